This is an optimization exercise on Yosys and OpenROAD, whose aim is small area and a short achievable clock period, not a production implementation. Where RTL was checked, it was by simulation tests only, not by an equivalence proof against the original. Runs are listed by start time; runs that overlapped did not see each other's results, and the first one shown may already differ from the original design. Some runs may be left out. An edit can pass the tests and still lose a function that they never use. For run 4, only the layout was checked, not whether the RTL still works. Power figures rest on the tool's default switching activity, not on a simulated workload. The clock port is modelled as an ideal driver; clocking choices that lean on that would not hold on a real chip.

`flow/run.sh`:
```
#!/bin/bash
# synth_recipe.tcl (not shown) runs the flow's synth.tcl, then flattens the netlist and writes it again
# the make line also repeats each setting of config.mk as NAME=value (left out here)
make -C /OpenROAD-flow-scripts/flow DESIGN_CONFIG=/design/flow/config.mk WORK_HOME=/design/flow/orfs CLKGATE_MAP_FILE= SYNTH_SCRIPT=/design/flow/synth_recipe.tcl finish
```
`flow/config.mk`:
```
export PLATFORM = sky130hd
export DESIGN_NAME = dac_playback
export DESIGN_NICKNAME = dac_playback
export VERILOG_FILES = /design/flow/design.v
export SDC_FILE = /design/flow/constraint.sdc
export NUM_CORES = 4
export LEC_CHECK = 0
export CAP_MARGIN = 20
export CORE_MARGIN = 2
export CORE_UTILIZATION = 40
export SLEW_MARGIN = 20
```
`flow/design.v`:
```
package dac_pkg;
    typedef enum logic [1:0] {IDLE, PRIME, PLAY} state_t;
    localparam int ADDR_W_DEF = 8;
    localparam int DATA_W_DEF = 8;
    localparam logic [7:0] IDLE_CODE = 8'd128;
endpackage
module dac_sample_ram #(
    parameter int ADDR_W = 8,
    parameter int DATA_W = 8
) (
    input  logic              clk_35M,
    input  logic              wr_en,
    input  logic [ADDR_W-1:0] wr_addr,
    input  logic [DATA_W-1:0] wr_data,
    input  logic [ADDR_W-1:0] rd_addr,
    output logic [DATA_W-1:0] rd_data
);
    logic [DATA_W-1:0] mem [2**ADDR_W];
    always_ff @(posedge clk_35M) begin
        if (wr_en) mem[wr_addr] <= wr_data;
        rd_data <= mem[rd_addr];
    end
endmodule
module dac_playback #(
    parameter int ADDR_W = dac_pkg::ADDR_W_DEF,
    parameter int DATA_W = dac_pkg::DATA_W_DEF,
    parameter logic [DATA_W-1:0] IDLE_CODE = DATA_W'(dac_pkg::IDLE_CODE)
) (
    input logic clk_35M,
    input logic rst,
    input  logic              wr_en,
    input  logic [ADDR_W-1:0] wr_addr,
    input  logic [DATA_W-1:0] wr_data,
    input  logic              start,
    input  logic              stop,
    input  logic [ADDR_W-1:0] len,
    input  logic              loop,
    input  logic [7:0]        div,
    input  logic              test_ramp,
    output logic [DATA_W-1:0] da_data,
    output logic              sample_stb,
    output logic              busy,
    output logic              done
);
    dac_pkg::state_t            state;
    logic [ADDR_W-1:0] len_q;
    logic [ADDR_W-1:0] nxt;
    logic [ADDR_W-1:0] succ;
    logic [ADDR_W-1:0] raddr;
    logic [7:0]        div_q;
    logic [7:0]        cnt;
    logic              loop_q;
    logic              stop_q;
    logic              first;
    logic              last;
    logic              bnd;
    logic              fin;
    logic [DATA_W-1:0] rd_data;
    logic [DATA_W-1:0] smp;
    assign bnd   = state == dac_pkg::PLAY && cnt == '0;
    assign succ  = nxt == len_q ? '0 : nxt + 1'b1;
    assign raddr = bnd ? succ : nxt;
    logic              ramp_q;
    logic [DATA_W-1:0] ramp_v;
    assign smp = ramp_q ? ramp_v : rd_data;
    assign fin = !ramp_q && !loop_q && nxt == len_q;
    dac_sample_ram #(.ADDR_W(ADDR_W), .DATA_W(DATA_W)) u_ram (
        .clk_35M(clk_35M),
        .wr_en(wr_en),
        .wr_addr(wr_addr),
        .wr_data(wr_data),
        .rd_addr(raddr),
        .rd_data(rd_data)
    );
    always_ff @(posedge clk_35M or posedge rst) begin
        if (rst) begin
            state          <= dac_pkg::IDLE;
            da_data    <= IDLE_CODE;
            sample_stb <= 1'b0;
            busy       <= 1'b0;
            done       <= 1'b0;
            len_q          <= '0;
            div_q          <= '0;
            loop_q         <= 1'b0;
            cnt            <= '0;
            nxt            <= '0;
            stop_q         <= 1'b0;
            first          <= 1'b0;
            last           <= 1'b0;
            ramp_q         <= 1'b0;
            ramp_v         <= '0;
        end else begin
            sample_stb <= 1'b0;
            done       <= 1'b0;
            case (state)
                dac_pkg::IDLE: if (start) begin
                    state    <= dac_pkg::PRIME;
                    busy <= 1'b1;
                    len_q    <= len;
                    div_q    <= div;
                    loop_q   <= loop;
                    cnt      <= '0;
                    nxt      <= '0;
                    stop_q   <= 1'b0;
                    first    <= 1'b1;
                    last     <= 1'b0;
                    ramp_q   <= test_ramp;
                    ramp_v   <= '0;
                end
                dac_pkg::PRIME: begin
                    state  <= dac_pkg::PLAY;
                    stop_q <= stop;
                end
                dac_pkg::PLAY: begin
                    if (stop) stop_q <= 1'b1;
                    if (!bnd) cnt <= cnt - 1'b1;
                    else if (!first && (last || stop_q)) begin
                        state       <= dac_pkg::IDLE;
                        busy    <= 1'b0;
                        done    <= 1'b1;
                        da_data <= IDLE_CODE;
                    end else begin
                        da_data    <= smp;
                        sample_stb <= 1'b1;
                        cnt            <= div_q;
                        nxt            <= succ;
                        first          <= 1'b0;
                        last           <= fin;
                        ramp_v         <= ramp_v + 1'b1;
                    end
                end
                default: state <= dac_pkg::IDLE;
            endcase
        end
    end
endmodule
```
`flow/constraint.sdc`:
```
create_clock -name core_clock -period 6.0 [get_ports {clk_35M}]
set_input_delay 1.2000 -clock core_clock [delete_from_list [all_inputs] [get_ports {clk_35M}]]
set_output_delay 1.2000 -clock core_clock [all_outputs]
set_load 0.01 [all_outputs]
```
==> flow_results.org, run 1 <==
** STA
- Based on the critical path, the design can be clocked at up to roughly 180 MHz.
- The final-report max-slew violation count is 0.
- Worst-case headroom to the max-slew limit :: 0.178
- Clock Skew :: 46.9 ps
- Min Tclk post-route :: 5680 ps
- At the pin with the least slew margin, the transition time is around 1200 ps.
- RSZ-0062 raised after global routing :: false
- In the final timing run, aggregate negative setup slack is 0 ps.
- Post-route fraction of the period consumed by the critical path :: 0.947
- The number of hold-slack violations in the final timing report came to 0.
- Number of setup violations in the final report :: 0

** Setup path
- Data arrival time of the critical path :: 6450 ps
- Counting stages on the worst path, the most repeated cell is sky130_fd_sc_hd__buf_4.
- Data required time of the worst path :: 6770 ps
- The worst register-to-register path has a depth of 16.
- Cell-by-cell listing of the critical path :: inv_1 -> ha_1 -> or3b_2 -> nor3_4 -> o211ai_4 -> nand2_8 -> buf_12 -> buf_4 -> mux2i_1 -> a32oi_1 -> nand4_1 -> o311ai_0 -> buf_4 -> o31ai_1 -> buf_4 -> o32ai_1
- The worst setup path is launched from a flip-flop.
- Kind of end point of the critical path :: flip-flop
- The cell family contributing the most delay on the critical path is compound AO/OA/AOI/OAI gates.
- The worst setup path is of the reg2reg kind.
- Critical Path Fanout Max :: 37
- The worst register-to-register path has a setup slack of between 300 and 400 ps.
- FF-to-FF End :: u_ram.rd_data[3]
- Together, buffers and inverters on the worst path number 5.
- Reg-to-reg startpoint :: cnt[0]
- CP max stage cell :: sky130_fd_sc_hd__o311ai_0
- Delay of the slowest critical-path stage :: 1020 ps

** Power
- Power spread over the standard cell area amounts to between 400 and 500 nW/um^2.
- Highest ir drop seen on vdd :: slightly above 0.4 mV
- For this design the static power due to leakage is 0.0315 uW.

** CTS
- The tree is rooted in a sky130_fd_sc_hd__clkbuf_16.
- TritonCTS sink count :: ~2.1k
- TritonCTS clock tree :: built
- After clock tree synthesis, the repair step resized 0 gates.
- Hold Buf Count CTS :: 0
- Post-CTS setup repair buffer count :: 0
- Clock-pin transition on the worst setup and hold timing paths :: ~60 ps
- The later pin in the worst-skew pair is clocked with a latency of about 880 ps.
- Number of buffers on the longest clock path :: 3
- Total CTS buffers :: 210
- The H-tree was split into 4 levels.

** Drt
- Remaining number of nets flagged by the antenna check after routing :: 0
- After detailed routing, the average wire length per cell comes to ~31 microns.
- The final layout contains routed wiring with a total length of around 280000 microns.
- Number of design rule violations left after detail routing :: 0
- After detailed routing, the number of vias per cell comes to 6.06.
- After the first detailed-routing iteration, the DRC count stood at a little under 9k.
- Number of vias after detailed routing :: 54.5k
- Pre-antenna DRT Iters :: 8

** Synth
- The share of the Yosys chip area taken by registers is 0.744.
- Nets in the synthesized netlist :: ~5.9k
- Synthesis handed over a netlist of between 5k and 6k instances.
- Per-instance average area after synthesis :: around 14 sq um
- Counting flops and latches in the post-synthesis netlist gives about 2.1k.
- Summing every instance area after synthesis gives 84800 sq um.
- Fraction of synthesis flops using an asynchronous set or reset pin :: 0.0274
- The Yosys step of the flow raised 2 warnings.
- Of the post-synthesis cell area, the dominant cell type holds 0.725.
- Synth Flop Type :: sky130_fd_sc_hd__edfxtp_1
- The biggest area contributor in the post-synthesis netlist is sky130_fd_sc_hd__edfxtp_1.
- Number of synthesized flops with an enable pin :: around 2k
- Cells taking the most area after synthesis :: sky130_fd_sc_hd__edfxtp_1 72%, sky130_fd_sc_hd__nand2_1 5.6%, sky130_fd_sc_hd__mux2i_1 2.8%, sky130_fd_sc_hd__nand3_1 1.8%, sky130_fd_sc_hd__mux4_2 1.7%
- Count of unique library cells instantiated by Yosys :: 86

** GRT
- The initial antenna violation count came to 22.
- First-pass GRT wire length :: about 400000 microns
- Across every metal layer, demand over resource in global routing totals 0.254.
- Vias in the first global route :: approximately 50k
- Maximum number of pins on one net before global-route repair :: around 170
- After global routing the overflow that remains totals 0.

** Hold path
- Hold Crit Start :: da_data[3]
- The worst hold path passes through 2 cells.
- Hold Crit Endpoint :: da_data[3]
- Class of the most critical hold timing path :: reg2reg

** Final layout
- Synth-to-layout area growth :: 13.2%
- Fill cells in the final layout number approximately 19k.
- Number of nets in the layout :: between 6k and 7k
- Fraction of final layout cells with drive strength greater than 1 :: 0.110
- Leaving out fill and tap cells, the most frequent cell in the layout is sky130_fd_sc_hd__edfxtp_1.
- The top cell types in the final layout, fill and taps aside, are 2048 x sky130_fd_sc_hd__edfxtp_1, 1259 x sky130_fd_sc_hd__nand2_1, 324 x sky130_fd_sc_hd__nor2_1.
- After the flow finishes, the layout carries non-filler instances totaling approximately 9.0k.

** Floorplan
- Number of placement rows :: about 170
- Starting density of the core :: 0.401
- Placeable core region :: around 210000 sq um
- 50 I/O pins were placed.
- Measured along the x axis, the die boundary spans 465 microns.
- From bottom edge to top edge, the die measures 465 microns.
- The die covers 216000 sq um.

** Flow run
- Max-capacitance violation count :: 0

** Placement
- The count of buffers added on input and output ports is 49.
- The wire-length estimate of the detail-placed layout is 170000 microns.
- Last weighted congestion value of the routability-driven placer :: roughly 0.9
- Placed cell count :: ~8.6k

** Outcome
- The run finished with no timing, DRC or antenna violations.
==> worst reg2reg max path: stages, from the launching register on <==
cell                       delay, ps
sky130_fd_sc_hd__dfrtp_1         390
sky130_fd_sc_hd__inv_1           120
sky130_fd_sc_hd__ha_1            170
sky130_fd_sc_hd__or3b_2          520
sky130_fd_sc_hd__nor3_4          640
sky130_fd_sc_hd__o211ai_4        430
sky130_fd_sc_hd__nand2_8         510
sky130_fd_sc_hd__buf_12          340
sky130_fd_sc_hd__buf_4           270
sky130_fd_sc_hd__mux2i_1         120
sky130_fd_sc_hd__a32oi_1         310
sky130_fd_sc_hd__nand4_1         180
sky130_fd_sc_hd__o311ai_0       1020
sky130_fd_sc_hd__buf_4           250
sky130_fd_sc_hd__o31ai_1          60
sky130_fd_sc_hd__buf_4           170
sky130_fd_sc_hd__o32ai_1         100
==> cell usage after synthesis, drive strengths merged, types with 31 or more instances <==
| cell | instances |
|---|---|
| nor3 | 31 |
| edfxtp | 2048 |
| a32oi | 66 |
| a21oi | 172 |
| nand4 | 59 |
| mux4 | 66 |
| clkbuf | 132 |
| dfrtp | 57 |
| a211oi | 48 |
| o21ai | 78 |
| nor2 | 342 |
| a22oi | 50 |
| buf | 253 |
| nand2 | 1265 |
| and3 | 103 |
| o22ai | 85 |
| mux2i | 239 |
| a31oi | 156 |
| nand3 | 300 |
==> cells by family after synthesis <==
| kind of cell | count (synthesis) | synth area share |
|---|---|---|
| xor gates and xnor gates | 18 | 0.00186 |
| muxes | 328 | 0.0488 |
| adders and majority gates | 9 | 0.00133 |
| and+or+nand+nor | 2178 | 0.110 |
| AOI/OAI and AO/OA | 842 | 0.0678 |
| buffers and inverters | 398 | 0.0261 |
| DFF | 2114 | 0.744 |
==> sequential cells by signal, summed over array words and instances, names as in the netlist <==
name           count
loop_q             1
div_q              8
stop_q             1
busy               1
nxt                8
len_q              8
first              1
cnt                8
last               1
state              2
da_data            8
ramp_q             1
u_ram.rd_data      8
u_ram.mem       2048
ramp_v             8
done               1
sample_stb         1
==> report_power, final <==
group / total, uW / switching [uW] / internal [uW]
Clock: 13200 / 5730 / 7470
Combinational: 12300 / 8300 / 4020
Sequential: 16600 / 232 / 16400
==> layout make-up <==
class	count	area [sq um]	area share
Clock inverter	131	1340	0.0140
Antenna cell	15	37.5	0.000391
Timing Repair Buffer	274	2770	0.0289
Inverter	13	48.8	0.000508
Clock buffer	259	5500	0.0573
Tap cell	2821	3530	0.0368
Sequential cell	2114	63100	0.657
Multi-Input combinational cell	3375	19700	0.205
==> worst max-delay path by stage <==
stage            from  cells after the start               end  slack, ps
3_5_place_dp   cnt[0]                     13  u_ram.rd_data[6]        500
6_report       cnt[0]                     16  u_ram.rd_data[3]        320
5_1_grt        cnt[0]                     16  u_ram.rd_data[0]        110
2_1_floorplan  cnt[0]                     13  u_ram.rd_data[1]       2330
4_1_cts        cnt[0]                     13  u_ram.rd_data[6]        460
3_3_place_gp   cnt[0]                     13  u_ram.rd_data[4]        400
==> per-stage QoR <==
| step | utilization | cell area [sq um] | setup WS, ps | hold WS, ps | power [uW] |
|---|---|---|---|---|---|
| after global routing | 0.454 | 96000 | 114 | 514 | 43500 |
| after CTS | 0.454 | 96000 | 457 | 487 | 42000 |
| after detailed placement | 0.422 | 89100 | 500 | 474 | 29000 |
| after floorplan | - | 84800 | 2330 | 465 | 24700 |
| final | 0.454 | 96000 | 316 | 479 | 42100 |
| after global placement | 0.421 | 89100 | 399 | 473 | 28900 |
==> routing by layer <==
metal  wire (microns)  track usage  vias up  share of wire
li1                 -            -    22606              -
met1           111000        0.357    27708           0.40
met2           124000        0.377     3618           0.44
met3            33700       0.0633      589           0.12
met4            11600        0.103       22          0.041
met5              204            0        -        0.00073
==> inputs of run 2 (changes only) <==
==> flow/design.v (replaced) <==
package dac_pkg;
    typedef enum logic [1:0] {IDLE, PRIME, PLAY} state_t;
    localparam int ADDR_W_DEF = 8;
    localparam int DATA_W_DEF = 8;
    localparam logic [7:0] IDLE_CODE = 8'd128;
endpackage
module dac_aoi222 (
    input  logic a0, b0, a1, b1, a2, b2,
    output logic y
);
    assign y = !((a0 && b0) || (a1 && b1) || (a2 && b2));
endmodule
module dac_sample_ram #(
    parameter int ADDR_W = 8,
    parameter int DATA_W = 8,
    parameter int GRP_W  = 2
) (
    input  logic                         clk_35M,
    input  logic                         wr_en,
    input  logic [ADDR_W-1:0]            wr_addr,
    input  logic [DATA_W-1:0]            wr_data,
    input  logic [ADDR_W-1:0]            rd_addr,
    output logic [2**GRP_W*DATA_W-1:0]   rd_grp
);
    localparam int N  = 2**ADDR_W;
    localparam int NG = 2**GRP_W;
    localparam int LW = ADDR_W - GRP_W;
    localparam int GN = 2**LW;
    localparam int NT = GN / 3;               
    localparam int NR = GN - 3 * NT;          
    localparam int NX = NT + (NR > 0 ? 1 : 0);
    logic [N*DATA_W-1:0]       mem;
    logic [N-1:0]              we;
    logic [GN-1:0]             rs;
    logic [NG*DATA_W-1:0]      rd_or;
    always_comb begin
        for (int w = 0; w < N; w++)
            we[w] = wr_en && wr_addr == ADDR_W'(w);
        for (int w = 0; w < GN; w++)
            rs[w] = rd_addr[LW-1:0] == LW'(w);
    end
    for (genvar w = 0; w < N; w++) begin : g_word
        always_ff @(posedge clk_35M)
            if (we[w]) mem[w*DATA_W +: DATA_W] <= wr_data;
    end
    for (genvar g = 0; g < NG; g++) begin : g_grp
        for (genvar b = 0; b < DATA_W; b++) begin : g_bit
            logic [NX-1:0] x;    
            for (genvar t = 0; t < NT; t++) begin : g_t
                dac_aoi222 u_aoi (
                    .a0(rs[3*t]),   .b0(mem[(g*GN+3*t)*DATA_W + b]),
                    .a1(rs[3*t+1]), .b1(mem[(g*GN+3*t+1)*DATA_W + b]),
                    .a2(rs[3*t+2]), .b2(mem[(g*GN+3*t+2)*DATA_W + b]),
                    .y(x[t])
                );
            end
            if (NR == 1) begin : g_r1
                assign x[NT] = !(rs[3*NT] && mem[(g*GN+3*NT)*DATA_W + b]);
            end else if (NR == 2) begin : g_r2
                assign x[NT] = !((rs[3*NT] && mem[(g*GN+3*NT)*DATA_W + b]) ||
                                 (rs[3*NT+1] && mem[(g*GN+3*NT+1)*DATA_W + b]));
            end
            assign rd_or[g*DATA_W + b] = !(&x);
        end
    end
    always_ff @(posedge clk_35M) rd_grp <= rd_or;
endmodule
module dac_playback #(
    parameter int ADDR_W = dac_pkg::ADDR_W_DEF,
    parameter int DATA_W = dac_pkg::DATA_W_DEF,
    parameter logic [DATA_W-1:0] IDLE_CODE = DATA_W'(dac_pkg::IDLE_CODE)
) (
    input logic clk_35M,
    input logic rst,
    input  logic              wr_en,
    input  logic [ADDR_W-1:0] wr_addr,
    input  logic [DATA_W-1:0] wr_data,
    input  logic              start,
    input  logic              stop,
    input  logic [ADDR_W-1:0] len,
    input  logic              loop,
    input  logic [7:0]        div,
    input  logic              test_ramp,
    output logic [DATA_W-1:0] da_data,
    output logic              sample_stb,
    output logic              busy,
    output logic              done
);
    logic              prime;      
    logic              bnd;        
    logic [ADDR_W-1:0] len_q;
    logic [ADDR_W-1:0] ra;         
    logic [ADDR_W-1:0] sa;         
    logic [ADDR_W-1:0] sa_succ;
    logic              eq;         
    logic [7:0]        div_q;
    logic              div_z;
    logic [7:0]        cnt;
    logic              loop_q;
    logic              stop_q;
    logic              first;
    logic              last;
    logic              ramp_q;
    logic [DATA_W-1:0] ramp_v;
    localparam int GRP_W = 2;
    logic [2**GRP_W*DATA_W-1:0] rd_grp;
    logic [GRP_W-1:0]  rd_gsel;    
    logic [DATA_W-1:0] rd_data;
    logic              fin;
    logic              play;
    logic              bnd_n;
    assign play    = busy && !prime;
    assign fin     = !ramp_q && !loop_q && eq;
    assign sa_succ = sa == len_q ? '0 : sa + 1'b1;
    logic end_now;
    assign end_now = !first && (last || stop_q);
    always_comb begin
        if (prime)      bnd_n = 1'b1;
        else if (!play) bnd_n = 1'b0;
        else if (bnd)   bnd_n = !end_now && div_z;
        else            bnd_n = cnt == 8'd1;
    end
    assign rd_data = rd_grp[rd_gsel*DATA_W +: DATA_W];
    dac_sample_ram #(.ADDR_W(ADDR_W), .DATA_W(DATA_W), .GRP_W(GRP_W)) u_ram (
        .clk_35M(clk_35M),
        .wr_en(wr_en),
        .wr_addr(wr_addr),
        .wr_data(wr_data),
        .rd_addr(ra),
        .rd_grp(rd_grp)
    );
    always_ff @(posedge clk_35M or posedge rst) begin
        if (rst) begin
            prime      <= 1'b0;
            bnd        <= 1'b0;
            da_data    <= IDLE_CODE;
            sample_stb <= 1'b0;
            busy       <= 1'b0;
            done       <= 1'b0;
            len_q      <= '0;
            div_q      <= '0;
            div_z      <= 1'b0;
            loop_q     <= 1'b0;
            cnt        <= '0;
            ra         <= '0;
            sa         <= '0;
            eq         <= 1'b0;
            stop_q     <= 1'b0;
            first      <= 1'b0;
            last       <= 1'b0;
            ramp_q     <= 1'b0;
            ramp_v     <= '0;
            rd_gsel    <= '0;
        end else begin
            sample_stb <= 1'b0;
            done       <= 1'b0;
            rd_gsel    <= ra[ADDR_W-1 -: GRP_W];
            bnd        <= bnd_n;
            eq         <= ra == len_q;
            if (bnd_n) begin
                ra <= sa;
                sa <= sa_succ;
            end
            if (!busy) begin
                if (start) begin
                    prime  <= 1'b1;
                    busy   <= 1'b1;
                    len_q  <= len;
                    div_q  <= div;
                    div_z  <= div == 8'd0;
                    loop_q <= loop;
                    ra     <= '0;
                    sa     <= {7'd0, len != '0};
                    stop_q <= 1'b0;
                    first  <= 1'b1;
                    last   <= 1'b0;
                    ramp_q <= test_ramp;
                    ramp_v <= '0;
                end
            end else if (prime) begin
                prime  <= 1'b0;
                stop_q <= stop;
            end else begin
                if (stop) stop_q <= 1'b1;
                if (!bnd) cnt <= cnt - 1'b1;
                else if (end_now) begin
                    busy    <= 1'b0;
                    done    <= 1'b1;
                    da_data <= IDLE_CODE;
                end else begin
                    da_data    <= ramp_q ? ramp_v : rd_data;
                    sample_stb <= 1'b1;
                    cnt        <= div_q;
                    first      <= 1'b0;
                    last       <= fin;
                    ramp_v     <= ramp_v + 1'b1;
                end
            end
        end
    end
endmodule
--- a/flow/config.mk
+++ b/flow/config.mk
@@ -7,5 +7,8 @@
 export LEC_CHECK = 0
 export CAP_MARGIN = 20
 export CORE_MARGIN = 2
-export CORE_UTILIZATION = 40
+export CORE_UTILIZATION = 65
+export SETUP_SLACK_MARGIN = 3.0
 export SLEW_MARGIN = 20
+export SYNTH_HIERARCHICAL = 1
+export TNS_END_PERCENT = 10
==> flow_results.org, run 2 <==
** Setup path
- Critical Path Fanout Max :: 8 (-78%)
- The required time of the critical path was 6680 ps (-90 ps).
- The critical path is of the reg2reg type.
- STA classifies the critical path endpoint as a flip-flop.
- Element type at the critical path start :: flip-flop
- The data arrival time of the critical path came to 4210 ps (-2240 ps).

** Final layout
- Leaving out fill and tap cells, the most frequent cell in the layout is sky130_fd_sc_hd__edfxtp_1.
- The register with the most flip-flops in the final layout is u_ram.mem.
- From synthesis to final layout, the design area changed by 16.8%.
- Fillcell total :: 6307 (-66%)
- Multi-input gate area in the final layout :: 13100 sq um (-34%)
- The post-layout net count is 4296 (-29%).
- The fraction of final layout cells sized beyond drive strength 1 was 0.197 (+0.0875).
- The number of flip-flops under the largest register name is 2048 (unchanged).
- Number of standard cells in the layout, taps in and fillers out :: 5947 (-34%)
- Sequential standard cell area :: 63900 sq um (+1.2%)
- The largest registers in the layout are u_ram.mem x2048, u_ram.rd_grp x32.
- Highest-count cells in the layout ignoring fill and taps :: 2048 x sky130_fd_sc_hd__edfxtp_1, 672 x sky130_fd_sc_hd__a222oi_1, 207 x sky130_fd_sc_hd__clkbuf_16

** Synth
- In the synthesized netlist, the cells that appear most often are 2048 x sky130_fd_sc_hd__edfxtp_1, 672 x sky130_fd_sc_hd__a222oi_1, 337 x sky130_fd_sc_hd__nor2_1.
- The most used flip-flop cell after synthesis is sky130_fd_sc_hd__edfxtp_1.
- Per-instance average area after synthesis :: 19.9 sq um (+38%)
- The top cell type's share of synthesized area came to 0.809 (+0.0838).
- Cell count after synthesis :: 3828 (-35%)
- Cell type contributing the most total cell area after synthesis :: sky130_fd_sc_hd__edfxtp_1
- Yosys instantiated no cell more often than sky130_fd_sc_hd__edfxtp_1.
- The area of the mapped netlist came to 76000 sq um (-10%).
- Cells taking the most area after synthesis :: sky130_fd_sc_hd__edfxtp_1 81%, sky130_fd_sc_hd__a222oi_1 8.8%, sky130_fd_sc_hd__dfrtp_1 2.3%, sky130_fd_sc_hd__nor2_1 1.7%, sky130_fd_sc_hd__nand4_1 1.1%
- Nets in the synthesized netlist :: 3871 (-35%)
- XOR/XNOR Fraction of Synth Area :: 0.00219 (+0.000330)
- Adder and majority gate portion of the synthesized area :: 0.000658 (-0.000669)
- The simple-gate share of the synthesized area came to 0.0483 (-0.0618).
- Count of synthesis-stage warnings from yosys :: 8 (+6)
- Count of unique library cells instantiated by Yosys :: 61 (-29%)
- The number of flops mapped to enable cells by yosys came to 2048 (unchanged).
- The fraction of registers with async set or reset after synthesis was 0.0326 (+0.00512).
- The share of synthesized area occupied by flip-flops and latches was 0.840 (+0.0962).
- Compound-gate portion of the synthesized area :: 0.100 (+0.0327)
- Post-synthesis mux area share :: 0.00355 (-0.0453)
- Dominant combinational cell family by area after synthesis :: compound AO/OA/AOI/OAI gates
- The register bit count reported by yosys is 2150 (+1.7%).

** STA
- Final-layout setup total negative slack :: 0 ps (unchanged)
- The final-report max-slew violation count was 0 (unchanged).
- RSZ-0062 raised after global routing :: true
- The transition time at the pin with the least slew margin came to 1320 ps (+103 ps).
- The final worst clock skew is 24.6 ps (-22.4 ps).
- The worst-case setup margin in the final layout came to 2470 ps (+2160 ps).
- The shortest period the worst path allows came to 3530 ps (-2160 ps).
- Worst-case headroom to the max-slew limit :: 0.116 (-0.0616)
- The worst hold margin is 426 ps (-53.3 ps).
- Number of setup violations in the final report :: 0 (unchanged)
- Post-route fraction of the period consumed by the critical path :: 0.588 (-0.360)
- The number of hold-slack violations in the final timing report is 0 (unchanged).
- Fmax achieved :: 284 MHz (+61%)

** Floorplan
- Area of the die :: 120000 sq um (-45%)
- The number of placement rows is 125 (-26%).
- Horizontal die dimension :: 346 microns (-26%)
- Boundary Pins :: 50 (unchanged)
- The initial cell density of the core was 0.655 (+0.254).
- Placeable core region :: 116000 sq um (-45%)
- Height of the die :: 346 microns (-26%)

** GRT
- The met3 track utilization from global routing is 0.0975 (+0.0341).
- Vias in the first global route :: 43.0k (-16%)
- Initial antenna violation count :: 11 (-50%)
- Remaining Overflow, GRT :: 0 (unchanged)
- The layer flagged by global routing as most heavily used is met2.
- The global routing usage on met2 was 0.561 (+0.184).
- Met1 demand-to-capacity share in global routing :: 0.523 (+0.165)
- Overall fraction of global-route tracks in use :: 0.370 (+0.116)
- First-pass GRT wire length :: 312000 microns (-21%)
- The maximum number of pins on one net before global-route repair is 117 (-31%).

** CTS
- The number of levels the H-tree was split into is 4 (unchanged).
- The total CTS buffers is 199 (-5.2%).
- Clock tree root buffer cell :: sky130_fd_sc_hd__clkbuf_16
- Number of buffers on the longest clock path :: 3 (unchanged)
- TritonCTS sink count :: 2150 (+1.7%)
- TritonCTS clock tree :: built
- The number of hold-repair buffers added at the cts stage came to 0 (unchanged).
- The clock insertion delay at the later pin of the skew report was 800 ps (-80 ps).
- The clock transition at the register clock pins on the worst setup and hold paths after CTS came to 60 ps (about the same).

** Drt
- The number of detailed-routing iterations run before antenna repair is 11 (+3).
- Remaining number of nets flagged by the antenna check after routing :: 0 (unchanged)
- The average vias per placed instance is 7.64 (+26%).
- The via count is 45.4k (-17%).
- Aggregate routed wire length :: 224000 microns (-20%)
- First DRT Iteration DRCs :: 11.2k (+26%)
- Routed length per placed instance :: 37.6 microns (+21%)
- The DRC violation count after routing came to 0 (unchanged).

** Placement
- Placed cell count :: 5432 (-37%)
- The number of buffer cells added on primary ports came to 49 (unchanged).
- Worst Setup Slack post-DPL :: 1730 ps (+1230 ps)
- HPWL Detailed :: 130000 microns (-24%)
- The final weighted congestion in routability-driven placement came to 0.910 (-0.47%).

** Power
- LEAKAGE :: 0.0280 uW (-11%)
- P per Cell Area :: 362 nW/um^2 (-18%)
- The maximum vdd drop is 0.358 mV (-13%).

** Hold path
- The path class of the tightest hold or removal check is reg2reg.

** Outcome
- The flow ran to the end and the layout has no timing, DRC or antenna violations.

** Flow run
- The max-capacitance violation count came to 0 (unchanged).
run 2: critical path, stage by stage (launching register included):
cell and delay (ps):
sky130_fd_sc_hd__dfrtp_2 500, sky130_fd_sc_hd__nor2b_4 190, sky130_fd_sc_hd__buf_4 160, sky130_fd_sc_hd__nand2_4 80, sky130_fd_sc_hd__nor2_4 80, sky130_fd_sc_hd__buf_12 170
sky130_fd_sc_hd__a222oi_1 570, sky130_fd_sc_hd__nand4_1 560, sky130_fd_sc_hd__or4_4 730, sky130_fd_sc_hd__a2111o_1 360
run 2: area by class of cell:
cell class                      count  share of cell area
Sequential cell                  2150               0.719
Antenna cell                        5            0.000141
Inverter                            6            0.000254
Tap cell                         1524              0.0215
Clock buffer                      264              0.0607
Clock inverter                    102             0.00982
Timing Repair Buffer              289              0.0414
Multi-Input combinational cell   1607               0.147
run 2: metrics by stage:
| step | total power [uW] | utilization | instance area (sq um) |
|---|---|---|---|
| after detailed placement | 19700 | 0.683 | 79200 |
| final | 32100 | 0.765 | 88800 |
| after global routing | 32900 | 0.765 | 88800 |
| after floorplan | 18400 | - | 76000 |
| after CTS | 32000 | 0.759 | 88100 |
| after global placement | 19600 | 0.683 | 79200 |
run 2: worst paths after layout:
| path | cells after the start | slack, ps | to | startpoint |
|---|---|---|---|---|
| worst min register to register | 0 | 430 | rd_gsel[0] | ra[6] |
| worst max register to register | 9 | 2470 | u_ram.rd_grp[23] | ra[3] |
| worst min-delay path | 0 | 430 | rd_gsel[0] | ra[6] |
| max in group asynchronous | 3 | 4370 | ra[3] | rst |
| min in group asynchronous | 3 | 990 | da_data[6] | rst |
| worst max-delay path | 9 | 2470 | u_ram.rd_grp[23] | ra[3] |
run 2: per-layer routing:
layer  share of wire  wire length, microns
met5         0.00036                    81
met1            0.35                 79300
met2            0.46                103000
met3            0.14                 31000
met4           0.045                 10100
run 2: power breakdown:
part	total (uW)	internal, uW	leakage [uW]	switching, uW
combinational	2860	1020	0.00538	1840
sequential	17100	16700	0.0196	322
clock	12200	6870	0.00306	5330
total	32100	24600	0.0280	7490
run 2: timing repair:
| item | in CTS | in global routing |
|---|---|---|
| gates resized for setup | 280 | 151 |
| pin swaps | 241 | 23 |
| endpoints found under the setup margin | 1802 | 1891 |
| gates cloned | 29 | 3 |
| setup buffers | 84 | 28 |
run 2: cells by family after synthesis:
family,Yosys count
AOI/OAI and AO/OA,791
and+or+nand+nor,774
xor gates and xnor gates,19
adders and majority gates,4
buffers and inverters,73
DFF,2150
muxes,17
run 2: per-module statistics from Yosys (local to each module, per instance), a selection:
module / flip-flops and latches / area (sq um)
dac_playback: 70 / 3680
dac_aoi222: 0 / 10.0
==> inputs of run 3 (changes only) <==
==> flow/design.v (replaced) <==
package dac_pkg;
    typedef enum logic [1:0] {IDLE, PRIME, PLAY} state_t;
    localparam int ADDR_W_DEF = 8;
    localparam int DATA_W_DEF = 8;
    localparam logic [7:0] IDLE_CODE = 8'd128;
endpackage
module dac_aoi222 (
    input  logic a0, b0, a1, b1, a2, b2,
    output logic y
);
    assign y = !((a0 && b0) || (a1 && b1) || (a2 && b2));
endmodule
module dac_sample_ram #(
    parameter int ADDR_W = 8,
    parameter int DATA_W = 8,
    parameter int GRP_W  = 3
) (
    input  logic                            clk_35M,
    input  logic                            wr_en,
    input  logic [ADDR_W-1:0]               wr_addr,
    input  logic [DATA_W-1:0]               wr_data,
    input  logic [2**(ADDR_W-GRP_W)-1:0]    rd_sel,    
    output logic [2**GRP_W*DATA_W-1:0]      rd_grp
);
    localparam int N  = 2**ADDR_W;
    localparam int NG = 2**GRP_W;
    localparam int GN = 2**(ADDR_W-GRP_W);
    localparam int NT = GN / 3;               
    localparam int NR = GN - 3 * NT;          
    localparam int NX = NT + (NR > 0 ? 1 : 0);
    logic [N*DATA_W-1:0]       mem;
    logic [N-1:0]              we;
    logic [NG*DATA_W-1:0]      rd_or;
    always_comb
        for (int w = 0; w < N; w++)
            we[w] = wr_en && wr_addr == ADDR_W'(w);
    for (genvar w = 0; w < N; w++) begin : g_word
        always_ff @(posedge clk_35M)
            if (we[w]) mem[w*DATA_W +: DATA_W] <= wr_data;
    end
    for (genvar g = 0; g < NG; g++) begin : g_grp
        for (genvar b = 0; b < DATA_W; b++) begin : g_bit
            logic [NX-1:0] x;    
            for (genvar t = 0; t < NT; t++) begin : g_t
                dac_aoi222 u_aoi (
                    .a0(rd_sel[3*t]),   .b0(mem[(g*GN+3*t)*DATA_W + b]),
                    .a1(rd_sel[3*t+1]), .b1(mem[(g*GN+3*t+1)*DATA_W + b]),
                    .a2(rd_sel[3*t+2]), .b2(mem[(g*GN+3*t+2)*DATA_W + b]),
                    .y(x[t])
                );
            end
            if (NR == 1) begin : g_r1
                assign x[NT] = !(rd_sel[3*NT] && mem[(g*GN+3*NT)*DATA_W + b]);
            end else if (NR == 2) begin : g_r2
                assign x[NT] = !((rd_sel[3*NT] && mem[(g*GN+3*NT)*DATA_W + b]) ||
                                 (rd_sel[3*NT+1] && mem[(g*GN+3*NT+1)*DATA_W + b]));
            end
            assign rd_or[g*DATA_W + b] = !(&x);
        end
    end
    always_ff @(posedge clk_35M) rd_grp <= rd_or;
endmodule
module dac_playback #(
    parameter int ADDR_W = dac_pkg::ADDR_W_DEF,
    parameter int DATA_W = dac_pkg::DATA_W_DEF,
    parameter logic [DATA_W-1:0] IDLE_CODE = DATA_W'(dac_pkg::IDLE_CODE)
) (
    input logic clk_35M,
    input logic rst,
    input  logic              wr_en,
    input  logic [ADDR_W-1:0] wr_addr,
    input  logic [DATA_W-1:0] wr_data,
    input  logic              start,
    input  logic              stop,
    input  logic [ADDR_W-1:0] len,
    input  logic              loop,
    input  logic [7:0]        div,
    input  logic              test_ramp,
    output logic [DATA_W-1:0] da_data,
    output logic              sample_stb,
    output logic              busy,
    output logic              done
);
    localparam int GRP_W = 3;
    localparam int LW    = ADDR_W - GRP_W;
    logic              prime;      
    logic              bnd;        
    logic              bnd_n;      
    logic              play;
    logic              end_now;
    logic              wrap;
    logic [ADDR_W-1:0] len_q;
    logic [ADDR_W-1:0] ra;         
    logic [2**LW-1:0]  rs;         
    logic              eq;         
    logic [7:0]        div_q;
    logic              div_z;
    logic [7:0]        cnt;
    logic              loop_q;
    logic              stop_q;
    logic              first;
    logic              last;
    logic              ramp_q;
    logic [DATA_W-1:0] ramp_v;
    logic [2**GRP_W*DATA_W-1:0] rd_grp;
    logic [GRP_W-1:0]  rd_gsel;    
    logic [DATA_W-1:0] rd_data;
    logic              wq_en;
    logic [ADDR_W-1:0] wq_addr;
    logic [DATA_W-1:0] wq_data;
    logic              hit;        
    logic [DATA_W-1:0] hit_data;
    assign play    = busy && !prime;
    assign end_now = !first && (last || stop_q);
    assign wrap    = ra == len_q;
    assign rd_data = hit ? hit_data : rd_grp[rd_gsel*DATA_W +: DATA_W];
    always_comb begin
        if (prime)      bnd_n = 1'b1;
        else if (!play) bnd_n = 1'b0;
        else if (bnd)   bnd_n = !end_now && div_z;
        else            bnd_n = cnt == 8'd1;
    end
    dac_sample_ram #(.ADDR_W(ADDR_W), .DATA_W(DATA_W), .GRP_W(GRP_W)) u_ram (
        .clk_35M(clk_35M),
        .wr_en(wq_en),
        .wr_addr(wq_addr),
        .wr_data(wq_data),
        .rd_sel(rs),
        .rd_grp(rd_grp)
    );
    always_ff @(posedge clk_35M or posedge rst) begin
        if (rst) begin
            prime      <= 1'b0;
            bnd        <= 1'b0;
            da_data    <= IDLE_CODE;
            sample_stb <= 1'b0;
            busy       <= 1'b0;
            done       <= 1'b0;
        end else begin
            sample_stb <= 1'b0;
            done       <= 1'b0;
            bnd        <= bnd_n;
            if (!busy) begin
                if (start) begin
                    prime <= 1'b1;
                    busy  <= 1'b1;
                end
            end else if (prime) begin
                prime <= 1'b0;
            end else if (bnd) begin
                if (end_now) begin
                    busy    <= 1'b0;
                    done    <= 1'b1;
                    da_data <= IDLE_CODE;
                end else begin
                    da_data    <= ramp_q ? ramp_v : rd_data;
                    sample_stb <= 1'b1;
                end
            end
        end
    end
    always_ff @(posedge clk_35M) begin
        wq_en    <= wr_en;
        wq_addr  <= wr_addr;
        wq_data  <= wr_data;
        hit      <= wq_en && wq_addr == ra;
        hit_data <= wq_data;
        eq      <= wrap;
        rd_gsel <= ra[ADDR_W-1 -: GRP_W];
        if (bnd_n) begin
            ra <= wrap ? '0 : ra + 1'b1;
            rs <= wrap ? (2**LW)'(1) : {rs[2**LW-2:0], rs[2**LW-1]};
        end
        if (!busy) begin
            if (start) begin
                len_q  <= len;
                div_q  <= div;
                div_z  <= div == 8'd0;
                loop_q <= loop;
                ra     <= '0;
                rs     <= (2**LW)'(1);
                stop_q <= 1'b0;
                first  <= 1'b1;
                last   <= 1'b0;
                ramp_q <= test_ramp;
                ramp_v <= '0;
            end
        end else if (prime) begin
            stop_q <= stop;
        end else begin
            if (stop) stop_q <= 1'b1;
            if (!bnd) cnt <= cnt - 1'b1;
            else if (!end_now) begin
                cnt    <= div_q;
                first  <= 1'b0;
                last   <= !ramp_q && !loop_q && eq;
                ramp_v <= ramp_v + 1'b1;
            end
        end
    end
endmodule
--- a/flow/config.mk
+++ b/flow/config.mk
@@ -7,8 +7,8 @@
 export LEC_CHECK = 0
 export CAP_MARGIN = 20
 export CORE_MARGIN = 2
-export CORE_UTILIZATION = 65
-export SETUP_SLACK_MARGIN = 3.0
+export CORE_UTILIZATION = 55
+export SETUP_SLACK_MARGIN = 3.4
 export SLEW_MARGIN = 20
 export SYNTH_HIERARCHICAL = 1
-export TNS_END_PERCENT = 10
+export TNS_END_PERCENT = 100
==> flow_results.org, run 3 <==
** Drt
- Number of vias after detailed routing :: 44.1k (-2.8%)
- First DRT Iteration DRCs :: 8826 (-21%)
- Pre-antenna DRT Iters :: 10 (-1)
- The average vias per placed instance is 7.11 (-6.8%).
- The DRC violation count after routing was 0 (unchanged).
- The number of routed nets with antenna violations came to 0 (unchanged).
- Aggregate routed wire length :: 214000 microns (-4.6%)
- Routed length per placed instance :: 34.4 microns (-8.5%)

** Setup path
- STA classifies the critical path startpoint as a flip-flop.
- Kind of end point of the critical path :: flip-flop
- The maximum fanout encountered on the critical timing path was 50 (+42).
- The depth of the worst register-to-register path was 3 (-6).
- The setup slack of the worst register-to-register path was 3290 ps (+820 ps).
- Data required time of the worst path :: 6460 ps (-220 ps)
- The startpoint identified for the worst register-to-register timing path is wq_addr[3].
- Tracing the worst setup path back leads to its startpoint at wq_addr[3].
- Data arrival time of the critical path :: 3160 ps (-1050 ps)
- Type of the setup path with the least slack :: reg2reg
- FF-to-FF End :: u_ram.mem[1530]

** STA
- Number of setup violations in the final report :: 0 (unchanged)
- Worst slew pin tran :: 1220 ps (-98.3 ps)
- The shortest period the worst path allows was 2710 ps (-818 ps).
- The sum of negative setup slack was 0 ps (unchanged).
- Max-slew violation count :: 0 (unchanged)
- The number of hold-slack violations in the final timing report is 0 (unchanged).
- The fmax came to 369 MHz (+30%).
- The share of the clock period used by the worst path came to 0.451 (-0.136).
- Clock Skew :: 28.8 ps (+4.24 ps)
- The worst max-slew margin expressed relative to the limit was 0.185 (+0.0687).
- RSZ-0062 raised after global routing :: true

** GRT
- The global routing usage on met2 is 0.439 (-0.122).
- Met1 demand-to-capacity share in global routing :: 0.438 (-0.0843)
- Remaining Overflow, GRT :: 0 (unchanged)
- The met3 track utilization from global routing came to 0.0538 (-0.0436).
- The overall fraction of global-route tracks in use is 0.291 (-0.0792).
- Initial antenna violation count :: 4 (-7)
- Routing layer with the top usage in global route :: met2
- Vias in the first global route :: 42.1k (-2.3%)
- The maximum number of pins on one net before global-route repair was 188 (+61%).
- The global-route wire length before repair came to 304000 microns (-2.7%).

** Placement
- The total half-perimeter wirelength after legalization and detailed placement was 117000 microns (-9.7%).
- Port Buffer Count :: 49 (unchanged)
- The final weighted congestion in routability-driven placement came to 0.845 (-7.2%).
- The total placed instance area came to 81500 sq um (+2.8%).

** Synth
- The mean area per synthesized cell is 20.2 sq um (+1.6%).
- Post-synthesis mux area share :: 0.00563 (+0.00208)
- Cell count after synthesis :: 3876 (+1.3%)
- The top cell type's share of synthesized area is 0.801 (-0.00810).
- Most frequent cell after synthesis :: sky130_fd_sc_hd__edfxtp_1
- Cells taking the most area after synthesis :: sky130_fd_sc_hd__edfxtp_1 80%, sky130_fd_sc_hd__a222oi_1 8.2%, sky130_fd_sc_hd__dfxtp_1 3.4%, sky130_fd_sc_hd__nor3_1 1.6%, sky130_fd_sc_hd__nand4_1 1.1%
- The number of distinct standard cells referenced by the synthesized netlist was 63 (+3.3%).
- The fraction of synthesized cell area in xor and xnor cells was 0.00302 (+0.000834).
- Cell type contributing the most total cell area after synthesis :: sky130_fd_sc_hd__edfxtp_1
- Fraction of synthesis flops using an asynchronous set or reset pin :: 0.00582 (-0.0267)
- The synthesized-area fraction occupied by adder cells is 0.000640 (-0.0000185).
- Compound-gate portion of the synthesized area :: 0.0977 (-0.00282)
- Nets in the synthesized netlist :: 3919 (+1.2%)
- Sequential cell area fraction in the yosys report :: 0.839 (-0.00112)
- The register bit count reported by yosys is 2233 (+3.9%).
- Synth Flop Type :: sky130_fd_sc_hd__edfxtp_1
- By area, the combinational part of the netlist is dominated by compound AO/OA/AOI/OAI gates.
- Count of synthesis-stage warnings from yosys :: 8 (unchanged)
- The number of flops mapped to enable cells by yosys was 2086 (+1.9%).
- Area of the mapped netlist :: 78200 sq um (+2.9%)
- The simple-gate share of the synthesized area came to 0.0460 (-0.00231).
- Ranking of synthesized cells by instance count :: 2086 x sky130_fd_sc_hd__edfxtp_1, 640 x sky130_fd_sc_hd__a222oi_1, 253 x sky130_fd_sc_hd__nor3_1

** Final layout
- The final instance area was 90900 sq um (+2.3%).
- Fraction of final layout cells with drive strength greater than 1 :: 0.183 (-0.0144)
- In the final layout, the registers with the most flip-flops are u_ram.mem x2048, u_ram.rd_grp x64, rs x32.
- Most common cell after layout, fill and taps aside :: sky130_fd_sc_hd__edfxtp_1
- The area growth from synthesis to layout is 16.2%.
- In the layout the commonest cells are 2086 x sky130_fd_sc_hd__edfxtp_1, 640 x sky130_fd_sc_hd__a222oi_1, 214 x sky130_fd_sc_hd__clkbuf_16.
- Largest register by flop count :: u_ram.mem
- The number of flip-flops under the largest register name was 2048 (unchanged).
- The final cell utilization of the core is 0.643 (-0.123).
- The post-layout net count was 4178 (-2.7%).

** Power
- The leakage dissipation was 0.0289 uW (+3.1%).
- The maximum vdd drop was 0.291 mV (-19%).
- P per Cell Area :: 377 nW/um^2 (+4.2%)
- The total chip power came to 34300 uW (+6.6%).

** CTS
- Clock-pin transition on the worst setup and hold timing paths :: 60 ps (about the same)
- The total CTS buffers was 212 (+6.5%).
- The root buffer cell chosen for the clock tree is sky130_fd_sc_hd__clkbuf_16.
- Hold Buf Count CTS :: 0 (unchanged)
- Clk Latency, worst-skew pair :: 840 ps (+40 ps)
- The maximum root-to-sink buffer count is 3 (unchanged).
- The clock sink count is 2233 (+3.9%).
- TritonCTS clock tree :: built
- The number of levels the H-tree was split into is 4 (unchanged).

** Hold path
- The worst hold path begins at da_data[7].
- The min-delay analysis places its worst path in the category reg2reg.
- Hold Crit Endpoint :: da_data[7]
- Worst hold path depth :: 2 (+2)

** Flow run
- Max-capacitance violation count :: 0 (unchanged)

** Floorplan
- Number of placement rows :: 138 (+10%)
- Starting density of the core :: 0.553 (-0.102)
- The number of ports placed on the die boundary is 50 (unchanged).
- Area of the die :: 145000 sq um (+21%)
- Horizontal die dimension :: 381 microns (+10%)
- Height of the die :: 381 microns (+10%)
- The placeable core region came to 141000 sq um (+22%).

** Outcome
- Outcome :: no timing/DRC/antenna violations
-- run 3: cell families (layout without fill, tap and decap cells) --
kind of cell | Yosys count | in the layout
fa+ha+maj | 4 | 4
flops | 2233 | 2233
buf+inv | 138 | 568
simple gates | 655 | 660
other cells | 0 | 1
xor+xnor | 27 | 27
mux | 24 | 24
compound gates | 795 | 795
-- run 3: how the worst max path moves through the flow --
stage	end	slack, ps
after floorplan	u_ram.mem[0]	3510
after global placement	u_ram.mem[1778]	2240
after detailed placement	u_ram.mem[1684]	2060
after CTS	u_ram.mem[1554]	3140
after global routing	u_ram.mem[2036]	3270
final	u_ram.mem[1530]	3290
-- run 3: per-stage QoR --
step	hold WS, ps	cells	worst slack [ps]
floorplan	326	3876	3510
global placement	473	5774	2240
detailed placement	474	5777	2060
CTS	492	6198	3140
global route	518	6201	3270
finish	489	6202	3290
-- run 3: critical path, cell delays in order (launching register included) --
cell and delay, ps:
sky130_fd_sc_hd__dfxtp_2 710, sky130_fd_sc_hd__nand2_4 350, sky130_fd_sc_hd__buf_6 490, sky130_fd_sc_hd__nor3_2 730
-- run 3: power by group --
part	total, uW	switching (uW)	internal [uW]
logic	2850	1920	935
registers	18000	530	17400
clock network	13400	5660	7780
total	34300	8100	26200
-- run 3: Yosys stat by module, one instance, submodules excluded, excerpt --
| module | cell area (sq um) | flip-flops and latches |
|---|---|---|
| dac_playback | 5010 | 121 |
| dac_aoi222 | 10.0 | 0 |
-- run 3: routing by layer --
layer / wire, microns / vias to the layer above
met5: 0 / -
met4: 5410 / 0
met3: 23000 / 306
met2: 98500 / 2933
met1: 86700 / 22721
li1: - / 18163
-- run 3: area by class of cell --
type,count,area [sq um]
Sequential cell,2233,65800
Timing Repair Buffer,169,1560
Inverter,9,33.8
Multi-Input combinational cell,1510,14200
Clock buffer,251,5530
Fill cell,9504,50500
Tap cell,1890,2360
Clock inverter,139,1480
Antenna cell,1,2.50
-- run 3: repair_timing --
| action | CTS | global route |
|---|---|---|
| cloned | 5 | 0 |
| gates resized for setup | 384 | 79 |
| pin swaps | 15 | 5 |
| setup buffers | 26 | 3 |
| endpoints found under the setup margin | 1982 | 1153 |
| hold endpoints to repair | 0 | 0 |
==> inputs of run 4 (changes only) <==
--- a/flow/design.v
+++ b/flow/design.v
@@ -16,8 +16,8 @@
     parameter int GRP_W  = 3
 ) (
     input  logic                            clk_35M,
-    input  logic                            wr_en,
-    input  logic [ADDR_W-1:0]               wr_addr,
+    input  logic [2**(ADDR_W/2)-1:0]        wr_row,    
+    input  logic [2**(ADDR_W-ADDR_W/2)-1:0] wr_col,    
     input  logic [DATA_W-1:0]               wr_data,
     input  logic [2**(ADDR_W-GRP_W)-1:0]    rd_sel,    
     output logic [2**GRP_W*DATA_W-1:0]      rd_grp
@@ -33,7 +33,7 @@
     logic [NG*DATA_W-1:0]      rd_or;
     always_comb
         for (int w = 0; w < N; w++)
-            we[w] = wr_en && wr_addr == ADDR_W'(w);
+            we[w] = wr_row[w >> (ADDR_W-ADDR_W/2)] && wr_col[w % 2**(ADDR_W-ADDR_W/2)];
     for (genvar w = 0; w < N; w++) begin : g_word
         always_ff @(posedge clk_35M)
             if (we[w]) mem[w*DATA_W +: DATA_W] <= wr_data;
@@ -105,11 +105,16 @@
     logic [2**GRP_W*DATA_W-1:0] rd_grp;
     logic [GRP_W-1:0]  rd_gsel;    
     logic [DATA_W-1:0] rd_data;
+    logic [DATA_W-1:0] da_q;       
+    localparam int HW = ADDR_W / 2;
     logic              wq_en;
+    logic [2**HW-1:0]  wq_row;
+    logic [2**(ADDR_W-HW)-1:0] wq_col;
     logic [ADDR_W-1:0] wq_addr;
     logic [DATA_W-1:0] wq_data;
     logic              hit;        
     logic [DATA_W-1:0] hit_data;
+    assign da_data = da_q ^ IDLE_CODE;
     assign play    = busy && !prime;
     assign end_now = !first && (last || stop_q);
     assign wrap    = ra == len_q;
@@ -122,8 +127,8 @@
     end
     dac_sample_ram #(.ADDR_W(ADDR_W), .DATA_W(DATA_W), .GRP_W(GRP_W)) u_ram (
         .clk_35M(clk_35M),
-        .wr_en(wq_en),
-        .wr_addr(wq_addr),
+        .wr_row(wq_row),
+        .wr_col(wq_col),
         .wr_data(wq_data),
         .rd_sel(rs),
         .rd_grp(rd_grp)
@@ -132,7 +137,7 @@
         if (rst) begin
             prime      <= 1'b0;
             bnd        <= 1'b0;
-            da_data    <= IDLE_CODE;
+            da_q       <= '0;
             sample_stb <= 1'b0;
             busy       <= 1'b0;
             done       <= 1'b0;
@@ -151,9 +156,9 @@
                 if (end_now) begin
                     busy    <= 1'b0;
                     done    <= 1'b1;
-                    da_data <= IDLE_CODE;
+                    da_q    <= '0;
                 end else begin
-                    da_data    <= ramp_q ? ramp_v : rd_data;
+                    da_q       <= (ramp_q ? ramp_v : rd_data) ^ IDLE_CODE;
                     sample_stb <= 1'b1;
                 end
             end
@@ -162,6 +167,10 @@
     always_ff @(posedge clk_35M) begin
         wq_en    <= wr_en;
         wq_addr  <= wr_addr;
+        for (int i = 0; i < 2**HW; i++)
+            wq_row[i] <= wr_en && wr_addr[ADDR_W-1:ADDR_W-HW] == HW'(i);
+        for (int i = 0; i < 2**(ADDR_W-HW); i++)
+            wq_col[i] <= wr_addr[ADDR_W-HW-1:0] == (ADDR_W-HW)'(i);
         wq_data  <= wr_data;
         hit      <= wq_en && wq_addr == ra;
         hit_data <= wq_data;
==> flow/flow/run.sh (new file) <==
#!/bin/bash
# The standard layout (standard.sh: ORFS from synthesis to finish) with two changes:
# - the port buffers are buf_4 cells (the default picks a delay cell);
# - clock tree synthesis uses larger sink clusters and no dummy loads: fewer clock buffers.
# make's full output goes to flow_make.log here; ORFS keeps each step's log under orfs/logs.
set -euo pipefail
bash standard.sh \
  BUFFER_PORTS_ARGS="-buffer_cell sky130_fd_sc_hd__buf_4" \
  CTS_ARGS="-sink_clustering_enable -repair_clock_nets -dont_use_dummy_load -sink_clustering_size 30 -sink_clustering_max_diameter 100" \
  finish > flow_make.log 2>&1
==> flow/standard.sh (new file) <==
#!/bin/bash
# synth_recipe.tcl (not shown) runs the flow's synth.tcl, then flattens the netlist and writes it again
# the make line also repeats each setting of config.mk as NAME=value (left out here)
make -C /OpenROAD-flow-scripts/flow DESIGN_CONFIG=/design/flow/config.mk WORK_HOME=/design/flow/orfs CLKGATE_MAP_FILE= SYNTH_SCRIPT=/design/flow/synth_recipe.tcl "${@:-finish}"
--- a/flow/config.mk
+++ b/flow/config.mk
@@ -8,7 +8,7 @@
 export CAP_MARGIN = 20
 export CORE_MARGIN = 2
 export CORE_UTILIZATION = 55
-export SETUP_SLACK_MARGIN = 3.4
+export SETUP_SLACK_MARGIN = 3.6
 export SLEW_MARGIN = 20
 export SYNTH_HIERARCHICAL = 1
 export TNS_END_PERCENT = 100
removed: flow/run.sh
==> flow_results.org, run 4 <==
** Outcome
- The run finished with no timing, DRC or antenna violations.

** STA
- Number of hold violations in the final report :: 0 (unchanged)
- The sum of negative setup slack was 0 ps (unchanged).
- Max-slew violation count :: 0 (unchanged)
- Number of setup violations in the final report :: 0 (unchanged)
- The fmax came to 399 MHz (+8.1%).
- The final worst clock skew is 48.3 ps (+19.5 ps).
- The share of the clock period used by the worst path came to 0.417 (-0.0339).
- RSZ-0062 raised after global routing :: true
- The shortest period the worst path allows came to 2500 ps (-203 ps).
- Worst path setup slack after routing :: 3500 ps (+203 ps)
- Worst-case headroom to the max-slew limit :: 0.254 (+0.0690)
- Worst slew pin tran :: 1120 ps (-104 ps)

** Synth
- Fraction of synthesis flops using an asynchronous set or reset pin :: 0.00574 (-0.0000823)
- The mean area per synthesized cell came to 20.5 sq um (+1.3%).
- Synth Flop Type :: sky130_fd_sc_hd__edfxtp_1
- Synth top area share :: 0.789 (-0.0115)
- Seq cells post-synth :: 2265 (+1.4%)
- By area the synthesized netlist is led by sky130_fd_sc_hd__edfxtp_1 79%, sky130_fd_sc_hd__a222oi_1 8.1%, sky130_fd_sc_hd__dfxtp_1 4.2%, sky130_fd_sc_hd__and2_1 2.0%, sky130_fd_sc_hd__nand4_1 1.0%.
- The area of the mapped netlist is 79400 sq um (+1.5%).
- Count of unique library cells instantiated by Yosys :: 58 (-7.9%)
- Sequential cell area fraction in the yosys report :: 0.835 (-0.00396)
- The most common cell in the synthesized netlist is sky130_fd_sc_hd__edfxtp_1.
- Ranking of synthesized cells by instance count :: 2086 x sky130_fd_sc_hd__edfxtp_1, 640 x sky130_fd_sc_hd__a222oi_1, 258 x sky130_fd_sc_hd__and2_1
- Nets in the synthesized netlist :: 3923 (+0.10%)
- Cell type contributing the most total cell area after synthesis :: sky130_fd_sc_hd__edfxtp_1
- Number of synthesized flops with an enable pin :: 2086 (unchanged)
- Cell count after synthesis :: 3880 (+0.10%)
- Count of synthesis-stage warnings from yosys :: 8 (unchanged)

** Placement
- Last weighted congestion value of the routability-driven placer :: 0.846 (+0.19%)
- Post-placement cell area :: 82200 sq um (+0.97%)
- Placed cell count :: 5809 (+0.55%)
- HPWL Detailed :: 118000 microns (+0.61%)
- The number of buffer cells added on primary ports was 49 (unchanged).
- The post-placement setup slack was 2640 ps (+585 ps).

** GRT
- Overall fraction of global-route tracks in use :: 0.272 (-0.0189)
- The total congestion overflow was 0 (unchanged).
- The initial antenna violation count is 21 (+17).
- The maximum number of pins on one net before global-route repair came to 183 (-2.7%).
- Vias in the first global route :: 38.9k (-7.5%)
- The global-route wire length before repair is 284000 microns (-6.4%).

** Final layout
- In the final layout, the registers with the most flip-flops are u_ram.mem x2048, u_ram.rd_grp x64, rs x32.
- Fraction of final layout cells with drive strength greater than 1 :: 0.0888 (-0.0939)
- Most common cell after layout, fill and taps aside :: sky130_fd_sc_hd__edfxtp_1
- Synth-to-layout area growth :: 6.94%
- Post-route design area :: 84900 sq um (-6.6%)
- Largest register by flop count :: u_ram.mem
- Number of standard cells in the layout, taps in and fillers out :: 5937 (-4.3%)
- Highest-count cells in the layout ignoring fill and taps :: 2086 x sky130_fd_sc_hd__edfxtp_1, 640 x sky130_fd_sc_hd__a222oi_1, 258 x sky130_fd_sc_hd__and2_1
- Number of nets in the layout :: 4052 (-3.0%)
- The number of flip-flops under the largest register name came to 2048 (unchanged).

** Drt
- WL met3 :: 19200 microns (-16%)
- Aggregate routed wire length :: 204000 microns (-4.5%)
- Number of vias after detailed routing :: 41.1k (-6.8%)
- The number of detailed-routing iterations run before antenna repair was 9 (-1).
- The average detailed-routed wire length per instance is 34.4 microns (-0.25%).
- The DRC violation count after routing came to 0 (unchanged).
- The wire length on met2 came to 98400 microns (about the same).
- Met1 routed wirelength after detailed routing :: 80900 microns (-6.7%)
- Vias per std cell :: 6.93 (-2.6%)
- Signal routing reaches up to met5.
- The number of violations reported at the end of detailed-routing iteration 0 was 6780 (-23%).
- The number of routed nets with antenna violations is 0 (unchanged).

** Power
- P per Cell Area :: 332 nW/um^2 (-12%)
- LEAKAGE :: 0.0259 uW (-10%)
- The maximum vdd drop is 0.257 mV (-12%).

** CTS
- The number of levels the H-tree was split into came to 3 (-1).
- Clock tree root buffer cell :: sky130_fd_sc_hd__clkbuf_16
- Number of buffers on the longest clock path :: 3 (unchanged)
- TritonCTS clock tree :: built
- Total CTS buffers :: 85 (-60%)
- The clock sink count came to 2265 (+1.4%).
- Hold Buf Count CTS :: 0 (unchanged)
- Clock-pin transition on the worst setup and hold timing paths :: 110 ps (+50 ps)
- The clock insertion delay at the later pin of the skew report was 730 ps (-110 ps).

** Setup path
- The buffers plus inverters on the worst setup path is 1 (unchanged).
- Among all stages on the critical path, the largest delay is contributed by sky130_fd_sc_hd__dfrtp_1.
- The maximum fanout encountered on the critical timing path was 2 (-96%).
- The delay of the slowest cell on the worst path came to 430 ps (-300 ps).
- Data required time of the worst path :: 4800 ps (-1660 ps)
- Reg-to-reg startpoint :: rs[0]
- The depth of the worst register-to-register path came to 4 (+1).
- The worst setup path is launched from a flip-flop.
- Family with the most delay on the worst path :: flip-flops
- Critical path depth in cells :: 1 (-2)
- FF-to-FF End :: u_ram.rd_grp[29]
- Endpoint of the most critical setup path :: da_data[4]
- Type of the setup path with the least slack :: reg2out
- Data arrival time of the critical path :: 1300 ps (-1860 ps)
- Reg-to-reg slack, setup :: 3550 ps (+260 ps)
- Beginning of the critical path :: da_q[4]
- Walking the worst path, the cells encountered are buf_6.
- Kind of end point of the critical path :: output port

** Floorplan
- Boundary Pins :: 50 (unchanged)
- Starting density of the core :: 0.553 (about the same)
- The number of placement rows came to 139 (+0.72%).
- Height of the die :: 384 microns (+0.72%)
- The width of the die came to 384 microns (+0.72%).
- Placeable core region :: 143000 sq um (+1.5%)
- The die footprint is 147000 sq um (+1.4%).

** Hold path
- Class of the most critical hold timing path :: reg2reg
- The count of cells along the worst hold path was 2 (unchanged).

** Flow run
- The max-capacitance violation count is 0 (unchanged).
## run 4: Yosys stat by module (local to each module, per instance), excerpt
module        flip-flops and latches  times used  cells  cell area [sq um]
dac_aoi222                         0         640      1               10.0
dac_playback                     153           1    506               5990
## run 4: routing by layer
metal	GRT usage	vias up
li1	-	17417
met1	0.384	21577
met2	0.433	1936
met3	0.0524	188
met4	0.0855	2
met5	0	-
## run 4: stage by stage
stage	total power, uW	hold WS, ps	utilization
5_1_grt	29000	468	0.591
6_report	28200	452	0.592
3_3_place_gp	21500	434	0.573
2_1_floorplan	20100	326	-
3_5_place_dp	21500	435	0.573
4_1_cts	28200	450	0.589
## run 4: kinds of logic (layout without fill, tap and decap cells)
kind of cell,count (synthesis),count (layout),synth area share
and+or+nand+nor,667,667,0.0522
muxes,25,25,0.00597
other,0,27,0
AOI/OAI and AO/OA,796,796,0.0963
adders and majority gates,4,4,0.000631
buffers and inverters,96,223,0.00668
xor gates and xnor gates,27,27,0.00298
DFF,2265,2265,0.835
## run 4: area by class of cell
| type | count | area, sq um |
|---|---|---|
| Timing Repair Buffer | 125 | 1280 |
| Inverter | 12 | 48.8 |
| Multi-Input combinational cell | 1519 | 12600 |
| Tap cell | 1903 | 2380 |
| Clock buffer | 85 | 2130 |
| Antenna cell | 27 | 67.6 |
| Timing Repair inverter | 1 | 5.00 |
| Sequential cell | 2265 | 66400 |
| Fill cell | 10503 | 58600 |
## run 4: power breakdown
group	internal (uW)	total [uW]	leakage, uW	switching, uW
clock	2570	6920	0.00105	4350
sequential	17600	18300	0.0203	643
combinational	1340	2990	0.00457	1650
total	21500	28200	0.0259	6640
## run 4: repair_timing
item,CTS,global route
setup buffers,4,8
gates cloned,0,3
pin swaps,21,14
gates resized for setup,50,32
setup endpoints to repair,174,42
## run 4: worst min path at each step
| stage | from | end |
|---|---|---|
| floorplan | ra[6] | rd_gsel[1] |
| global placement | wq_en | hit |
| detailed placement | wq_en | hit |
| CTS | wq_en | hit |
| finish | wq_en | hit |
| global route | wq_en | hit |
==> inputs of run 5 (changes only) <==
--- a/flow/design.v
+++ b/flow/design.v
@@ -105,7 +105,6 @@
     logic [2**GRP_W*DATA_W-1:0] rd_grp;
     logic [GRP_W-1:0]  rd_gsel;    
     logic [DATA_W-1:0] rd_data;
-    logic [DATA_W-1:0] da_q;       
     localparam int HW = ADDR_W / 2;
     logic              wq_en;
     logic [2**HW-1:0]  wq_row;
@@ -114,7 +113,6 @@
     logic [DATA_W-1:0] wq_data;
     logic              hit;        
     logic [DATA_W-1:0] hit_data;
-    assign da_data = da_q ^ IDLE_CODE;
     assign play    = busy && !prime;
     assign end_now = !first && (last || stop_q);
     assign wrap    = ra == len_q;
@@ -137,7 +135,7 @@
         if (rst) begin
             prime      <= 1'b0;
             bnd        <= 1'b0;
-            da_q       <= '0;
+            da_data    <= IDLE_CODE;
             sample_stb <= 1'b0;
             busy       <= 1'b0;
             done       <= 1'b0;
@@ -156,9 +154,9 @@
                 if (end_now) begin
                     busy    <= 1'b0;
                     done    <= 1'b1;
-                    da_q    <= '0;
+                    da_data <= IDLE_CODE;
                 end else begin
-                    da_q       <= (ramp_q ? ramp_v : rd_data) ^ IDLE_CODE;
+                    da_data    <= ramp_q ? ramp_v : rd_data;
                     sample_stb <= 1'b1;
                 end
             end
==> flow/flow/run.sh (replaced) <==
#!/bin/bash
# The standard layout (standard.sh, ORFS from synthesis to finish), with clock tree synthesis
# given larger sink clusters and no dummy loads: fewer, shared clock buffers.
set -euo pipefail
bash standard.sh \
  CTS_ARGS="-sink_clustering_enable -repair_clock_nets -dont_use_dummy_load -sink_clustering_size 30 -sink_clustering_max_diameter 100" \
  finish > flow_make.log 2>&1
--- a/flow/config.mk
+++ b/flow/config.mk
@@ -8,7 +8,7 @@
 export CAP_MARGIN = 20
 export CORE_MARGIN = 2
 export CORE_UTILIZATION = 55
-export SETUP_SLACK_MARGIN = 3.6
+export SETUP_SLACK_MARGIN = 3.4
 export SLEW_MARGIN = 20
 export SYNTH_HIERARCHICAL = 1
 export TNS_END_PERCENT = 100
==> flow_results.org, run 5 <==
** Outcome
- Outcome :: no timing/DRC/antenna violations

** Synth
- The number of distinct standard cells referenced by the synthesized netlist is 64 (+10%).
- Post-synthesis mux area share :: 0.00568 (-0.000293)
- The fraction of registers with async set or reset after synthesis is 0.00574 (unchanged).
- Count of synthesis-stage warnings from yosys :: 8 (unchanged)
- Simple-gate portion of the synthesized area :: 0.0524 (+0.000159)
- Dominant combinational cell family by area after synthesis :: compound AO/OA/AOI/OAI gates
- The mean area per synthesized cell is 20.5 sq um (+0.14%).
- Sorting the synthesized cells by how often they occur yields 2086 x sky130_fd_sc_hd__edfxtp_1, 640 x sky130_fd_sc_hd__a222oi_1, 257 x sky130_fd_sc_hd__and2_1.
- The number of flops mapped to enable cells by yosys was 2086 (unchanged).
- The register bit count reported by yosys was 2265 (unchanged).
- XOR/XNOR Fraction of Synth Area :: 0.00298 (+0.00000367)
- The largest total area in the synthesized netlist belongs to sky130_fd_sc_hd__edfxtp_1.
- Compound-gate portion of the synthesized area :: 0.0963 (about the same)
- The top cell type's share of synthesized area came to 0.790 (+0.000972).
- Cell count after synthesis :: 3870 (-0.26%)
- Adder and majority gate portion of the synthesized area :: 0.000631 (+0.000000776)
- Most frequent cell after synthesis :: sky130_fd_sc_hd__edfxtp_1
- The net count after synthesis came to 3913 (-0.25%).
- Area of the mapped netlist :: 79300 sq um (-0.12%)
- The share of synthesized area occupied by flip-flops and latches came to 0.836 (+0.00104).
- Cells taking the most area after synthesis :: sky130_fd_sc_hd__edfxtp_1 79%, sky130_fd_sc_hd__a222oi_1 8.1%, sky130_fd_sc_hd__dfxtp_1 4.2%, sky130_fd_sc_hd__and2_1 2.0%, sky130_fd_sc_hd__nand4_1 1.0%
- For this run, the leading register cell type out of synthesis is sky130_fd_sc_hd__edfxtp_1.

** Floorplan
- The number of ports placed on the die boundary came to 50 (unchanged).
- Number of placement rows :: 139 (unchanged)
- The initial cell density of the core is 0.553 (about the same).
- The die boundary height is 384 microns (about the same).
- The placeable core region is 143000 sq um (-0.12%).
- The width of the die is 384 microns (about the same).
- Area of the die :: 147000 sq um (-0.12%)

** CTS
- The clock transition at the register clock pins on the worst setup and hold paths after CTS came to 110 ps (about the same).
- Total CTS buffers :: 85 (unchanged)
- Level count of the clock H-tree :: 3 (unchanged)
- Clock tree root buffer cell :: sky130_fd_sc_hd__clkbuf_16
- TritonCTS sink count :: 2265 (unchanged)
- TritonCTS built the clock tree.
- The maximum root-to-sink buffer count came to 3 (unchanged).
- Clk Latency, worst-skew pair :: 740 ps (about the same)

** STA
- The count of final setup violators is 0 (unchanged).
- The final-report max-slew violation count was 0 (unchanged).
- The shortest period the worst path allows is 2570 ps (+66.1 ps).
- Fmax achieved :: 389 MHz (-2.6%)
- RSZ-0062 raised after global routing :: true
- Clock Skew :: 37.4 ps (-10.9 ps)
- Worst slew pin tran :: 1220 ps (+96.6 ps)
- Number of hold violations in the final report :: 0 (unchanged)
- Worst-case headroom to the max-slew limit :: 0.189 (-0.0644)
- Final-layout setup total negative slack :: 0 ps (unchanged)
- The share of the clock period used by the worst path came to 0.428 (+0.0110).

** Setup path
- The data arrival time of the critical path was 1370 ps (+70 ps).
- Data required time of the worst path :: 4800 ps (about the same)
- The delay of the slowest cell on the worst path is 550 ps (+120 ps).
- Critical Path Fanout Max :: 2 (unchanged)
- Buffering stage count on the worst path with inverters included :: 1 (unchanged)
- The largest individual stage delay along the critical path comes from the cell sky130_fd_sc_hd__dfstp_2.
- The worst setup path is captured at an output port.
- Type of the setup path with the least slack :: reg2out
- The worst setup path is launched from a flip-flop.
- Cell-by-cell listing of the critical path :: buf_6
- The cell family contributing the most delay on the critical path is flip-flops.

** Power
- The combinational share of power is 0.110 (+0.004).
- The internal power was 21500 uW (-0.13%).
- Net switching share of the total power :: 0.237 (+0.000858)
- Switching power total :: 6670 uW (+0.35%)
- The sequential cell fraction of total power is 0.644 (-0.004).
- Highest ir drop seen on vdd :: 0.367 mV (+42%)
- LEAKAGE :: 0.0257 uW (-0.94%)
- Part of the power in the clock network :: 0.245 (about the same)
- P per Cell Area :: 333 nW/um^2 (+0.37%)

** Drt
- The routed wire length on met3 was 17500 microns (-9.0%).
- Aggregate routed wire length :: 204000 microns (-0.17%)
- The detailed router used layers up to and including met4.
- The average vias per placed instance is 6.93 (about the same).
- The average detailed-routed wire length per instance is 34.4 microns (about the same).
- Met1 routed wirelength after detailed routing :: 82100 microns (+1.4%)
- The number of detailed-routing iterations run before antenna repair came to 10 (+1).
- Number of vias after detailed routing :: 41.0k (-0.23%)
- The wire length on met2 is 97800 microns (-0.63%).
- The number of violations reported at the end of detailed-routing iteration 0 came to 7140 (+5.3%).
- The number of routed nets with antenna violations is 0 (unchanged).
- The DRC violation count after routing was 0 (unchanged).

** GRT
- The total congestion overflow is 0 (unchanged).
- Vias in the first global route :: 39.0k (+0.16%)
- The global-route wire length before repair is 286000 microns (+0.46%).
- Initial antenna violation count :: 18 (-14%)
- Maximum number of pins on one net before global-route repair :: 201 (+9.8%)
- Overall fraction of global-route tracks in use :: 0.274 (+0.00221)

** Final layout
- Sequential standard cell area :: 66400 sq um (about the same)
- In the final layout, the registers with the most flip-flops are u_ram.mem x2048, u_ram.rd_grp x64, rs x32.
- Highest-count cells in the layout ignoring fill and taps :: 2086 x sky130_fd_sc_hd__edfxtp_1, 640 x sky130_fd_sc_hd__a222oi_1, 257 x sky130_fd_sc_hd__and2_1
- The footprint of the multi-input gates was 12500 sq um (-0.35%).
- The number of fill cells in the layout came to 10.5k (+0.24%).
- Largest register by flop count :: u_ram.mem
- Most common cell after layout, fill and taps aside :: sky130_fd_sc_hd__edfxtp_1
- The post-layout net count came to 4033 (-0.47%).
- The area growth from synthesis to layout is 6.66%.
- The number of flip-flops under the largest register name came to 2048 (unchanged).
- The final cell utilization of the core was 0.590 (-0.00158).
- The fraction of final layout cells sized beyond drive strength 1 was 0.0777 (-0.0111).
- The final instance area was 84600 sq um (-0.39%).

** Placement
- Port Buffer Count :: 49 (unchanged)
- The final weighted congestion in routability-driven placement is 0.801 (-5.3%).
- The total half-perimeter wirelength after legalization and detailed placement came to 115000 microns (-2.6%).
- The total placed instance area was 82300 sq um (+0.11%).

** Flow run
- Max-capacitance violation count :: 0 (unchanged)

** Hold path
- The min-delay analysis places its worst path in the category reg2reg.
==> run 5: cell types whose count changed after synthesis, sizes merged, moves of 2 or more <==
cell    before  now
clkbuf      43   40
a22oi        8    6
xor2        12    9
a22o        71   64
and3         7   10
nor2b        9    1
buf         41   34
o31ai       12    4
o221ai       0    7
xnor2       15   18
nand2      114  121
o21ai        9   15
==> run 5: repair_timing <==
item / in CTS / in global routing
gates resized for setup: 38 / 8
hold endpoints to repair: 0 / 0
gates cloned: 1 / 0
pin swaps: 1 / 1
hold buffers: 0 / 0
setup buffers: 3 / 0
endpoints found under the setup margin: 35 / 16
==> run 5: power groups by stage <==
stage                     registers (uW)  clock network, uW  logic, uW
final                              18200               6910       3110
after global placement             18500                  0       3060
after detailed placement           18500                  0       3100
after floorplan                    18500                  0       1660
after CTS                          18100               7030       3110
after global routing               18200               7520       3280
==> run 5: cell type report <==
cell class / instances / area share
Clock buffer: 85 / 0.0252
Timing Repair inverter: 1 / 0.0000592
Antenna cell: 31 / 0.000917
Sequential cell: 2265 / 0.785
Inverter: 11 / 0.000533
Timing Repair Buffer: 106 / 0.0119
Tap cell: 1903 / 0.0282
Multi-Input combinational cell: 1520 / 0.148
==> run 5: kinds of logic (layout without fill, tap and decap cells) <==
kind of cell    Yosys count  after routing
compound gates          795            795
buf+inv                  85            203
fa+ha+maj                 4              4
xor+xnor                 27             27
mux                      25             25
simple gates            669            669
flops                  2265           2265
other cells               0             31
==> run 5: modules after synthesis (local to each module, per instance), a selection <==
module	flops+latches	copies in the design	cell area, sq um
dac_playback	153	1	5890
dac_aoi222	0	640	10.0
==> run 5: layer usage <==
layer / global-route usage / vias to the layer above
met2: 0.428 / 1947
met5: 0 / -
li1: - / 17371
met4: 0.0916 / 0
met1: 0.397 / 21516
met3: 0.0474 / 193
==> run 5: worst paths after layout <==
kind | to | startpoint | cells past startpoint | slack (ps)
min in group asynchronous | da_data[0] | rst | 2 | 800
hold / removal | da_data[7] | da_data[7] | 2 | 500
setup / recovery | da_data[7] | da_data[7] | 1 | 3430
max in group asynchronous | bnd | rst | 2 | 4810
hold reg to reg | da_data[7] | da_data[7] | 2 | 500
setup reg to reg | u_ram.rd_grp[39] | rs[11] | 4 | 3440
==> run 5: stage by stage <==
stage                     power (uW)  cells  hold slack, ps  setup WS, ps
after global routing           29000   5891             512          3360
after CTS                      28300   5891             500          3340
after detailed placement       21600   5802             475          2360
after global placement         21600   5800             478          2290
after floorplan                20100   3870             326          3510
final                          28200   5922             496          3430
==> inputs of run 6 (changes only) <==
--- a/flow/design.v
+++ b/flow/design.v
@@ -9,6 +9,18 @@
     output logic y
 );
     assign y = !((a0 && b0) || (a1 && b1) || (a2 && b2));
+endmodule
+module dac_nand #(parameter int W = 4) (
+    input  logic [W-1:0] a,
+    output logic         y
+);
+    assign y = !(&a);
+endmodule
+module dac_nor #(parameter int W = 4) (
+    input  logic [W-1:0] a,
+    output logic         y
+);
+    assign y = !(|a);
 endmodule
 module dac_sample_ram #(
     parameter int ADDR_W = 8,
@@ -20,7 +32,7 @@
     input  logic [2**(ADDR_W-ADDR_W/2)-1:0] wr_col,    
     input  logic [DATA_W-1:0]               wr_data,
     input  logic [2**(ADDR_W-GRP_W)-1:0]    rd_sel,    
-    output logic [2**GRP_W*DATA_W-1:0]      rd_grp
+    output logic [2**GRP_W*DATA_W-1:0]      rd_grp_n
 );
     localparam int N  = 2**ADDR_W;
     localparam int NG = 2**GRP_W;
@@ -28,9 +40,10 @@
     localparam int NT = GN / 3;               
     localparam int NR = GN - 3 * NT;          
     localparam int NX = NT + (NR > 0 ? 1 : 0);
+    localparam int NC = (NX + 3) / 4;         
     logic [N*DATA_W-1:0]       mem;
     logic [N-1:0]              we;
-    logic [NG*DATA_W-1:0]      rd_or;
+    logic [NG*DATA_W-1:0]      rd_nor;
     always_comb
         for (int w = 0; w < N; w++)
             we[w] = wr_row[w >> (ADDR_W-ADDR_W/2)] && wr_col[w % 2**(ADDR_W-ADDR_W/2)];
@@ -41,6 +54,7 @@
     for (genvar g = 0; g < NG; g++) begin : g_grp
         for (genvar b = 0; b < DATA_W; b++) begin : g_bit
             logic [NX-1:0] x;    
+            logic [NC-1:0] c;    
             for (genvar t = 0; t < NT; t++) begin : g_t
                 dac_aoi222 u_aoi (
                     .a0(rd_sel[3*t]),   .b0(mem[(g*GN+3*t)*DATA_W + b]),
@@ -55,10 +69,15 @@
                 assign x[NT] = !((rd_sel[3*NT] && mem[(g*GN+3*NT)*DATA_W + b]) ||
                                  (rd_sel[3*NT+1] && mem[(g*GN+3*NT+1)*DATA_W + b]));
             end
-            assign rd_or[g*DATA_W + b] = !(&x);
-        end
-    end
-    always_ff @(posedge clk_35M) rd_grp <= rd_or;
+            for (genvar k = 0; k < NC; k++) begin : g_c
+                localparam int K0 = 4 * k;
+                localparam int KW = NX - K0 < 4 ? NX - K0 : 4;
+                dac_nand #(.W(KW)) u_nand (.a(x[K0 +: KW]), .y(c[k]));
+            end
+            dac_nor #(.W(NC)) u_nor (.a(c), .y(rd_nor[g*DATA_W + b]));
+        end
+    end
+    always_ff @(posedge clk_35M) rd_grp_n <= rd_nor;
 endmodule
 module dac_playback #(
     parameter int ADDR_W = dac_pkg::ADDR_W_DEF,
@@ -102,21 +121,28 @@
     logic              last;
     logic              ramp_q;
     logic [DATA_W-1:0] ramp_v;
-    logic [2**GRP_W*DATA_W-1:0] rd_grp;
-    logic [GRP_W-1:0]  rd_gsel;    
+    logic [2**GRP_W*DATA_W-1:0] rd_grp_n;
+    logic [2**GRP_W-1:0] rd_gsel;  
     logic [DATA_W-1:0] rd_data;
+    logic [DATA_W-1:0] da_q;       
     localparam int HW = ADDR_W / 2;
-    logic              wq_en;
-    logic [2**HW-1:0]  wq_row;
-    logic [2**(ADDR_W-HW)-1:0] wq_col;
-    logic [ADDR_W-1:0] wq_addr;
-    logic [DATA_W-1:0] wq_data;
-    logic              hit;        
-    logic [DATA_W-1:0] hit_data;
+    logic [2**HW-1:0]  wr_row;
+    logic [2**(ADDR_W-HW)-1:0] wr_col;
+    assign da_data = da_q ^ IDLE_CODE;
     assign play    = busy && !prime;
     assign end_now = !first && (last || stop_q);
     assign wrap    = ra == len_q;
-    assign rd_data = hit ? hit_data : rd_grp[rd_gsel*DATA_W +: DATA_W];
+    always_comb begin
+        rd_data = '0;
+        for (int g = 0; g < 2**GRP_W; g++)
+            rd_data = rd_data | ({DATA_W{rd_gsel[g]}} & ~rd_grp_n[g*DATA_W +: DATA_W]);
+    end
+    always_comb begin
+        for (int i = 0; i < 2**HW; i++)
+            wr_row[i] = wr_en && wr_addr[ADDR_W-1:ADDR_W-HW] == HW'(i);
+        for (int i = 0; i < 2**(ADDR_W-HW); i++)
+            wr_col[i] = wr_addr[ADDR_W-HW-1:0] == (ADDR_W-HW)'(i);
+    end
     always_comb begin
         if (prime)      bnd_n = 1'b1;
         else if (!play) bnd_n = 1'b0;
@@ -125,17 +151,17 @@
     end
     dac_sample_ram #(.ADDR_W(ADDR_W), .DATA_W(DATA_W), .GRP_W(GRP_W)) u_ram (
         .clk_35M(clk_35M),
-        .wr_row(wq_row),
-        .wr_col(wq_col),
-        .wr_data(wq_data),
+        .wr_row(wr_row),
+        .wr_col(wr_col),
+        .wr_data(wr_data),
         .rd_sel(rs),
-        .rd_grp(rd_grp)
+        .rd_grp_n(rd_grp_n)
     );
     always_ff @(posedge clk_35M or posedge rst) begin
         if (rst) begin
             prime      <= 1'b0;
             bnd        <= 1'b0;
-            da_data    <= IDLE_CODE;
+            da_q       <= '0;
             sample_stb <= 1'b0;
             busy       <= 1'b0;
             done       <= 1'b0;
@@ -154,44 +180,35 @@
                 if (end_now) begin
                     busy    <= 1'b0;
                     done    <= 1'b1;
-                    da_data <= IDLE_CODE;
+                    da_q    <= '0;
                 end else begin
-                    da_data    <= ramp_q ? ramp_v : rd_data;
+                    da_q       <= ({DATA_W{ramp_q}} & (ramp_v ^ IDLE_CODE)) |
+                                  ({DATA_W{!ramp_q}} & (rd_data ^ IDLE_CODE));
                     sample_stb <= 1'b1;
                 end
             end
         end
     end
     always_ff @(posedge clk_35M) begin
-        wq_en    <= wr_en;
-        wq_addr  <= wr_addr;
-        for (int i = 0; i < 2**HW; i++)
-            wq_row[i] <= wr_en && wr_addr[ADDR_W-1:ADDR_W-HW] == HW'(i);
-        for (int i = 0; i < 2**(ADDR_W-HW); i++)
-            wq_col[i] <= wr_addr[ADDR_W-HW-1:0] == (ADDR_W-HW)'(i);
-        wq_data  <= wr_data;
-        hit      <= wq_en && wq_addr == ra;
-        hit_data <= wq_data;
         eq      <= wrap;
-        rd_gsel <= ra[ADDR_W-1 -: GRP_W];
+        for (int g = 0; g < 2**GRP_W; g++)
+            rd_gsel[g] <= ra[ADDR_W-1 -: GRP_W] == GRP_W'(g);
         if (bnd_n) begin
             ra <= wrap ? '0 : ra + 1'b1;
             rs <= wrap ? (2**LW)'(1) : {rs[2**LW-2:0], rs[2**LW-1]};
         end
         if (!busy) begin
-            if (start) begin
-                len_q  <= len;
-                div_q  <= div;
-                div_z  <= div == 8'd0;
-                loop_q <= loop;
-                ra     <= '0;
-                rs     <= (2**LW)'(1);
-                stop_q <= 1'b0;
-                first  <= 1'b1;
-                last   <= 1'b0;
-                ramp_q <= test_ramp;
-                ramp_v <= '0;
-            end
+            len_q  <= len;
+            div_q  <= div;
+            div_z  <= div == 8'd0;
+            loop_q <= loop;
+            ra     <= '0;
+            rs     <= (2**LW)'(1);
+            stop_q <= 1'b0;
+            first  <= 1'b1;
+            last   <= 1'b0;
+            ramp_q <= test_ramp;
+            ramp_v <= '0;
         end else if (prime) begin
             stop_q <= stop;
         end else begin
==> flow/flow/run.sh (replaced) <==
#!/bin/bash
# The standard layout (standard.sh: ORFS from synthesis to finish) with two changes:
# - the port buffers are buf_4 cells (the default picks a delay cell);
# - clock tree synthesis uses larger sink clusters and no dummy loads: fewer clock buffers.
# make's full output goes to flow_make.log here; ORFS keeps each step's log under orfs/logs.
set -euo pipefail
bash standard.sh \
  BUFFER_PORTS_ARGS="-buffer_cell sky130_fd_sc_hd__buf_4" \
  CTS_ARGS="-sink_clustering_enable -repair_clock_nets -dont_use_dummy_load -sink_clustering_size 30 -sink_clustering_max_diameter 100" \
  finish > flow_make.log 2>&1
--- a/flow/config.mk
+++ b/flow/config.mk
@@ -7,8 +7,8 @@
 export LEC_CHECK = 0
 export CAP_MARGIN = 20
 export CORE_MARGIN = 2
-export CORE_UTILIZATION = 55
-export SETUP_SLACK_MARGIN = 3.4
+export CORE_UTILIZATION = 62
+export SETUP_SLACK_MARGIN = 3.6
 export SLEW_MARGIN = 20
 export SYNTH_HIERARCHICAL = 1
 export TNS_END_PERCENT = 100
==> flow_results.org, run 6 <==
** GRT
- Overall fraction of global-route tracks in use :: 0.338 (+0.0639)
- Maximum number of pins on one net before global-route repair :: 164 (-18%)
- First-pass GRT wire length :: 302000 microns (+5.8%)
- Initial antenna violation count :: 15 (-3)
- The total congestion overflow is 0 (unchanged).
- The number of global-route vias before repair is 40.4k (+3.7%).

** Placement
- The number of buffer cells added on primary ports was 49 (unchanged).
- The total half-perimeter wirelength after legalization and detailed placement was 133000 microns (+15%).
- The total placed instance area is 81100 sq um (-1.5%).
- Last weighted congestion value of the routability-driven placer :: 0.974 (+22%)

** Flow run
- Max-capacitance violation count :: 0 (unchanged)

** Final layout
- The post-layout net count was 4056 (+0.57%).
- The library cells used most frequently in the layout, excluding fill and tap cells, are 2075 x sky130_fd_sc_hd__edfxtp_1, 640 x sky130_fd_sc_hd__a222oi_1, 133 x sky130_fd_sc_hd__nand4_1.
- Post-route design area :: 83600 sq um (-1.1%)
- Compared with the post-synthesis result, the final layout area differs by 7.33%.
- The fraction of final layout cells sized beyond drive strength 1 was 0.138 (+0.0599).
- Largest register by flop count :: u_ram.mem
- Flip-flop count of the largest register after layout :: 2048 (unchanged)
- The number of fill cells in the layout is 8057 (-23%).
- Biggest regs :: u_ram.mem x2048, u_ram.rd_grp_n x64, rs x32
- Most common cell after layout, fill and taps aside :: sky130_fd_sc_hd__edfxtp_1

** STA
- The sum of negative setup slack was 0 ps (unchanged).
- The worst max-slew margin expressed relative to the limit came to 0.188 (-0.00181).
- Fmax achieved :: 402 MHz (+3.2%)
- Number of hold violations in the final report :: 0 (unchanged)
- The count of final setup violators was 0 (unchanged).
- The share of the clock period used by the worst path was 0.415 (-0.0134).
- Min Tclk post-route :: 2490 ps (-80.5 ps)
- RSZ-0062 raised after global routing :: true
- Tightest hold margin :: 501 ps (+4.84 ps)
- Clock Skew :: 38.4 ps (+1.01 ps)
- Max-slew violation count :: 0 (unchanged)
- Worst slew pin tran :: 1210 ps (-8.43 ps)

** Floorplan
- The placeable core region is 125000 sq um (-13%).
- The initial cell density of the core was 0.622 (+0.0691).
- The number of ports placed on the die boundary came to 50 (unchanged).
- The die boundary height is 359 microns (-6.5%).
- The die footprint came to 129000 sq um (-13%).
- Horizontal die dimension :: 359 microns (-6.5%)
- The number of placement rows is 130 (-6.5%).

** Synth
- The fraction of registers with async set or reset after synthesis was 0.00588 (+0.000138).
- The fraction of synthesized cell area in xor and xnor cells came to 0.00236 (-0.000623).
- Simple-gate portion of the synthesized area :: 0.0543 (+0.00191)
- The net count after synthesis came to 3891 (-0.56%).
- The cell count after synthesis came to 3848 (-0.57%).
- The synthesized-area fraction occupied by ao, oa, aoi and oai cells is 0.0989 (+0.00267).
- Most frequent cell after synthesis :: sky130_fd_sc_hd__edfxtp_1
- Cell type contributing the most total cell area after synthesis :: sky130_fd_sc_hd__edfxtp_1
- Per-instance average area after synthesis :: 20.3 sq um (-1.1%)
- Area of the mapped netlist :: 77900 sq um (-1.7%)
- After synthesis, the cell types taking the most area are sky130_fd_sc_hd__edfxtp_1 80%, sky130_fd_sc_hd__a222oi_1 8.2%, sky130_fd_sc_hd__dfxtp_1 3.2%, sky130_fd_sc_hd__and2_1 2.1%, sky130_fd_sc_hd__nand4_1 1.1%.
- The synthesized-area fraction occupied by adder cells is 0.000642 (+0.0000109).
- The number of flops mapped to enable cells by yosys was 2075 (-0.53%).
- Ranking of synthesized cells by instance count :: 2075 x sky130_fd_sc_hd__edfxtp_1, 640 x sky130_fd_sc_hd__a222oi_1, 258 x sky130_fd_sc_hd__and2_1
- The top cell type's share of synthesized area is 0.800 (+0.00935).
- The multiplexer share of the synthesized area came to 0.000257 (-0.00543).
- Sequential cell area fraction in the yosys report :: 0.836 (about the same)
- Seq cells post-synth :: 2212 (-2.3%)
- Count of synthesis-stage warnings from yosys :: 8 (unchanged)
- Count of unique library cells instantiated by Yosys :: 55 (-14%)
- In the synthesized netlist the dominant register cell turns out to be sky130_fd_sc_hd__edfxtp_1.
- Dominant combinational cell family by area after synthesis :: compound AO/OA/AOI/OAI gates

** Drt
- The wire length reported by the detailed router is 219000 microns (+7.6%).
- Pre-antenna DRT Iters :: 13 (+3)
- The DRC violation count after routing was 0 (unchanged).
- The average vias per placed instance was 7.67 (+11%).
- Remaining number of nets flagged by the antenna check after routing :: 0 (unchanged)
- Number of vias after detailed routing :: 43.5k (+5.9%)
- The average detailed-routed wire length per instance came to 38.6 microns (+12%).
- The number of violations reported at the end of detailed-routing iteration 0 is 11.6k (+62%).

** Setup path
- Reg-to-reg slack, setup :: 3560 ps (+120 ps)
- In this run the worst setup path begins at busy.
- Buffering stage count on the worst path with inverters included :: 1 (unchanged)
- The worst setup path is launched from a flip-flop.
- Critical path depth in cells :: 1 (unchanged)
- Data arrival time of the critical path :: 1290 ps (-80 ps)
- The depth of the worst register-to-register path is 4 (unchanged).
- Traced cell by cell, the critical path runs through buf_6.
- FF-to-FF End :: u_ram.rd_grp_n[12]
- Data required time of the worst path :: 4800 ps (about the same)
- Reg-to-reg startpoint :: rs[15]
- Family with the most delay on the worst path :: flip-flops
- Delay of the slowest critical-path stage :: 450 ps (-100 ps)
- Endpoint of the most critical setup path :: busy
- Critical Path Fanout Max :: 2 (unchanged)
- CP max stage cell :: sky130_fd_sc_hd__dfrtp_2
- The worst setup path is captured at an output port.
- Type of the setup path with the least slack :: reg2out

** CTS
- Hold Buf Count CTS :: 0 (unchanged)
- The number of levels the H-tree was split into was 3 (unchanged).
- The clock transition at the register clock pins on the worst setup and hold paths after CTS came to 110 ps (about the same).
- TritonCTS clock tree :: built
- The root buffer cell chosen for the clock tree is sky130_fd_sc_hd__clkbuf_16.
- Number of buffers on the longest clock path :: 3 (unchanged)
- Total CTS buffers :: 83 (-2.4%)
- The clock insertion delay at the later pin of the skew report is 710 ps (-30 ps).
- The clock sink count came to 2212 (-2.3%).

** Power
- The internal power is 20700 uW (-3.8%).
- The switching share of total power was 0.242 (+0.00563).
- The sequential cell fraction of total power is 0.648 (+0.004).
- LEAKAGE :: 0.0254 uW (-1.0%)
- Highest ir drop seen on vdd :: 0.255 mV (-30%)
- P per Cell Area :: 326 nW/um^2 (-2.1%)
- The power spent charging and discharging nets is 6610 uW (-0.80%).
- The combinational share of power came to 0.107 (-0.003).
- The share of power burned in the clock network came to 0.245 (about the same).
- The total chip power is 27300 uW (-3.1%).

** Hold path
- Class of the most critical hold timing path :: reg2reg

** Outcome
- Outcome :: no timing/DRC/antenna violations
## run 6: cell count changes after synthesis, moves of 13 or more
cell / previous run / this run
sky130_fd_sc_hd__nor2_1: 41 / 83
sky130_fd_sc_hd__nand2_1: 120 / 26
sky130_fd_sc_hd__or4_4: 62 / 0
sky130_fd_sc_hd__clkbuf_1: 40 / 10
sky130_fd_sc_hd__a22oi_1: 6 / 84
sky130_fd_sc_hd__clkbuf_2: 0 / 22
sky130_fd_sc_hd__a22o_1: 61 / 1
sky130_fd_sc_hd__mux4_2: 16 / 0
sky130_fd_sc_hd__dfxtp_1: 166 / 124
sky130_fd_sc_hd__nor3_2: 1 / 64
sky130_fd_sc_hd__inv_1: 10 / 23
sky130_fd_sc_hd__nand3_1: 5 / 73
## run 6: worst min path at each step
stage	endpoint	from	depth (start not counted)	slack (ps)
after floorplan	last	eq	2	430
after global placement	first	first	1	460
after detailed placement	da_q[5]	da_q[5]	2	480
after CTS	prime	rst	2	510
after global routing	last	eq	2	520
final	last	eq	2	500
## run 6: cell type report
type | count | area, sq um | share of cell area
Sequential cell | 2212 | 65200 | 0.779
Antenna cell | 8 | 20.0 | 0.000239
Timing Repair Buffer | 155 | 1500 | 0.0180
Multi-Input combinational cell | 1531 | 12700 | 0.152
Tap cell | 1650 | 2060 | 0.0247
Clock buffer | 83 | 2080 | 0.0248
Inverter | 30 | 118 | 0.00141
## run 6: timing repair
item | 4_1_cts | 5_1_grt
setup endpoints to repair | 1462 | 485
pin swaps | 12 | 9
setup buffers | 20 | 6
cloned | 0 | 0
resized for setup | 32 | 29
hold endpoints to repair | 0 | 0
## run 6: modules after synthesis (local to each module, per instance), a selection
module	copies in the design	cell area (sq um)
dac_aoi222	640	10.0
dac_playback	1	4530
## run 6: per-stage QoR
step,setup WS (ps),std cells,util
final,3510,5669,0.668
after global routing,3470,5661,0.668
after CTS,3460,5655,0.666
after detailed placement,2320,5552,0.647
after global placement,2360,5552,0.647
after floorplan,3500,3848,-
## run 6: tightest hold or removal path, delay by kind of cell (launching register included)
kind	cells	cell delay (ps)
flops	1	340
simple gates	1	70
compound gates	1	60
## run 6: power by group through the flow
stage	sequential [uW]	clock, uW	combinational [uW]
3_3_place_gp	18000	0	2750
5_1_grt	17700	7250	3040
2_1_floorplan	17900	0	1300
3_5_place_dp	18000	0	2780
6_report	17700	6680	2920
4_1_cts	17700	6750	2860
## run 6: kinds of logic after synthesis
family,Yosys count
AOI/OAI and AO/OA,814
and+or+nand+nor,690
xor gates and xnor gates,21
buffers and inverters,105
DFF,2212
adders and majority gates,4
muxes,2
## run 6: layer usage
metal,global-route usage,up-vias,routed length [microns]
met5,0,-,51
met3,0.0742,434,27500
met1,0.485,22089,81400
met4,0.116,8,7860
li1,-,17311,-
met2,0.524,3617,102000
==> inputs of run 7 (changes only) <==
==> flow/flow/run.sh (replaced) <==
#!/bin/bash
# The standard layout (standard.sh: ORFS from synthesis to finish) with two changes:
# - the port buffers are buf_4 cells (the default picks a delay cell);
# - clock tree synthesis builds the tree from buf_12 cells (buf_16 at the root), with sink clusters
#   of up to 25 registers and no dummy loads: fewer, faster clock buffers.
# make's full output goes to flow_make.log here; ORFS keeps each step's log under orfs/logs.
set -euo pipefail
bash standard.sh \
  BUFFER_PORTS_ARGS="-buffer_cell sky130_fd_sc_hd__buf_4" \
  CTS_ARGS="-sink_clustering_enable -repair_clock_nets -dont_use_dummy_load -sink_clustering_size 25 -sink_clustering_max_diameter 150 -buf_list sky130_fd_sc_hd__buf_12 -root_buf sky130_fd_sc_hd__buf_16" \
  finish > flow_make.log 2>&1
==> flow_results.org, run 7 <==
** Synth
- The share of synthesized area occupied by flip-flops and latches came to 0.836 (unchanged).
- Cell count after synthesis :: 3848 (unchanged)
- Synth Flop Type :: sky130_fd_sc_hd__edfxtp_1
- Nets in the synthesized netlist :: 3891 (unchanged)
- Count of synthesis-stage warnings from yosys :: 8 (unchanged)
- Most frequent cell after synthesis :: sky130_fd_sc_hd__edfxtp_1
- Cell type contributing the most total cell area after synthesis :: sky130_fd_sc_hd__edfxtp_1
- The fraction of registers with async set or reset after synthesis came to 0.00588 (unchanged).
- Cells taking the most area after synthesis :: sky130_fd_sc_hd__edfxtp_1 80%, sky130_fd_sc_hd__a222oi_1 8.2%, sky130_fd_sc_hd__dfxtp_1 3.2%, sky130_fd_sc_hd__and2_1 2.1%, sky130_fd_sc_hd__nand4_1 1.1%
- Count of unique library cells instantiated by Yosys :: 55 (unchanged)
- Ranking of synthesized cells by instance count :: 2075 x sky130_fd_sc_hd__edfxtp_1, 640 x sky130_fd_sc_hd__a222oi_1, 258 x sky130_fd_sc_hd__and2_1
- Area of the mapped netlist :: 77900 sq um (unchanged)
- Synth top area share :: 0.800 (unchanged)
- Number of synthesized flops with an enable pin :: 2075 (unchanged)
- Seq cells post-synth :: 2212 (unchanged)
- Per-instance average area after synthesis :: 20.3 sq um (unchanged)

** Setup path
- Kind of end point of the critical path :: flip-flop
- Reg-to-reg slack, setup :: 3560 ps (about the same)
- Buffering stage count on the worst path with inverters included :: 2 (+1)
- FF-to-FF End :: u_ram.rd_grp_n[14]
- Type of the setup path with the least slack :: reg2reg
- Family with the most delay on the worst path :: simple AND/OR/NAND/NOR gates
- Traced cell by cell, the critical path runs through buf_6 -> buf_4 -> a222oi_1 -> nand4_1 -> nor3_2.
- CP max stage cell :: sky130_fd_sc_hd__dfxtp_2
- Delay of the slowest critical-path stage :: 550 ps (+100 ps)
- Beginning of the critical path :: rs[0]
- The depth of the worst register-to-register path is 5 (+1).
- Critical Path Fanout Max :: 32 (+30)
- Data arrival time of the critical path :: 3020 ps (+1730 ps)
- Data required time of the worst path :: 6580 ps (+1780 ps)
- STA classifies the critical path startpoint as a flip-flop.
- Reg-to-reg startpoint :: rs[0]
- Critical path depth in cells :: 5 (+4)

** GRT
- The maximum number of pins on one net before global-route repair is 164 (unchanged).
- First-pass GRT wire length :: 303000 microns (+0.28%)
- The number of global-route vias before repair was 40.4k (-0.042%).
- The initial antenna violation count was 14 (-1).
- The total congestion overflow is 0 (unchanged).
- Overall fraction of global-route tracks in use :: 0.339 (+0.00118)

** Drt
- Aggregate routed wire length :: 219000 microns (about the same)
- The number of detailed-routing iterations run before antenna repair was 13 (unchanged).
- Number of vias after detailed routing :: 43.4k (-0.025%)
- The number of violations reported at the end of detailed-routing iteration 0 is 11.6k (-0.069%).
- Number of design rule violations left after detail routing :: 0 (unchanged)
- Vias per std cell :: 7.63 (-0.41%)
- Routed length per placed instance :: 38.5 microns (-0.43%)
- The number of routed nets with antenna violations came to 0 (unchanged).

** STA
- Tightest hold margin :: 499 ps (-2.52 ps)
- Worst slew pin tran :: 1230 ps (+26.0 ps)
- Final-layout setup total negative slack :: 0 ps (unchanged)
- RSZ-0062 raised after global routing :: true
- The fmax came to 409 MHz (+1.9%).
- Post-route fraction of the period consumed by the critical path :: 0.407 (-0.00770)
- Number of hold violations in the final report :: 0 (unchanged)
- Min Tclk post-route :: 2440 ps (-46.2 ps)
- Max-slew violation count :: 0 (unchanged)
- Worst-case headroom to the max-slew limit :: 0.170 (-0.0175)
- Clock Skew :: 44.8 ps (+6.46 ps)
- The count of final setup violators was 0 (unchanged).

** CTS
- TritonCTS built the clock tree.
- Clock tree root buffer cell :: sky130_fd_sc_hd__buf_16
- TritonCTS sink count :: 2212 (unchanged)
- The number of levels the H-tree was split into was 3 (unchanged).
- Clock-pin transition on the worst setup and hold timing paths :: 100 ps (about the same)
- Hold Buf Count CTS :: 0 (unchanged)
- Number of buffers on the longest clock path :: 3 (unchanged)
- The clock insertion delay at the later pin of the skew report is 710 ps (about the same).
- Total CTS buffers :: 98 (+18%)

** Power
- Part of the power in the clock network :: 0.253 (+0.008)
- Combinational share of power :: 0.106 (about the same)
- Switching power total :: 6800 uW (+2.8%)
- The maximum vdd drop is 0.308 mV (+21%).
- The total chip power is 27600 uW (+1.2%).
- The internal power was 20800 uW (+0.66%).
- Net switching share of the total power :: 0.246 (+0.00388)
- P per Cell Area :: 330 nW/um^2 (+1.2%)
- Flop pwr share :: 0.641 (-0.007)
- LEAKAGE :: 0.0254 uW (-0.26%)

** Final layout
- Highest-count cells in the layout ignoring fill and taps :: 2075 x sky130_fd_sc_hd__edfxtp_1, 640 x sky130_fd_sc_hd__a222oi_1, 133 x sky130_fd_sc_hd__nand4_1
- The layout overhead on the synthesized area is 7.30% (about the same).
- Largest register by flop count :: u_ram.mem
- Post-route design area :: 83600 sq um (about the same)
- Number of nets in the layout :: 4072 (+0.39%)
- Biggest regs :: u_ram.mem x2048, u_ram.rd_grp_n x64, rs x32
- The fraction of final layout cells sized beyond drive strength 1 is 0.141 (+0.00367).
- Flip-flop count of the largest register after layout :: 2048 (unchanged)
- The library cell used most frequently in the layout, excluding fill and tap cells, is sky130_fd_sc_hd__edfxtp_1.

** Floorplan
- The number of ports placed on the die boundary came to 50 (unchanged).
- The number of placement rows is 130 (unchanged).
- The width of the die was 359 microns (unchanged).
- The die boundary height is 359 microns (unchanged).
- Starting density of the core :: 0.622 (unchanged)
- The die footprint is 129000 sq um (unchanged).
- Placeable core region :: 125000 sq um (unchanged)

** Hold path
- Worst hold path depth :: 2 (unchanged)
- Class of the most critical hold timing path :: reg2reg
- Hold Crit Endpoint :: last
- The startpoint identified for the worst hold timing path is eq.

** Placement
- HPWL Detailed :: 133000 microns (unchanged)
- The number of buffer cells added on primary ports is 49 (unchanged).
- The final weighted congestion in routability-driven placement was 0.974 (unchanged).
- Post-placement cell area :: 81100 sq um (unchanged)

** Flow run
- The max-capacitance violation count came to 0 (unchanged).

** Outcome
- Outcome :: no timing/DRC/antenna violations
## run 7: cell counts after synthesis
Identical to the previous run, type by type.
## run 7: how the worst max path moves through the flow
stage | end | slack [ps]
6_report | u_ram.rd_grp_n[14] | 3560
5_1_grt | busy | 3500
4_1_cts | busy | 3520
3_5_place_dp | u_ram.mem[723] | 2320
3_3_place_gp | u_ram.mem[720] | 2360
2_1_floorplan | u_ram.mem[100] | 3500
## run 7: what timing repair did
| item | 4_1_cts | 5_1_grt |
|---|---|---|
| setup buffers | 21 | 6 |
| pin swaps | 13 | 7 |
| endpoints found under the setup margin | 1496 | 408 |
| gates resized for setup | 35 | 21 |
| endpoints found under the hold margin | 0 | 0 |
## run 7: power groups by stage
stage	Combinational [uW]	Clock, uW	Sequential [uW]
after detailed placement	2780	0	18000
after CTS	2850	7070	17700
after global routing	3040	7580	17700
after global placement	2750	0	18000
final	2930	6990	17700
after floorplan	1300	0	17900
## run 7: kinds of logic (layout without fill, tap and decap cells)
family                   after synthesis  in the layout  synth area share
AO/OA/AOI/OAI                        814            814            0.0989
buffers and inverters                105            284           0.00798
multiplexers                           2              2          0.000257
other                                  0             14                 0
XOR/XNOR                              21             21           0.00236
AND/OR/NAND/NOR                      690            690            0.0543
flip-flops                          2212           2212             0.836
adder cells (fa/ha/maj)                4              4          0.000642
## run 7: cell type report
cell class / instances / area, sq um
diodes: 14 / 35.0
fillers: 8074 / 41600
well taps: 1650 / 2060
repair buffers: 156 / 1510
flip-flops and latches: 2212 / 65200
multi-input cells: 1531 / 12700
inverters: 30 / 118
clock buffers: 98 / 2030
## run 7: worst register-to-register path: stages (launching register included)
cell                       delay, ps
sky130_fd_sc_hd__dfxtp_2         550
sky130_fd_sc_hd__buf_6           340
sky130_fd_sc_hd__buf_4           320
sky130_fd_sc_hd__a222oi_1        510
sky130_fd_sc_hd__nand4_1         250
sky130_fd_sc_hd__nor3_2          390
## run 7: layer usage
metal,up-vias,share of wire,global-route usage
li1,17355,-,-
met1,22105,0.37,0.485
met2,3570,0.47,0.527
met3,410,0.12,0.0780
met4,8,0.038,0.109
met5,-,0.00021,0
## run 7: modules after synthesis (local to each module, per instance), a selection
module | area [sq um] | flops+latches
dac_aoi222 | 10.0 | 0
dac_playback | 4530 | 100
## run 7: metrics by stage
step	instances	util	setup slack [ps]
floorplan	3848	-	3500
global placement	5552	0.647	2360
detailed placement	5552	0.647	2320
CTS	5671	0.666	3520
global route	5677	0.667	3500
finish	5691	0.668	3560
==> inputs of run 8 (changes only) <==
--- a/flow/design.v
+++ b/flow/design.v
@@ -103,6 +103,7 @@
     localparam int GRP_W = 3;
     localparam int LW    = ADDR_W - GRP_W;
     logic              prime;      
+    logic              idle;       
     logic              bnd;        
     logic              bnd_n;      
     logic              play;
@@ -129,7 +130,7 @@
     logic [2**HW-1:0]  wr_row;
     logic [2**(ADDR_W-HW)-1:0] wr_col;
     assign da_data = da_q ^ IDLE_CODE;
-    assign play    = busy && !prime;
+    assign play    = !idle && !prime;
     assign end_now = !first && (last || stop_q);
     assign wrap    = ra == len_q;
     always_comb begin
@@ -164,21 +165,24 @@
             da_q       <= '0;
             sample_stb <= 1'b0;
             busy       <= 1'b0;
+            idle       <= 1'b1;
             done       <= 1'b0;
         end else begin
             sample_stb <= 1'b0;
             done       <= 1'b0;
             bnd        <= bnd_n;
-            if (!busy) begin
+            if (idle) begin
                 if (start) begin
                     prime <= 1'b1;
                     busy  <= 1'b1;
+                    idle  <= 1'b0;
                 end
             end else if (prime) begin
                 prime <= 1'b0;
             end else if (bnd) begin
                 if (end_now) begin
                     busy    <= 1'b0;
+                    idle    <= 1'b1;
                     done    <= 1'b1;
                     da_q    <= '0;
                 end else begin
@@ -197,7 +201,7 @@
             ra <= wrap ? '0 : ra + 1'b1;
             rs <= wrap ? (2**LW)'(1) : {rs[2**LW-2:0], rs[2**LW-1]};
         end
-        if (!busy) begin
+        if (idle) begin
             len_q  <= len;
             div_q  <= div;
             div_z  <= div == 8'd0;
==> flow_results.org, run 8 <==
** Setup path
- The delay of the slowest cell on the worst path is 420 ps (-130 ps).
- The critical path is of the reg2out type.
- Beginning of the critical path :: da_q[2]
- Critical Path Fanout Max :: 2 (-94%)
- Element type at the critical path start :: flip-flop
- The required time of the critical path was 4800 ps (-1780 ps).
- Cell-by-cell listing of the critical path :: buf_6
- The buffers plus inverters on the worst setup path came to 1 (-1).
- The cell family contributing the most delay on the critical path is flip-flops.
- On the critical path, the stage with the largest delay is an instance of sky130_fd_sc_hd__dfrtp_1.
- The startpoint identified for the worst register-to-register timing path is rd_gsel[6].
- Kind of end point of the critical path :: output port
- The data arrival time of the critical path came to 1230 ps (-1790 ps).

** Synth
- The multiplexer share of the synthesized area is 0.000257 (about the same).
- Dominant combinational cell family by area after synthesis :: compound AO/OA/AOI/OAI gates
- The fraction of registers with async set or reset after synthesis was 0.00633 (+0.000449).
- The simple-gate share of the synthesized area is 0.0542 (-0.0000591).
- Area of the mapped netlist :: 78000 sq um (about the same)
- Most frequent cell after synthesis :: sky130_fd_sc_hd__edfxtp_1
- The synthesized-area fraction occupied by adder cells was 0.000642 (about the same).
- The commonest cells after synthesis are 2075 x sky130_fd_sc_hd__edfxtp_1, 640 x sky130_fd_sc_hd__a222oi_1, 258 x sky130_fd_sc_hd__and2_1.
- Synth top area share :: 0.799 (about the same)
- The fraction of synthesized cell area in xor and xnor cells came to 0.00236 (about the same).
- Sequential cell area fraction in the yosys report :: 0.835 (about the same)
- Count of unique library cells instantiated by Yosys :: 54 (-1.8%)
- The most used flip-flop cell after synthesis is sky130_fd_sc_hd__edfxtp_1.
- The mean area per synthesized cell is 20.2 sq um (about the same).
- The synthesized-area fraction occupied by ao, oa, aoi and oai cells was 0.0989 (about the same).
- Of all cell types, the one taking the most synthesized area is sky130_fd_sc_hd__edfxtp_1.
- Nets in the synthesized netlist :: 3896 (+0.13%)
- The cell count after synthesis was 3853 (+0.13%).
- Count of synthesis-stage warnings from yosys :: 8 (unchanged)
- Seq cells post-synth :: 2213 (+0.045%)
- In the post-synthesis netlist, the biggest area contributors are sky130_fd_sc_hd__edfxtp_1 80%, sky130_fd_sc_hd__a222oi_1 8.2%, sky130_fd_sc_hd__dfxtp_1 3.2%, sky130_fd_sc_hd__and2_1 2.1%, sky130_fd_sc_hd__nand4_1 1.0%.
- Number of synthesized flops with an enable pin :: 2075 (unchanged)

** STA
- Min Tclk post-route :: 2430 ps (-15.3 ps)
- Setup repair after global routing could not meet its margin everywhere.
- The share of the clock period used by the worst path is 0.405 (-0.00255).
- The final worst clock skew is 47.1 ps (+2.22 ps).
- The transition time at the pin with the least slew margin was 1080 ps (-156 ps).
- Number of hold violations in the final report :: 0 (unchanged)
- Number of setup violations in the final report :: 0 (unchanged)
- The final-report max-slew violation count is 0 (unchanged).
- Fmax achieved :: 412 MHz (+0.63%)
- The worst max-slew margin expressed relative to the limit is 0.275 (+0.105).
- Final-layout setup total negative slack :: 0 ps (unchanged)

** CTS
- The maximum root-to-sink buffer count came to 3 (unchanged).
- The clock insertion delay at the later pin of the skew report is 690 ps (-20 ps).
- The clock transition at the register clock pins on the worst setup and hold paths after CTS came to 100 ps (about the same).
- The tree is rooted in a sky130_fd_sc_hd__buf_16.
- TritonCTS built the clock tree.
- Total CTS buffers :: 98 (unchanged)
- The number of levels the H-tree was split into was 3 (unchanged).
- TritonCTS sink count :: 2213 (+0.045%)

** Drt
- Pre-antenna DRT Iters :: 11 (-2)
- The wire length reported by the detailed router was 220000 microns (+0.47%).
- The average detailed-routed wire length per instance is 38.6 microns (+0.31%).
- Remaining number of nets flagged by the antenna check after routing :: 0 (unchanged)
- Vias per std cell :: 7.61 (-0.30%)
- First DRT Iteration DRCs :: 10.8k (-7.0%)
- Number of vias after detailed routing :: 43.4k (-0.14%)
- Number of design rule violations left after detail routing :: 0 (unchanged)

** Power
- P per Cell Area :: 329 nW/um^2 (-0.36%)
- The combinational share of power is 0.102 (-0.004).
- LEAKAGE :: 0.0255 uW (+0.46%)
- Part of the power in the clock network :: 0.254 (about the same)
- Net switching share of the total power :: 0.245 (-0.00160)
- The sequential cell fraction of total power is 0.645 (+0.004).
- The internal power is 20800 uW (about the same).
- Switching power total :: 6740 uW (-0.82%)
- The maximum vdd drop came to 0.256 mV (-17%).

** Final layout
- The final instance area is 83800 sq um (+0.19%).
- The number of standard cells in the layout, taps in and fillers out was 5700 (+0.16%).
- Synth-to-layout area growth :: 7.44%
- The fraction of final layout cells sized beyond drive strength 1 was 0.144 (+0.00223).
- Highest-count cells in the layout ignoring fill and taps :: 2075 x sky130_fd_sc_hd__edfxtp_1, 640 x sky130_fd_sc_hd__a222oi_1, 130 x sky130_fd_sc_hd__nand4_1
- The largest registers in the layout are u_ram.mem x2048, u_ram.rd_grp_n x64, rs x32.
- The number of flip-flops under the largest register name is 2048 (unchanged).
- Leaving out fill and tap cells, the most frequent cell in the layout is sky130_fd_sc_hd__edfxtp_1.
- Largest register by flop count :: u_ram.mem
- Number of nets in the layout :: 4079 (+0.17%)

** Hold path
- Class of the most critical hold timing path :: reg2reg
- In this run the most critical hold path is launched from eq.

** Placement
- The number of buffer cells added on primary ports was 49 (unchanged).
- Placed cell count :: 5562 (+0.18%)
- The total half-perimeter wirelength after legalization and detailed placement came to 135000 microns (+1.4%).
- The total placed instance area came to 81200 sq um (+0.13%).
- Last weighted congestion value of the routability-driven placer :: 0.940 (-3.5%)

** GRT
- The global-route wire length before repair was 303000 microns (about the same).
- Remaining Overflow, GRT :: 0 (unchanged)
- Maximum number of pins on one net before global-route repair :: 128 (-22%)
- The number of global-route vias before repair came to 40.5k (+0.21%).
- The initial antenna violation count came to 18 (+4).
- The overall fraction of global-route tracks in use is 0.339 (about the same).

** Outcome
- The run finished with no timing, DRC or antenna violations.

** Flow run
- The max-capacitance violation count was 0 (unchanged).

** Floorplan
- The number of ports placed on the die boundary is 50 (unchanged).
- Height of the die :: 359 microns (about the same)
- The die footprint is 129000 sq um (about the same).
- The number of placement rows is 130 (unchanged).
- The width of the die came to 359 microns (about the same).
- The placeable core region was 125000 sq um (unchanged).
- Starting density of the core :: 0.623 (about the same)
-- run 8: cell types whose count changed after synthesis, sizes merged, moves of 3 or more --
cell    change
a21oi       +5
a32o        -3
inv         -3
nand3       -3
nand3b      +3
nand4       -3
xnor2       -9
xor2        +9
-- run 8: metrics by stage --
step,hold slack (ps),power [uW],setup WS (ps),util
2_1_floorplan,433,19200,3500,-
3_3_place_gp,451,20700,2120,0.648
3_5_place_dp,447,20800,2390,0.648
4_1_cts,491,27600,3530,0.667
5_1_grt,503,28300,3530,0.669
6_report,499,27600,3570,0.669
-- run 8: power groups by stage --
stage,sequential (uW),clock [uW],combinational (uW)
5_1_grt,17800,7590,2920
4_1_cts,17800,7090,2760
3_3_place_gp,18100,0,2660
3_5_place_dp,18100,0,2700
2_1_floorplan,18000,0,1270
6_report,17800,7000,2800
-- run 8: final cells by class --
type,count,area [sq um]
diodes,16,40.0
clock buffers,98,2030
fillers,8019,41500
inverters,28,109
multi-input cells,1536,12700
flip-flops and latches,2213,65200
well taps,1650,2060
repair buffers,159,1600
-- run 8: path summary, 6_finish.rpt --
check,endpoint,slack (ps),cells after the start
worst max-delay path,da_data[2],3570,1
worst min register to register,last,500,2
worst max register to register,da_q[2],3600,5
worst min-delay path,last,500,2
max in group asynchronous,idle,5060,2
min in group asynchronous,da_q[2],560,2
-- run 8: what timing repair did --
item,CTS,global route
hold buffers,0,0
setup buffers,20,4
setup endpoints to repair,1401,382
pin swaps,14,6
cloned,0,0
gates resized for setup,41,45
-- run 8: Yosys stat by module (local to each module, per instance), a selection --
module / copies in the design / cells / area [sq um] / flops+latches
dac_aoi222: 640 / 1 / 10.0 / 0
dac_playback: 1 / 479 / 4570 / 101
-- run 8: logic make-up (layout without fill, tap and decap cells) --
logic type,Yosys count,count (layout)
buffers and inverters,104,285
DFF,2213,2213
xor gates and xnor gates,21,21
AOI/OAI and AO/OA,819,819
other,0,16
and+or+nand+nor,690,690
muxes,2,2
adders and majority gates,4,4
-- run 8: per-layer routing --
layer | vias up | GRT usage | share of wire
met5 | - | 0 | 0.00056
met4 | 20 | 0.119 | 0.034
met3 | 410 | 0.0654 | 0.12
met2 | 3477 | 0.535 | 0.48
met1 | 22086 | 0.482 | 0.37
li1 | 17393 | - | -
==> inputs of run 9 (changes only) <==
==> flow/flow/run.sh (replaced) <==
#!/bin/bash
# The standard layout (standard.sh: ORFS from synthesis to finish) with two changes:
# - the port buffers are buf_4 cells (the default picks a delay cell);
# - clock tree synthesis uses larger sink clusters and no dummy loads: fewer clock buffers.
# make's full output goes to flow_make.log here; ORFS keeps each step's log under orfs/logs.
set -euo pipefail
bash standard.sh \
  BUFFER_PORTS_ARGS="-buffer_cell sky130_fd_sc_hd__buf_4" \
  CTS_ARGS="-sink_clustering_enable -repair_clock_nets -dont_use_dummy_load -sink_clustering_size 30 -sink_clustering_max_diameter 100" \
  finish > flow_make.log 2>&1
==> flow_results.org, run 9 <==
** Final layout
- Most common cell after layout, fill and taps aside :: sky130_fd_sc_hd__edfxtp_1
- Synth-to-layout area growth :: 7.46% (about the same)
- Number of standard cells in the layout, taps in and fillers out :: 5697 (-0.053%)
- Fraction of final layout cells with drive strength greater than 1 :: 0.139 (-0.00487)
- Highest-count cells in the layout ignoring fill and taps :: 2075 x sky130_fd_sc_hd__edfxtp_1, 640 x sky130_fd_sc_hd__a222oi_1, 130 x sky130_fd_sc_hd__nand4_1
- The post-layout net count is 4062 (-0.42%).
- The number of fill cells in the layout came to 8029 (+0.12%).
- The number of flip-flops under the largest register name is 2048 (unchanged).
- The largest registers in the layout are u_ram.mem x2048, u_ram.rd_grp_n x64, rs x32.
- Ranked by flip-flop count, first place goes to u_ram.mem.
- The final instance area was 83800 sq um (about the same).

** Flow run
- Max-capacitance violation count :: 0 (unchanged)

** CTS
- Clock-pin transition on the worst setup and hold timing paths :: 110 ps (about the same)
- Number of buffers on the longest clock path :: 3 (unchanged)
- The number of levels the H-tree was split into was 3 (unchanged).
- The clock sink count came to 2213 (unchanged).
- Clk Latency, worst-skew pair :: 720 ps (+30 ps)
- Total CTS buffers :: 83 (-15%)
- Clock tree root buffer cell :: sky130_fd_sc_hd__clkbuf_16
- TritonCTS clock tree :: built

** Placement
- The post-placement setup slack came to 2390 ps (unchanged).
- The total placed cells including tap cells came to 5562 (unchanged).
- The number of buffer cells added on primary ports is 49 (unchanged).
- The total half-perimeter wirelength after legalization and detailed placement was 135000 microns (unchanged).
- The total placed instance area was 81200 sq um (unchanged).
- Last weighted congestion value of the routability-driven placer :: 0.940 (unchanged)

** Floorplan
- Height of the die :: 359 microns (unchanged)
- Horizontal die dimension :: 359 microns (unchanged)
- The die footprint came to 129000 sq um (unchanged).
- Number of placement rows :: 130 (unchanged)
- Boundary Pins :: 50 (unchanged)
- The initial cell density of the core came to 0.623 (unchanged).
- The placeable core region is 125000 sq um (unchanged).

** Synth
- Yosys instantiated no cell more often than sky130_fd_sc_hd__edfxtp_1.
- The number of warnings issued by yosys was 8 (unchanged).
- Of all cell types, the one taking the most synthesized area is sky130_fd_sc_hd__edfxtp_1.
- Per-instance average area after synthesis :: 20.2 sq um (unchanged)
- Synth Flop Type :: sky130_fd_sc_hd__edfxtp_1
- Seq cells post-synth :: 2213 (unchanged)
- Ranking of synthesized cells by instance count :: 2075 x sky130_fd_sc_hd__edfxtp_1, 640 x sky130_fd_sc_hd__a222oi_1, 258 x sky130_fd_sc_hd__and2_1
- Cell count after synthesis :: 3853 (unchanged)
- Fraction of synthesis flops using an asynchronous set or reset pin :: 0.00633 (unchanged)
- Sorting the synthesized cells by area gives the leading types as sky130_fd_sc_hd__edfxtp_1 80%, sky130_fd_sc_hd__a222oi_1 8.2%, sky130_fd_sc_hd__dfxtp_1 3.2%, sky130_fd_sc_hd__and2_1 2.1%, sky130_fd_sc_hd__nand4_1 1.0%.
- The number of distinct standard cells referenced by the synthesized netlist was 54 (unchanged).
- Area of the mapped netlist :: 78000 sq um (unchanged)
- The share of synthesized area occupied by flip-flops and latches is 0.835 (unchanged).
- Nets in the synthesized netlist :: 3896 (unchanged)
- Number of synthesized flops with an enable pin :: 2075 (unchanged)
- The top cell type's share of synthesized area was 0.799 (unchanged).

** Power
- The total power per unit cell area is 325 nW/um^2 (-1.2%).
- LEAKAGE :: 0.0255 uW (+0.18%)
- The maximum vdd drop came to 0.257 mV (+0.30%).

** GRT
- The initial antenna violation count came to 18 (unchanged).
- Maximum number of pins on one net before global-route repair :: 128 (unchanged)
- The global-route wire length before repair is 302000 microns (-0.15%).
- Vias in the first global route :: 40.5k (+0.14%)
- The overall fraction of global-route tracks in use was 0.339 (-0.000843).
- The total congestion overflow is 0 (unchanged).

** Setup path
- The data arrival time of the critical path came to 1270 ps (+40 ps).
- The required time of the critical path is 4800 ps (about the same).
- Family with the most delay on the worst path :: flip-flops
- Delay of the slowest critical-path stage :: 430 ps (about the same)
- STA classifies the critical path endpoint as an output port.
- Walking the worst path, the cells encountered are buf_6.
- The maximum fanout encountered on the critical timing path came to 2 (unchanged).
- CP max stage cell :: sky130_fd_sc_hd__dfrtp_1
- The critical path in this run is classified as reg2out.
- STA classifies the critical path startpoint as a flip-flop.
- Buffering stage count on the worst path with inverters included :: 1 (unchanged)
- The startpoint identified for the worst register-to-register timing path is rd_gsel[6].
- Beginning of the critical path :: da_q[2]

** STA
- RSZ-0062 raised after global routing :: true
- Post-route fraction of the period consumed by the critical path :: 0.411 (+0.00620)
- The number of hold-slack violations in the final timing report came to 0 (unchanged).
- The final worst clock skew is 33.4 ps (-13.7 ps).
- Min Tclk post-route :: 2470 ps (+37.2 ps)
- The sum of negative setup slack came to 0 ps (unchanged).
- The fmax was 406 MHz (-1.5%).
- Worst slew pin tran :: 1110 ps (+33.8 ps)
- Max-slew violation count :: 0 (unchanged)
- Worst path setup slack after routing :: 3530 ps (-37.2 ps)
- The count of final setup violators came to 0 (unchanged).
- Worst-case headroom to the max-slew limit :: 0.253 (-0.0228)

** Hold path
- In this run the most critical hold path is launched from eq.
- The min-delay analysis places its worst path in the category reg2reg.

** Drt
- Pre-antenna DRT Iters :: 15 (+4)
- The average vias per placed instance was 7.62 (about the same).
- The number of routed nets with antenna violations was 0 (unchanged).
- First DRT Iteration DRCs :: 10.4k (-3.3%)
- Aggregate routed wire length :: 220000 microns (-0.15%)
- The via count came to 43.4k (+0.046%).
- The average detailed-routed wire length per instance is 38.6 microns (-0.10%).
- Number of design rule violations left after detail routing :: 0 (unchanged)

** Outcome
- Outcome :: no timing/DRC/antenna violations
## run 9: what timing repair did
action / in CTS / in global routing
hold buffers: 0 / 0
setup endpoints to repair: 1270 / 339
resized for setup: 40 / 33
setup buffers: 19 / 3
pin swaps: 14 / 6
## run 9: worst paths after layout
kind | to | depth (start not counted) | slack, ps
worst max-delay path | da_data[2] | 1 | 3530
worst min-delay path | last | 2 | 490
worst max register to register | da_q[2] | 5 | 3560
worst min register to register | last | 2 | 490
max in group asynchronous | idle | 2 | 5090
min in group asynchronous | da_q[2] | 2 | 530
## run 9: cell families (layout without fill, tap and decap cells)
kind of cell | after synthesis | count (layout) | share of synthesized area
AOI/OAI and AO/OA | 819 | 819 | 0.0989
xor gates and xnor gates | 21 | 21 | 0.00236
adders and majority gates | 4 | 4 | 0.000642
buffers and inverters | 104 | 268 | 0.00810
DFF | 2213 | 2213 | 0.835
muxes | 2 | 2 | 0.000257
other | 0 | 30 | 0
and+or+nand+nor | 690 | 690 | 0.0542
## run 9: cell type report
cell class              instances  area (sq um)  share of cell area
inverters                      28           105             0.00125
diodes                         30          75.1            0.000896
clock buffers                  83          2080              0.0248
flip-flops and latches       2213         65200               0.778
well taps                    1650          2060              0.0246
repair buffers                157          1540              0.0184
multi-input cells            1536         12700               0.152
## run 9: per-module statistics from Yosys, one instance, submodules excluded, a selection
module        copies in the design  cells  flip-flops and latches  area, sq um
dac_playback                     1    479                     101         4570
dac_aoi222                     640      1                       0         10.0
## run 9: power by group
| part | switching (uW) | internal [uW] | total, uW |
|---|---|---|---|
| combinational | 1890 | 903 | 2790 |
| sequential | 485 | 17300 | 17800 |
| clock | 4190 | 2500 | 6690 |
| total | 6560 | 20700 | 27300 |
## run 9: per-stage QoR
step	hold WS (ps)	utilization	total power, uW
3_3_place_gp	451	0.648	20700
5_1_grt	499	0.668	28000
3_5_place_dp	447	0.648	20800
4_1_cts	492	0.667	27300
6_report	490	0.669	27300
2_1_floorplan	433	-	19200
## run 9: routing by layer
layer  share of wire  global-route usage  wire length (microns)  vias up
met2            0.48               0.537                 105000     3515
met1            0.37               0.474                  80400    22117
met4           0.035               0.117                   7700       22
met5         0.00068                   0                    150        -
met3            0.12              0.0716                  26700      385
li1                -                   -                      -    17367
==> inputs of run 10 (changes only) <==
==> flow/flow/run.sh (replaced) <==
#!/bin/bash
# The standard layout (standard.sh: ORFS from synthesis to finish) with two changes:
# - the port buffers are buf_4 cells (the default picks a delay cell);
# - clock tree synthesis builds the tree from buf_12 cells (buf_16 at the root), with sink clusters
#   of up to 25 registers and no dummy loads: fewer, faster clock buffers.
# make's full output goes to flow_make.log here; ORFS keeps each step's log under orfs/logs.
set -euo pipefail
bash standard.sh \
  BUFFER_PORTS_ARGS="-buffer_cell sky130_fd_sc_hd__buf_4" \
  CTS_ARGS="-sink_clustering_enable -repair_clock_nets -dont_use_dummy_load -sink_clustering_size 25 -sink_clustering_max_diameter 150 -buf_list sky130_fd_sc_hd__buf_12 -root_buf sky130_fd_sc_hd__buf_16" \
  finish > flow_make.log 2>&1
--- a/flow/config.mk
+++ b/flow/config.mk
@@ -8,7 +8,7 @@
 export CAP_MARGIN = 20
 export CORE_MARGIN = 2
 export CORE_UTILIZATION = 62
-export SETUP_SLACK_MARGIN = 3.6
+export SETUP_SLACK_MARGIN = 3.8
 export SLEW_MARGIN = 20
 export SYNTH_HIERARCHICAL = 1
 export TNS_END_PERCENT = 100
==> flow_results.org, run 10 <==
** Synth
- Sorting the synthesized cells by area gives the leading types as sky130_fd_sc_hd__edfxtp_1 80%, sky130_fd_sc_hd__a222oi_1 8.2%, sky130_fd_sc_hd__dfxtp_1 3.2%, sky130_fd_sc_hd__and2_1 2.1%, sky130_fd_sc_hd__nand4_1 1.0%.
- The multiplexer share of the synthesized area came to 0.000257 (unchanged).
- Compound-gate portion of the synthesized area :: 0.0989 (unchanged)
- Number of synthesized flops with an enable pin :: 2075 (unchanged)
- Per-instance average area after synthesis :: 20.2 sq um (unchanged)
- Nets in the synthesized netlist :: 3896 (unchanged)
- The cell count after synthesis came to 3853 (unchanged).
- Sequential cell area fraction in the yosys report :: 0.835 (unchanged)
- The register bit count reported by yosys came to 2213 (unchanged).
- Count of synthesis-stage warnings from yosys :: 8 (unchanged)
- After synthesis, the largest family of logic cells by area is compound AO/OA/AOI/OAI gates.
- Most frequent cell after synthesis :: sky130_fd_sc_hd__edfxtp_1
- Count of unique library cells instantiated by Yosys :: 54 (unchanged)
- Adder and majority gate portion of the synthesized area :: 0.000642 (unchanged)
- The area of the mapped netlist came to 78000 sq um (unchanged).
- XOR/XNOR Fraction of Synth Area :: 0.00236 (unchanged)
- Simple-gate portion of the synthesized area :: 0.0542 (unchanged)
- Synth Flop Type :: sky130_fd_sc_hd__edfxtp_1
- Sorting the synthesized cells by how often they occur yields 2075 x sky130_fd_sc_hd__edfxtp_1, 640 x sky130_fd_sc_hd__a222oi_1, 258 x sky130_fd_sc_hd__and2_1.
- The fraction of registers with async set or reset after synthesis is 0.00633 (unchanged).
- Synth top area share :: 0.799 (unchanged)
- The largest total area in the synthesized netlist belongs to sky130_fd_sc_hd__edfxtp_1.

** Floorplan
- Height of the die :: 359 microns (unchanged)
- The number of ports placed on the die boundary was 50 (unchanged).
- The placeable core region came to 125000 sq um (unchanged).
- Number of placement rows :: 130 (unchanged)
- The die footprint is 129000 sq um (unchanged).
- Horizontal die dimension :: 359 microns (unchanged)
- The initial cell density of the core was 0.623 (unchanged).

** Final layout
- The number of standard cells in the layout, taps in and fillers out was 5721 (+0.42%).
- Flip-flop count of the largest register after layout :: 2048 (unchanged)
- Multi-input gate area in the final layout :: 13200 sq um (+3.5%)
- Highest-count cells in the layout ignoring fill and taps :: 2075 x sky130_fd_sc_hd__edfxtp_1, 640 x sky130_fd_sc_hd__a222oi_1, 192 x sky130_fd_sc_hd__and2_4
- The number of fill cells in the layout came to 7933 (-1.2%).
- The register with the most flip-flops in the final layout is u_ram.mem.
- The area taken by flip-flops and latches came to 65200 sq um (about the same).
- In the final layout, the registers with the most flip-flops are u_ram.mem x2048, u_ram.rd_grp_n x64, rs x32.
- The fraction of final layout cells sized beyond drive strength 1 came to 0.175 (+0.0363).
- Synth-to-layout area growth :: 8.76%
- The post-layout net count is 4109 (+1.2%).
- Leaving out fill and tap cells, the most frequent cell in the layout is sky130_fd_sc_hd__edfxtp_1.
- Post-route core utilization :: 0.677 (+0.00814)

** Power
- The total power per unit cell area is 328 nW/um^2 (+0.82%).
- The maximum vdd drop is 0.271 mV (+5.4%).
- The leakage dissipation is 0.0259 uW (+1.6%).

** Flow run
- Max-capacitance violation count :: 0 (unchanged)

** STA
- Post-route fraction of the period consumed by the critical path :: 0.404 (-0.00672)
- Clock Skew :: 37.2 ps (+3.78 ps)
- Min Tclk post-route :: 2430 ps (-40.3 ps)
- The number of hold-slack violations in the final timing report is 0 (unchanged).
- Number of setup violations in the final report :: 0 (unchanged)
- The transition time at the pin with the least slew margin came to 1050 ps (-61.6 ps).
- Fmax achieved :: 412 MHz (+1.7%)
- Max-slew violation count :: 0 (unchanged)
- RSZ-0062 raised after global routing :: true
- Final-layout setup total negative slack :: 0 ps (unchanged)
- The worst max-slew margin expressed relative to the limit was 0.300 (+0.0479).

** Outcome
- Outcome :: no timing/DRC/antenna violations

** Setup path
- STA classifies the critical path startpoint as a flip-flop.
- The delay of the slowest cell on the worst path was 400 ps (-30 ps).
- Buffering stage count on the worst path with inverters included :: 2 (+1)
- The required time of the critical path came to 4800 ps (about the same).
- Kind of end point of the critical path :: output port
- Critical Path Fanout Max :: 2 (unchanged)
- Walking the worst path, the cells encountered are inv_2 -> buf_6.
- Family with the most delay on the worst path :: flip-flops
- The slowest stage of the critical path belongs to the cell sky130_fd_sc_hd__dfrtp_1.
- Data arrival time of the critical path :: 1230 ps (-40 ps)
- The setup path with the least slack is of type reg2out.

** Drt
- Routed length per placed instance :: 39.2 microns (+1.7%)
- The wire length reported by the detailed router was 224000 microns (+2.1%).
- The average vias per placed instance came to 7.70 (+1.0%).
- Pre-antenna DRT Iters :: 13 (-2)
- Number of vias after detailed routing :: 44.0k (+1.4%)
- The number of violations reported at the end of detailed-routing iteration 0 was 10.9k (+4.4%).
- Remaining number of nets flagged by the antenna check after routing :: 0 (unchanged)
- Number of design rule violations left after detail routing :: 0 (unchanged)

** CTS
- Hold Buf Count CTS :: 0 (unchanged)
- Total CTS buffers :: 98 (+18%)
- Clock tree root buffer cell :: sky130_fd_sc_hd__buf_16
- The clock transition at the register clock pins on the worst setup and hold paths after CTS is 100 ps (about the same).
- Level count of the clock H-tree :: 3 (unchanged)
- Number of buffers on the longest clock path :: 3 (unchanged)
- TritonCTS sink count :: 2213 (unchanged)
- TritonCTS built the clock tree.
- Clk Latency, worst-skew pair :: 700 ps (-20 ps)

** Placement
- Last weighted congestion value of the routability-driven placer :: 0.937 (-0.32%)
- HPWL Detailed :: 131000 microns (-3.0%)
- The total placed cells including tap cells is 5550 (-0.22%).
- The number of buffer cells added on primary ports is 49 (unchanged).

** Hold path
- The worst hold path belongs to the class reg2reg.

** GRT
- Remaining Overflow, GRT :: 0 (unchanged)
- First-pass GRT wire length :: 306000 microns (+1.2%)
- Vias in the first global route :: 40.9k (+0.97%)
- The initial antenna violation count is 9 (-9).
- The maximum number of pins on one net before global-route repair is 120 (-6.3%).
- The overall fraction of global-route tracks in use came to 0.343 (+0.00432).
==> run 10: cell counts after synthesis <==
Identical to the previous run, type by type.
==> run 10: layout make-up <==
cell class | count | share of cell area
inverter | 28 | 0.00139
timing repair buffer | 189 | 0.0258
multi-input combinational | 1536 | 0.155
tap | 1650 | 0.0243
sequential | 2213 | 0.769
antenna | 7 | 0.000207
clock buffer | 98 | 0.0239
==> run 10: worst min-delay path: cells and delay by family, from the launching register on <==
family / cells / cell delay, ps
compound gates: 1 / 50
simple gates: 1 / 50
flops: 1 / 310
==> run 10: modules after synthesis, one instance, submodules excluded, a selection <==
module	flip-flops and latches	times used
dac_playback	101	1
dac_aoi222	0	640
==> run 10: final timing paths <==
kind	end	slack, ps	from	depth (start not counted)
worst max register to register	u_ram.rd_grp_n[54]	3780	rs[4]	4
worst min-delay path	last	450	eq	2
min in group asynchronous	da_q[3]	560	rst	2
worst max-delay path	da_data[7]	3570	da_q[7]	2
worst min register to register	last	450	eq	2
max in group asynchronous	bnd	5050	rst	2
==> run 10: cell families (layout without fill, tap and decap cells) <==
kind of cell | after synthesis | count (layout)
adder cells (fa/ha/maj) | 4 | 4
AO/OA/AOI/OAI | 819 | 819
multiplexers | 2 | 2
XOR/XNOR | 21 | 21
other | 0 | 7
AND/OR/NAND/NOR | 690 | 690
buffers and inverters | 104 | 315
flip-flops | 2213 | 2213
==> run 10: power breakdown <==
group          total [uW]  internal (uW)  switching [uW]
Clock                7000           2630            4370
Sequential          17600          17300             342
Combinational        3170            996            2180
==> run 10: stage by stage <==
stage / setup slack, ps / hold WS, ps / area, sq um / power, uW
after floorplan: 3500 / 433 / 78900 / 19200
after global placement: 2340 / 448 / 81500 / 20700
after detailed placement: 2320 / 442 / 81500 / 20800
after CTS: 3520 / 457 / 84400 / 27700
after global routing: 3510 / 479 / 84800 / 28500
final: 3570 / 455 / 84800 / 27800
==> run 10: repair_timing <==
| action | in CTS | in global routing |
|---|---|---|
| pin swaps | 35 | 15 |
| setup buffers | 47 | 16 |
| resized for setup | 84 | 36 |
| gates cloned | 1 | 2 |
| endpoints found under the setup margin | 2099 | 487 |
==> run 10: metal layers <==
metal | wire length [microns] | GRT usage | vias to the layer above
met4 | 9330 | 0.119 | 8
met1 | 83400 | 0.497 | 22461
li1 | - | - | 17441
met3 | 29400 | 0.0806 | 476
met5 | 58 | 0 | -
met2 | 102000 | 0.521 | 3642
==> inputs of run 11 (changes only) <==
--- a/flow/design.v
+++ b/flow/design.v
@@ -124,6 +124,12 @@
     logic [DATA_W-1:0] ramp_v;
     logic [2**GRP_W*DATA_W-1:0] rd_grp_n;
     logic [2**GRP_W-1:0] rd_gsel;  
+    logic              rd_rsel;    
+    logic              stop_n;     
+    logic              first_n;
+    logic              last_n;
+    logic              ramp_n;
+    logic              show_n;     
     logic [DATA_W-1:0] rd_data;
     logic [DATA_W-1:0] da_q;       
     localparam int HW = ADDR_W / 2;
@@ -134,9 +140,30 @@
     assign end_now = !first && (last || stop_q);
     assign wrap    = ra == len_q;
     always_comb begin
-        rd_data = '0;
+        rd_data = {DATA_W{rd_rsel}} & (ramp_v ^ IDLE_CODE);
         for (int g = 0; g < 2**GRP_W; g++)
-            rd_data = rd_data | ({DATA_W{rd_gsel[g]}} & ~rd_grp_n[g*DATA_W +: DATA_W]);
+            rd_data = rd_data | ({DATA_W{rd_gsel[g]}} & (~rd_grp_n[g*DATA_W +: DATA_W] ^ IDLE_CODE));
+    end
+    always_comb begin
+        stop_n  = stop_q;
+        first_n = first;
+        last_n  = last;
+        ramp_n  = ramp_q;
+        if (idle) begin
+            stop_n  = 1'b0;
+            first_n = 1'b1;
+            last_n  = 1'b0;
+            ramp_n  = test_ramp;
+        end else if (prime) begin
+            stop_n = stop;
+        end else begin
+            if (stop) stop_n = 1'b1;
+            if (bnd && !end_now) begin
+                first_n = 1'b0;
+                last_n  = !ramp_q && !loop_q && eq;
+            end
+        end
+        show_n = bnd_n && !(!first_n && (last_n || stop_n));
     end
     always_comb begin
         for (int i = 0; i < 2**HW; i++)
@@ -180,14 +207,12 @@
             end else if (prime) begin
                 prime <= 1'b0;
             end else if (bnd) begin
+                da_q <= rd_data;
                 if (end_now) begin
                     busy    <= 1'b0;
                     idle    <= 1'b1;
                     done    <= 1'b1;
-                    da_q    <= '0;
                 end else begin
-                    da_q       <= ({DATA_W{ramp_q}} & (ramp_v ^ IDLE_CODE)) |
-                                  ({DATA_W{!ramp_q}} & (rd_data ^ IDLE_CODE));
                     sample_stb <= 1'b1;
                 end
             end
@@ -196,7 +221,12 @@
     always_ff @(posedge clk_35M) begin
         eq      <= wrap;
         for (int g = 0; g < 2**GRP_W; g++)
-            rd_gsel[g] <= ra[ADDR_W-1 -: GRP_W] == GRP_W'(g);
+            rd_gsel[g] <= show_n && !ramp_n && ra[ADDR_W-1 -: GRP_W] == GRP_W'(g);
+        rd_rsel <= show_n && ramp_n;
+        stop_q  <= stop_n;
+        first   <= first_n;
+        last    <= last_n;
+        ramp_q  <= ramp_n;
         if (bnd_n) begin
             ra <= wrap ? '0 : ra + 1'b1;
             rs <= wrap ? (2**LW)'(1) : {rs[2**LW-2:0], rs[2**LW-1]};
@@ -208,20 +238,11 @@
             loop_q <= loop;
             ra     <= '0;
             rs     <= (2**LW)'(1);
-            stop_q <= 1'b0;
-            first  <= 1'b1;
-            last   <= 1'b0;
-            ramp_q <= test_ramp;
             ramp_v <= '0;
-        end else if (prime) begin
-            stop_q <= stop;
-        end else begin
-            if (stop) stop_q <= 1'b1;
+        end else if (!prime) begin
             if (!bnd) cnt <= cnt - 1'b1;
             else if (!end_now) begin
                 cnt    <= div_q;
-                first  <= 1'b0;
-                last   <= !ramp_q && !loop_q && eq;
                 ramp_v <= ramp_v + 1'b1;
             end
         end
--- a/flow/config.mk
+++ b/flow/config.mk
@@ -8,7 +8,7 @@
 export CAP_MARGIN = 20
 export CORE_MARGIN = 2
 export CORE_UTILIZATION = 62
-export SETUP_SLACK_MARGIN = 3.8
+export SETUP_SLACK_MARGIN = 3.6
 export SLEW_MARGIN = 20
 export SYNTH_HIERARCHICAL = 1
 export TNS_END_PERCENT = 100
==> flow_results.org, run 11 <==
** Outcome
- Outcome :: no timing/DRC/antenna violations

** Synth
- Number of synthesized flops with an enable pin :: 2074 (-0.048%)
- The area of the mapped netlist was 78000 sq um (about the same).
- Cells taking the most area after synthesis :: sky130_fd_sc_hd__edfxtp_1 80%, sky130_fd_sc_hd__a222oi_1 8.2%, sky130_fd_sc_hd__dfxtp_1 3.2%, sky130_fd_sc_hd__and2_1 2.1%, sky130_fd_sc_hd__nand4_1 1.1%
- Per-instance average area after synthesis :: 20.3 sq um (+0.15%)
- The cell count after synthesis was 3848 (-0.13%).
- The share of synthesized area occupied by flip-flops and latches is 0.835 (about the same).
- Synth top area share :: 0.799 (about the same)
- By count the netlist is led by 2074 x sky130_fd_sc_hd__edfxtp_1, 641 x sky130_fd_sc_hd__a222oi_1, 259 x sky130_fd_sc_hd__and2_1.
- The register bit count reported by yosys is 2214 (+0.045%).
- Synth Flop Type :: sky130_fd_sc_hd__edfxtp_1
- Fraction of synthesis flops using an asynchronous set or reset pin :: 0.00632 (about the same)
- The number of distinct standard cells referenced by the synthesized netlist is 60 (+11%).
- The net count after synthesis is 3891 (-0.13%).
- Cell type contributing the most total cell area after synthesis :: sky130_fd_sc_hd__edfxtp_1
- By instance count, the leading cell after synthesis is sky130_fd_sc_hd__edfxtp_1.
- The number of warnings issued by yosys is 8 (unchanged).

** Floorplan
- Number of placement rows :: 130 (unchanged)
- Placeable core region :: 125000 sq um (unchanged)
- The initial cell density of the core is 0.623 (about the same).
- Horizontal die dimension :: 359 microns (about the same)
- Area of the die :: 129000 sq um (about the same)
- The die boundary height is 359 microns (about the same).
- The number of ports placed on the die boundary was 50 (unchanged).

** Drt
- Aggregate routed wire length :: 221000 microns (-1.4%)
- First DRT Iteration DRCs :: 10.1k (-7.4%)
- The via count came to 43.3k (-1.7%).
- Number of design rule violations left after detail routing :: 0 (unchanged)
- Pre-antenna DRT Iters :: 13 (unchanged)
- Vias per std cell :: 7.59 (-1.4%)
- Routed length per placed instance :: 38.8 microns (-1.0%)
- The number of routed nets with antenna violations was 0 (unchanged).

** STA
- Post-route fraction of the period consumed by the critical path :: 0.407 (+0.00323)
- The final-report max-slew violation count was 0 (unchanged).
- Clock Skew :: 70.0 ps (+32.8 ps)
- The number of hold-slack violations in the final timing report is 0 (unchanged).
- Fmax achieved :: 409 MHz (-0.79%)
- The count of final setup violators was 0 (unchanged).
- The shortest period the worst path allows was 2440 ps (+19.4 ps).
- RSZ-0062 raised after global routing :: true
- Final-layout setup total negative slack :: 0 ps (unchanged)
- Worst slew pin tran :: 1060 ps (+8.22 ps)
- The worst max-slew margin expressed relative to the limit was 0.295 (-0.00548).

** Flow run
- The max-capacitance violation count was 0 (unchanged).

** Final layout
- Highest-count cells in the layout ignoring fill and taps :: 2074 x sky130_fd_sc_hd__edfxtp_1, 641 x sky130_fd_sc_hd__a222oi_1, 132 x sky130_fd_sc_hd__nand4_1
- The largest registers in the layout are u_ram.mem x2048, u_ram.rd_grp_n x64, rs x32.
- Most common cell after layout, fill and taps aside :: sky130_fd_sc_hd__edfxtp_1
- The fraction of final layout cells sized beyond drive strength 1 was 0.143 (-0.0317).
- Fillcell total :: 8041 (+1.4%)
- Largest register by flop count :: u_ram.mem
- Number of nets in the layout :: 4081 (-0.68%)
- Flip-flop count of the largest register after layout :: 2048 (unchanged)
- Synth-to-layout area growth :: 7.62%

** Placement
- Port Buffer Count :: 49 (unchanged)
- The total half-perimeter wirelength after legalization and detailed placement came to 137000 microns (+5.1%).
- The final weighted congestion in routability-driven placement is 0.944 (+0.79%).

** CTS
- Level count of the clock H-tree :: 3 (unchanged)
- Total CTS buffers :: 98 (unchanged)
- TritonCTS clock tree :: built
- The root buffer cell chosen for the clock tree is sky130_fd_sc_hd__buf_16.
- The clock transition at the register clock pins on the worst setup and hold paths after CTS was 100 ps (about the same).
- The clock insertion delay at the later pin of the skew report is 720 ps (+20 ps).
- The maximum root-to-sink buffer count is 3 (unchanged).
- The clock sink count is 2214 (+0.045%).

** Setup path
- Endpoint of the most critical setup path :: u_ram.rd_grp_n[10]
- The startpoint identified for the worst register-to-register timing path is rs[21].
- The maximum fanout encountered on the critical timing path was 34 (+32).
- Element type at the critical path start :: flip-flop
- The depth of the worst register-to-register path came to 5 (+1).
- On the critical path, the stage with the largest delay is an instance of sky130_fd_sc_hd__a222oi_1.
- Kind of end point of the critical path :: flip-flop
- Beginning of the critical path :: rs[21]
- The data arrival time of the critical path is 3020 ps (+1790 ps).
- The endpoint identified for the worst register-to-register timing path is u_ram.rd_grp_n[10].
- Reg-to-reg slack, setup :: 3560 ps (-220 ps)
- Type of the setup path with the least slack :: reg2reg
- In this design, the critical path's most frequently occurring cell is sky130_fd_sc_hd__buf_4.
- Buffering stage count on the worst path with inverters included :: 2 (unchanged)
- Family with the most delay on the worst path :: simple AND/OR/NAND/NOR gates
- Critical path depth in cells :: 5 (+3)
- The critical path goes through buf_4 -> buf_4 -> a222oi_1 -> nand4_1 -> nor3_2.
- Data required time of the worst path :: 6580 ps (+1780 ps)
- The delay of the slowest cell on the worst path is 620 ps (+220 ps).

** Hold path
- The count of cells along the worst hold path was 2 (unchanged).
- Class of the most critical hold timing path :: reg2reg

** Power
- The maximum vdd drop was 0.264 mV (-2.3%).
- Net switching share of the total power :: 0.241 (-0.00662)
- The combinational share of power was 0.097 (-0.017).
- Total chip power :: 27400 uW (-1.3%)
- Part of the power in the clock network :: 0.255 (+0.003)
- The sequential cell fraction of total power came to 0.648 (+0.014).
- LEAKAGE :: 0.0255 uW (-1.7%)
- The internal power was 20800 uW (-0.48%).
- The power spent charging and discharging nets came to 6620 uW (-4.0%).
- The total power per unit cell area was 327 nW/um^2 (-0.32%).

** GRT
- The overall fraction of global-route tracks in use was 0.342 (-0.000990).
- Remaining Overflow, GRT :: 0 (unchanged)
- Initial antenna violation count :: 15 (+6)
- Maximum number of pins on one net before global-route repair :: 135 (+13%)
- The global-route wire length before repair came to 305000 microns (-0.20%).
- The number of global-route vias before repair is 40.8k (-0.26%).
==> run 11: changes by cell type in the layout (fill, tap and decap cells not counted), sizes merged, moves of 3 or more <==
cell and change:
inv -5, nor3b -3, xnor2 -4, xor2 +4, nor3 +6, a221o -6
a21oi -3, buf -22, a31oi +7, clkinvlp -3, nor2b +3, o22ai +3
diode +7, o21ai -8
==> run 11: how the worst min path moves through the flow <==
stage / slack, ps / to / from
after floorplan: 450 / da_q[7] / da_q[7]
after global routing: 570 / ra[2] / ra[2]
after global placement: 470 / da_q[7] / da_q[7]
after detailed placement: 500 / da_q[7] / da_q[7]
after CTS: 510 / da_q[7] / da_q[7]
final: 530 / da_q[7] / da_q[7]
==> run 11: final cells by class <==
class                   count  area [sq um]  area share
flip-flops and latches   2214         65200       0.777
multi-input cells        1539         12800       0.152
well taps                1650          2060      0.0246
clock buffers              98          2030      0.0242
repair buffers            165          1750      0.0208
inverters                  20          87.6     0.00104
diodes                     14          35.0    0.000417
==> run 11: worst min-delay path, delay by kind of cell, from the launching register on <==
kind | cells | cell delay [ps]
AND/OR/NAND/NOR | 1 | 50
AO/OA/AOI/OAI | 1 | 70
flip-flops | 1 | 370
==> run 11: routing by layer <==
metal,wire length [microns],global-route usage,vias up
met5,54,0,-
met1,80500,0.473,22039
met4,7340,0.114,8
li1,-,-,17408
met3,27000,0.0766,372
met2,106000,0.546,3436
==> run 11: modules after synthesis, one instance, submodules excluded, a selection <==
| module | times used | cells | flops+latches | area (sq um) |
|---|---|---|---|---|
| dac_playback | 1 | 474 | 102 | 4580 |
| dac_aoi222 | 640 | 1 | 0 | 10.0 |
==> run 11: cells by family (layout without fill, tap and decap cells) <==
| kind of cell | after synthesis | count (layout) | synth area share |
|---|---|---|---|
| fa+ha+maj | 4 | 4 | 0.000642 |
| compound gates | 817 | 817 | 0.0989 |
| buf+inv | 95 | 283 | 0.00765 |
| mux | 3 | 3 | 0.000401 |
| flops | 2214 | 2214 | 0.835 |
| other cells | 0 | 14 | 0 |
| xor+xnor | 21 | 21 | 0.00236 |
| simple gates | 694 | 694 | 0.0546 |
==> run 11: power by group through the flow <==
stage               sequential [uW]  clock (uW)  combinational, uW
floorplan                     17900           0               1200
global placement              18100           0               2460
detailed placement            18100           0               2500
CTS                           17800        7100               2600
global route                  17800        7600               2790
finish                        17800        7010               2660
==> run 11: repair_timing <==
item                       4_1_cts  5_1_grt
gates cloned                     1        0
hold buffers                     0        0
pin swaps                       16       10
setup endpoints to repair      969      580
gates resized for setup         33       46
setup buffers                   19        7
==> run 11: metrics by stage <==
| stage | util | cells | area (sq um) | setup slack [ps] | hold WS [ps] |
|---|---|---|---|---|---|
| after CTS | 0.668 | 5679 | 83700 | 3550 | 513 |
| after detailed placement | 0.649 | 5561 | 81200 | 2210 | 502 |
| final | 0.670 | 5700 | 83900 | 3560 | 526 |
| after global placement | 0.648 | 5560 | 81200 | 2240 | 469 |
| after floorplan | - | 3848 | 78300 | 3500 | 450 |
| after global routing | 0.670 | 5688 | 83900 | 3540 | 572 |
==> inputs of run 12 (changes only) <==
--- a/flow/config.mk
+++ b/flow/config.mk
@@ -8,7 +8,7 @@
 export CAP_MARGIN = 20
 export CORE_MARGIN = 2
 export CORE_UTILIZATION = 62
-export SETUP_SLACK_MARGIN = 3.6
+export SETUP_SLACK_MARGIN = 3.8
 export SLEW_MARGIN = 20
 export SYNTH_HIERARCHICAL = 1
 export TNS_END_PERCENT = 100
==> flow_results.org, run 12 <==
** Setup path
- The setup path with the least slack is of type reg2out.
- The data arrival time of the critical path is 1310 ps (-1710 ps).
- Delay of the slowest critical-path stage :: 450 ps (-170 ps)
- Element type at the critical path start :: flip-flop
- Kind of end point of the critical path :: output port
- CP max stage cell :: sky130_fd_sc_hd__dfrtp_1
- The maximum fanout encountered on the critical timing path came to 2 (-94%).
- The critical path goes through inv_2 -> buf_6.
- Data required time of the worst path :: 4800 ps (-1780 ps)

** Floorplan
- Height of the die :: 359 microns (unchanged)
- The placeable core region is 125000 sq um (unchanged).
- The number of placement rows came to 130 (unchanged).
- The die footprint was 129000 sq um (unchanged).
- The width of the die came to 359 microns (unchanged).
- The initial cell density of the core came to 0.623 (unchanged).
- Boundary Pins :: 50 (unchanged)

** Synth
- Ranking of synthesized cells by instance count :: 2074 x sky130_fd_sc_hd__edfxtp_1, 641 x sky130_fd_sc_hd__a222oi_1, 259 x sky130_fd_sc_hd__and2_1
- Number of synthesized flops with an enable pin :: 2074 (unchanged)
- In the post-synthesis netlist, the biggest area contributors are sky130_fd_sc_hd__edfxtp_1 80%, sky130_fd_sc_hd__a222oi_1 8.2%, sky130_fd_sc_hd__dfxtp_1 3.2%, sky130_fd_sc_hd__and2_1 2.1%, sky130_fd_sc_hd__nand4_1 1.1%.
- The synthesized design spends more area on one cell type than any other, namely sky130_fd_sc_hd__edfxtp_1.
- The number of distinct standard cells referenced by the synthesized netlist came to 60 (unchanged).
- Most frequent cell after synthesis :: sky130_fd_sc_hd__edfxtp_1
- The register bit count reported by yosys came to 2214 (unchanged).
- In the synthesized netlist the dominant register cell turns out to be sky130_fd_sc_hd__edfxtp_1.
- Count of synthesis-stage warnings from yosys :: 8 (unchanged)
- The top cell type's share of synthesized area was 0.799 (unchanged).
- The fraction of registers with async set or reset after synthesis is 0.00632 (unchanged).
- The mean area per synthesized cell is 20.3 sq um (unchanged).
- Sequential cell area fraction in the yosys report :: 0.835 (unchanged)
- Nets in the synthesized netlist :: 3891 (unchanged)
- Cell count after synthesis :: 3848 (unchanged)
- The area of the mapped netlist came to 78000 sq um (unchanged).

** Power
- LEAKAGE :: 0.0257 uW (+0.95%)
- The internal power was 20800 uW (about the same).
- Switching power total :: 6690 uW (+1.0%)
- Combinational share of power :: 0.098 (about the same)
- Net switching share of the total power :: 0.243 (+0.00199)
- Highest ir drop seen on vdd :: 0.284 mV (+7.3%)
- The total chip power came to 27500 uW (+0.20%).
- The share of power burned in the clock network came to 0.255 (about the same).
- Flop pwr share :: 0.647 (about the same)
- The total power per unit cell area is 325 nW/um^2 (-0.44%).

** STA
- The final worst clock skew came to 47.2 ps (-22.9 ps).
- The count of final setup violators came to 0 (unchanged).
- Worst path setup slack after routing :: 3490 ps (-62.8 ps)
- Post-route fraction of the period consumed by the critical path :: 0.418 (+0.0105)
- Worst slew pin tran :: 1100 ps (+41.5 ps)
- The final-report max-slew violation count came to 0 (unchanged).
- The number of hold-slack violations in the final timing report is 0 (unchanged).
- The sum of negative setup slack came to 0 ps (unchanged).
- RSZ-0062 raised after global routing :: true
- Worst-case headroom to the max-slew limit :: 0.267 (-0.0277)
- Min Tclk post-route :: 2510 ps (+62.8 ps)
- The fmax came to 399 MHz (-2.5%).

** CTS
- The clock transition at the register clock pins on the worst setup and hold paths after CTS was 100 ps (about the same).
- TritonCTS sink count :: 2214 (unchanged)
- Hold Buf Count CTS :: 0 (unchanged)
- TritonCTS built the clock tree.
- Clock tree root buffer cell :: sky130_fd_sc_hd__buf_16
- The clock insertion delay at the later pin of the skew report is 710 ps (about the same).
- Level count of the clock H-tree :: 3 (unchanged)
- The maximum root-to-sink buffer count is 3 (unchanged).
- The total CTS buffers came to 98 (unchanged).

** GRT
- The overall fraction of global-route tracks in use was 0.340 (-0.00161).
- First-pass GRT wire length :: 304000 microns (-0.45%)
- The total congestion overflow was 0 (unchanged).
- Initial antenna violation count :: 13 (-2)
- Maximum number of pins on one net before global-route repair :: 125 (-7.4%)
- The number of global-route vias before repair was 41.1k (+0.72%).

** Hold path
- Class of the most critical hold timing path :: reg2reg

** Drt
- Number of vias after detailed routing :: 43.5k (+0.52%)
- The wire length reported by the detailed router is 220000 microns (-0.37%).
- Vias per std cell :: 7.64 (+0.61%)
- Remaining number of nets flagged by the antenna check after routing :: 0 (unchanged)
- The average detailed-routed wire length per instance came to 38.7 microns (-0.28%).
- First DRT Iteration DRCs :: 10.1k (+0.55%)
- Number of design rule violations left after detail routing :: 0 (unchanged)
- Pre-antenna DRT Iters :: 10 (-3)

** Flow run
- The max-capacitance violation count was 0 (unchanged).

** Final layout
- Sequential standard cell area :: 65200 sq um (about the same)
- Leaving out fill and tap cells, the most frequent cells in the layout are 2074 x sky130_fd_sc_hd__edfxtp_1, 641 x sky130_fd_sc_hd__a222oi_1, 188 x sky130_fd_sc_hd__and2_4.
- In the final layout, the registers with the most flip-flops are u_ram.mem x2048, u_ram.rd_grp_n x64, rs x32.
- The fraction of final layout cells sized beyond drive strength 1 came to 0.171 (+0.0277).
- Largest register by flop count :: u_ram.mem
- The post-layout net count was 4088 (+0.17%).
- The number of flip-flops under the largest register name was 2048 (unchanged).
- Multi-input gate area in the final layout :: 13200 sq um (+3.2%)
- The number of fill cells in the layout came to 7927 (-1.4%).
- The library cell used most frequently in the layout, excluding fill and tap cells, is sky130_fd_sc_hd__edfxtp_1.
- Synth-to-layout area growth :: 8.31%

** Placement
- The final weighted congestion in routability-driven placement came to 0.981 (+3.9%).
- Worst Setup Slack post-DPL :: 2580 ps (+361 ps)
- Port Buffer Count :: 49 (unchanged)
- HPWL Detailed :: 132000 microns (-4.2%)

** Outcome
- Outcome :: no timing/DRC/antenna violations
run 12: what timing repair did:
| action | in CTS | in global routing |
|---|---|---|
| cloned | 0 | 0 |
| setup buffers | 30 | 17 |
| pin swaps | 36 | 18 |
| resized for setup | 71 | 36 |
| setup endpoints to repair | 1774 | 366 |
run 12: cell families (layout without fill, tap and decap cells):
kind of cell | after synthesis | after routing | share of synthesized area
flops | 2214 | 2214 | 0.835
compound gates | 817 | 817 | 0.0989
simple gates | 694 | 694 | 0.0546
buf+inv | 95 | 290 | 0.00765
xor+xnor | 21 | 21 | 0.00236
fa+ha+maj | 4 | 4 | 0.000642
mux | 3 | 3 | 0.000401
other cells | 0 | 2 | 0
run 12: stage by stage:
stage / hold slack, ps / std cells / utilization / instance area, sq um
after floorplan: 450 / 3848 / - / 78900
after global placement: 480 / 5547 / 0.651 / 81500
after detailed placement: 505 / 5548 / 0.651 / 81500
after CTS: 521 / 5676 / 0.672 / 84200
after global routing: 557 / 5694 / 0.674 / 84500
final: 525 / 5695 / 0.674 / 84500
run 12: final timing paths:
| kind | cells after the start | slack [ps] | end | startpoint |
|---|---|---|---|---|
| setup reg to reg | 4 | 3710 | u_ram.rd_grp_n[60] | rs[22] |
| hold reg to reg | 2 | 530 | rs[0] | rs[0] |
| hold / removal | 2 | 530 | rs[0] | rs[0] |
| setup / recovery | 2 | 3490 | da_data[7] | da_q[7] |
| min in group asynchronous | 2 | 690 | da_q[0] | rst |
| max in group asynchronous | 2 | 4710 | bnd | rst |
run 12: routing by layer:
layer	GRT usage	vias to the layer above	wire length, microns
met5	0	-	34
met1	0.487	22083	82000
met2	0.525	3541	102000
met4	0.137	6	10400
li1	-	17407	-
met3	0.0646	451	26200
run 12: final cells by class:
cell class / count / share of cell area
antenna: 2 / 0.0000593
multi-input combinational: 1539 / 0.156
clock buffer: 98 / 0.0240
tap: 1650 / 0.0244
inverter: 20 / 0.00104
sequential: 2214 / 0.772
timing repair buffer: 172 / 0.0223
run 12: per-module statistics from Yosys (local to each module, per instance), excerpt:
module | copies in the design | cell area [sq um] | cells | flip-flops and latches
dac_playback | 1 | 4580 | 474 | 102
dac_aoi222 | 640 | 10.0 | 1 | 0
run 12: worst max-delay path, delay by kind of cell, from the launching register on:
kind | cells | cell delay, ps
flip-flops | 1 | 450
buffers and inverters | 2 | 190
run 12: power groups by stage:
stage	Combinational, uW	Sequential [uW]	Clock, uW
3_3_place_gp	2500	18100	0
3_5_place_dp	2530	18100	0
5_1_grt	2820	17800	7610
2_1_floorplan	1210	17900	0
6_report	2700	17800	7020
4_1_cts	2630	17800	7110

==> static timing again, ports no longer ideal <==
How much do the figures lean on ideal ports? The routed layouts below were timed once more, with nothing changed but the port constraints. Step 1, drivers: a clkbuf_16 drives clk_35M and a buf_2 each remaining input, both assumed. Step 2 times the ports against the registers' clock, not the clock port: input delays grow and output delays shrink by t, the midpoint of the rising clock arrivals with the driver on. a / b / c = no drivers / after step 1 / after step 2; a / b = the first two.
run | t (ns) | setup slack, ns | clock arrival spread, ns
run 1 | 0.954 | 0.316 / 0.316 / 0.316 | 0.062 / 0.062
run 2 | 0.874 | 2.475 / 2.475 / 1.681 | 0.033 / 0.032
run 3 | 0.895 | 3.292 / 3.271 / 2.704 | 0.033 / 0.033
run 4 | 0.786 | 3.496 / 3.421 / 3.106 | 0.050 / 0.051
run 5 | 0.795 | 3.430 / 3.353 / 2.797 | 0.042 / 0.043
run 6 | 0.768 | 3.510 / 3.437 / 2.771 | 0.040 / 0.040
run 7 | 0.764 | 3.557 / 3.479 / 2.733 | 0.047 / 0.047
run 8 | 0.753 | 3.572 / 3.486 / 2.864 | 0.051 / 0.052
run 9 | 0.782 | 3.535 / 3.456 / 2.818 | 0.044 / 0.045
run 10 | 0.757 | 3.575 / 3.497 / 3.016 | 0.045 / 0.044
run 11 | 0.770 | 3.556 / 3.509 / 2.825 | 0.075 / 0.075
run 12 | 0.762 | 3.493 / 3.414 / 3.012 | 0.054 / 0.053
After both steps setup and hold are still met in every run listed. The setup slack of run 7, which loses most, moves by -0.078 ns with the drivers and by -0.824 ns with both steps.
